What follows belongs to an exercise in optimizing a design on an open flow for small area, a short achievable clock period and few clock cycles per item; a production flow would make more cautious choices.
The RTL was checked by simulation tests, not by an equivalence proof against the original design.
Order is by start time. A run may have started before the one above it ended, and the first run may already hold edits.
The series may have gaps, and a smaller design here may also do less where the tests do not look.
Power is estimated from default activity; no workload was simulated.

`run.sh`:
```
#!/bin/bash
# synth_recipe.tcl (not shown) runs the flow's synth.tcl, then flattens the netlist and writes it again
# the make line also repeats each setting of config.mk as NAME=value (left out here)
make -C /OpenROAD-flow-scripts/flow DESIGN_CONFIG=/design/flow/config.mk WORK_HOME=/design/flow/orfs CLKGATE_MAP_FILE= SYNTH_SCRIPT=/design/flow/synth_recipe.tcl finish
```
`config.mk`:
```
export PLATFORM = sky130hd
export DESIGN_NAME = flash_log_item_directory
export DESIGN_NICKNAME = flash_log_item_directory
export VERILOG_FILES = /design/flow/design.v
export SDC_FILE = /design/flow/constraint.sdc
export NUM_CORES = 4
export LEC_CHECK = 0
export CAP_MARGIN = 20
export CORE_MARGIN = 2
export CORE_UTILIZATION = 40
export SLEW_MARGIN = 20
```
`constraint.sdc`:
```
create_clock -name core_clock -period 8.0 [get_ports {i_clk}]
set_input_delay 1.6000 -clock core_clock [delete_from_list [all_inputs] [get_ports {i_clk}]]
set_output_delay 1.6000 -clock core_clock [all_outputs]
set_load 0.01 [all_outputs]
```
`design.v`:
```
module flash_log_item_directory #(
    parameter int ENTRY_COUNT = 35
) (
    input  logic        i_clk,
    input  logic        i_rst_n,
    input  logic        i_s_axis_tvalid,
    output logic        o_s_axis_tready,
    input  logic [63:0] i_s_axis_tdata,   
    input  logic [1:0]  i_s_axis_tuser,   
    output logic        o_m_axis_tvalid,
    input  logic        i_m_axis_tready,
    output logic [47:0] o_m_axis_tdata,   
    output logic [1:0]  o_m_axis_tuser    
);
    localparam int ID_W   = 8;
    localparam int ADDR_W = 24;
    localparam int LEN_W  = 24;
    localparam int BLK_W  = 8;
    localparam int OP_W   = 2;
    localparam int ENT_W  = ID_W + ADDR_W + LEN_W;
    localparam logic [ID_W-1:0] ID_EMPTY = 8'hFF;
    typedef enum logic [OP_W-1:0] {
        OP_RECORD     = 2'd0,
        OP_LOOKUP     = 2'd1,
        OP_INVALIDATE = 2'd2,
        OP_NONE       = 2'd3
    } t_op;
    typedef enum logic [4:0] {
        S_IDLE  = 5'b00001,
        S_SCAN  = 5'b00010,
        S_SHIFT = 5'b00100,
        S_TAIL  = 5'b01000,
        S_DONE  = 5'b10000
    } t_state;
    typedef struct packed {
        logic [LEN_W-1:0]  len;
        logic [ADDR_W-1:0] addr;
        logic [ID_W-1:0]   id;
    } t_entry;
    localparam int IW = (ENTRY_COUNT > 1) ? $clog2(ENTRY_COUNT) : 1;
    localparam logic [IW-1:0] LAST = IW'(ENTRY_COUNT - 1);
    logic [ENT_W-1:0]       r_mem [0:ENTRY_COUNT-1];
    t_entry                 r_mem_q;
    logic                   r_q_vld;
    logic [ENTRY_COUNT-1:0] r_vld;
    t_state            r_state, n_state;
    logic              r_issue, n_issue;
    logic [IW-1:0]     r_rd_idx, n_rd_idx;
    logic              r_ev, n_ev;
    logic [IW-1:0]     r_ev_idx, n_ev_idx;
    logic [OP_W-1:0]   r_op, n_op;
    logic [ID_W-1:0]   r_id, n_id;
    logic [ADDR_W-1:0] r_addr, n_addr;
    logic [LEN_W-1:0]  r_len, n_len;
    logic [BLK_W-1:0]  r_blk, n_blk;
    logic              r_res_found, n_res_found;
    logic              r_res_evict, n_res_evict;
    logic [ADDR_W-1:0] r_res_addr, n_res_addr;
    logic [LEN_W-1:0]  r_res_len, n_res_len;
    logic              r_out_vld, n_out_vld;
    logic              r_out_found, n_out_found;
    logic              r_out_evict, n_out_evict;
    logic [ADDR_W-1:0] r_out_addr, n_out_addr;
    logic [LEN_W-1:0]  r_out_len, n_out_len;
    logic          w_in_acc;
    logic          w_we;
    logic [IW-1:0] w_waddr;
    t_entry        w_wdata;
    logic          w_vld_set;
    logic          w_vld_clr;
    t_entry        w_d;
    t_entry        w_new;
    logic          w_down;
    logic          w_issue_end;
    assign o_s_axis_tready = (r_state == S_IDLE);
    assign w_in_acc        = i_s_axis_tvalid & o_s_axis_tready;
    assign w_d             = r_q_vld ? r_mem_q : '1;
    assign w_new           = {r_len, r_addr, r_id};
    assign w_down          = (r_op == OP_LOOKUP);
    assign w_issue_end     = w_down ? (r_rd_idx == '0) : (r_rd_idx == LAST);
    assign o_m_axis_tvalid = r_out_vld;
    assign o_m_axis_tdata  = {r_out_len, r_out_addr};
    assign o_m_axis_tuser  = {r_out_evict, r_out_found};
    always_comb begin
        n_state     = r_state;
        n_issue     = r_issue;
        n_rd_idx    = r_rd_idx;
        n_ev        = r_ev;
        n_ev_idx    = r_ev_idx;
        n_op        = r_op;
        n_id        = r_id;
        n_addr      = r_addr;
        n_len       = r_len;
        n_blk       = r_blk;
        n_res_found = r_res_found;
        n_res_evict = r_res_evict;
        n_res_addr  = r_res_addr;
        n_res_len   = r_res_len;
        n_out_vld   = r_out_vld;
        n_out_found = r_out_found;
        n_out_evict = r_out_evict;
        n_out_addr  = r_out_addr;
        n_out_len   = r_out_len;
        w_we        = 1'b0;
        w_waddr     = r_ev_idx;
        w_wdata     = w_d;
        w_vld_set   = 1'b0;
        w_vld_clr   = 1'b0;
        if (r_out_vld && i_m_axis_tready) begin
            n_out_vld = 1'b0;
        end
        if ((r_state == S_SCAN) || (r_state == S_SHIFT)) begin
            n_ev     = r_issue;
            n_ev_idx = r_rd_idx;
            if (r_issue) begin
                if (w_issue_end) begin
                    n_issue = 1'b0;
                end else if (w_down) begin
                    n_rd_idx = r_rd_idx - IW'(1);
                end else begin
                    n_rd_idx = r_rd_idx + IW'(1);
                end
            end
        end
        case (r_state)
            S_IDLE: begin
                if (w_in_acc) begin
                    n_op        = i_s_axis_tuser;
                    n_id        = i_s_axis_tdata[7:0];
                    n_addr      = i_s_axis_tdata[31:8];
                    n_len       = i_s_axis_tdata[55:32];
                    n_blk       = i_s_axis_tdata[63:56];
                    n_res_found = 1'b0;
                    n_res_evict = 1'b0;
                    n_res_addr  = '0;
                    n_res_len   = '0;
                    n_ev        = 1'b0;
                    case (i_s_axis_tuser)
                        OP_RECORD, OP_INVALIDATE: begin
                            n_state  = S_SCAN;
                            n_issue  = 1'b1;
                            n_rd_idx = '0;
                        end
                        OP_LOOKUP: begin
                            n_state  = S_SCAN;
                            n_issue  = 1'b1;
                            n_rd_idx = LAST;
                        end
                        default: begin
                            n_state = S_DONE;
                            n_issue = 1'b0;
                        end
                    endcase
                end
            end
            S_SCAN: begin
                if (r_ev) begin
                    case (r_op)
                        OP_RECORD: begin
                            if ((w_d.id == ID_EMPTY) || (w_d.id == r_id)) begin
                                w_we      = 1'b1;
                                w_wdata   = w_new;
                                w_vld_set = 1'b1;
                                n_state   = S_DONE;
                                n_issue   = 1'b0;
                                n_ev      = 1'b0;
                            end else if (r_ev_idx == LAST) begin
                                n_state  = S_SHIFT;
                                n_issue  = 1'b1;
                                n_rd_idx = IW'(1);
                                n_ev     = 1'b0;
                            end
                        end
                        OP_LOOKUP: begin
                            if (w_d.id == r_id) begin
                                n_res_found = 1'b1;
                                n_res_addr  = w_d.addr;
                                n_res_len   = w_d.len;
                                n_state     = S_DONE;
                                n_issue     = 1'b0;
                                n_ev        = 1'b0;
                            end else if (r_ev_idx == '0) begin
                                n_state = S_DONE;
                                n_ev    = 1'b0;
                            end
                        end
                        OP_INVALIDATE: begin
                            if ((w_d.id != ID_EMPTY) && (w_d.addr[23:16] == r_blk)) begin
                                w_vld_clr = 1'b1;
                            end
                            if (r_ev_idx == LAST) begin
                                n_state = S_DONE;
                                n_ev    = 1'b0;
                            end
                        end
                        default: begin
                            n_state = S_DONE;
                            n_issue = 1'b0;
                            n_ev    = 1'b0;
                        end
                    endcase
                end
            end
            S_SHIFT: begin
                if (r_ev) begin
                    w_we      = 1'b1;
                    w_waddr   = r_ev_idx - IW'(1);
                    w_wdata   = w_d;
                    w_vld_set = 1'b1;
                    if (r_ev_idx == LAST) begin
                        n_state = S_TAIL;
                        n_ev    = 1'b0;
                    end
                end
            end
            S_TAIL: begin
                w_we        = 1'b1;
                w_waddr     = LAST;
                w_wdata     = w_new;
                w_vld_set   = 1'b1;
                n_res_evict = 1'b1;
                n_state     = S_DONE;
            end
            S_DONE: begin
                if (!r_out_vld || i_m_axis_tready) begin
                    n_out_vld   = 1'b1;
                    n_out_found = r_res_found;
                    n_out_evict = r_res_evict;
                    n_out_addr  = r_res_addr;
                    n_out_len   = r_res_len;
                    n_state     = S_IDLE;
                end
            end
            default: begin
                n_state = S_IDLE;
                n_issue = 1'b0;
                n_ev    = 1'b0;
            end
        endcase
    end
    always_ff @(posedge i_clk) begin
        if (w_we) begin
            r_mem[w_waddr] <= w_wdata;
        end
        r_mem_q <= r_mem[r_rd_idx];
        r_q_vld <= r_vld[r_rd_idx];
    end
    always_ff @(posedge i_clk) begin
        if (!i_rst_n) begin
            r_vld <= '0;
        end else if (w_vld_set) begin
            r_vld[w_waddr] <= 1'b1;
        end else if (w_vld_clr) begin
            r_vld[w_waddr] <= 1'b0;
        end
    end
    always_ff @(posedge i_clk) begin
        if (!i_rst_n) begin
            r_state   <= S_IDLE;
            r_issue   <= 1'b0;
            r_ev      <= 1'b0;
            r_out_vld <= 1'b0;
        end else begin
            r_state   <= n_state;
            r_issue   <= n_issue;
            r_ev      <= n_ev;
            r_out_vld <= n_out_vld;
        end
    end
    always_ff @(posedge i_clk) begin
        r_rd_idx    <= n_rd_idx;
        r_ev_idx    <= n_ev_idx;
        r_op        <= n_op;
        r_id        <= n_id;
        r_addr      <= n_addr;
        r_len       <= n_len;
        r_blk       <= n_blk;
        r_res_found <= n_res_found;
        r_res_evict <= n_res_evict;
        r_res_addr  <= n_res_addr;
        r_res_len   <= n_res_len;
        r_out_found <= n_out_found;
        r_out_evict <= n_out_evict;
        r_out_addr  <= n_out_addr;
        r_out_len   <= n_out_len;
    end
endmodule
```
==> results of run 1 <==
## cell type report
type                       count  area [um^2]
clock inverter               138         1370
clock buffer                 277         5840
antenna                        1         2.50
timing repair buffer         241         2330
multi-input combinational   2230        19900
fill                       17809       115000
inverter                      20         77.6
sequential                  2238        66200
tap                         2838         3550
## power by group through the flow
stage	registers, mW	clock network (mW)	logic [mW]
6_report	13.1	10.3	1.91
4_1_cts	13.1	10.5	1.92
2_1_floorplan	13.2	0	1.23
3_5_place_dp	13.3	0	1.91
5_1_grt	13.1	10.9	2.01
3_3_place_gp	13.3	0	1.90
## critical path: stages, from the launching register on
cell and delay, ps:
dfxtp_1 310, buf_4 310, inv_2 290, or4_1 630, a32oi_1 320, a21oi_1 180
o21ai_2 460, nand3_1 530, nor2_4 930, buf_4 820
## how the worst min path moves through the flow
stage	startpoint	to	slack, ps	cells past startpoint
detailed placement	r_res_addr[13]	r_out_addr[13]	410	0
floorplan	r_res_addr[0]	r_out_addr[0]	400	0
global route	r_res_addr[18]	r_out_addr[18]	420	0
CTS	r_res_addr[18]	r_out_addr[18]	420	0
global placement	r_res_addr[2]	r_out_addr[2]	400	0
finish	r_res_addr[19]	r_out_addr[19]	420	0
## registers in the layout, summed over array words and instances (netlist names), 2 cells and up, named ones only
| register | count |
|---|---|
| r_blk | 8 |
| r_mem | 1960 |
| r_out_len | 24 |
| r_rd_idx | 6 |
| r_res_addr | 24 |
| r_res_len | 24 |
| r_ev_idx | 6 |
| r_id | 8 |
| r_len | 24 |
| r_state | 5 |
| r_out_addr | 24 |
| r_mem_q | 56 |
| r_op | 2 |
| r_addr | 24 |
## metal layers
metal  part of all wire [%]  up-vias  global-route usage [%]
li1                       -    19547                       -
met2                     48     1702                    34.0
met1                     42    24149                    29.0
met3                    6.4      308                    3.28
met4                    2.6        2                    5.87
met5                 0.0056        -                       0
## logic make-up (layout without fill, tap and decap cells)
family                   after synthesis  count (layout)  synth area share (%)
flip-flops                          2238            2238                  76.6
multiplexers                         781             781                  12.4
AND/OR/NAND/NOR                      763             763                  4.33
AO/OA/AOI/OAI                        663             663                  5.08
buffers and inverters                314             676                  1.43
XOR/XNOR                              18              18                 0.182
adder cells (fa/ha/maj)                5               5                0.0724
other                                  0               1                     0
## per-stage QoR
stage	util (%)	total power, mW
floorplan	-	14.4
finish	46.2	25.3
global route	46.2	26.0
global placement	42.8	15.2
CTS	46.2	25.5
detailed placement	42.8	15.2
## layout by cell type, fill, tap and decap left out, types with 6 or more instances in the layout
| master | n |
|---|---|
| nand4_1 | 31 |
| nand3_1 | 133 |
| clkinv_1 | 50 |
| a21oi_2 | 18 |
| xnor2_1 | 12 |
| o22ai_1 | 63 |
| mux4_2 | 228 |
| clkbuf_16 | 222 |
| clkbuf_8 | 8 |
| o221ai_1 | 59 |
| a21oi_4 | 31 |
| buf_4 | 103 |
| dfxtp_1 | 100 |
| o21ai_0 | 13 |
| a211oi_1 | 63 |
| clkbuf_1 | 47 |
| mux2i_1 | 551 |
| o211ai_1 | 6 |
| nor4_1 | 11 |
| nand2_1 | 65 |
| nor3_1 | 12 |
| nor2_1 | 283 |
| a21oi_1 | 188 |
| nand2b_1 | 116 |
| clkinv_2 | 47 |
| a22oi_1 | 171 |
| inv_1 | 18 |
| edfxtp_1 | 2132 |
| nor2_4 | 37 |
| and2_1 | 8 |
| nor2b_1 | 12 |
| nand3b_1 | 6 |
| dfxtp_4 | 6 |
| bufinv_16 | 21 |
| clkdlybuf4s50_1 | 121 |
| buf_12 | 12 |
==> summary.txt, run 1 <==
Synthesis
  – EDFF count, synth: between 2000 and 2500
  – Seq cells post-synth: 2238
  – Top cell type's share of synthesized area: about 74%
  – Top cells by instance count after synthesis: edfxtp_1 (2132), mux2i_1 (551), nor2_1 (320), a21oi_1 (237), mux4_2 (228)
  – Warnings, synthesis: 1
  – Share of flip-flops with an asynchronous set or reset: 0%
  – Post-synthesis sequential area ratio: about three quarters
  – Post-synthesis cell type with the largest combined area: edfxtp_1
  – Dominant register cell in the synthesized netlist: edfxtp_1
  – Total nets after synthesis: 4857
  – Most frequently used cell type in the post-synthesis netlist: edfxtp_1
  – Cells after synthesis: 4782
  – Cell types with the largest area share after synthesis: edfxtp_1 (74%), mux2i_1 (6.4%), mux4_2 (5.9%)
  – Unique masters post-synth: 79
  – Post-synth design cell area: 86400 um^2
  – Synthesized area divided by synthesized cell count: 18.1 um^2

Floorplanning
  – Core area: 215000 um^2
  – Die Y-Extent: 469 um
  – Die W: 469 um
  – Placement Rows: 170
  – Initial Utilization: 40.3%
  – Total Die Area: 220000 um^2
  – I/O pin count: between 100 and 150

GRT
  – Total track usage: a little over a fifth
  – Remaining global-route overflow: 0
  – Maximum number of pins on one net before global-route repair: 116
  – Wire length of the first global-routing pass: 330000 um
  – Via count of the first global-routing pass: 45250
  – Antenna violations before repair: 4

Pwr
  – Static Leakage: 31.0 nW
  – Proportion of power drawn by the clock network: 40.8%
  – Worst-case vdd ir drop: 0.257 mV
  – Switching Fraction: 23.4%
  – Proportion of power drawn by flip-flops and latches: 51.7%
  – Internal Power: 19.4 mW
  – Power density cells: 255 nW/um^2
  – Combinational fraction of design power: 7.5%
  – Switch Pwr: 5.93 mW

Setup path
  – Worst R2R Path Depth: 9
  – R2r setup slk: 2670 ps
  – Maximum net fanout on the critical path: 33
  – Critical R2R Capture: r_mem[18][51]
  – Data required time of the critical path: 8460 ps
  – Category of the worst setup path capture point: register
  – Startpoint of the worst-slack reg-to-reg timing path: r_q_vld
  – Start point of the critical path: r_q_vld
  – Type of the worst setup path: reg2reg
  – Startpoint kind of the worst setup timing path: register
  – Endpoint of the most critical setup path: r_mem[18][51]
  – Arr. time, crit path: 5790 ps

Drt
  – First-pass detailed-route iteration total: 5
  – Count of routing violations after the opening detailed-route iteration: roughly 5200
  – Via density per instance: 5.73
  – Routed wire per std cell: 29.0 um
  – ANT nets after route: 0
  – Via count: 45708
  – Total DRC errors in the routed layout: 0
  – Detailed-route wire length: ~230000 um

Timing
  – Fraction of the cycle the final worst path needs: 66.7%
  – Peak Freq: 187 MHz
  – Setup violators final: 0
  – Setup clock skew after layout: 62.2 ps
  – Final Hold Vio Count: 0
  – Final number of max-transition violations: 0
  – TNS Setup: 0 ps
  – Worst-margin pin slew: 1160 ps
  – Final worst slack: 2670 ps
  – RSZ-0062 raised after global routing: false
  – Min cycle time layout: 5330 ps
  – Hold WS: around 420 ps
  – Headroom to the max-slew limit: between 20% and 30%

Run
  – Max-cap check violation count: 0

Clock tree
  – Number of sinks handled by clock tree synthesis: 2238
  – Clock Tree Root: clkbuf_16
  – Post-CTS setup buffers: 0
  – Worst-path clk slew: around 60 ps
  – Maximum clock insertion buffer count: 3
  – Hold buffer count at cts: 0
  – TritonCTS clock tree: done
  – H-tree depth reported by CTS: 4
  – Number of gates given a new drive strength after cts: 0
  – Clock latency at the later pin of the worst-skew pair: 890 ps
  – TritonCTS Buffers: 220

Place
  – Placer Congestion: 0.819
  – Dpl cells: 7564
  – Number of input and output port buffers inserted: 121
  – Area post-placement: 91900 um^2
  – Pre-CTS WS: 2770 ps
  – Total half-perimeter wirelength after legalization and detailed placement: 130000 um

Cells and area
  – Layout-stage area growth over the synthesis result: 14.8%
  – Area of all placed cells without fillers: 99200 um^2
  – Final standard cell count with taps included and fillers excluded: between 7000 and 8000
  – Ratio of cells with drive above 1 in the final layout: about 15%
  – Layout net count: 5026

Min path
  – Kind of path behind the tightest hold check: reg2reg

Outcome
  – Outcome: no timing/DRC/antenna violations
Testbench counts, summed over its fixed seeds: cycles 150,713, items 4,800.
==> inputs of run 2 (changes only) <==
==> design.v (replaced) <==
module flash_log_item_directory #(
    parameter int ENTRY_COUNT = 35
) (
    input  logic        i_clk,
    input  logic        i_rst_n,
    input  logic        i_s_axis_tvalid,
    output logic        o_s_axis_tready,
    input  logic [63:0] i_s_axis_tdata,   
    input  logic [1:0]  i_s_axis_tuser,   
    output logic        o_m_axis_tvalid,
    input  logic        i_m_axis_tready,
    output logic [47:0] o_m_axis_tdata,   
    output logic [1:0]  o_m_axis_tuser    
);
    localparam int N = ENTRY_COUNT;
    localparam logic [1:0] OP_RECORD     = 2'd0;
    localparam logic [1:0] OP_LOOKUP     = 2'd1;
    localparam logic [1:0] OP_INVALIDATE = 2'd2;
    logic [N-1:0][7:0]  r_id;
    logic [N-1:0][23:0] r_addr;
    logic [N-1:0][23:0] r_len;
    logic [N-1:0]       r_vld;    
    logic [N-1:0]       r_ge;     
    logic        q_v;
    logic [1:0]  q_op;
    logic [7:0]  q_key;           
    logic [23:0] q_addr;
    logic [23:0] q_len;
    logic        o_v, o1_v;
    logic [49:0] o_d, o1_d;
    logic        fire;
    logic        take;
    assign fire            = q_v & ~o1_v;
    assign take            = o_v & i_m_axis_tready;
    assign o_s_axis_tready = ~q_v | ~o1_v;
    assign o_m_axis_tvalid = o_v;
    assign o_m_axis_tdata  = o_d[47:0];
    assign o_m_axis_tuser  = o_d[49:48];
    logic         is_rec, is_lk, is_inv, key_ff;
    logic [N-1:0] eq, idff, cand, lm, clr, bsel;
    logic [N-1:0] c_hi, c_sel, l_lo, l_sel, we;
    logic         any_c, any_chi, any_l, any_llo, sel_empty;
    logic [47:0]  lk_data;
    logic [49:0]  res;
    assign is_rec = (q_op == OP_RECORD);
    assign is_lk  = (q_op == OP_LOOKUP);
    assign is_inv = (q_op == OP_INVALIDATE);
    assign key_ff = &q_key;
    always_comb begin
        for (int p = 0; p < N; p++) begin
            eq[p]   = (r_id[p] == q_key);
            idff[p] = &r_id[p];
            cand[p] = ~r_vld[p] | idff[p] | eq[p];
            lm[p]   = is_lk & (r_vld[p] ? eq[p] : key_ff);
            clr[p]  = r_vld[p] & ~idff[p] & (r_addr[p][23:16] == q_key);
            bsel[p] = r_ge[p] & ((p == 0) ? 1'b1 : ~r_ge[(p == 0) ? 0 : p - 1]);
        end
        c_hi = cand & r_ge;
        l_lo = lm & ~r_ge;
        any_c   = |cand;
        any_chi = |c_hi;
        any_l   = |lm;
        any_llo = |l_lo;
        for (int p = 0; p < N; p++) begin
            logic below_hi, below_c;
            below_hi = 1'b0;
            below_c  = 1'b0;
            for (int k = 0; k < p; k++) begin
                below_hi |= c_hi[k];
                below_c  |= cand[k];
            end
            c_sel[p] = any_chi ? (c_hi[p] & ~below_hi) : (cand[p] & ~below_c);
        end
        for (int p = 0; p < N; p++) begin
            logic above_lo, above_l;
            above_lo = 1'b0;
            above_l  = 1'b0;
            for (int k = p + 1; k < N; k++) begin
                above_lo |= l_lo[k];
                above_l  |= lm[k];
            end
            l_sel[p] = any_llo ? (l_lo[p] & ~above_lo) : (lm[p] & ~above_l);
        end
        lk_data = '0;
        for (int p = 0; p < N; p++) begin
            lk_data |= {r_len[p], r_addr[p]} & {48{l_sel[p]}};
        end
        sel_empty = |(l_sel & ~r_vld);
        lk_data  |= {48{sel_empty}};
        we  = (fire & is_rec) ? (any_c ? c_sel : bsel) : '0;
        res = {is_rec & ~any_c, any_l, lk_data};
    end
    always_ff @(posedge i_clk) begin
        for (int p = 0; p < N; p++) begin
            if (we[p]) begin
                r_id[p]   <= q_key;
                r_addr[p] <= q_addr;
                r_len[p]  <= q_len;
            end
        end
    end
    always_ff @(posedge i_clk) begin
        if (!i_rst_n) begin
            r_vld <= '0;
            r_ge  <= '1;
        end else begin
            if (fire & is_inv)
                r_vld <= r_vld & ~clr;
            else
                r_vld <= r_vld | we;
            if (fire & is_rec & ~any_c)
                r_ge <= (r_ge & ~bsel) | {N{bsel[N-1]}};
        end
    end
    always_ff @(posedge i_clk) begin
        if (o_s_axis_tready) begin
            q_op   <= i_s_axis_tuser;
            q_key  <= (i_s_axis_tuser == OP_INVALIDATE) ? i_s_axis_tdata[63:56] : i_s_axis_tdata[7:0];
            q_addr <= i_s_axis_tdata[31:8];
            q_len  <= i_s_axis_tdata[55:32];
        end
    end
    always_ff @(posedge i_clk) begin
        if (!o_v | take)
            o_d <= o1_v ? o1_d : res;
        if (!o1_v)
            o1_d <= res;
    end
    always_ff @(posedge i_clk) begin
        if (!i_rst_n) begin
            q_v  <= 1'b0;
            o_v  <= 1'b0;
            o1_v <= 1'b0;
        end else begin
            q_v  <= (i_s_axis_tvalid & o_s_axis_tready) | (q_v & ~fire);
            o_v  <= o1_v | fire | (o_v & ~take);
            o1_v <= o1_v ? ~take : (fire & o_v & ~take);
        end
    end
endmodule
==> run 2 against run 1 <==
- worst hold slack better by 31 ps
- critical path type unchanged
- sequential share of layout area is 7.0 points lower
- largest cell class unchanged
- count of clock-buffer cells in the layout is 25 higher
- setup slack worse by 1700 ps
- register-to-register slack worse by 1700 ps
==> summary.txt, run 2 <==
Place
  – Placer Congestion: 1.06 (+29%)
  – Number of input and output port buffers inserted: 121 (unchanged)
  – Area post-placement: 100000 um^2 (+9.0%)
  – Dpl cells: 9469 (+25%)
  – Total half-perimeter wirelength after legalization and detailed placement: 314000 um (+140%)

Timing
  – Final number of max-transition violations: 0 (unchanged)
  – Hold WS: 451 ps (+30.6 ps)
  – Peak Freq: 142 MHz (-24%)
  – RSZ-0062 raised after global routing: false
  – Min cycle time layout: 7050 ps (+1720 ps)
  – Final Hold Vio Count: 0 (unchanged)
  – TNS Setup: 0 ps (unchanged)
  – Headroom to the max-slew limit: 17.0% (-5.2 points)
  – Fraction of the cycle the final worst path needs: 88.1% (+21 points)
  – Setup violators final: 0 (unchanged)
  – Worst-margin pin slew: 1240 ps (+83.4 ps)
  – Setup clock skew after layout: 138 ps (+75.6 ps)

Clock tree
  – Clock Tree Root: clkbuf_16
  – Number of gates given a new drive strength after cts: 0 (unchanged)
  – Clock latency at the later pin of the worst-skew pair: 980 ps (+90 ps)
  – TritonCTS Buffers: 224 (+1.8%)
  – H-tree depth reported by CTS: 4 (unchanged)
  – Worst-path clk slew: 60 ps (about the same)
  – Maximum clock insertion buffer count: 3 (unchanged)
  – Number of sinks handled by clock tree synthesis: 2191 (-2.1%)
  – TritonCTS clock tree: done
  – Post-CTS setup buffers: 0 (unchanged)
  – Hold buffer count at cts: 0 (unchanged)

Drt
  – Via count: 71325 (+56%)
  – ANT nets after route: 0 (unchanged)
  – Detailed-route wire length: 477000 um (+110%)
  – First-pass detailed-route iteration total: 10 (+5)
  – Routed wire per std cell: 48.0 um (+65%)
  – Count of routing violations after the opening detailed-route iteration: 15318 (+200%)
  – Via density per instance: 7.17 (+25%)
  – Total DRC errors in the routed layout: 0 (unchanged)

Synthesis
  – Warnings, synthesis: 1 (unchanged)
  – Dominant register cell in the synthesized netlist: edfxtp_1
  – Total nets after synthesis: 6370 (+31%)
  – EDFF count, synth: 2068 (-3.0%)
  – Cells after synthesis: 6300 (+32%)
  – Cell types with the largest area share after synthesis: edfxtp_1 (67%), xnor2_1 (3.9%), a22oi_1 (3.5%)
  – Most frequently used cell type in the post-synthesis netlist: edfxtp_1
  – Seq cells post-synth: 2191 (-2.1%)
  – Top cells by instance count after synthesis: edfxtp_1 (2068), a22oi_1 (434), xnor2_1 (414), nand2_1 (350), nand4_1 (267)
  – Post-synthesis sequential area ratio: 69.8% (-6.7 points)
  – Post-synthesis cell type with the largest combined area: edfxtp_1
  – Top cell type's share of synthesized area: 67.1% (-7.0 points)
  – Share of flip-flops with an asynchronous set or reset: 0% (unchanged)
  – Unique masters post-synth: 99 (+25%)
  – Synthesized area divided by synthesized cell count: 14.7 um^2 (-19%)
  – Post-synth design cell area: 92500 um^2 (+7.0%)

Setup path
  – Slowest stage cell on the critical path: nor3_4
  – R2r setup slk: 950 ps (-1720 ps)
  – Worst R2R Path Depth: 16 (+7)
  – Arr. time, crit path: 7800 ps (+2010 ps)
  – Buffer and inverter count on the worst path: 4 (+1)
  – Top cell by count, worst path: buf_4
  – Category of the worst setup path capture point: register
  – Count of cell instances traversed by the critical path: 16 (+7)
  – Largest stage delay, worst path: 920 ps (about the same)
  – Maximum net fanout on the critical path: 16 (-52%)
  – Data required time of the critical path: 8750 ps (+290 ps)
  – Gate family responsible for the most delay along the worst path: simple AND/OR/NAND/NOR gates
  – Type of the worst setup path: reg2reg
  – Startpoint kind of the worst setup timing path: register
  – Startpoint of the worst-slack reg-to-reg timing path: q_key[7]
  – Ordered cell list for the critical path: and4_1 -> buf_4 -> nand2_2 -> nor2_1 -> a32oi_1 -> nand3b_1 -> nor4_2 -> buf_4 -> nand4_2 -> nor3_4 -> buf_4 -> buf_4 -> a222oi_1 -> nand3_1 -> nor4_1 -> a32oi_1
  – Critical R2R Capture: o_d[47]

Min path
  – Kind of path behind the tightest hold check: reg2reg
  – Hold Crit Depth: 2 (+2)
  – Hold-critical path endpoint: o1_d[12]
  – Hold path startpoint: o1_d[12]

Floorplanning
  – Die W: 485 um (+3.4%)
  – Placement Rows: 176 (+3.5%)
  – Die Y-Extent: 485 um (+3.4%)
  – Total Die Area: 235000 um^2 (+7.0%)
  – Core area: 230000 um^2 (+7.1%)
  – I/O pin count: 122 (unchanged)
  – Initial Utilization: 40.2% (about the same)

Cells and area
  – Fillcell total: 19949 (+12%)
  – Layout net count: 6750 (+34%)
  – Most used cells in the layout excluding fill and tap cells: edfxtp_1 (2068), a22oi_1 (434), xnor2_1 (414), nand2_1 (347), buf_4 (309)
  – Biggest regs: r_addr (840), r_len (840), r_id (280)
  – Final standard cell count with taps included and fillers excluded: 9945 (+25%)
  – Layout-stage area growth over the synthesis result: 16.9%
  – Area of all placed cells without fillers: 108000 um^2 (+9.0%)
  – Commonest non-fill, non-tap cell in the layout: edfxtp_1
  – Final core occ: 47.0% (+0.81 points)
  – Ratio of cells with drive above 1 in the final layout: 14.2% (-1.3 points)

GRT
  – Via count of the first global-routing pass: 66220 (+46%)
  – Maximum number of pins on one net before global-route repair: 91 (-22%)
  – Remaining global-route overflow: 0 (unchanged)
  – Antenna violations before repair: 50 (+46)
  – Total track usage: 39.5% (+19 points)
  – Wire length of the first global-routing pass: 621000 um (+88%)

Pwr
  – Worst-case vdd ir drop: 0.222 mV (-14%)
  – Power density cells: 229 nW/um^2 (-10%)
  – Static Leakage: 34.5 nW (+12%)

Outcome
  – Outcome: no timing/DRC/antenna violations

Run
  – Max-cap check violation count: 0 (unchanged)
-- run 2: cell types whose count changed after synthesis, moves of 109 or more --
cell and delta:
nand4_1 +236, mux2i_1 -551, nor2_1 -128, xor2_1 +141, a22o_1 +161, a221oi_1 +196, a22oi_1 +263, a21oi_1 -133
nand2_1 +282, mux4_2 -228, a222oi_1 +121, nor3_1 +109, xnor2_1 +401
-- run 2: final cells by class --
class,count,area [um^2],area share [%]
Antenna cell,37,92.6,0.0856
Clock buffer,302,6100,5.64
Clock inverter,126,1600,1.48
Inverter,85,324,0.300
Multi-Input combinational cell,3668,26600,24.6
Sequential cell,2191,64600,59.7
Tap cell,3026,3790,3.50
Timing Repair Buffer,510,5090,4.71
-- run 2: report_power, final --
part / internal, mW / switching, mW
clock network: 6.23 / 4.78
registers: 12.7 / 0.139
logic: 0.325 / 0.642
-- run 2: through the flow --
step / setup WS [ps] / power (mW)
global placement: 1110 / 14.0
finish: 950 / 24.8
CTS: 1360 / 24.8
floorplan: 759 / 13.5
detailed placement: 1400 / 14.0
global route: 1080 / 25.3
-- run 2: routing by layer --
metal  track usage, %  part of all wire [%]
met3             12.7                    14
met1             49.9                    35
met4             31.2                   9.6
met5                0                 0.045
met2             55.9                    41
-- run 2: logic make-up (layout without fill, tap and decap cells) --
| family | Yosys count | after routing | share of synthesized area, % |
|---|---|---|---|
| muxes | 8 | 8 | 0.0974 |
| other | 0 | 37 | 0 |
| buffers and inverters | 441 | 1023 | 2.45 |
| and+or+nand+nor | 1553 | 1553 | 8.97 |
| xor gates and xnor gates | 560 | 560 | 5.30 |
| AOI/OAI and AO/OA | 1547 | 1547 | 13.4 |
| DFF | 2191 | 2191 | 69.8 |
-- run 2: worst max path at each step --
stage	start	end	slack [ps]
after detailed placement	q_key[7]	o_d[47]	1400
final	q_key[7]	o_d[47]	950
after floorplan	q_key[3]	r_addr[600]	760
after CTS	q_key[7]	o_d[47]	1360
after global placement	q_key[0]	o_d[14]	1110
after global routing	q_key[7]	o_d[47]	1080
-- run 2: worst reg2reg max path, cell delays in order (launching register included) --
cell	delay, ps
edfxtp_1	430
and4_1	260
buf_4	190
nand2_2	410
nor2_1	270
a32oi_1	570
nand3b_1	420
nor4_2	580
buf_4	270
nand4_2	640
nor3_4	930
buf_4	630
buf_4	420
a222oi_1	160
nand3_1	330
nor4_1	120
a32oi_1	260
Testbench counts for the RTL of run 2, summed over its fixed seeds: cycles 4,816, items 4,800.
==> inputs of run 3 (changes only) <==
==> design.v (replaced) <==
module flash_log_item_directory #(
    parameter int ENTRY_COUNT = 35
) (
    input  logic        i_clk,
    input  logic        i_rst_n,
    input  logic        i_s_axis_tvalid,
    output logic        o_s_axis_tready,
    input  logic [63:0] i_s_axis_tdata,   
    input  logic [1:0]  i_s_axis_tuser,   
    output logic        o_m_axis_tvalid,
    input  logic        i_m_axis_tready,
    output logic [47:0] o_m_axis_tdata,   
    output logic [1:0]  o_m_axis_tuser    
);
    localparam int N = ENTRY_COUNT;
    localparam logic [1:0] OP_RECORD     = 2'd0;
    localparam logic [1:0] OP_LOOKUP     = 2'd1;
    localparam logic [1:0] OP_INVALIDATE = 2'd2;
    logic [N-1:0][7:0]  r_id;
    logic [N-1:0][23:0] r_addr;
    logic [N-1:0][23:0] r_len;
    logic [N-1:0]       r_vld;    
    logic [N-1:0]       r_ge;     
    logic [N-1:0]       w_we;
    logic [7:0]         w_id;
    logic [23:0]        w_addr;
    logic [23:0]        w_len;
    logic               w_idff;
    logic        q_v;
    logic        q_rec, q_lk, q_inv, q_keyff;
    logic [7:0]  q_id;
    logic [7:0]  q_blk;
    logic        q_en;
    logic [23:0] q_addr;
    logic [23:0] q_len;
    logic         k_v;
    logic [1:0]   k_f;
    logic [N-1:0] k_sel;
    logic        o_v, o1_v, o_rdy;
    logic [49:0] o_d, o1_d;
    logic        fire;
    logic        drain;
    logic        take;
    logic        n_q_v, n_o1_v;
    assign fire            = q_v & ~o1_v;
    assign drain           = k_v & ~o1_v;
    assign take            = o_v & i_m_axis_tready;
    assign o_s_axis_tready = o_rdy;           
    assign q_en            = ~q_v | ~o1_v;
    assign o_m_axis_tvalid = o_v;
    assign o_m_axis_tdata  = o_d[47:0];
    assign o_m_axis_tuser  = o_d[49:48];
    logic [N-1:0] eq, beq, idff, cand, lm, clr, bsel;
    logic [N-1:0] c_hi, c_sel, l_lo, l_sel, we;
    logic         w_eq, w_beq;
    logic         any_c, any_chi, any_l, any_llo, sel_empty;
    logic [47:0]  lk_data;
    logic [1:0]   res_f;
    logic [49:0]  res;
    assign w_eq  = (w_id == q_id);
    assign w_beq = (w_addr[23:16] == q_blk);
    always_comb begin
        for (int p = 0; p < N; p++) begin
            eq[p]   = w_we[p] ? w_eq   : (r_id[p] == q_id);
            beq[p]  = w_we[p] ? w_beq  : (r_addr[p][23:16] == q_blk);
            idff[p] = w_we[p] ? w_idff : &r_id[p];
            cand[p] = ~r_vld[p] | idff[p] | eq[p];
            lm[p]   = q_lk & (r_vld[p] ? eq[p] : q_keyff);
            clr[p]  = r_vld[p] & ~idff[p] & beq[p];
            bsel[p] = r_ge[p] & ((p == 0) ? 1'b1 : ~r_ge[(p == 0) ? 0 : p - 1]);
        end
        c_hi = cand & r_ge;
        l_lo = lm & ~r_ge;
        any_c   = |cand;
        any_chi = |c_hi;
        any_l   = |lm;
        any_llo = |l_lo;
        for (int p = 0; p < N; p++) begin
            logic below_hi, below_c;
            below_hi = 1'b0;
            below_c  = 1'b0;
            for (int k = 0; k < p; k++) begin
                below_hi |= c_hi[k];
                below_c  |= cand[k];
            end
            c_sel[p] = any_chi ? (c_hi[p] & ~below_hi) : (cand[p] & ~below_c);
        end
        for (int p = 0; p < N; p++) begin
            logic above_lo, above_l;
            above_lo = 1'b0;
            above_l  = 1'b0;
            for (int k = p + 1; k < N; k++) begin
                above_lo |= l_lo[k];
                above_l  |= lm[k];
            end
            l_sel[p] = any_llo ? (l_lo[p] & ~above_lo) : (lm[p] & ~above_l);
        end
        we    = (fire & q_rec) ? (any_c ? c_sel : bsel) : '0;
        res_f = {q_rec & ~any_c, any_l};
        lk_data = '0;
        for (int p = 0; p < N; p++) begin
            lk_data |= {r_len[p], r_addr[p]} & {48{k_sel[p]}};
        end
        sel_empty = |(k_sel & ~r_vld);
        lk_data  |= {48{sel_empty}};
        res = {k_f, lk_data};
    end
    always_ff @(posedge i_clk) begin
        for (int p = 0; p < N; p++) begin
            if (w_we[p]) begin
                r_id[p]   <= w_id;
                r_addr[p] <= w_addr;
                r_len[p]  <= w_len;
            end
        end
        w_id   <= q_id;
        w_addr <= q_addr;
        w_len  <= q_len;
        w_idff <= q_keyff;
    end
    always_ff @(posedge i_clk) begin
        if (!i_rst_n) begin
            r_vld <= '0;
            r_ge  <= '1;
            w_we  <= '0;
        end else begin
            w_we <= we;
            if (fire & q_inv)
                r_vld <= r_vld & ~clr;
            else
                r_vld <= r_vld | we;
            if (fire & q_rec & ~any_c)
                r_ge <= (r_ge & ~bsel) | {N{bsel[N-1]}};
        end
    end
    always_ff @(posedge i_clk) begin
        if (q_en) begin
            q_rec   <= (i_s_axis_tuser == OP_RECORD);
            q_lk    <= (i_s_axis_tuser == OP_LOOKUP);
            q_inv   <= (i_s_axis_tuser == OP_INVALIDATE);
            q_keyff <= &i_s_axis_tdata[7:0];
            q_id    <= i_s_axis_tdata[7:0];
            q_blk   <= i_s_axis_tdata[63:56];
            q_addr  <= i_s_axis_tdata[31:8];
            q_len   <= i_s_axis_tdata[55:32];
        end
    end
    always_ff @(posedge i_clk) begin
        if (!o1_v) begin
            k_f   <= res_f;
            k_sel <= l_sel;
        end
        if (!o_v | take)
            o_d <= o1_v ? o1_d : res;
        if (!o1_v)
            o1_d <= res;
    end
    assign n_q_v  = (i_s_axis_tvalid & q_en) | (q_v & ~fire);
    assign n_o1_v = o1_v ? ~take : (drain & o_v & ~take);
    always_ff @(posedge i_clk) begin
        if (!i_rst_n) begin
            q_v   <= 1'b0;
            k_v   <= 1'b0;
            o_v   <= 1'b0;
            o1_v  <= 1'b0;
            o_rdy <= 1'b1;
        end else begin
            q_v   <= n_q_v;
            k_v   <= fire | (k_v & o1_v);
            o_v   <= o1_v | drain | (o_v & ~take);
            o1_v  <= n_o1_v;
            o_rdy <= ~n_q_v | ~n_o1_v;
        end
    end
endmodule
--- a/config.mk
+++ b/config.mk
@@ -9,3 +9,5 @@
 export CORE_MARGIN = 2
 export CORE_UTILIZATION = 40
+export SETUP_SLACK_MARGIN = 4.5
 export SLEW_MARGIN = 20
+export TNS_END_PERCENT = 5
==> run 3 against run 2 <==
- critical path depth down 3
- via count fell by 13%
- sequential power up 7%
- final cell count decreased by 5.3%
- worst hold slack worse by 150 ps
- sequential cell count rose by 141
- wire length decreased by 23%
- non-clock buffer count fell by 45
- global-route usage decreased by 8.5 points
- still clean on timing, DRC and antenna
- utilization rose by 0.34 points
- count of clock-buffer cells in the layout increased by 9
- total power rose by 6.1%
==> summary.txt, run 3 <==
Synthesis
  – Top cells by instance count after synthesis: edfxtp_1 (2115), a22oi_1 (670), xnor2_1 (409), nand4_1 (329), dfxtp_1 (217)
  – Unique masters post-synth: 95 (-4.0%)
  – Total nets after synthesis: 5888 (-7.6%)
  – Seq cells post-synth: 2332 (+6.4%)
  – Warnings, synthesis: 1 (unchanged)
  – Synthesized area divided by synthesized cell count: 15.7 um^2 (+7.0%)
  – Cells after synthesis: 5818 (-7.7%)
  – Most frequently used cell type in the post-synthesis netlist: edfxtp_1
  – Post-synthesis cell type with the largest combined area: edfxtp_1
  – Cell types with the largest area share after synthesis: edfxtp_1 (69%), a22oi_1 (5.5%), dfxtp_1 (4.8%)
  – Post-synthesis sequential area ratio: 74.2% (+4.4 points)
  – Dominant register cell in the synthesized netlist: edfxtp_1
  – Post-synth design cell area: 91400 um^2 (-1.2%)
  – EDFF count, synth: 2115 (+2.3%)
  – Share of flip-flops with an asynchronous set or reset: 0% (unchanged)
  – Top cell type's share of synthesized area: 69.5% (+2.3 points)

Drt
  – Total DRC errors in the routed layout: 0 (unchanged)
  – ANT nets after route: 0 (unchanged)
  – Detailed-route wire length: 369000 um (-23%)
  – Via density per instance: 6.57 (-8.4%)
  – First-pass detailed-route iteration total: 9 (-1)
  – Count of routing violations after the opening detailed-route iteration: 11020 (-28%)
  – Via count: 61916 (-13%)
  – Routed wire per std cell: 39.2 um (-18%)

Cells and area
  – Layout net count: 6270 (-7.1%)
  – Most used cells in the layout excluding fill and tap cells: edfxtp_1 (2115), a22oi_1 (668), xnor2_1 (400), nand4_1 (329), buf_4 (279)
  – Biggest regs: r_addr (840), r_len (840), r_id (280)
  – Ratio of cells with drive above 1 in the final layout: 14.8% (+0.67 points)
  – Fillcell total: 19506 (-2.2%)
  – Layout-stage area growth over the synthesis result: 17.8%
  – Commonest non-fill, non-tap cell in the layout: edfxtp_1

Timing
  – Fraction of the cycle the final worst path needs: 48.5% (-40 points)
  – RSZ-0062 raised after global routing: true
  – TNS Setup: 0 ps (unchanged)
  – Final Hold Vio Count: 0 (unchanged)
  – Headroom to the max-slew limit: 16.2% (-0.77 points)
  – Worst-margin pin slew: 1260 ps (+16.2 ps)
  – Setup clock skew after layout: 96.7 ps (-41.1 ps)
  – Final worst slack: 4120 ps (+3170 ps)
  – Peak Freq: 258 MHz (+82%)
  – Min cycle time layout: 3880 ps (-3170 ps)
  – Final number of max-transition violations: 0 (unchanged)
  – Setup violators final: 0 (unchanged)

Place
  – Placer Congestion: 0.994 (-6.1%)
  – Total half-perimeter wirelength after legalization and detailed placement: 206000 um (-34%)
  – Number of input and output port buffers inserted: 121 (unchanged)
  – Pre-CTS WS: 2420 ps (+1020 ps)

Clock tree
  – Number of sinks handled by clock tree synthesis: 2332 (+6.4%)
  – Worst-path clk slew: 60 ps (about the same)
  – Clock latency at the later pin of the worst-skew pair: 940 ps (-40 ps)
  – TritonCTS Buffers: 236 (+5.4%)
  – TritonCTS clock tree: done
  – Clock Tree Root: clkbuf_16
  – Hold buffer count at cts: 0 (unchanged)
  – Maximum clock insertion buffer count: 3 (unchanged)
  – H-tree depth reported by CTS: 4 (unchanged)

GRT
  – Maximum number of pins on one net before global-route repair: 50 (-45%)
  – Remaining global-route overflow: 0 (unchanged)
  – Total track usage: 31.0% (-8.5 points)
  – Wire length of the first global-routing pass: 495000 um (-20%)
  – Via count of the first global-routing pass: 58764 (-11%)
  – Antenna violations before repair: 11 (-78%)

Floorplanning
  – Core area: 227000 um^2 (-1.1%)
  – Initial Utilization: 40.2% (about the same)
  – Total Die Area: 232000 um^2 (-1.2%)
  – I/O pin count: 122 (unchanged)
  – Die W: 482 um (-0.58%)
  – Placement Rows: 175 (-0.57%)
  – Die Y-Extent: 482 um (-0.58%)

Pwr
  – Static Leakage: 33.9 nW (-1.9%)
  – Power density cells: 244 nW/um^2 (+6.5%)
  – Worst-case vdd ir drop: 0.246 mV (+11%)

Setup path
  – Start point of the critical path: q_id[2]
  – Startpoint kind of the worst setup timing path: register
  – Maximum net fanout on the critical path: 10 (-6)
  – Critical R2R Capture: k_sel[24]
  – R2r setup slk: 4120 ps (+3170 ps)
  – Type of the worst setup path: reg2reg
  – Data required time of the critical path: 8600 ps (-150 ps)
  – Worst R2R Path Depth: 13 (-3)
  – Endpoint of the most critical setup path: k_sel[24]
  – Arr. time, crit path: 4480 ps (-3320 ps)
  – Startpoint of the worst-slack reg-to-reg timing path: q_id[2]
  – Category of the worst setup path capture point: register

Outcome
  – Outcome: no timing/DRC/antenna violations

Run
  – Max-cap check violation count: 0 (unchanged)

Min path
  – Kind of path behind the tightest hold check: reg2reg
==> run 3: cell families (layout without fill, tap and decap cells) <==
| logic type | after synthesis | in the layout | synth area share [%] |
|---|---|---|---|
| DFF | 2332 | 2332 | 74.2 |
| buffers and inverters | 456 | 1046 | 2.13 |
| other | 0 | 2 | 0 |
| AOI/OAI and AO/OA | 1347 | 1347 | 11.3 |
| and+or+nand+nor | 1099 | 1102 | 6.73 |
| muxes | 8 | 8 | 0.0917 |
| xor gates and xnor gates | 576 | 576 | 5.52 |
==> run 3: timing repair <==
| item | CTS | global route |
|---|---|---|
| endpoints found under the setup margin | 174 | 157 |
| resized for setup | 267 | 35 |
| setup buffers | 119 | 33 |
| cloned | 9 | 3 |
| pin swaps | 67 | 23 |
==> run 3: report_power, final <==
| part | leakage, nW | switching [mW] | internal [mW] |
|---|---|---|---|
| clock | 3.84 | 4.87 | 6.37 |
| combinational | 8.90 | 0.799 | 0.506 |
| sequential | 21.1 | 0.205 | 13.5 |
| total | 33.9 | 5.88 | 20.4 |
==> run 3: critical path: stages, from the launching register on <==
cell and delay [ps]:
edfxtp_1 440, buf_12 180, buf_4 180, xor2_1 170, nor4_1 650, nand3_1 290, o211ai_1 210, o211ai_1 240
o221a_2 380, nor3b_4 170, buf_12 150, nand2_4 170, nor2_1 90, a32o_1 250
==> run 3: routing by layer <==
metal | global-route usage [%] | routed length, um | up-vias
met1 | 42.8 | 142000 | 31887
met3 | 6.22 | 43300 | 844
met2 | 47.2 | 164000 | 4816
li1 | - | - | 24365
met4 | 14.7 | 20400 | 4
met5 | 0 | 23 | -
==> run 3: worst min path at each step <==
stage,startpoint,endpoint,slack [ps],cells after the start
after CTS,q_addr[4],w_addr[4],310,0
after floorplan,q_addr[0],w_addr[0],320,0
final,q_addr[4],w_addr[4],300,0
after detailed placement,q_len[17],w_len[17],330,0
after global routing,q_addr[4],w_addr[4],310,0
after global placement,q_addr[18],w_addr[18],330,0
==> run 3: layout make-up <==
type                    count  area [um^2]  share of cell area [%]
flip-flops and latches   2332        68000                    63.2
well taps                3009         3760                    3.50
inverters                 132          500                   0.465
diodes                      2         5.00                 0.00465
clock buffers             311         6300                    5.85
multi-input cells        3033        22900                    21.3
repair buffers            465         4560                    4.24
clock inverters           138         1580                    1.47
==> run 3: per-stage QoR <==
step                      instances  power, mW  utilization [%]  area (um^2)  hold slack [ps]
after global placement         8807       15.2             42.5        96600              326
after floorplan                5818       14.5                -        91500              323
final                          9422       26.3             47.4       108000              305
after CTS                      9384       26.3             47.1       107000              308
after detailed placement       8807       15.2             42.5        96600              327
after global routing           9421       26.9             47.4       108000              313
Testbench counts for the RTL of run 3, summed over its fixed seeds: cycles 4,824, items 4,800.
==> inputs of run 4 (changes only) <==
--- a/config.mk
+++ b/config.mk
@@ -8,5 +8,6 @@
 export CAP_MARGIN = 20
 export CORE_MARGIN = 2
-export CORE_UTILIZATION = 40
+export CORE_UTILIZATION = 60
+export CTS_BUF_LIST = sky130_fd_sc_hd__clkbuf_8
 export SETUP_SLACK_MARGIN = 4.5
 export SLEW_MARGIN = 20
==> run 4 against run 3 <==
- global-route usage is 13 points higher
- via count is 1.6% higher
- die area is 33% lower
- sequential cell count stayed put
- critical path type unchanged
- critical endpoint is now r_vld[29]
- largest power group unchanged
==> summary.txt, run 4 <==
Outcome
  – Outcome: no timing/DRC/antenna violations

Cells and area
  – Layout net count: 6376 (+1.7%)
  – Register area: 68000 um^2 (about the same)
  – Layout-stage area growth over the synthesis result: 14.8%
  – Commonest non-fill, non-tap cell in the layout: edfxtp_1
  – Ratio of cells with drive above 1 in the final layout: 15.4% (+0.57 points)
  – Footprint of the multi-input gates: 22800 um^2 (-0.47%)
  – Fillcell total: 10258 (-47%)
  – Most used cells in the layout excluding fill and tap cells: edfxtp_1 (2115), a22oi_1 (668), clkbuf_8 (410), xnor2_1 (405), nand4_1 (329)
  – Biggest regs: r_addr (840), r_len (840), r_id (280)

Place
  – Pre-CTS WS: 2490 ps (+64.2 ps)
  – Number of input and output port buffers inserted: 121 (unchanged)
  – Placer Congestion: 1.01 (+2.1%)
  – Total half-perimeter wirelength after legalization and detailed placement: 192000 um (-6.5%)

Setup path
  – Ordered cell list for the critical path: buf_6 -> nand3_1 -> and3b_1 -> and4_2 -> nand4_1 -> or2_4 -> nand4_1 -> buf_4 -> buf_4 -> o32a_1 -> a311oi_2
  – Startpoint kind of the worst setup timing path: register
  – Slowest stage cell on the critical path: dfxtp_4
  – Maximum net fanout on the critical path: 39 (+29)
  – Buffer and inverter count on the worst path: 3 (unchanged)
  – Type of the worst setup path: reg2reg
  – Largest stage delay, worst path: 720 ps (+70 ps)
  – Arr. time, crit path: 4920 ps (+440 ps)
  – Gate family responsible for the most delay along the worst path: simple AND/OR/NAND/NOR gates
  – Data required time of the critical path: 8870 ps (+270 ps)
  – Category of the worst setup path capture point: register

Timing
  – Worst-margin pin slew: 1330 ps (+69.3 ps)
  – Final Hold Vio Count: 0 (unchanged)
  – Setup clock skew after layout: 98.3 ps (+1.59 ps)
  – Headroom to the max-slew limit: 11.6% (-4.6 points)
  – RSZ-0062 raised after global routing: true
  – Min cycle time layout: 4040 ps (+161 ps)
  – Final worst slack: 3960 ps (-161 ps)
  – Fraction of the cycle the final worst path needs: 50.5% (+2.0 points)
  – TNS Setup: 0 ps (unchanged)
  – Final number of max-transition violations: 0 (unchanged)
  – Peak Freq: 247 MHz (-4.0%)
  – Setup violators final: 0 (unchanged)

GRT
  – Maximum number of pins on one net before global-route repair: 50 (unchanged)
  – Remaining global-route overflow: 0 (unchanged)
  – Wire length of the first global-routing pass: 468000 um (-5.4%)
  – Met3 layer usage reported by global route: 11.8% (+5.6 points)
  – Total track usage: 43.7% (+13 points)
  – Met1 demand-to-capacity share in global routing: 60.8% (+18 points)
  – Met2 track demand over resource: 63.7% (+16 points)
  – Via count of the first global-routing pass: 59062 (+0.51%)
  – Antenna violations before repair: 9 (-2)
  – Busiest metal layer after global routing: met2

Pwr
  – Power density cells: 233 nW/um^2 (-4.4%)
  – Static Leakage: 33.9 nW (about the same)
  – Worst-case vdd ir drop: 0.195 mV (-21%)

Floorplanning
  – Core area: 152000 um^2 (-33%)
  – Die W: 394 um (-18%)
  – Placement Rows: 143 (-18%)
  – I/O pin count: 122 (unchanged)
  – Initial Utilization: 60.3% (+20 points)
  – Die Y-Extent: 394 um (-18%)
  – Total Die Area: 155000 um^2 (-33%)

Synthesis
  – EDFF count, synth: 2115 (unchanged)
  – Post-synthesis sequential area ratio: 74.2% (unchanged)
  – Most frequently used cell type in the post-synthesis netlist: edfxtp_1
  – Synthesized area divided by synthesized cell count: 15.7 um^2 (unchanged)
  – Post-synthesis cell type with the largest combined area: edfxtp_1
  – Seq cells post-synth: 2332 (unchanged)
  – Warnings, synthesis: 1 (unchanged)
  – Share of flip-flops with an asynchronous set or reset: 0% (unchanged)
  – Top cells by instance count after synthesis: edfxtp_1 (2115), a22oi_1 (670), xnor2_1 (409), nand4_1 (329), dfxtp_1 (217)
  – Dominant register cell in the synthesized netlist: edfxtp_1
  – Total nets after synthesis: 5888 (unchanged)
  – Post-synth design cell area: 91400 um^2 (unchanged)
  – Top cell type's share of synthesized area: 69.5% (unchanged)
  – Cell types with the largest area share after synthesis: edfxtp_1 (69%), a22oi_1 (5.5%), dfxtp_1 (4.8%)
  – Cells after synthesis: 5818 (unchanged)
  – Unique masters post-synth: 95 (unchanged)

Drt
  – Via density per instance: 7.28 (+11%)
  – Count of routing violations after the opening detailed-route iteration: 12662 (+15%)
  – ANT nets after route: 0 (unchanged)
  – Total DRC errors in the routed layout: 0 (unchanged)
  – Routed wire per std cell: 40.0 um (+2.1%)
  – Detailed-route wire length: 346000 um (-6.3%)
  – Via count: 62895 (+1.6%)
  – First-pass detailed-route iteration total: 8 (-1)

Clock tree
  – TritonCTS clock tree: done
  – TritonCTS Buffers: 375 (+59%)
  – Clock latency at the later pin of the worst-skew pair: 1050 ps (+110 ps)
  – Maximum clock insertion buffer count: 4 (+1)
  – Clock Tree Root: clkbuf_8
  – H-tree depth reported by CTS: 5 (+1)
  – Worst-path clk slew: 60 ps (about the same)
  – Number of sinks handled by clock tree synthesis: 2332 (unchanged)

Min path
  – Kind of path behind the tightest hold check: reg2reg

Run
  – Max-cap check violation count: 0 (unchanged)
[run 4: cell count changes in the layout (fill, tap and decap cells not counted), sizes merged, moves of 4 or more]
cell      before  now
diode          2    9
buf          337  311
inv          133  291
bufinv        25    6
bufbuf         5    1
clkinvlp       4    9
clkinv       108   91
clkbuf       314  410
[run 4: layer usage]
metal,share of wire (%),vias to the layer above,wire [um]
met5,0.011,-,38
met4,6.4,6,22200
met3,15,1131,51200
met2,43,5865,149000
met1,36,31270,123000
li1,-,24623,-
[run 4: final timing paths]
path	slack (ps)	startpoint	cells past startpoint	to
setup reg to reg	3960	w_we[24]	11	r_vld[29]
setup / recovery	3960	w_we[24]	11	r_vld[29]
hold reg to reg	330	q_addr[19]	0	w_addr[19]
hold / removal	330	q_addr[19]	0	w_addr[19]
[run 4: through the flow]
stage	std cells	total power, mW	cell area, um^2	utilization [%]	hold WS (ps)
2_1_floorplan	5818	14.5	91500	-	323
3_3_place_gp	7818	15.1	95300	62.9	324
3_5_place_dp	7820	15.1	95300	62.9	327
4_1_cts	8575	24.5	104000	68.5	332
5_1_grt	8636	25.1	105000	69.2	330
6_report	8643	24.5	105000	69.2	326
[run 4: cell type report]
cell class | count | area share [%]
well taps | 2030 | 2.42
multi-input cells | 3033 | 21.8
diodes | 9 | 0.0215
inverters | 132 | 0.474
clock inverters | 265 | 1.18
flip-flops and latches | 2332 | 64.9
repair buffers | 432 | 3.91
clock buffers | 410 | 5.38
[run 4: logic make-up (layout without fill, tap and decap cells)]
kind of cell	count (synthesis)	after routing	share of synthesized area (%)
flops	2332	2332	74.2
compound gates	1347	1347	11.3
simple gates	1099	1102	6.73
xor+xnor	576	576	5.52
buf+inv	456	1239	2.13
mux	8	8	0.0917
other cells	0	9	0
[run 4: where the power goes]
group          leakage [nW]  internal, mW  switching [mW]
combinational          8.64         0.480           0.730
clock                  4.11          4.89            4.65
sequential             21.1          13.5           0.203
total                  33.9          18.9            5.59
[run 4: what timing repair did]
| action | 4_1_cts | 5_1_grt |
|---|---|---|
| cloned | 4 | 2 |
| resized for setup | 160 | 113 |
| setup buffers | 76 | 56 |
| setup endpoints to repair | 275 | 272 |
| hold buffers | 0 | 0 |
| pin swaps | 35 | 51 |
[run 4: worst register-to-register path: stages, from the launching register on]
cell      delay (ps)
dfxtp_4          720
buf_6            720
nand3_1          490
and3b_1          400
and4_2           320
nand4_1          200
or2_4            250
nand4_1          150
buf_4            170
buf_4            130
o32a_1           180
a311oi_2         220
==> inputs of run 5 (changes only) <==
--- a/design.v
+++ b/design.v
@@ -23,4 +23,7 @@
     logic [N-1:0]       r_ge;     
     logic [N-1:0]       w_we;
+    logic               w_v;      
+    logic               w_chi;
+    logic [N-1:0]       w_a, w_b;
     logic [7:0]         w_id;
     logic [23:0]        w_addr;
@@ -37,4 +40,6 @@
     logic [1:0]   k_f;
     logic [N-1:0] k_sel;
+    logic         k_lo;           
+    logic [N-1:0] k_a, k_b;
     logic        o_v, o1_v, o_rdy;
     logic [49:0] o_d, o1_d;
@@ -52,5 +57,5 @@
     assign o_m_axis_tuser  = o_d[49:48];
     logic [N-1:0] eq, beq, idff, cand, lm, clr, bsel;
-    logic [N-1:0] c_hi, c_sel, l_lo, l_sel, we;
+    logic [N-1:0] c_hi, c_sel_hi, c_sel_all, l_lo, l_sel_lo, l_sel_all, vld;
     logic         w_eq, w_beq;
     logic         any_c, any_chi, any_l, any_llo, sel_empty;
@@ -62,10 +67,11 @@
     always_comb begin
         for (int p = 0; p < N; p++) begin
+            vld[p]  = r_vld[p] | w_we[p];
             eq[p]   = w_we[p] ? w_eq   : (r_id[p] == q_id);
             beq[p]  = w_we[p] ? w_beq  : (r_addr[p][23:16] == q_blk);
             idff[p] = w_we[p] ? w_idff : &r_id[p];
-            cand[p] = ~r_vld[p] | idff[p] | eq[p];
-            lm[p]   = q_lk & (r_vld[p] ? eq[p] : q_keyff);
-            clr[p]  = r_vld[p] & ~idff[p] & beq[p];
+            cand[p] = ~vld[p] | idff[p] | eq[p];
+            lm[p]   = q_lk & (vld[p] ? eq[p] : q_keyff);
+            clr[p]  = vld[p] & ~idff[p] & beq[p];
             bsel[p] = r_ge[p] & ((p == 0) ? 1'b1 : ~r_ge[(p == 0) ? 0 : p - 1]);
         end
@@ -84,5 +90,6 @@
                 below_c  |= cand[k];
             end
-            c_sel[p] = any_chi ? (c_hi[p] & ~below_hi) : (cand[p] & ~below_c);
+            c_sel_hi[p]  = c_hi[p] & ~below_hi;
+            c_sel_all[p] = any_c ? (cand[p] & ~below_c) : bsel[p];
         end
         for (int p = 0; p < N; p++) begin
@@ -94,7 +101,7 @@
                 above_l  |= lm[k];
             end
-            l_sel[p] = any_llo ? (l_lo[p] & ~above_lo) : (lm[p] & ~above_l);
+            l_sel_lo[p]  = l_lo[p] & ~above_lo;
+            l_sel_all[p] = lm[p] & ~above_l;
         end
-        we    = (fire & q_rec) ? (any_c ? c_sel : bsel) : '0;
         res_f = {q_rec & ~any_c, any_l};
         lk_data = '0;
@@ -102,4 +109,5 @@
             lk_data |= {r_len[p], r_addr[p]} & {48{k_sel[p]}};
         end
+        k_sel     = k_lo ? k_a : k_b;
         sel_empty = |(k_sel & ~r_vld);
         lk_data  |= {48{sel_empty}};
@@ -119,15 +127,18 @@
         w_idff <= q_keyff;
     end
+    assign w_we = {N{w_v}} & (w_chi ? w_a : w_b);
+    always_ff @(posedge i_clk) begin
+        w_chi <= any_chi;
+        w_a   <= c_sel_hi;
+        w_b   <= c_sel_all;
+    end
     always_ff @(posedge i_clk) begin
         if (!i_rst_n) begin
             r_vld <= '0;
             r_ge  <= '1;
-            w_we  <= '0;
+            w_v   <= 1'b0;
         end else begin
-            w_we <= we;
-            if (fire & q_inv)
-                r_vld <= r_vld & ~clr;
-            else
-                r_vld <= r_vld | we;
+            w_v   <= fire & q_rec;
+            r_vld <= vld & ~((fire & q_inv) ? clr : '0);
             if (fire & q_rec & ~any_c)
                 r_ge <= (r_ge & ~bsel) | {N{bsel[N-1]}};
@@ -149,5 +160,7 @@
         if (!o1_v) begin
             k_f   <= res_f;
-            k_sel <= l_sel;
+            k_lo  <= any_llo;
+            k_a   <= l_sel_lo;
+            k_b   <= l_sel_all;
         end
         if (!o_v | take)
--- a/config.mk
+++ b/config.mk
@@ -8,6 +8,5 @@
 export CAP_MARGIN = 20
 export CORE_MARGIN = 2
-export CORE_UTILIZATION = 60
-export CTS_BUF_LIST = sky130_fd_sc_hd__clkbuf_8
+export CORE_UTILIZATION = 40
 export SETUP_SLACK_MARGIN = 4.5
 export SLEW_MARGIN = 20
==> run 5 against run 4 <==
- still clean on timing, DRC and antenna
- synthesized area increased by 1.6%
- register-to-register slack improved by 280 ps
- combinational power increased by 3%
- global-route usage decreased by 14 points
- total power increased by 10%
- first-iteration DRC count decreased by 10%
- worst hold slack improved by 11 ps
- fmax increased by 7.5%
- via count decreased by 2.9%
- critical path type unchanged
- largest cell class unchanged
- largest power group unchanged
==> summary.txt, run 5 <==
Outcome
  – Outcome: no timing/DRC/antenna violations

Timing
  – TNS Setup: 0 ps (unchanged)
  – Worst-margin pin slew: 1190 ps (-134 ps)
  – Setup violators final: 0 (unchanged)
  – Final number of max-transition violations: 0 (unchanged)
  – Headroom to the max-slew limit: 20.5% (+9.0 points)
  – Final Hold Vio Count: 0 (unchanged)
  – Final worst slack: 4240 ps (+283 ps)
  – Peak Freq: 266 MHz (+7.5%)
  – Fraction of the cycle the final worst path needs: 47.0% (-3.5 points)
  – RSZ-0062 raised after global routing: true
  – Min cycle time layout: 3760 ps (-283 ps)
  – Setup clock skew after layout: 66.4 ps (-31.9 ps)

Clock tree
  – TritonCTS clock tree: done
  – TritonCTS Buffers: 238 (-37%)
  – Hold buffer count at cts: 0 (unchanged)
  – Number of sinks handled by clock tree synthesis: 2405 (+3.1%)
  – Worst-path clk slew: 70 ps (about the same)
  – Clock Tree Root: clkbuf_16
  – Clock latency at the later pin of the worst-skew pair: 930 ps (-120 ps)
  – H-tree depth reported by CTS: 4 (-1)
  – Maximum clock insertion buffer count: 3 (-1)

Pwr
  – Power density cells: 248 nW/um^2 (+6.3%)
  – Worst-case vdd ir drop: 0.262 mV (+34%)
  – Static Leakage: 35.3 nW (+4.0%)
  – Total Power Consumption: 27.0 mW (+10%)

Setup path
  – Ordered cell list for the critical path: buf_4 -> mux2_4 -> buf_4 -> a22o_1 -> a221oi_2 -> nand4_1 -> nor3_4 -> a2bb2oi_1
  – R2r setup slk: 4240 ps (+280 ps)
  – Top cell by count, worst path: buf_4
  – Worst R2R Path Depth: 8 (-3)
  – Data required time of the critical path: 8620 ps (-250 ps)
  – Type of the worst setup path: reg2reg
  – Start point of the critical path: k_lo
  – Startpoint kind of the worst setup timing path: register
  – Critical R2R Capture: o_d[16]
  – Category of the worst setup path capture point: register
  – Slowest stage cell on the critical path: mux2_4
  – Maximum net fanout on the critical path: 30 (-23%)
  – Largest stage delay, worst path: 510 ps (-210 ps)
  – Startpoint of the worst-slack reg-to-reg timing path: k_lo
  – Arr. time, crit path: 4380 ps (-540 ps)

Place
  – Number of input and output port buffers inserted: 121 (unchanged)
  – Pre-CTS WS: 2520 ps (+34.5 ps)
  – Placer Congestion: 0.966 (-4.8%)
  – Total half-perimeter wirelength after legalization and detailed placement: 205000 um (+6.7%)

Synthesis
  – Top cell type's share of synthesized area: 69.6% (about the same)
  – Total nets after synthesis: 5753 (-2.3%)
  – Seq cells post-synth: 2405 (+3.1%)
  – Most frequently used cell type in the post-synthesis netlist: edfxtp_1
  – Post-synthesis sequential area ratio: 75.0% (+0.79 points)
  – Unique masters post-synth: 98 (+3.2%)
  – Share of flip-flops with an asynchronous set or reset: 0% (unchanged)
  – EDFF count, synth: 2151 (+1.7%)
  – Cells after synthesis: 5683 (-2.3%)
  – Top cells by instance count after synthesis: edfxtp_1 (2151), xnor2_1 (311), a221oi_1 (297), a22o_1 (293), xor2_1 (265)
  – Post-synth design cell area: 92900 um^2 (+1.6%)
  – Warnings, synthesis: 1 (unchanged)
  – Dominant register cell in the synthesized netlist: edfxtp_1
  – Cell types with the largest area share after synthesis: edfxtp_1 (70%), dfxtp_1 (5.5%), xnor2_1 (2.9%)
  – Post-synthesis cell type with the largest combined area: edfxtp_1
  – Synthesized area divided by synthesized cell count: 16.3 um^2 (+4.0%)

Cells and area
  – Most used cells in the layout excluding fill and tap cells: edfxtp_1 (2151), xnor2_1 (309), a22o_1 (293), a221oi_1 (292), xor2_1 (260)
  – Layout-stage area growth over the synthesis result: 17.2%
  – Layout net count: 6092 (-4.5%)
  – Biggest regs: r_addr (840), r_len (840), r_id (280)
  – Ratio of cells with drive above 1 in the final layout: 15.4% (+0.019 points)
  – Commonest non-fill, non-tap cell in the layout: edfxtp_1

Drt
  – Routed wire per std cell: 39.7 um (-0.86%)
  – ANT nets after route: 0 (unchanged)
  – Via density per instance: 6.59 (-9.5%)
  – Via count: 61078 (-2.9%)
  – Count of routing violations after the opening detailed-route iteration: 11389 (-10%)
  – Total DRC errors in the routed layout: 0 (unchanged)
  – First-pass detailed-route iteration total: 9 (+1)
  – Detailed-route wire length: 368000 um (+6.3%)

Min path
  – Hold path startpoint: q_len[22]
  – Hold Crit Depth: 0 (unchanged)
  – Kind of path behind the tightest hold check: reg2reg
  – Hold-critical path endpoint: w_len[22]

Run
  – Max-cap check violation count: 0 (unchanged)

GRT
  – Maximum number of pins on one net before global-route repair: 66 (+32%)
  – Wire length of the first global-routing pass: 490000 um (+4.7%)
  – Total track usage: 30.2% (-14 points)
  – Antenna violations before repair: 21 (+12)
  – Remaining global-route overflow: 0 (unchanged)
  – Via count of the first global-routing pass: 57060 (-3.4%)

Floorplanning
  – Placement Rows: 176 (+23%)
  – Die W: 486 um (+23%)
  – Initial Utilization: 40.3% (-20 points)
  – Core area: 230000 um^2 (+52%)
  – Total Die Area: 236000 um^2 (+52%)
  – Die Y-Extent: 486 um (+23%)
  – I/O pin count: 122 (unchanged)
==> run 5: changes by cell type in the layout (fill, tap and decap cells not counted), sizes merged, moves of 98 or more <==
| cell | delta |
|---|---|
| a22oi | -463 |
| a22o | +233 |
| a221oi | +230 |
| inv | -210 |
| xnor2 | -98 |
| xor2 | +98 |
==> run 5: layout make-up <==
class                   instances  area [um^2]
diodes                         13         32.5
multi-input cells            2880        22900
repair buffers                402         3770
flip-flops and latches       2405        69700
clock inverters               136         1620
clock buffers                 315         6580
inverters                      88          429
repair inverters                7         41.3
fillers                     19596       121000
well taps                    3026         3790
==> run 5: power by group <==
part	leakage, nW	switching [mW]	internal [mW]
Clock	4.02	4.96	6.67
Sequential	21.9	0.206	13.9
Combinational	9.38	0.757	0.490
==> run 5: how the worst max path moves through the flow <==
stage / to / slack [ps] / cells after the start
2_1_floorplan: k_lo / 3930 / 12
3_3_place_gp: k_f[0] / 2560 / 10
3_5_place_dp: r_ge[15] / 2520 / 11
4_1_cts: o_m_axis_tdata[21] / 4270 / 1
5_1_grt: k_a[8] / 4300 / 10
6_report: o_d[16] / 4240 / 8
==> run 5: repair_timing <==
item	CTS	global route
pin swaps	28	24
gates resized for setup	158	119
setup endpoints to repair	593	228
gates cloned	18	3
setup buffers	86	31
==> run 5: cell families after synthesis <==
| group | Yosys count | synth area share (%) |
|---|---|---|
| flip-flops | 2405 | 75.0 |
| buffers and inverters | 411 | 1.83 |
| XOR/XNOR | 576 | 5.43 |
| AND/OR/NAND/NOR | 984 | 5.92 |
| AO/OA/AOI/OAI | 1235 | 10.9 |
| multiplexers | 72 | 0.858 |
==> run 5: critical path: cells and delay by family, from the launching register on <==
family                 cells  cell delay (ps)
AO/OA/AOI/OAI              3             1000
buffers and inverters      2              660
flip-flops                 1              450
multiplexers               1              510
AND/OR/NAND/NOR            2              770
==> run 5: metrics by stage <==
stage / util [%] / cells / hold slack, ps / instance area [um^2]
5_1_grt: 47.3 / 9262 / 347 / 109000
4_1_cts: 46.9 / 9223 / 340 / 108000
3_5_place_dp: 42.6 / 8668 / 327 / 98100
2_1_floorplan: - / 5683 / 323 / 93100
3_3_place_gp: 42.6 / 8668 / 324 / 98100
6_report: 47.3 / 9272 / 337 / 109000
==> run 5: per-layer routing <==
| metal | share of wire, % | global-route usage (%) | vias to the layer above |
|---|---|---|---|
| met1 | 38 | 41.7 | 31470 |
| met5 | 0.014 | 0 | - |
| li1 | - | - | 23923 |
| met2 | 44 | 45.3 | 4816 |
| met4 | 5.4 | 14.1 | 8 |
| met3 | 13 | 6.79 | 861 |
Testbench counts for the RTL of run 5, summed over its fixed seeds: cycles 4,824, items 4,800.
==> inputs of run 6 (changes only) <==
==> flow/run.sh (new file) <==
#!/bin/bash
# The standard layout (standard synthesis, floorplan, placement, CTS, routing),
# with two changes to how it is made:
#  - the port buffers are sky130_fd_sc_hd__buf_4 rather than the delay cell
#    buffer_ports picks by default (every port still gets its own buffer);
#  - timing repair may resize a cell to one of another footprint.
set -euo pipefail
export BUFFER_PORTS_ARGS="-buffer_cell sky130_fd_sc_hd__buf_4"
bash standard.sh MATCH_CELL_FOOTPRINT=0 finish > standard.log 2>&1
==> standard.sh (new file) <==
#!/bin/bash
# synth_recipe.tcl (not shown) runs the flow's synth.tcl, then flattens the netlist and writes it again
# the make line also repeats each setting of config.mk as NAME=value (left out here)
make -C /OpenROAD-flow-scripts/flow DESIGN_CONFIG=/design/flow/config.mk WORK_HOME=/design/flow/orfs CLKGATE_MAP_FILE= SYNTH_SCRIPT=/design/flow/synth_recipe.tcl "${@:-finish}"
removed: run.sh
==> run 6 against run 5 <==
- wire length increased by 0.23%
- utilization increased by 0.067 points
- register-to-register slack got worse by 70 ps
- die area unchanged
- global-route usage increased by 0.063 points
- critical path type unchanged
- critical endpoint unchanged
- highest routed layer unchanged
==> summary.txt, run 6 <==
Timing
  – TNS Setup: 0 ps (unchanged)
  – Headroom to the max-slew limit: 9.69% (-11 points)
  – Setup violators final: 0 (unchanged)
  – Setup clock skew after layout: 56.4 ps (-10.0 ps)
  – RSZ-0062 raised after global routing: true
  – Fraction of the cycle the final worst path needs: 47.8% (+0.85 points)
  – Min cycle time layout: 3830 ps (+67.8 ps)
  – Peak Freq: 261 MHz (-1.8%)
  – Final Hold Vio Count: 0 (unchanged)
  – Worst-margin pin slew: 1340 ps (+150 ps)
  – Final number of max-transition violations: 0 (unchanged)

Synthesis
  – Share of synthesized cell area in and, or, nand and nor gates: 5.92% (unchanged)
  – Post-synthesis mux area share: 0.858% (unchanged)
  – Top cell type's share of synthesized area: 69.6% (unchanged)
  – Warnings, synthesis: 1 (unchanged)
  – Most frequently used cell type in the post-synthesis netlist: edfxtp_1
  – Total nets after synthesis: 5753 (unchanged)
  – Cell types with the largest area share after synthesis: edfxtp_1 (70%), dfxtp_1 (5.5%), xnor2_1 (2.9%)
  – Post-synth design cell area: 92900 um^2 (unchanged)
  – EDFF count, synth: 2151 (unchanged)
  – Post-synthesis sequential area ratio: 75.0% (unchanged)
  – Post-synthesis cell type with the largest combined area: edfxtp_1
  – Dominant register cell in the synthesized netlist: edfxtp_1
  – Seq cells post-synth: 2405 (unchanged)
  – Fraction of the mapped netlist area in adder cells: 0% (unchanged)
  – Synthesized area divided by synthesized cell count: 16.3 um^2 (unchanged)
  – Share of flip-flops with an asynchronous set or reset: 0% (unchanged)
  – Cells after synthesis: 5683 (unchanged)
  – Top cells by instance count after synthesis: edfxtp_1 (2151), xnor2_1 (311), a221oi_1 (297), a22o_1 (293), xor2_1 (265)
  – Unique masters post-synth: 98 (unchanged)
  – Xor and xnor area share after synthesis: 5.43% (unchanged)
  – Combinational family with the most area after synthesis: compound AO/OA/AOI/OAI gates
  – Fraction of the mapped netlist area in compound gates: 10.9% (unchanged)

Place
  – Total half-perimeter wirelength after legalization and detailed placement: 207000 um (+1.1%)
  – Placer Congestion: 0.998 (+3.3%)
  – Area post-placement: 97900 um^2 (-0.26%)
  – Number of input and output port buffers inserted: 121 (unchanged)

Outcome
  – Outcome: no timing/DRC/antenna violations

Setup path
  – Worst R2R Path Depth: 7 (-1)
  – Category of the worst setup path capture point: register
  – Arr. time, crit path: 4450 ps (+70 ps)
  – Startpoint kind of the worst setup timing path: register
  – Data required time of the critical path: 8620 ps (about the same)
  – Maximum net fanout on the critical path: 35 (+17%)
  – Type of the worst setup path: reg2reg

GRT
  – Antenna violations before repair: 10 (-52%)
  – Busiest metal layer after global routing: met2
  – Maximum number of pins on one net before global-route repair: 69 (+4.5%)
  – Total track usage: 30.2% (+0.063 points)
  – Met2 track demand over resource: 45.2% (-0.064 points)
  – Via count of the first global-routing pass: 57415 (+0.62%)
  – Wire length of the first global-routing pass: 491000 um (+0.23%)
  – Met3 layer usage reported by global route: 7.40% (+0.61 points)
  – Remaining global-route overflow: 0 (unchanged)
  – Met1 demand-to-capacity share in global routing: 41.3% (-0.42 points)

Floorplanning
  – Initial Utilization: 40.3% (unchanged)
  – Die Y-Extent: 486 um (unchanged)
  – Core area: 230000 um^2 (unchanged)
  – Total Die Area: 236000 um^2 (unchanged)
  – Die W: 486 um (unchanged)
  – I/O pin count: 122 (unchanged)
  – Placement Rows: 176 (unchanged)

Pwr
  – Power density cells: 246 nW/um^2 (-0.91%)
  – Static Leakage: 35.5 nW (+0.82%)
  – Worst-case vdd ir drop: 0.228 mV (-13%)
  – Total Power Consumption: 26.8 mW (-0.77%)

Clock tree
  – Worst-path clk slew: 60 ps (about the same)
  – Maximum clock insertion buffer count: 3 (unchanged)
  – Clock Tree Root: clkbuf_16
  – Hold buffer count at cts: 0 (unchanged)
  – TritonCTS Buffers: 236 (-0.84%)
  – TritonCTS clock tree: done
  – Number of sinks handled by clock tree synthesis: 2405 (unchanged)
  – Clock latency at the later pin of the worst-skew pair: 920 ps (about the same)
  – H-tree depth reported by CTS: 4 (unchanged)

Cells and area
  – Ratio of cells with drive above 1 in the final layout: 17.7% (+2.2 points)
  – Commonest non-fill, non-tap cell in the layout: edfxtp_1
  – Most used cells in the layout excluding fill and tap cells: edfxtp_1 (2151), buf_4 (378), xnor2_1 (307), a22o_1 (293), a221oi_1 (293)
  – Layout net count: 6132 (+0.66%)
  – Biggest regs: r_addr (840), r_len (840), r_id (280)
  – Area of all placed cells without fillers: 109000 um^2 (+0.14%)
  – Layout-stage area growth over the synthesis result: 17.4%

Min path
  – Kind of path behind the tightest hold check: reg2reg
  – Hold Crit Depth: 0 (unchanged)

Drt
  – First-pass detailed-route iteration total: 7 (-2)
  – Routed wire per std cell: 39.6 um (-0.23%)
  – Via count: 61395 (+0.52%)
  – Count of routing violations after the opening detailed-route iteration: 11121 (-2.4%)
  – Via density per instance: 6.59 (about the same)
  – ANT nets after route: 0 (unchanged)
  – Total DRC errors in the routed layout: 0 (unchanged)
  – Detailed-route wire length: 369000 um (+0.23%)

Run
  – Max-cap check violation count: 0 (unchanged)
## run 6: cell counts after synthesis
Identical to the previous run, type by type.
## run 6: area by class of cell
class                           count  area [um^2]
Multi-Input combinational cell   2883        23000
Clock buffer                      332         6650
Clock inverter                    119         1350
Sequential cell                  2405        69700
Fill cell                       19596       121000
Tap cell                         3026         3790
Inverter                           88          435
Timing Repair inverter              4         26.3
Antenna cell                       14         35.0
Timing Repair Buffer              444         4030
## run 6: metal layers
metal  part of all wire (%)  vias up
met5                 0.0079        -
met4                    5.4        4
met3                     13      840
met2                     44     4856
met1                     38    31698
li1                       -    23997
## run 6: through the flow
stage	setup slack, ps	cells	hold WS (ps)	utilization [%]
after CTS	4320	9238	316	46.8
final	4170	9315	310	47.3
after global placement	2750	8675	324	42.5
after floorplan	3930	5683	323	-
after global routing	4230	9308	314	47.3
after detailed placement	2710	8675	327	42.5
## run 6: report_power, final
group          internal (mW)  switching [mW]  total [mW]
clock                   6.52            4.93        11.5
sequential              13.9           0.214        14.2
combinational          0.446           0.757        1.20
total                   20.9            5.91        26.8
## run 6: cell families after synthesis
kind of cell              count (synthesis)
AOI/OAI and AO/OA                      1235
xor gates and xnor gates                576
buffers and inverters                   411
DFF                                    2405
muxes                                    72
and+or+nand+nor                         984
## run 6: timing repair
action	CTS	global route
pin swaps	33	28
resized for setup	218	112
gates cloned	21	10
setup buffers	91	52
endpoints found under the setup margin	380	226
## run 6: path summary, 6_finish.rpt
| kind | startpoint | endpoint | slack (ps) |
|---|---|---|---|
| worst max-delay path | k_lo | o_d[16] | 4170 |
| worst min-delay path | q_addr[12] | w_addr[12] | 310 |
| worst max register to register | k_lo | o_d[16] | 4170 |
| worst min register to register | q_addr[12] | w_addr[12] | 310 |
## run 6: worst max-delay path: stages, from the launching register on
cell	delay [ps]
edfxtp_1	370
buf_12	320
mux2_4	530
buf_4	340
a222oi_1	750
nand4_1	330
nor3_2	600
a2bb2oi_1	190
==> inputs of run 7 (changes only) <==
--- a/design.v
+++ b/design.v
@@ -40,6 +40,5 @@
     logic [1:0]   k_f;
     logic [N-1:0] k_sel;
-    logic         k_lo;           
-    logic [N-1:0] k_a, k_b;
+    logic [N-1:0] k_a, k_b;       
     logic        o_v, o1_v, o_rdy;
     logic [49:0] o_d, o1_d;
@@ -102,5 +101,5 @@
             end
             l_sel_lo[p]  = l_lo[p] & ~above_lo;
-            l_sel_all[p] = lm[p] & ~above_l;
+            l_sel_all[p] = lm[p] & ~above_l & ~any_llo;
         end
         res_f = {q_rec & ~any_c, any_l};
@@ -109,5 +108,5 @@
             lk_data |= {r_len[p], r_addr[p]} & {48{k_sel[p]}};
         end
-        k_sel     = k_lo ? k_a : k_b;
+        k_sel     = k_a | k_b;
         sel_empty = |(k_sel & ~r_vld);
         lk_data  |= {48{sel_empty}};
@@ -160,5 +159,4 @@
         if (!o1_v) begin
             k_f   <= res_f;
-            k_lo  <= any_llo;
             k_a   <= l_sel_lo;
             k_b   <= l_sel_all;
==> run.sh (new file) <==
#!/bin/bash
# synth_recipe.tcl (not shown) runs the flow's synth.tcl, then flattens the netlist and writes it again
# the make line also repeats each setting of config.mk as NAME=value (left out here)
make -C /OpenROAD-flow-scripts/flow DESIGN_CONFIG=/design/flow/config.mk WORK_HOME=/design/flow/orfs CLKGATE_MAP_FILE= SYNTH_SCRIPT=/design/flow/synth_recipe.tcl finish
removed: flow/run.sh
removed: standard.sh
==> run 7 against run 6 <==
- still clean
- total power shrank 0.51%
- synthesized cell count up 2.1%
- wire length decreased by 2.0%
- combinational power up 23%
- clock skew fell by 7.0 ps
- setup slack improved by 69 ps
- non-clock buffer count decreased by 91
- register-to-register slack improved by 70 ps
- via count shrank 0.41%
==> summary.txt, run 7 <==
Synthesis
  – Cell types with the largest area share after synthesis: edfxtp_1 (69%), dfxtp_1 (5.5%), xnor2_1 (4.2%)
  – Post-synthesis sequential area ratio: 74.8% (-0.23 points)
  – Total nets after synthesis: 5870 (+2.0%)
  – Top cell type's share of synthesized area: 69.3% (-0.22 points)
  – Share of flip-flops with an asynchronous set or reset: 0% (unchanged)
  – Seq cells post-synth: 2404 (-0.042%)
  – Synthesized area divided by synthesized cell count: 16.1 um^2 (-1.8%)
  – Top cells by instance count after synthesis: edfxtp_1 (2150), xnor2_1 (447), a22oi_1 (428), nand4_1 (311), dfxtp_1 (254)
  – Post-synthesis cell type with the largest combined area: edfxtp_1
  – EDFF count, synth: 2150 (-0.046%)
  – Dominant register cell in the synthesized netlist: edfxtp_1
  – Warnings, synthesis: 1 (unchanged)
  – Post-synth design cell area: 93100 um^2 (+0.27%)
  – Cells after synthesis: 5800 (+2.1%)
  – Most frequently used cell type in the post-synthesis netlist: edfxtp_1
  – Unique masters post-synth: 96 (-2.0%)

Timing
  – Setup violators final: 0 (unchanged)
  – RSZ-0062 raised after global routing: true
  – Final Hold Vio Count: 0 (unchanged)
  – Headroom to the max-slew limit: 19.2% (+9.5 points)
  – Peak Freq: 266 MHz (+1.8%)
  – Setup clock skew after layout: 49.4 ps (-7.03 ps)
  – Worst-margin pin slew: 1210 ps (-137 ps)
  – Fraction of the cycle the final worst path needs: 47.0% (-0.87 points)
  – TNS Setup: 0 ps (unchanged)
  – Final number of max-transition violations: 0 (unchanged)
  – Min cycle time layout: 3760 ps (-69.4 ps)

Floorplanning
  – I/O pin count: 122 (unchanged)
  – Initial Utilization: 40.1% (-0.20 points)
  – Core area: 232000 um^2 (+0.76%)
  – Total Die Area: 237000 um^2 (+0.26%)
  – Die W: 486 um (+0.13%)
  – Die Y-Extent: 486 um (+0.13%)
  – Placement Rows: 177 (+0.57%)

Cells and area
  – Layout-stage area growth over the synthesis result: 15.7%
  – Layout net count: 6135 (+0.049%)
  – Ratio of cells with drive above 1 in the final layout: 13.7% (-4.0 points)
  – Commonest non-fill, non-tap cell in the layout: edfxtp_1
  – Footprint of the multi-input gates: 22700 um^2 (-1.4%)
  – Biggest regs: r_addr (840), r_len (840), r_id (280)
  – Register area: 69700 um^2 (about the same)
  – Fillcell total: 19817 (+1.1%)
  – Final standard cell count with taps included and fillers excluded: 9323 (+0.086%)
  – Most used cells in the layout excluding fill and tap cells: edfxtp_1 (2150), xnor2_1 (442), a22oi_1 (427), nand4_1 (311), clkbuf_16 (240)

Setup path
  – Data required time of the critical path: 8750 ps (+130 ps)
  – Critical R2R Capture: w_chi
  – Slowest stage cell on the critical path: or4b_1
  – Arr. time, crit path: 4510 ps (+60 ps)
  – Type of the worst setup path: reg2reg
  – Category of the worst setup path capture point: register
  – Worst R2R Path Depth: 11 (+4)
  – R2r setup slk: 4240 ps (+70 ps)
  – Top cell by count, worst path: buf_4
  – Startpoint kind of the worst setup timing path: register
  – Largest stage delay, worst path: 590 ps (-160 ps)
  – Buffer and inverter count on the worst path: 3 (+1)
  – Maximum net fanout on the critical path: 5 (-86%)
  – Ordered cell list for the critical path: clkbuf_4 -> buf_4 -> mux2_2 -> nand2_2 -> o21ai_1 -> o2bb2a_1 -> nand2_1 -> nand4_1 -> buf_4 -> or3b_4 -> or4b_1
  – Startpoint of the worst-slack reg-to-reg timing path: w_chi
  – Gate family responsible for the most delay along the worst path: simple AND/OR/NAND/NOR gates

Drt
  – Count of routing violations after the opening detailed-route iteration: 11923 (+7.2%)
  – ANT nets after route: 0 (unchanged)
  – First-pass detailed-route iteration total: 6 (-1)
  – Via count: 61146 (-0.41%)
  – Routed wire per std cell: 38.8 um (-2.1%)
  – Via density per instance: 6.56 (-0.49%)
  – Total DRC errors in the routed layout: 0 (unchanged)
  – Detailed-route wire length: 361000 um (-2.0%)

Clock tree
  – H-tree depth reported by CTS: 4 (unchanged)
  – Maximum clock insertion buffer count: 3 (unchanged)
  – TritonCTS clock tree: done
  – Worst-path clk slew: 70 ps (about the same)
  – Number of sinks handled by clock tree synthesis: 2404 (-0.042%)
  – Clock latency at the later pin of the worst-skew pair: 910 ps (about the same)
  – TritonCTS Buffers: 230 (-2.5%)
  – Clock Tree Root: clkbuf_16

Min path
  – Hold Crit Depth: 0 (unchanged)
  – Hold-critical path endpoint: w_len[5]
  – Hold path startpoint: q_len[5]
  – Kind of path behind the tightest hold check: reg2reg

GRT
  – Remaining global-route overflow: 0 (unchanged)
  – Maximum number of pins on one net before global-route repair: 73 (+5.8%)
  – Antenna violations before repair: 19 (+9)
  – Via count of the first global-routing pass: 56745 (-1.2%)
  – Total track usage: 29.7% (-0.56 points)
  – Wire length of the first global-routing pass: 484000 um (-1.4%)

Pwr
  – Static Leakage: 34.1 nW (-4.2%)
  – Proportion of power drawn by flip-flops and latches: 53.2% (+0.4 points)
  – Power density cells: 248 nW/um^2 (+0.71%)
  – Combinational fraction of design power: 5.5% (+1.0 points)
  – Proportion of power drawn by the clock network: 41.3% (-1.4 points)
  – Internal Power: 20.6 mW (-1.3%)
  – Switch Pwr: 6.04 mW (+2.3%)
  – Worst-case vdd ir drop: 0.236 mV (+3.6%)
  – Switching Fraction: 22.6% (+0.62 points)

Place
  – Dpl cells: 8777 (+1.2%)
  – Total half-perimeter wirelength after legalization and detailed placement: 201000 um (-3.0%)
  – Number of input and output port buffers inserted: 121 (unchanged)
  – Placer Congestion: 0.973 (-2.5%)

Outcome
  – Outcome: no timing/DRC/antenna violations

Run
  – Max-cap check violation count: 0 (unchanged)
-- run 7: changes by cell type in the layout (fill, tap and decap cells not counted), sizes merged, moves of 35 or more --
cell           previous run  this run
a22o                    293       188
nand2                   108       143
clkdlybuf4s50             0       119
xor2                    265       129
a22oi                   207       428
a221oi                  297       186
xnor2                   311       447
or2                       7        45
buf                     435       225
nand4                   259       316
-- run 7: per-stage QoR --
| step | util [%] | hold WS [ps] | area (um^2) | total power, mW | setup WS (ps) |
|---|---|---|---|---|---|
| finish | 46.4 | 316 | 108000 | 26.7 | 4240 |
| global route | 46.4 | 323 | 108000 | 27.3 | 4220 |
| CTS | 46.2 | 315 | 107000 | 26.7 | 4190 |
| detailed placement | 42.3 | 327 | 98200 | 15.8 | 2850 |
| global placement | 42.3 | 324 | 98200 | 15.8 | 2920 |
| floorplan | - | 323 | 93300 | 15.0 | 4420 |
-- run 7: repair_timing --
item	CTS	global route
hold buffers	0	0
resized for setup	134	47
gates cloned	19	5
pin swaps	29	11
setup endpoints to repair	330	157
setup buffers	54	19
-- run 7: cell type report --
| type | instances | area share, % |
|---|---|---|
| well taps | 3043 | 3.53 |
| inverters | 106 | 0.443 |
| clock inverters | 112 | 1.07 |
| diodes | 16 | 0.0372 |
| clock buffers | 319 | 5.99 |
| flip-flops and latches | 2404 | 64.7 |
| repair buffers | 353 | 3.14 |
| repair inverters | 6 | 0.0325 |
| multi-input cells | 2964 | 21.1 |
-- run 7: worst max-delay path by stage --
stage | end | start | slack, ps | depth (start not counted)
final | w_chi | w_chi | 4240 | 11
after detailed placement | k_a[15] | w_chi | 2850 | 11
after global routing | k_b[17] | q_id[2] | 4220 | 14
after CTS | o_d[19] | k_b[14] | 4190 | 7
after global placement | k_b[14] | w_chi | 2920 | 10
after floorplan | r_ge[30] | w_chi | 4420 | 12
-- run 7: power groups by stage --
stage	Combinational, mW	Clock, mW	Sequential, mW
after floorplan	0.601	0	14.4
after global placement	1.39	0	14.4
after detailed placement	1.39	0	14.5
after CTS	1.44	11.0	14.2
after global routing	1.52	11.5	14.2
final	1.48	11.0	14.2
-- run 7: layer usage --
layer	track usage (%)	vias up	part of all wire, %
li1	-	24071	-
met1	40.8	31354	38
met2	45.0	4890	44
met3	6.46	827	12
met4	13.8	4	5.6
met5	0	-	0.0039
-- run 7: cells by family (layout without fill, tap and decap cells) --
kind of cell | after synthesis | count (layout) | synth area share, %
muxes | 38 | 38 | 0.454
and+or+nand+nor | 1098 | 1111 | 6.66
xor gates and xnor gates | 576 | 576 | 5.42
buffers and inverters | 446 | 896 | 1.98
DFF | 2404 | 2404 | 74.8
AOI/OAI and AO/OA | 1238 | 1239 | 10.7
other | 0 | 16 | 0
-- run 7: worst reg2reg max path: stages, from the launching register on --
cell and delay, ps:
dfxtp_4 370, clkbuf_4 210, buf_4 130, mux2_2 340, nand2_2 290, o21ai_1 330
o2bb2a_1 490, nand2_1 150, nand4_1 100, buf_4 190, or3b_4 430, or4b_1 590
Testbench counts for the RTL of run 7, summed over its fixed seeds: cycles 4,824, items 4,800.
==> inputs of run 8 (changes only) <==
--- a/config.mk
+++ b/config.mk
@@ -11,3 +11,3 @@
 export SETUP_SLACK_MARGIN = 4.5
 export SLEW_MARGIN = 20
-export TNS_END_PERCENT = 5
+export TNS_END_PERCENT = 30
==> run 8 against run 7 <==
- critical path depth is 10 lower
- count of clock-buffer cells in the layout is 29 lower
- total power is 2.6% higher
- cell area is 1.4% higher
- utilization is 0.67 points higher
- largest cell class unchanged
- largest power group unchanged
==> summary.txt, run 8 <==
Outcome
  – Outcome: no timing/DRC/antenna violations

Drt
  – Detailed-route wire length: 367000 um (+1.7%)
  – Via density per instance: 6.58 (+0.31%)
  – Total DRC errors in the routed layout: 0 (unchanged)
  – First-pass detailed-route iteration total: 9 (+3)
  – Via count: 61660 (+0.84%)
  – Count of routing violations after the opening detailed-route iteration: 11111 (-6.8%)
  – Routed wire per std cell: 39.2 um (+1.1%)
  – ANT nets after route: 0 (unchanged)

Synthesis
  – Dominant register cell in the synthesized netlist: edfxtp_1
  – EDFF count, synth: 2150 (unchanged)
  – Post-synth design cell area: 93100 um^2 (unchanged)
  – Top cell type's share of synthesized area: 69.3% (unchanged)
  – Post-synthesis cell type with the largest combined area: edfxtp_1
  – Total nets after synthesis: 5870 (unchanged)
  – Cells after synthesis: 5800 (unchanged)
  – Cell types with the largest area share after synthesis: edfxtp_1 (69%), dfxtp_1 (5.5%), xnor2_1 (4.2%)
  – Post-synthesis sequential area ratio: 74.8% (unchanged)
  – Unique masters post-synth: 96 (unchanged)
  – Share of flip-flops with an asynchronous set or reset: 0% (unchanged)
  – Synthesized area divided by synthesized cell count: 16.1 um^2 (unchanged)
  – Top cells by instance count after synthesis: edfxtp_1 (2150), xnor2_1 (447), a22oi_1 (428), nand4_1 (311), dfxtp_1 (254)
  – Most frequently used cell type in the post-synthesis netlist: edfxtp_1
  – Seq cells post-synth: 2404 (unchanged)
  – Warnings, synthesis: 1 (unchanged)

Place
  – Placer Congestion: 0.964 (-0.90%)
  – Number of input and output port buffers inserted: 121 (unchanged)
  – Total half-perimeter wirelength after legalization and detailed placement: 199000 um (-1.0%)
  – Dpl cells: 8776 (-0.011%)
  – Area post-placement: 98300 um^2 (about the same)

Timing
  – Worst-margin pin slew: 1230 ps (+24.0 ps)
  – Setup violators final: 0 (unchanged)
  – RSZ-0062 raised after global routing: true
  – Fraction of the cycle the final worst path needs: 46.5% (-0.49 points)
  – Min cycle time layout: 3720 ps (-39.1 ps)
  – Headroom to the max-slew limit: 17.3% (-1.9 points)
  – Final number of max-transition violations: 0 (unchanged)
  – Setup clock skew after layout: 62.3 ps (+13.0 ps)
  – Hold WS: 333 ps (+17.4 ps)
  – Peak Freq: 269 MHz (+1.1%)
  – Final Hold Vio Count: 0 (unchanged)
  – TNS Setup: 0 ps (unchanged)

GRT
  – Maximum number of pins on one net before global-route repair: 60 (-18%)
  – Via count of the first global-routing pass: 57173 (+0.75%)
  – Antenna violations before repair: 18 (-1)
  – Total track usage: 29.8% (+0.15 points)
  – Wire length of the first global-routing pass: 486000 um (+0.39%)
  – Remaining global-route overflow: 0 (unchanged)

Floorplanning
  – Core area: 232000 um^2 (unchanged)
  – Placement Rows: 177 (unchanged)
  – Die Y-Extent: 486 um (unchanged)
  – I/O pin count: 122 (unchanged)
  – Initial Utilization: 40.1% (unchanged)
  – Total Die Area: 237000 um^2 (unchanged)
  – Die W: 486 um (unchanged)

Setup path
  – Gate family responsible for the most delay along the worst path: buffers and inverters
  – Startpoint kind of the worst setup timing path: register
  – Slowest stage cell on the critical path: clkdlybuf4s50_1
  – Buffer and inverter count on the worst path: 1 (-2)
  – Data required time of the critical path: 6400 ps (-2350 ps)
  – Ordered cell list for the critical path: clkdlybuf4s50_1
  – Largest stage delay, worst path: 630 ps (+40 ps)
  – Category of the worst setup path capture point: output pin
  – Arr. time, crit path: 2120 ps (-2390 ps)
  – Type of the worst setup path: reg2out
  – Maximum net fanout on the critical path: 1 (-4)

Pwr
  – Worst-case vdd ir drop: 0.213 mV (-9.8%)
  – Static Leakage: 34.8 nW (+2.0%)
  – Power density cells: 251 nW/um^2 (+1.2%)

Cells and area
  – Layout-stage area growth over the synthesis result: 17.3%
  – Layout net count: 6178 (+0.70%)
  – Biggest regs: r_addr (840), r_len (840), r_id (280)
  – Area of all placed cells without fillers: 109000 um^2 (+1.4%)
  – Ratio of cells with drive above 1 in the final layout: 15.4% (+1.7 points)
  – Final core occ: 47.1% (+0.67 points)
  – Most used cells in the layout excluding fill and tap cells: edfxtp_1 (2150), xnor2_1 (439), a22oi_1 (425), nand4_1 (311), clkbuf_16 (245)
  – Commonest non-fill, non-tap cell in the layout: edfxtp_1
  – Final standard cell count with taps included and fillers excluded: 9372 (+0.53%)

Clock tree
  – Clock latency at the later pin of the worst-skew pair: 920 ps (about the same)
  – H-tree depth reported by CTS: 4 (unchanged)
  – Maximum clock insertion buffer count: 3 (unchanged)
  – Clock Tree Root: clkbuf_16
  – TritonCTS Buffers: 232 (+0.87%)
  – Number of sinks handled by clock tree synthesis: 2404 (unchanged)
  – TritonCTS clock tree: done
  – Hold buffer count at cts: 0 (unchanged)
  – Worst-path clk slew: 60 ps (about the same)

Run
  – Max-cap check violation count: 0 (unchanged)

Min path
  – Kind of path behind the tightest hold check: reg2reg
## run 8: cell counts after synthesis
No cell type changed its count.
## run 8: where the power goes
group / total [mW] / switching, mW / internal (mW)
sequential: 14.2 / 0.222 / 13.9
clock: 11.7 / 5.00 / 6.67
combinational: 1.54 / 0.973 / 0.569
total: 27.4 / 6.20 / 21.2
## run 8: what timing repair did
item	4_1_cts	5_1_grt
gates resized for setup	147	123
gates cloned	26	12
endpoints found under the setup margin	239	140
pin swaps	29	22
setup buffers	74	28
## run 8: final cells by class
type / count / area [um^2]
fillers: 19631 / 123000
flip-flops and latches: 2404 / 69700
multi-input cells: 2969 / 23100
clock buffers: 290 / 6280
repair buffers: 388 / 3980
well taps: 3043 / 3810
clock inverters: 152 / 1880
inverters: 106 / 488
repair inverters: 7 / 37.5
diodes: 13 / 32.5
## run 8: cells by family (layout without fill, tap and decap cells)
family | after synthesis | count (layout) | share of synthesized area, %
other | 0 | 13 | 0
flip-flops | 2404 | 2404 | 74.8
AO/OA/AOI/OAI | 1238 | 1238 | 10.7
AND/OR/NAND/NOR | 1098 | 1117 | 6.66
XOR/XNOR | 576 | 576 | 5.42
multiplexers | 38 | 38 | 0.454
buffers and inverters | 446 | 943 | 1.98
## run 8: worst paths after layout
kind,start,to,slack (ps),cells past startpoint
max,o_d[23],o_m_axis_tdata[23],4280,1
min,q_addr[8],w_addr[8],330,0
max reg2reg,k_b[25],o_d[18],4360,7
min reg2reg,q_addr[8],w_addr[8],330,0
## run 8: routing by layer
| metal | routed length (um) | GRT usage (%) | vias up | share of wire (%) |
|---|---|---|---|---|
| li1 | - | - | 24191 | - |
| met1 | 138000 | 40.4 | 31563 | 37 |
| met2 | 161000 | 45.0 | 4997 | 44 |
| met3 | 48300 | 7.77 | 893 | 13 |
| met4 | 20400 | 13.8 | 16 | 5.6 |
| met5 | 110 | 0 | - | 0.030 |
## run 8: worst register-to-register path: cells and delay by family, from the launching register on
| kind | cells | cell delay (ps) |
|---|---|---|
| simple gates | 3 | 1450 |
| compound gates | 3 | 870 |
| buf+inv | 1 | 660 |
| flops | 1 | 350 |
## run 8: per-stage QoR
stage / setup slack (ps) / total power [mW]
6_report: 4280 / 27.4
5_1_grt: 4300 / 28.0
4_1_cts: 4230 / 27.4
3_5_place_dp: 3050 / 15.8
3_3_place_gp: 3100 / 15.8
2_1_floorplan: 4420 / 15.0
==> inputs of run 9 (changes only) <==
--- a/config.mk
+++ b/config.mk
@@ -8,6 +8,6 @@
 export CAP_MARGIN = 20
 export CORE_MARGIN = 2
-export CORE_UTILIZATION = 40
+export CORE_UTILIZATION = 50
 export SETUP_SLACK_MARGIN = 4.5
 export SLEW_MARGIN = 20
-export TNS_END_PERCENT = 30
+export TNS_END_PERCENT = 5
==> run 9 against run 8 <==
- wire length down 2.7%
- fmax down 1.5%
- via count shrank 0.79%
- cell area fell by 1.3%
- critical path depth rose by 5
- setup slack lost 56 ps
- sequential cell count unchanged
- non-clock buffer count decreased by 7
- utilization is 11 points higher
- global-route usage increased by 6.6 points
- highest routed layer unchanged
==> summary.txt, run 9 <==
Outcome
  – Outcome: no timing/DRC/antenna violations

Synthesis
  – Share of flip-flops with an asynchronous set or reset: 0% (unchanged)
  – Synthesized area divided by synthesized cell count: 16.1 um^2 (unchanged)
  – Top cells by instance count after synthesis: edfxtp_1 (2150), xnor2_1 (447), a22oi_1 (428), nand4_1 (311), dfxtp_1 (254)
  – Cell types with the largest area share after synthesis: edfxtp_1 (69%), dfxtp_1 (5.5%), xnor2_1 (4.2%)
  – Post-synthesis sequential area ratio: 74.8% (unchanged)
  – Most frequently used cell type in the post-synthesis netlist: edfxtp_1
  – Cells after synthesis: 5800 (unchanged)
  – Dominant register cell in the synthesized netlist: edfxtp_1
  – Post-synth design cell area: 93100 um^2 (unchanged)
  – Post-synthesis cell type with the largest combined area: edfxtp_1
  – Total nets after synthesis: 5870 (unchanged)
  – Warnings, synthesis: 1 (unchanged)
  – Top cell type's share of synthesized area: 69.3% (unchanged)
  – Unique masters post-synth: 96 (unchanged)
  – EDFF count, synth: 2150 (unchanged)
  – Seq cells post-synth: 2404 (unchanged)

Cells and area
  – Layout net count: 6165 (-0.21%)
  – Biggest regs: r_addr (840), r_len (840), r_id (280)
  – Fillcell total: 14151 (-28%)
  – Commonest non-fill, non-tap cell in the layout: edfxtp_1
  – Ratio of cells with drive above 1 in the final layout: 14.4% (-1.0 points)
  – Layout-stage area growth over the synthesis result: 15.8%
  – Footprint of the multi-input gates: 22700 um^2 (-1.7%)
  – Final core occ: 58.2% (+11 points)
  – Register area: 69700 um^2 (about the same)
  – Most used cells in the layout excluding fill and tap cells: edfxtp_1 (2150), xnor2_1 (447), a22oi_1 (424), nand4_1 (311), clkbuf_16 (243)

Timing
  – Headroom to the max-slew limit: 20.6% (+3.3 points)
  – Final number of max-transition violations: 0 (unchanged)
  – Fraction of the cycle the final worst path needs: 47.2% (+0.70 points)
  – Final Hold Vio Count: 0 (unchanged)
  – Final worst slack: 4230 ps (-55.7 ps)
  – Worst-margin pin slew: 1190 ps (-44.1 ps)
  – RSZ-0062 raised after global routing: true
  – TNS Setup: 0 ps (unchanged)
  – Min cycle time layout: 3770 ps (+55.7 ps)
  – Peak Freq: 265 MHz (-1.5%)
  – Hold WS: 333 ps (+0.197 ps)
  – Setup clock skew after layout: 43.6 ps (-18.7 ps)
  – Setup violators final: 0 (unchanged)

Pwr
  – Combinational fraction of design power: 5.5% (about the same)
  – Proportion of power drawn by flip-flops and latches: 52.0% (+0.2 points)
  – Proportion of power drawn by the clock network: 42.4% (-0.2 points)
  – Internal Power: 21.2 mW (about the same)
  – Switching Fraction: 22.1% (-0.56 points)
  – Switch Pwr: 6.00 mW (-3.2%)
  – Power density cells: 252 nW/um^2 (+0.65%)
  – Worst-case vdd ir drop: 0.270 mV (+27%)
  – Total Power Consumption: 27.2 mW (-0.70%)
  – Static Leakage: 34.4 nW (-0.91%)

Floorplanning
  – Placement Rows: 158 (-11%)
  – Die Y-Extent: 436 um (-10%)
  – I/O pin count: 122 (unchanged)
  – Die W: 436 um (-10%)
  – Initial Utilization: 50.3% (+10 points)
  – Core area: 185000 um^2 (-20%)
  – Total Die Area: 190000 um^2 (-20%)

GRT
  – Maximum number of pins on one net before global-route repair: 69 (+15%)
  – Via count of the first global-routing pass: 56685 (-0.85%)
  – Antenna violations before repair: 17 (-1)
  – Total track usage: 36.4% (+6.6 points)
  – Remaining global-route overflow: 0 (unchanged)
  – Wire length of the first global-routing pass: 475000 um (-2.2%)

Place
  – Placer Congestion: 1.01 (+5.0%)
  – Total half-perimeter wirelength after legalization and detailed placement: 200000 um (+0.52%)
  – Pre-CTS WS: 2940 ps (-112 ps)
  – Number of input and output port buffers inserted: 121 (unchanged)

Clock tree
  – Clock latency at the later pin of the worst-skew pair: 900 ps (-20 ps)
  – Worst-path clk slew: 60 ps (about the same)
  – Maximum clock insertion buffer count: 3 (unchanged)
  – H-tree depth reported by CTS: 4 (unchanged)
  – Clock Tree Root: clkbuf_16
  – TritonCTS Buffers: 233 (+0.43%)
  – TritonCTS clock tree: done
  – Number of sinks handled by clock tree synthesis: 2404 (unchanged)
  – Hold buffer count at cts: 0 (unchanged)

Setup path
  – R2r setup slk: 4230 ps (-130 ps)
  – Type of the worst setup path: reg2reg
  – Data required time of the critical path: 8540 ps (+2140 ps)
  – Category of the worst setup path capture point: register
  – Startpoint kind of the worst setup timing path: register
  – Arr. time, crit path: 4310 ps (+2190 ps)
  – Maximum net fanout on the critical path: 26 (+25)

Drt
  – Via count: 61173 (-0.79%)
  – Detailed-route wire length: 357000 um (-2.7%)
  – Routed wire per std cell: 40.7 um (+3.8%)
  – ANT nets after route: 0 (unchanged)
  – Via density per instance: 6.96 (+5.8%)
  – Count of routing violations after the opening detailed-route iteration: 11735 (+5.6%)
  – First-pass detailed-route iteration total: 6 (-3)
  – Total DRC errors in the routed layout: 0 (unchanged)

Min path
  – Kind of path behind the tightest hold check: reg2reg

Run
  – Max-cap check violation count: 0 (unchanged)
## run 9: cell count changes in the layout (fill, tap and decap cells not counted), moves of 9 or more
cell,delta
buf_8,+9
clkbuf_1,+14
diode_2,-9
clkbuf_8,+17
clkinvlp_4,-22
## run 9: per-stage QoR
step	std cells	area [um^2]
global route	8784	108000
CTS	8713	106000
floorplan	5800	93300
detailed placement	8227	97600
finish	8788	108000
global placement	8226	97600
## run 9: routing by layer
metal  vias to the layer above  global-route usage, %  wire (um)
met5                         -                      0        139
li1                      24161                      -          -
met4                        18                   16.6      19200
met1                     31168                   50.9     135000
met3                       882                   8.69      46500
met2                      4944                   54.3     157000
## run 9: cell type report
class / instances / area share [%]
multi-input cells: 2964 / 21.1
flip-flops and latches: 2404 / 64.7
clock inverters: 121 / 1.33
clock buffers: 323 / 6.15
inverters: 106 / 0.443
repair buffers: 381 / 3.46
diodes: 4 / 0.00929
repair inverters: 5 / 0.0290
well taps: 2480 / 2.88
## run 9: worst paths after layout
path	from	cells after the start	end
setup reg to reg	r_vld[14]	6	o_d[15]
hold reg to reg	q_len[10]	0	w_len[10]
setup / recovery	r_vld[14]	6	o_d[15]
hold / removal	q_len[10]	0	w_len[10]
## run 9: kinds of logic after synthesis
group                  share of synthesized area, %
flip-flops                                     74.8
AO/OA/AOI/OAI                                  10.7
AND/OR/NAND/NOR                                6.66
XOR/XNOR                                       5.42
buffers and inverters                          1.98
multiplexers                                  0.454
## run 9: timing repair
item                       CTS  global route
setup buffers               31            55
setup endpoints to repair  390           195
resized for setup           76           142
cloned                      11            13
pin swaps                   18            33
## run 9: power groups by stage
| stage | logic [mW] | clock network (mW) | registers [mW] |
|---|---|---|---|
| 6_report | 1.50 | 11.5 | 14.1 |
| 5_1_grt | 1.55 | 12.0 | 14.2 |
| 4_1_cts | 1.45 | 11.6 | 14.1 |
| 3_5_place_dp | 1.41 | 0 | 14.4 |
| 2_1_floorplan | 0.601 | 0 | 14.4 |
| 3_3_place_gp | 1.40 | 0 | 14.4 |
## run 9: worst max-delay path, cell delays in order, from the launching register on
cell and delay (ps):
dfxtp_1 770, inv_1 220, a22oi_1 410, nand4_1 670, and3b_4 640, buf_6 370, a32oi_1 330
==> inputs of run 10 (changes only) <==
--- a/config.mk
+++ b/config.mk
@@ -8,6 +8,6 @@
 export CAP_MARGIN = 20
 export CORE_MARGIN = 2
-export CORE_UTILIZATION = 50
-export SETUP_SLACK_MARGIN = 4.5
+export CORE_UTILIZATION = 40
+export SETUP_SLACK_MARGIN = 5
 export SLEW_MARGIN = 20
 export TNS_END_PERCENT = 5
==> run 10 against run 9 <==
- total power is 1.7% lower
- critical path type unchanged
- die area grew 25%
- still clean on timing, DRC and antenna
- wire length is 4.2% higher
- sequential share of layout area down 1.5 points
- cell area rose by 2.4%
- synthesized cell count unchanged
==> summary.txt, run 10 <==
Setup path
  – Buffer and inverter count on the worst path: 3 (+1)
  – Largest stage delay, worst path: 550 ps (-220 ps)
  – Type of the worst setup path: reg2reg
  – Top cell by count, worst path: buf_6
  – Maximum net fanout on the critical path: 7 (-73%)
  – Category of the worst setup path capture point: register
  – Ordered cell list for the critical path: buf_6 -> mux2_2 -> a2bb2oi_1 -> o211ai_1 -> buf_4 -> and2_1 -> nand2_1 -> nand4b_1 -> nand3b_1 -> buf_6 -> or4b_4
  – Slowest stage cell on the critical path: or4b_4
  – Arr. time, crit path: 4260 ps (-50 ps)
  – Startpoint kind of the worst setup timing path: register
  – Gate family responsible for the most delay along the worst path: simple AND/OR/NAND/NOR gates
  – Data required time of the critical path: 8790 ps (+250 ps)

Synthesis
  – Synthesized area divided by synthesized cell count: 16.1 um^2 (unchanged)
  – Fraction of the mapped netlist area in adder cells: 0% (unchanged)
  – Post-synthesis sequential area ratio: 74.8% (unchanged)
  – Fraction of the mapped netlist area in compound gates: 10.7% (unchanged)
  – Post-synthesis cell type with the largest combined area: edfxtp_1
  – EDFF count, synth: 2150 (unchanged)
  – Top cell type's share of synthesized area: 69.3% (unchanged)
  – Combinational family with the most area after synthesis: compound AO/OA/AOI/OAI gates
  – Post-synth design cell area: 93100 um^2 (unchanged)
  – Total nets after synthesis: 5870 (unchanged)
  – Xor and xnor area share after synthesis: 5.42% (unchanged)
  – Share of synthesized cell area in and, or, nand and nor gates: 6.66% (unchanged)
  – Top cells by instance count after synthesis: edfxtp_1 (2150), xnor2_1 (447), a22oi_1 (428), nand4_1 (311), dfxtp_1 (254)
  – Dominant register cell in the synthesized netlist: edfxtp_1
  – Unique masters post-synth: 96 (unchanged)
  – Most frequently used cell type in the post-synthesis netlist: edfxtp_1
  – Cell types with the largest area share after synthesis: edfxtp_1 (69%), dfxtp_1 (5.5%), xnor2_1 (4.2%)
  – Seq cells post-synth: 2404 (unchanged)
  – Post-synthesis mux area share: 0.454% (unchanged)
  – Share of flip-flops with an asynchronous set or reset: 0% (unchanged)
  – Warnings, synthesis: 1 (unchanged)
  – Cells after synthesis: 5800 (unchanged)

GRT
  – Met3 layer usage reported by global route: 7.26% (-1.4 points)
  – Via count of the first global-routing pass: 57964 (+2.3%)
  – Met2 track demand over resource: 45.9% (-8.4 points)
  – Total track usage: 30.4% (-6.0 points)
  – Busiest metal layer after global routing: met2
  – Wire length of the first global-routing pass: 495000 um (+4.2%)
  – Remaining global-route overflow: 0 (unchanged)
  – Maximum number of pins on one net before global-route repair: 73 (+5.8%)
  – Antenna violations before repair: 14 (-3)
  – Met1 demand-to-capacity share in global routing: 41.1% (-9.8 points)

Place
  – Area post-placement: 98200 um^2 (+0.65%)
  – Number of input and output port buffers inserted: 121 (unchanged)
  – Total half-perimeter wirelength after legalization and detailed placement: 201000 um (+0.49%)
  – Placer Congestion: 0.973 (-3.9%)

Timing
  – Final number of max-transition violations: 0 (unchanged)
  – Headroom to the max-slew limit: 15.9% (-4.6 points)
  – TNS Setup: 0 ps (unchanged)
  – Fraction of the cycle the final worst path needs: 43.4% (-3.7 points)
  – Peak Freq: 288 MHz (+8.6%)
  – RSZ-0062 raised after global routing: true
  – Setup violators final: 0 (unchanged)
  – Final Hold Vio Count: 0 (unchanged)
  – Setup clock skew after layout: 60.6 ps (+17.0 ps)
  – Min cycle time layout: 3480 ps (-299 ps)
  – Worst-margin pin slew: 1250 ps (+69.3 ps)

Clock tree
  – TritonCTS clock tree: done
  – Clock Tree Root: clkbuf_16
  – Number of sinks handled by clock tree synthesis: 2404 (unchanged)
  – Hold buffer count at cts: 0 (unchanged)
  – Worst-path clk slew: 70 ps (about the same)
  – Maximum clock insertion buffer count: 3 (unchanged)
  – TritonCTS Buffers: 230 (-1.3%)
  – Clock latency at the later pin of the worst-skew pair: 930 ps (+30 ps)
  – H-tree depth reported by CTS: 4 (unchanged)

Drt
  – First-pass detailed-route iteration total: 7 (+1)
  – Total DRC errors in the routed layout: 0 (unchanged)
  – Routed wire per std cell: 39.4 um (-3.1%)
  – Via count: 62609 (+2.3%)
  – Detailed-route wire length: 372000 um (+4.2%)
  – ANT nets after route: 0 (unchanged)
  – Via density per instance: 6.62 (-4.8%)
  – Count of routing violations after the opening detailed-route iteration: 12193 (+3.9%)

Floorplanning
  – Total Die Area: 237000 um^2 (+25%)
  – Die Y-Extent: 486 um (+12%)
  – Initial Utilization: 40.1% (-10 points)
  – Die W: 486 um (+12%)
  – Core area: 232000 um^2 (+25%)
  – I/O pin count: 122 (unchanged)
  – Placement Rows: 177 (+12%)

Pwr
  – Static Leakage: 35.3 nW (+2.5%)
  – Power density cells: 242 nW/um^2 (-4.0%)
  – Worst-case vdd ir drop: 0.242 mV (-10%)
  – Total Power Consumption: 26.7 mW (-1.7%)

Cells and area
  – Fillcell total: 19572 (+38%)
  – Commonest non-fill, non-tap cell in the layout: edfxtp_1
  – Area of all placed cells without fillers: 110000 um^2 (+2.4%)
  – Ratio of cells with drive above 1 in the final layout: 17.4% (+3.0 points)
  – Layout-stage area growth over the synthesis result: 18.6%
  – Final core occ: 47.6% (-11 points)
  – Most used cells in the layout excluding fill and tap cells: edfxtp_1 (2150), xnor2_1 (438), a22oi_1 (423), nand4_1 (311), buf_4 (279)
  – Biggest regs: r_addr (840), r_len (840), r_id (280)
  – Layout net count: 6271 (+1.7%)

Min path
  – Kind of path behind the tightest hold check: reg2reg

Outcome
  – Outcome: no timing/DRC/antenna violations

Run
  – Max-cap check violation count: 0 (unchanged)
-- run 10: area by class of cell --
cell class / instances / area [um^2] / share of cell area, %
Sequential cell: 2404 / 69700 / 63.1
Multi-Input combinational cell: 2971 / 23800 / 21.6
Clock buffer: 319 / 6460 / 5.85
Timing Repair Buffer: 481 / 4960 / 4.49
Tap cell: 3043 / 3810 / 3.45
Clock inverter: 112 / 1150 / 1.04
Inverter: 106 / 480 / 0.435
Timing Repair inverter: 7 / 42.5 / 0.0385
Antenna cell: 8 / 20.0 / 0.0181
-- run 10: cells by family (layout without fill, tap and decap cells) --
family,after synthesis,count (layout)
DFF,2404,2404
other,0,8
and+or+nand+nor,1098,1115
muxes,38,38
buffers and inverters,446,1025
xor gates and xnor gates,576,576
AOI/OAI and AO/OA,1238,1242
-- run 10: path summary, 6_finish.rpt --
| check | slack [ps] | to | from | depth (start not counted) |
|---|---|---|---|---|
| max | 4520 | w_chi | w_chi | 11 |
| min | 320 | w_len[12] | q_len[12] | 0 |
| max reg2reg | 4520 | w_chi | w_chi | 11 |
| min reg2reg | 320 | w_len[12] | q_len[12] | 0 |
-- run 10: timing repair --
action	4_1_cts	5_1_grt
resized for setup	367	124
pin swaps	70	46
setup endpoints to repair	1047	405
cloned	37	8
setup buffers	148	42
-- run 10: per-stage QoR --
stage          setup WS (ps)  hold WS (ps)  instances
2_1_floorplan           4420           323       5800
3_3_place_gp            2920           324       8776
3_5_place_dp            2850           327       8777
4_1_cts                 4580           315       9393
5_1_grt                 4410           322       9446
6_report                4520           320       9451
-- run 10: report_power, final --
part	switching [mW]	internal, mW	leakage, nW	total, mW
sequential	0.244	14.0	21.8	14.2
combinational	0.969	0.557	9.83	1.53
clock	4.88	6.14	3.67	11.0
-- run 10: layer usage --
metal  vias to the layer above  wire length, um  share of wire (%)
met1                     32090           137000                 37
met4                         4            24300                6.5
li1                      24353                -                  -
met2                      5183           163000                 44
met5                         -               14             0.0038
met3                       979            48400                 13
==> inputs of run 11 (changes only) <==
--- a/config.mk
+++ b/config.mk
@@ -9,5 +9,5 @@
 export CORE_MARGIN = 2
 export CORE_UTILIZATION = 40
-export SETUP_SLACK_MARGIN = 5
+export SETUP_SLACK_MARGIN = 4.5
 export SLEW_MARGIN = 20
-export TNS_END_PERCENT = 5
+export TNS_END_PERCENT = 100
==> run 11 against run 10 <==
- sequential cell count unchanged
- clock power hardly changed
- non-clock buffer count fell by 95
- utilization down 0.87 points
- synthesized area stayed put
- first-iteration DRC count shrank 7.3%
- setup slack lost 77 ps
- count of clock-buffer cells in the layout shrank 16
- cell area fell by 1.8%
- critical path type unchanged
==> summary.txt, run 11 <==
Outcome
  – Outcome: no timing/DRC/antenna violations

Floorplanning
  – Initial Utilization: 40.1% (unchanged)
  – Core area: 232000 um^2 (unchanged)
  – Total Die Area: 237000 um^2 (unchanged)
  – Placement Rows: 177 (unchanged)
  – I/O pin count: 122 (unchanged)
  – Die W: 486 um (unchanged)
  – Die Y-Extent: 486 um (unchanged)

Place
  – Number of input and output port buffers inserted: 121 (unchanged)
  – Dpl cells: 8773 (-0.046%)
  – Placer Congestion: 0.972 (-0.12%)
  – Total half-perimeter wirelength after legalization and detailed placement: 199000 um (-1.1%)

Setup path
  – Maximum net fanout on the critical path: 25 (+18)
  – Startpoint of the worst-slack reg-to-reg timing path: k_b[10]
  – Arr. time, crit path: 4120 ps (-140 ps)
  – Startpoint kind of the worst setup timing path: register
  – R2r setup slk: 4450 ps (-80 ps)
  – Category of the worst setup path capture point: register
  – Ordered cell list for the critical path: or2_4 -> buf_4 -> buf_4 -> a222oi_1 -> nand4_1 -> nor3_2 -> a2bb2oi_1
  – Buffer and inverter count on the worst path: 2 (-1)
  – Critical R2R Capture: o_d[17]
  – Worst R2R Path Depth: 7 (-4)
  – Top cell by count, worst path: buf_4
  – Gate family responsible for the most delay along the worst path: simple AND/OR/NAND/NOR gates
  – Largest stage delay, worst path: 710 ps (+160 ps)
  – Type of the worst setup path: reg2reg
  – Slowest stage cell on the critical path: a222oi_1
  – Data required time of the critical path: 8570 ps (-220 ps)

Clock tree
  – Clock latency at the later pin of the worst-skew pair: 910 ps (-20 ps)
  – Maximum clock insertion buffer count: 3 (unchanged)
  – TritonCTS clock tree: done
  – Number of sinks handled by clock tree synthesis: 2404 (unchanged)
  – Clock Tree Root: clkbuf_16
  – H-tree depth reported by CTS: 4 (unchanged)
  – TritonCTS Buffers: 227 (-1.3%)
  – Worst-path clk slew: 60 ps (about the same)

Drt
  – Count of routing violations after the opening detailed-route iteration: 11303 (-7.3%)
  – Detailed-route wire length: 357000 um (-4.0%)
  – ANT nets after route: 0 (unchanged)
  – Routed wire per std cell: 38.2 um (-3.0%)
  – Via count: 61108 (-2.4%)
  – Via density per instance: 6.54 (-1.3%)
  – First-pass detailed-route iteration total: 9 (+2)
  – Total DRC errors in the routed layout: 0 (unchanged)

Timing
  – RSZ-0062 raised after global routing: true
  – Setup violators final: 0 (unchanged)
  – Peak Freq: 281 MHz (-2.2%)
  – Fraction of the cycle the final worst path needs: 44.4% (+0.96 points)
  – Headroom to the max-slew limit: 23.1% (+7.2 points)
  – Final number of max-transition violations: 0 (unchanged)
  – Worst-margin pin slew: 1150 ps (-103 ps)
  – Final Hold Vio Count: 0 (unchanged)
  – Min cycle time layout: 3550 ps (+77.2 ps)
  – Hold WS: 337 ps (+16.9 ps)
  – TNS Setup: 0 ps (unchanged)
  – Setup clock skew after layout: 63.3 ps (+2.67 ps)

Pwr
  – Power density cells: 246 nW/um^2 (+1.7%)
  – Static Leakage: 34.5 nW (-2.4%)
  – Total Power Consumption: 26.7 mW (-0.18%)
  – Worst-case vdd ir drop: 0.221 mV (-8.5%)

Synthesis
  – Synthesized area divided by synthesized cell count: 16.1 um^2 (unchanged)
  – Dominant register cell in the synthesized netlist: edfxtp_1
  – Share of flip-flops with an asynchronous set or reset: 0% (unchanged)
  – Seq cells post-synth: 2404 (unchanged)
  – Warnings, synthesis: 1 (unchanged)
  – EDFF count, synth: 2150 (unchanged)
  – Cells after synthesis: 5800 (unchanged)
  – Top cells by instance count after synthesis: edfxtp_1 (2150), xnor2_1 (447), a22oi_1 (428), nand4_1 (311), dfxtp_1 (254)
  – Most frequently used cell type in the post-synthesis netlist: edfxtp_1
  – Post-synth design cell area: 93100 um^2 (unchanged)
  – Cell types with the largest area share after synthesis: edfxtp_1 (69%), dfxtp_1 (5.5%), xnor2_1 (4.2%)
  – Post-synthesis sequential area ratio: 74.8% (unchanged)
  – Unique masters post-synth: 96 (unchanged)
  – Total nets after synthesis: 5870 (unchanged)
  – Post-synthesis cell type with the largest combined area: edfxtp_1
  – Top cell type's share of synthesized area: 69.3% (unchanged)

Cells and area
  – Fillcell total: 19837 (+1.4%)
  – Commonest non-fill, non-tap cell in the layout: edfxtp_1
  – Footprint of the multi-input gates: 22800 um^2 (-4.0%)
  – Most used cells in the layout excluding fill and tap cells: edfxtp_1 (2150), xnor2_1 (445), a22oi_1 (424), nand4_1 (311), clkbuf_16 (237)
  – Ratio of cells with drive above 1 in the final layout: 14.5% (-2.8 points)
  – Final standard cell count with taps included and fillers excluded: 9349 (-1.1%)
  – Register area: 69700 um^2 (about the same)
  – Layout-stage area growth over the synthesis result: 16.4%
  – Layout net count: 6165 (-1.7%)
  – Biggest regs: r_addr (840), r_len (840), r_id (280)

Min path
  – Hold path startpoint: q_addr[2]
  – Hold Crit Depth: 0 (unchanged)
  – Kind of path behind the tightest hold check: reg2reg
  – Hold-critical path endpoint: w_addr[2]

GRT
  – Wire length of the first global-routing pass: 479000 um (-3.3%)
  – Total track usage: 29.2% (-1.2 points)
  – Via count of the first global-routing pass: 57114 (-1.5%)
  – Remaining global-route overflow: 0 (unchanged)
  – Antenna violations before repair: 19 (+5)
  – Maximum number of pins on one net before global-route repair: 66 (-9.6%)

Run
  – Max-cap check violation count: 0 (unchanged)
run 11: final cells by class:
| cell class | instances | area share (%) |
|---|---|---|
| flip-flops and latches | 2404 | 64.3 |
| multi-input cells | 2965 | 21.1 |
| clock buffers | 303 | 5.86 |
| repair buffers | 386 | 3.56 |
| well taps | 3043 | 3.51 |
| clock inverters | 130 | 1.21 |
| inverters | 106 | 0.447 |
| repair inverters | 5 | 0.0289 |
| diodes | 7 | 0.0162 |
run 11: cell families after synthesis:
logic type / count (synthesis) / synth area share (%)
multiplexers: 38 / 0.454
buffers and inverters: 446 / 1.98
XOR/XNOR: 576 / 5.42
AO/OA/AOI/OAI: 1238 / 10.7
flip-flops: 2404 / 74.8
AND/OR/NAND/NOR: 1098 / 6.66
run 11: layer usage:
layer	routed length, um	part of all wire (%)	global-route usage [%]	up-vias
met5	76	0.021	0	-
met4	18000	5.1	13.5	12
met3	42900	12	5.69	744
met2	161000	45	44.7	4645
met1	136000	38	40.4	31590
li1	-	-	-	24117
run 11: per-stage QoR:
step | utilization, % | setup slack (ps) | area [um^2]
2_1_floorplan | - | 4420 | 93400
3_3_place_gp | 42.3 | 2760 | 98200
3_5_place_dp | 42.3 | 2650 | 98200
4_1_cts | 46.3 | 4480 | 107000
5_1_grt | 46.7 | 4420 | 108000
6_report | 46.7 | 4450 | 108000
run 11: power by group:
group,internal [mW],switching (mW),total [mW]
registers,14.0,0.238,14.2
logic,0.540,0.906,1.45
clock network,6.21,4.85,11.1
run 11: what timing repair did:
| item | 4_1_cts | 5_1_grt |
|---|---|---|
| cloned | 17 | 8 |
| hold endpoints to repair | 0 | 0 |
| endpoints found under the setup margin | 521 | 144 |
| setup buffers | 77 | 33 |
| pin swaps | 30 | 32 |
| hold buffers | 0 | 0 |
| gates resized for setup | 167 | 93 |
run 11: worst max path at each step:
stage             from  depth (start not counted)  slack [ps]  endpoint
5_1_grt          w_chi                         11        4420    k_b[8]
2_1_floorplan    w_chi                         12        4420  r_ge[30]
3_3_place_gp     w_chi                          9        2760   k_b[15]
3_5_place_dp     w_chi                          9        2650   k_b[15]
4_1_cts          w_chi                         10        4480   k_b[15]
6_report       k_b[10]                          7        4450   o_d[17]
==> inputs of run 12 (changes only) <==
--- a/config.mk
+++ b/config.mk
@@ -9,5 +9,5 @@
 export CORE_MARGIN = 2
 export CORE_UTILIZATION = 40
-export SETUP_SLACK_MARGIN = 4.5
+export SETUP_SLACK_MARGIN = 5
 export SLEW_MARGIN = 20
 export TNS_END_PERCENT = 100
==> run 12 against run 11 <==
- critical path depth grew 5
- setup slack gained 88 ps
- synthesized cell count did not move
- register-to-register slack gained 90 ps
==> summary.txt, run 12 <==
Outcome
  – Outcome: no timing/DRC/antenna violations

Pwr
  – Internal Power: 20.9 mW (+1.1%)
  – Power density cells: 236 nW/um^2 (-4.0%)
  – Worst-case vdd ir drop: 0.231 mV (+4.3%)
  – Proportion of power drawn by the clock network: 41.9% (+0.5 points)
  – Switch Pwr: 6.22 mW (+3.9%)
  – Combinational fraction of design power: 5.9% (+0.5 points)
  – Proportion of power drawn by flip-flops and latches: 52.2% (-1.0 points)
  – Static Leakage: 37.2 nW (+8.1%)
  – Switching Fraction: 22.9% (+0.47 points)

Clock tree
  – Maximum clock insertion buffer count: 3 (unchanged)
  – TritonCTS clock tree: done
  – Worst-path clk slew: 60 ps (about the same)
  – Clock latency at the later pin of the worst-skew pair: 950 ps (+40 ps)
  – Number of sinks handled by clock tree synthesis: 2404 (unchanged)
  – TritonCTS Buffers: 233 (+2.6%)
  – Clock Tree Root: clkbuf_16
  – H-tree depth reported by CTS: 4 (unchanged)

Synthesis
  – Post-synthesis cell type with the largest combined area: edfxtp_1
  – Cell types with the largest area share after synthesis: edfxtp_1 (69%), dfxtp_1 (5.5%), xnor2_1 (4.2%)
  – Synthesized area divided by synthesized cell count: 16.1 um^2 (unchanged)
  – Total nets after synthesis: 5870 (unchanged)
  – Share of flip-flops with an asynchronous set or reset: 0% (unchanged)
  – Seq cells post-synth: 2404 (unchanged)
  – Warnings, synthesis: 1 (unchanged)
  – Top cell type's share of synthesized area: 69.3% (unchanged)
  – Most frequently used cell type in the post-synthesis netlist: edfxtp_1
  – Post-synth design cell area: 93100 um^2 (unchanged)
  – Cells after synthesis: 5800 (unchanged)
  – Post-synthesis sequential area ratio: 74.8% (unchanged)
  – EDFF count, synth: 2150 (unchanged)
  – Top cells by instance count after synthesis: edfxtp_1 (2150), xnor2_1 (447), a22oi_1 (428), nand4_1 (311), dfxtp_1 (254)
  – Dominant register cell in the synthesized netlist: edfxtp_1
  – Unique masters post-synth: 96 (unchanged)

Setup path
  – R2r setup slk: 4540 ps (+90 ps)
  – Worst R2R Path Depth: 12 (+5)
  – Arr. time, crit path: 4340 ps (+220 ps)
  – Data required time of the critical path: 8870 ps (+300 ps)
  – Critical R2R Capture: r_ge[6]
  – Category of the worst setup path capture point: register
  – Start point of the critical path: w_chi
  – Maximum net fanout on the critical path: 8 (-68%)
  – Type of the worst setup path: reg2reg
  – Startpoint kind of the worst setup timing path: register
  – Startpoint of the worst-slack reg-to-reg timing path: w_chi

Timing
  – Peak Freq: 289 MHz (+2.6%)
  – Final Hold Vio Count: 0 (unchanged)
  – RSZ-0062 raised after global routing: true
  – Headroom to the max-slew limit: 18.1% (-5.0 points)
  – Min cycle time layout: 3460 ps (-88.4 ps)
  – Setup clock skew after layout: 74.3 ps (+11.0 ps)
  – TNS Setup: 0 ps (unchanged)
  – Worst-margin pin slew: 1220 ps (+67.0 ps)
  – Setup violators final: 0 (unchanged)
  – Fraction of the cycle the final worst path needs: 43.3% (-1.1 points)
  – Final number of max-transition violations: 0 (unchanged)

GRT
  – Maximum number of pins on one net before global-route repair: 51 (-23%)
  – Wire length of the first global-routing pass: 515000 um (+7.5%)
  – Total track usage: 31.8% (+2.6 points)
  – Via count of the first global-routing pass: 59811 (+4.7%)
  – Antenna violations before repair: 29 (+10)
  – Remaining global-route overflow: 0 (unchanged)

Cells and area
  – Biggest regs: r_addr (840), r_len (840), r_id (280)
  – Commonest non-fill, non-tap cell in the layout: edfxtp_1
  – Most used cells in the layout excluding fill and tap cells: edfxtp_1 (2150), xnor2_1 (434), a22oi_1 (420), buf_4 (357), nand4_1 (311)
  – Final core occ: 49.5% (+2.8 points)
  – Fillcell total: 19200 (-3.2%)
  – Layout net count: 6485 (+5.2%)
  – Ratio of cells with drive above 1 in the final layout: 23.3% (+8.8 points)
  – Layout-stage area growth over the synthesis result: 23.4%

Floorplanning
  – I/O pin count: 122 (unchanged)
  – Initial Utilization: 40.1% (unchanged)
  – Total Die Area: 237000 um^2 (unchanged)
  – Core area: 232000 um^2 (unchanged)
  – Die W: 486 um (unchanged)
  – Die Y-Extent: 486 um (unchanged)
  – Placement Rows: 177 (unchanged)

Drt
  – Via count: 64007 (+4.7%)
  – Via density per instance: 6.61 (+1.2%)
  – ANT nets after route: 0 (unchanged)
  – Count of routing violations after the opening detailed-route iteration: 12009 (+6.2%)
  – Total DRC errors in the routed layout: 0 (unchanged)
  – Detailed-route wire length: 391000 um (+9.4%)
  – Routed wire per std cell: 40.4 um (+5.7%)
  – First-pass detailed-route iteration total: 13 (+4)

Place
  – Number of input and output port buffers inserted: 121 (unchanged)
  – Placer Congestion: 0.989 (+1.8%)
  – Total half-perimeter wirelength after legalization and detailed placement: 199000 um (about the same)

Run
  – Max-cap check violation count: 0 (unchanged)

Min path
  – Hold path startpoint: q_len[0]
  – Hold-critical path endpoint: w_len[0]
  – Hold Crit Depth: 0 (unchanged)
  – Kind of path behind the tightest hold check: reg2reg
## run 12: cell counts after synthesis
No cell type changed its count.
## run 12: kinds of logic (layout without fill, tap and decap cells)
kind of cell	Yosys count	after routing	share of synthesized area, %
xor gates and xnor gates	576	576	5.42
other	0	13	0
buffers and inverters	446	1241	1.98
and+or+nand+nor	1098	1121	6.66
AOI/OAI and AO/OA	1238	1242	10.7
DFF	2404	2404	74.8
muxes	38	38	0.454
## run 12: worst max path at each step
stage | endpoint | slack [ps] | depth (start not counted)
after floorplan | r_ge[30] | 4420 | 12
after global placement | r_ge[3] | 2780 | 10
after detailed placement | r_ge[3] | 2720 | 11
after CTS | o_m_axis_tdata[0] | 4610 | 1
after global routing | r_ge[22] | 4490 | 13
final | r_ge[6] | 4540 | 12
## run 12: layout make-up
cell class / count / area, um^2 / area share [%]
sequential: 2404 / 69700 / 60.6
multi-input combinational: 2977 / 25400 / 22.1
timing repair buffer: 688 / 7490 / 6.52
clock buffer: 321 / 6560 / 5.70
tap: 3043 / 3810 / 3.31
clock inverter: 121 / 1380 / 1.20
inverter: 106 / 492 / 0.428
antenna: 13 / 32.5 / 0.0283
timing repair inverter: 5 / 31.3 / 0.0272
## run 12: metrics by stage
stage	area [um^2]	setup slack (ps)	instances	hold WS, ps	power (mW)
6_report	115000	4540	9678	332	27.2
5_1_grt	115000	4490	9666	343	27.7
4_1_cts	113000	4610	9549	341	27.1
3_5_place_dp	98400	2720	8778	327	15.8
3_3_place_gp	98400	2780	8777	325	15.8
2_1_floorplan	93600	4420	5800	323	15.0
## run 12: power by group through the flow
stage / combinational, mW / clock, mW / sequential (mW)
after global routing: 1.64 / 11.9 / 14.2
after CTS: 1.51 / 11.4 / 14.2
after global placement: 1.38 / 0 / 14.4
after detailed placement: 1.38 / 0 / 14.4
after floorplan: 0.602 / 0 / 14.4
final: 1.60 / 11.4 / 14.2
## run 12: repair_timing
item / in CTS / in global routing
gates cloned: 62 / 9
setup buffers: 267 / 107
pin swaps: 173 / 112
endpoints found under the setup margin: 1401 / 301
hold buffers: 0 / 0
gates resized for setup: 806 / 241
## run 12: worst max-delay path, stage by stage, from the launching register on
cell,delay [ps]
dfxtp_4,370
buf_12,150
buf_12,120
buf_6,110
mux2_4,300
a221o_2,370
o21bai_4,200
a222oi_1,360
and4_4,380
nand4_4,220
buf_16,230
o31a_4,440
nand2_2,100
## run 12: routing by layer
metal / global-route usage [%] / up-vias / wire [um]
li1: - / 24817 / -
met1: 42.0 / 32696 / 140000
met2: 47.3 / 5302 / 169000
met3: 8.04 / 1162 / 51600
met4: 19.5 / 30 / 29500
met5: 0.225 / - / 191
==> inputs of run 13 (changes only) <==
--- a/config.mk
+++ b/config.mk
@@ -11,3 +11,3 @@
 export SETUP_SLACK_MARGIN = 5
 export SLEW_MARGIN = 20
-export TNS_END_PERCENT = 100
+export TNS_END_PERCENT = 30
==> run 13 against run 12 <==
- still clean
- sequential cell count is the same
- sequential power is essentially flat
- via count grew 0.30%
- critical path depth shrank 11
- count of clock-buffer cells in the layout shrank 8
- worst hold slack gained 7.0 ps
- final cell count shrank 0.84%
- combinational power is essentially flat
- clock power is essentially flat
- synthesized cell count is the same
- largest cell class unchanged
- highest routed layer unchanged
==> summary.txt, run 13 <==
Timing
  – Min cycle time layout: 3490 ps (+25.7 ps)
  – Fraction of the cycle the final worst path needs: 43.6% (+0.32 points)
  – Peak Freq: 287 MHz (-0.74%)
  – TNS Setup: 0 ps (unchanged)
  – Setup violators final: 0 (unchanged)
  – Headroom to the max-slew limit: 18.4% (+0.30 points)
  – Worst-margin pin slew: 1210 ps (-4.49 ps)
  – Final Hold Vio Count: 0 (unchanged)
  – Final number of max-transition violations: 0 (unchanged)
  – Setup clock skew after layout: 78.3 ps (+4.00 ps)
  – Final worst slack: 4510 ps (-25.7 ps)
  – RSZ-0062 raised after global routing: true

Setup path
  – Worst R2R Path Depth: 14 (+2)
  – Critical R2R Capture: r_ge[7]
  – Startpoint kind of the worst setup timing path: register
  – R2r setup slk: 4540 ps (about the same)
  – Category of the worst setup path capture point: output pin
  – Type of the worst setup path: reg2out
  – Data required time of the critical path: 6400 ps (-2470 ps)
  – Ordered cell list for the critical path: buf_2
  – Largest stage delay, worst path: 750 ps (+310 ps)
  – Gate family responsible for the most delay along the worst path: flip-flops
  – Maximum net fanout on the critical path: 1 (-7)
  – Buffer and inverter count on the worst path: 1 (-3)
  – Startpoint of the worst-slack reg-to-reg timing path: w_v
  – Slowest stage cell on the critical path: edfxtp_1
  – Arr. time, crit path: 1890 ps (-2450 ps)

GRT
  – Total track usage: 31.1% (-0.72 points)
  – Busiest metal layer after global routing: met2
  – Maximum number of pins on one net before global-route repair: 73 (+43%)
  – Wire length of the first global-routing pass: 505000 um (-2.0%)
  – Via count of the first global-routing pass: 59372 (-0.73%)
  – Met2 track demand over resource: 46.3% (-1.0 points)
  – Remaining global-route overflow: 0 (unchanged)
  – Antenna violations before repair: 24 (-17%)
  – Met1 demand-to-capacity share in global routing: 40.6% (-1.3 points)
  – Met3 layer usage reported by global route: 9.23% (+1.2 points)

Drt
  – Via count: 64202 (+0.30%)
  – Routed wire per std cell: 39.8 um (-1.5%)
  – First-pass detailed-route iteration total: 7 (-6)
  – Count of routing violations after the opening detailed-route iteration: 12344 (+2.8%)
  – Via density per instance: 6.69 (+1.2%)
  – Total DRC errors in the routed layout: 0 (unchanged)
  – ANT nets after route: 0 (unchanged)
  – Detailed-route wire length: 382000 um (-2.3%)

Synthesis
  – Cells after synthesis: 5800 (unchanged)
  – Top cells by instance count after synthesis: edfxtp_1 (2150), xnor2_1 (447), a22oi_1 (428), nand4_1 (311), dfxtp_1 (254)
  – Most frequently used cell type in the post-synthesis netlist: edfxtp_1
  – Cell types with the largest area share after synthesis: edfxtp_1 (69%), dfxtp_1 (5.5%), xnor2_1 (4.2%)
  – Post-synth design cell area: 93100 um^2 (unchanged)
  – Unique masters post-synth: 96 (unchanged)
  – EDFF count, synth: 2150 (unchanged)
  – Seq cells post-synth: 2404 (unchanged)
  – Total nets after synthesis: 5870 (unchanged)
  – Dominant register cell in the synthesized netlist: edfxtp_1
  – Warnings, synthesis: 1 (unchanged)
  – Top cell type's share of synthesized area: 69.3% (unchanged)
  – Share of flip-flops with an asynchronous set or reset: 0% (unchanged)
  – Post-synthesis sequential area ratio: 74.8% (unchanged)
  – Post-synthesis cell type with the largest combined area: edfxtp_1
  – Synthesized area divided by synthesized cell count: 16.1 um^2 (unchanged)

Clock tree
  – TritonCTS Buffers: 228 (-2.1%)
  – Clock latency at the later pin of the worst-skew pair: 940 ps (about the same)
  – TritonCTS clock tree: done
  – H-tree depth reported by CTS: 4 (unchanged)
  – Worst-path clk slew: 60 ps (about the same)
  – Number of sinks handled by clock tree synthesis: 2404 (unchanged)
  – Maximum clock insertion buffer count: 3 (unchanged)
  – Hold buffer count at cts: 0 (unchanged)
  – Clock Tree Root: clkbuf_16

Min path
  – Hold-critical path endpoint: w_len[19]
  – Kind of path behind the tightest hold check: reg2reg
  – Hold path startpoint: q_len[19]
  – Hold Crit Depth: 0 (unchanged)

Cells and area
  – Layout-stage area growth over the synthesis result: 21.7%
  – Commonest non-fill, non-tap cell in the layout: edfxtp_1
  – Ratio of cells with drive above 1 in the final layout: 21.1% (-2.2 points)
  – Most used cells in the layout excluding fill and tap cells: edfxtp_1 (2150), xnor2_1 (434), a22oi_1 (419), buf_4 (325), nand4_1 (311)
  – Fillcell total: 19178 (-0.11%)
  – Layout net count: 6406 (-1.2%)
  – Biggest regs: r_addr (840), r_len (840), r_id (280)

Pwr
  – Static Leakage: 36.5 nW (-2.0%)
  – Worst-case vdd ir drop: 0.250 mV (+8.3%)
  – Power density cells: 238 nW/um^2 (+0.79%)

Outcome
  – Outcome: no timing/DRC/antenna violations

Run
  – Max-cap check violation count: 0 (unchanged)

Place
  – Number of input and output port buffers inserted: 121 (unchanged)
  – Placer Congestion: 1.03 (+4.2%)
  – Total half-perimeter wirelength after legalization and detailed placement: 197000 um (-0.85%)
  – Pre-CTS WS: 2680 ps (-39.0 ps)

Floorplanning
  – I/O pin count: 122 (unchanged)
  – Initial Utilization: 40.1% (unchanged)
  – Core area: 232000 um^2 (unchanged)
  – Total Die Area: 237000 um^2 (unchanged)
  – Placement Rows: 177 (unchanged)
  – Die W: 486 um (unchanged)
  – Die Y-Extent: 486 um (unchanged)
## run 13: worst max-delay path by stage
stage / from / end / slack (ps) / cells past startpoint
finish: o_d[28] / o_m_axis_tdata[28] / 4510 / 1
global route: q_id[2] / r_ge[20] / 4490 / 15
CTS: o_d[0] / o_m_axis_tdata[0] / 4580 / 1
detailed placement: w_chi / k_a[15] / 2680 / 11
global placement: w_chi / k_a[15] / 2860 / 11
floorplan: w_chi / r_ge[30] / 4420 / 12
## run 13: final cells by class
cell class                 instances  area (um^2)  share of cell area (%)
inverter                         106          484                   0.427
antenna                           16         40.0                  0.0353
multi-input combinational       2971        24800                    21.9
sequential                      2404        69700                    61.5
clock inverter                   119         1350                    1.19
tap                             3043         3810                    3.36
timing repair buffer             620         6780                    5.98
clock buffer                     313         6350                    5.60
timing repair inverter             5         30.0                  0.0265
## run 13: per-layer routing
| layer | wire length [um] | vias up |
|---|---|---|
| met5 | 115 | - |
| met4 | 26700 | 18 |
| met3 | 54100 | 1195 |
| met2 | 165000 | 5669 |
| met1 | 136000 | 32647 |
| li1 | - | 24673 |
## run 13: what timing repair did
action,CTS,global route
resized for setup,582,194
setup buffers,241,71
gates cloned,57,8
setup endpoints to repair,1261,330
pin swaps,122,99
## run 13: metrics by stage
stage	cells	instance area [um^2]	power (mW)	util (%)	hold slack (ps)
3_3_place_gp	8772	98300	15.8	42.4	323
2_1_floorplan	5800	93600	15.0	-	323
3_5_place_dp	8772	98400	15.8	42.4	327
5_1_grt	9582	113000	27.5	48.8	343
4_1_cts	9502	112000	27.0	48.2	341
6_report	9597	113000	27.0	48.8	339
## run 13: kinds of logic (layout without fill, tap and decap cells)
| kind of cell | after synthesis | in the layout | share of synthesized area (%) |
|---|---|---|---|
| other cells | 0 | 16 | 0 |
| flops | 2404 | 2404 | 74.8 |
| mux | 38 | 38 | 0.454 |
| buf+inv | 446 | 1163 | 1.98 |
| xor+xnor | 576 | 576 | 5.42 |
| simple gates | 1098 | 1119 | 6.66 |
| compound gates | 1238 | 1238 | 10.7 |
## run 13: worst reg2reg max path, delay by kind of cell (launching register included)
family | cells | cell delay [ps]
AND/OR/NAND/NOR | 2 | 400
buffers and inverters | 7 | 1320
flip-flops | 1 | 350
AO/OA/AOI/OAI | 5 | 1340
## run 13: power breakdown
part	internal [mW]	switching (mW)
logic	0.593	1.01
registers	14.0	0.251
clock network	6.34	4.85

static timing again, ports no longer ideal:
Ports are ideal in the flow. The routed layouts listed here were re-timed in OpenROAD.
Step 1 sets driving cells, clkbuf_16 on the clock port and buf_2 on the other inputs (assumed; they add their load-dependent delay and slew).
Step 2 adds t to the input delays and takes it off the output delays; t is the mean of the earliest and latest rising clock arrival at the registers after step 1. Input paths then give back, and output paths get back, about the clock's delay inside the block.
Slacks: no drivers / after step 1 / after step 2; pairs: no drivers / after step 1.
run | t (ns) | setup WS [ns] | worst data-port slew with drivers (ns) | cell pins on the clock port's net
run 1 | 0.941 | 2.666 / 2.666 / 2.666 | 0.09 | 1
run 2 | 1.007 | 0.950 / 0.950 / 0.950 | 0.08 | 1
run 3 | 0.982 | 4.119 / 4.119 / 4.119 | 0.08 | 1
run 4 | 1.099 | 3.957 / 3.957 / 3.957 | 0.05 | 1
run 5 | 0.986 | 4.240 / 4.240 / 4.223 | 0.09 | 1
run 6 | 0.977 | 4.173 / 4.173 / 4.173 | 0.09 | 1
run 7 | 0.966 | 4.242 / 4.206 / 4.242 | 0.10 | 1
run 8 | 0.974 | 4.281 / 4.193 / 4.075 | 0.09 | 1
run 9 | 0.979 | 4.225 / 4.225 / 4.225 | 0.12 | 1
run 10 | 0.982 | 4.524 / 4.522 / 4.309 | 0.09 | 1
run 11 | 0.964 | 4.447 / 4.447 / 4.309 | 0.05 | 1
run 12 | 0.999 | 4.535 / 4.535 / 4.250 | 0.07 | 1
run 13 | 0.989 | 4.510 / 4.418 / 4.376 | 0.06 | 1
After both steps setup and hold are still met in every run listed. For run 12, which loses most, drivers alone change the setup slack by 0.000 ns; drivers and shift together by -0.285 ns.
